Background: an optimization exercise with open tools, aiming at small area, a short achievable clock period and few clock cycles per item. Do not read the settings as production practice.
Where RTL was checked, it was by simulation tests only, not by an equivalence proof against the original.
Runs are listed by start time; runs that overlapped did not see each other's results, and the first one shown may already differ from the original design.
Not every run is shown, and edits may drop behaviour that the tests do not exercise.
For runs 2, 4 and 5, only the layout was checked, not whether the RTL still works.
Power figures rest on the tool's default switching activity, not on a simulated workload.

==> design/flow/run.sh <==
#!/bin/bash
# synth_recipe.tcl (not shown) runs the flow's synth.tcl, then flattens the netlist and writes it again
# the make line also repeats each setting of config.mk as NAME=value (left out here)
make -C /OpenROAD-flow-scripts/flow DESIGN_CONFIG=/design/flow/config.mk WORK_HOME=/design/flow/orfs CLKGATE_MAP_FILE= SYNTH_SCRIPT=/design/flow/synth_recipe.tcl finish
==> design/flow/config.mk <==
export PLATFORM = sky130hd
export DESIGN_NAME = semi_discrete_ot_averaged_sgd
export DESIGN_NICKNAME = semi_discrete_ot_averaged_sgd
export VERILOG_FILES = /design/flow/design.v
export SDC_FILE = /design/flow/constraint.sdc
export NUM_CORES = 4
export LEC_CHECK = 0
export CAP_MARGIN = 20
export CORE_MARGIN = 2
export CORE_UTILIZATION = 40
export PLACE_DENSITY = 0.6
export SLEW_MARGIN = 20
==> design/flow/constraint.sdc <==
create_clock -name core_clock -period 11.0 [get_ports {clock}]
set_input_delay 2.2000 -clock core_clock [delete_from_list [all_inputs] [get_ports {clock}]]
set_output_delay 2.2000 -clock core_clock [all_outputs]
set_load 0.01 [all_outputs]
==> design/flow/design.v <==
package sdot_pkg;
   localparam int DEF_ROWS        = 16;
   localparam int DEF_MAX_COLUMNS = 1048576;
   localparam int VAL_W  = 32;   
   localparam int GAIN_W = 24;   
   localparam int RIU_W  = 5;    
   localparam int CSR_W  = 24;   
   localparam int IDX_W  = 2;    
   localparam int DIV_W  = 48;   
   localparam int DVR_W  = 24;   
   localparam logic [IDX_W-1:0] CSR_STEP_GAIN   = 2'd0;
   localparam logic [IDX_W-1:0] CSR_ROWS_IN_USE = 2'd1;
endpackage
module sdot_ram #(
   parameter int WIDTH = 32,
   parameter int DEPTH = 16
) (
   input  logic                     clock,
   input  logic                     wr_en,
   input  logic [$clog2(DEPTH)-1:0] wr_addr,
   input  logic [WIDTH-1:0]         wr_data,
   input  logic [$clog2(DEPTH)-1:0] rd_addr,
   output logic [WIDTH-1:0]         rd_data
);
   logic [WIDTH-1:0] mem_ff [DEPTH];
   logic [WIDTH-1:0] rd_data_ff;
   always_ff @(posedge clock) begin
      if (wr_en) begin
         mem_ff[wr_addr] <= wr_data;
      end
      rd_data_ff <= mem_ff[rd_addr];
   end
   assign rd_data = rd_data_ff;
endmodule
import sdot_pkg::*;
module sdot_div (
   input  logic             clock,
   input  logic             reset,
   input  logic             start,
   input  logic [sdot_pkg::DIV_W-1:0] dividend,
   input  logic [sdot_pkg::DVR_W-1:0] divisor,
   output logic             done,
   output logic [sdot_pkg::DIV_W-1:0] quotient
);
   localparam int CNT_W = $clog2(DIV_W);
   logic             busy_ff, busy_in;
   logic             done_ff, done_in;
   logic [CNT_W-1:0] cnt_ff, cnt_in;
   logic [DVR_W-1:0] rem_ff, rem_in;
   logic [DVR_W-1:0] dvs_ff, dvs_in;
   logic [DIV_W-1:0] quo_ff, quo_in;
   logic [DVR_W:0]   rem_sh;
   always_comb begin
      busy_in = busy_ff;
      done_in = 1'b0;
      cnt_in  = cnt_ff;
      rem_in  = rem_ff;
      dvs_in  = dvs_ff;
      quo_in  = quo_ff;
      rem_sh  = {rem_ff, quo_ff[DIV_W-1]};
      if (start) begin
         busy_in = 1'b1;
         cnt_in  = '0;
         rem_in  = '0;
         dvs_in  = divisor;
         quo_in  = dividend;
      end else if (busy_ff) begin
         if (rem_sh >= {1'b0, dvs_ff}) begin
            rem_in = DVR_W'(rem_sh - {1'b0, dvs_ff});
            quo_in = {quo_ff[DIV_W-2:0], 1'b1};
         end else begin
            rem_in = rem_sh[DVR_W-1:0];
            quo_in = {quo_ff[DIV_W-2:0], 1'b0};
         end
         cnt_in = cnt_ff + 1'b1;
         if (cnt_ff == CNT_W'(DIV_W - 1)) begin
            busy_in = 1'b0;
            done_in = 1'b1;
         end
      end
   end
   always_ff @(posedge clock) begin
      if (reset) begin
         busy_ff <= 1'b0;
         done_ff <= 1'b0;
         cnt_ff  <= '0;
      end else begin
         busy_ff <= busy_in;
         done_ff <= done_in;
         cnt_ff  <= cnt_in;
      end
      rem_ff <= rem_in;
      dvs_ff <= dvs_in;
      quo_ff <= quo_in;
   end
   assign done     = done_ff;
   assign quotient = quo_ff;
endmodule
import sdot_pkg::*;
module semi_discrete_ot_averaged_sgd #(
   parameter int ROWS        = sdot_pkg::DEF_ROWS,
   parameter int MAX_COLUMNS = sdot_pkg::DEF_MAX_COLUMNS
) (
   input  logic             clock,
   input  logic             reset,
   input  logic             req_valid,
   output logic             req_stall,
   input  logic [31:0]      req_cost,
   input  logic             req_final_column,
   output logic             rsp_valid,
   input  logic             rsp_stall,
   output logic [3:0]       rsp_potential_index,
   output logic [31:0]      rsp_potential_value,
   output logic             rsp_last_of_run,
   input  logic             csr_write,
   input  logic [sdot_pkg::IDX_W-1:0] csr_index,
   input  logic [sdot_pkg::CSR_W-1:0] csr_data
);
   function automatic logic [31:0] sat32_l(input logic signed [33:0] x);
      if (x > 34'sh0_7FFF_FFFF)       sat32_l = 32'h7FFF_FFFF;
      else if (x < -34'sh0_8000_0000) sat32_l = 32'h8000_0000;
      else                            sat32_l = x[31:0];
   endfunction
   localparam int RW = $clog2(ROWS);          
   localparam int QW = $clog2(ROWS + 1);      
   localparam int NW = $clog2(MAX_COLUMNS);   
   typedef enum logic [3:0] {
      S_ACCEPT, S_CMP, S_MUL, S_DIVN_GO, S_DIVN_WAIT, S_SQRT,
      S_DIVQ_GO, S_DIVQ_WAIT, S_RD, S_UPD, S_AVG_WAIT, S_ERD, S_ELD, S_EOUT
   } state_type;
   state_type             state_ff, state_in;
   logic [GAIN_W-1:0]     gain_ff, gain_in;
   logic [RIU_W-1:0]      riu_ff, riu_in;
   logic [ROWS-1:0]       vld_ff, vld_in;
   logic [RW-1:0]         row_ff, row_in;
   logic [NW-1:0]         col_ff, col_in;
   logic signed [32:0]    min_ff, min_in;
   logic [RW-1:0]         amin_ff, amin_in;
   logic [31:0]           cost_ff, cost_in;
   logic                  fin_ff, fin_in;
   logic [DIV_W-1:0]      prod_ff, prod_in;
   logic [DIV_W-1:0]      sx_ff, sx_in;
   logic [DIV_W-1:0]      sr_ff, sr_in;
   logic [DIV_W-1:0]      sbit_ff, sbit_in;
   logic [4:0]            scnt_ff, scnt_in;
   logic [DVR_W-1:0]      eta_ff, eta_in;
   logic [DVR_W-1:0]      rise_ff, rise_in;
   logic [RW-1:0]         idx_ff, idx_in;
   logic [31:0]           dn_ff, dn_in;
   logic [31:0]           v_ff, v_in;
   logic                  neg_ff, neg_in;
   logic                  rsp_valid_ff, rsp_valid_in;
   logic [31:0]           rsp_value_ff, rsp_value_in;
   logic                  rsp_last_ff, rsp_last_in;
   logic [RW-1:0]         rd_addr;
   logic [31:0]           dp_rdata, av_rdata;
   logic                  wr_en;
   logic [31:0]           dp_wdata, av_wdata;
   logic                  div_start, div_done;
   logic [DIV_W-1:0]      div_dividend, div_quot;
   logic [DVR_W-1:0]      div_divisor;
   logic [7:0]            q8;
   logic [QW-1:0]         q;
   logic [31:0]           d_rd, v_rd;
   logic signed [32:0]    diff_cmp;
   logic [33:0]           dsum;
   logic [31:0]           dnew;
   logic [32:0]           adiff, amag;
   logic [33:0]           step34;
   logic [DIV_W:0]        strial;
   logic                  last_row;
   always_comb begin
      q8 = 8'(riu_ff);
      if (q8 < 8'd2)               q8 = 8'd2;
      else if (q8 > 8'(ROWS))      q8 = 8'(ROWS);
      q = QW'(q8);
   end
   assign d_rd = vld_ff[(state_ff == S_CMP) ? row_ff : idx_ff] ? dp_rdata : 32'd0;
   assign v_rd = vld_ff[idx_ff] ? av_rdata : 32'd0;
   assign diff_cmp = $signed({cost_ff[31], cost_ff}) - $signed({d_rd[31], d_rd});
   assign dsum = {{2{d_rd[31]}}, d_rd} + {10'd0, rise_ff}
                 - ((idx_ff == amin_ff) ? {10'd0, eta_ff} : 34'd0);
   assign dnew = sat32_l($signed(dsum));
   assign adiff = {dnew[31], dnew} - {v_rd[31], v_rd};
   assign amag  = adiff[32] ? (33'd0 - adiff) : adiff;
   assign step34 = neg_ff ? (34'd0 - {1'b0, div_quot[32:0]}) : {1'b0, div_quot[32:0]};
   assign strial   = {1'b0, sx_ff} - ({1'b0, sr_ff} + {1'b0, sbit_ff});
   assign last_row = (8'(idx_ff) + 8'd1) == 8'(q);
   always_comb begin
      state_in     = state_ff;
      gain_in      = gain_ff;
      riu_in       = riu_ff;
      vld_in       = vld_ff;
      row_in       = row_ff;
      col_in       = col_ff;
      min_in       = min_ff;
      amin_in      = amin_ff;
      cost_in      = cost_ff;
      fin_in       = fin_ff;
      prod_in      = prod_ff;
      sx_in        = sx_ff;
      sr_in        = sr_ff;
      sbit_in      = sbit_ff;
      scnt_in      = scnt_ff;
      eta_in       = eta_ff;
      rise_in      = rise_ff;
      idx_in       = idx_ff;
      dn_in        = dn_ff;
      v_in         = v_ff;
      neg_in       = neg_ff;
      rsp_valid_in = rsp_valid_ff;
      rsp_value_in = rsp_value_ff;
      rsp_last_in  = rsp_last_ff;
      rd_addr      = idx_ff;
      wr_en        = 1'b0;
      dp_wdata     = dn_ff;
      av_wdata     = sat32_l($signed({{2{v_ff[31]}}, v_ff} + step34));
      div_start    = 1'b0;
      div_dividend = prod_ff;
      div_divisor  = DVR_W'(col_ff);
      if (csr_write) begin
         case (csr_index)
            CSR_STEP_GAIN:   gain_in = csr_data[GAIN_W-1:0];
            CSR_ROWS_IN_USE: riu_in  = csr_data[RIU_W-1:0];
            default: ;
         endcase
      end
      case (state_ff)
         S_ACCEPT: begin
            rd_addr = row_ff;
            if (req_valid) begin
               cost_in  = req_cost;
               fin_in   = req_final_column;
               state_in = S_CMP;
            end
         end
         S_CMP: begin
            if (row_ff == '0 || diff_cmp < min_ff) begin
               min_in  = diff_cmp;
               amin_in = row_ff;
            end
            if ((8'(row_ff) + 8'd1) < 8'(q)) begin
               row_in   = row_ff + 1'b1;
               state_in = S_ACCEPT;
            end else begin
               row_in = '0;
               if (col_ff < NW'(MAX_COLUMNS - 1)) col_in = col_ff + 1'b1;
               state_in = S_MUL;
            end
         end
         S_MUL: begin
            prod_in  = DIV_W'(gain_ff) * DIV_W'(gain_ff);
            state_in = S_DIVN_GO;
         end
         S_DIVN_GO: begin
            div_start = 1'b1;
            state_in  = S_DIVN_WAIT;
         end
         S_DIVN_WAIT: begin
            if (div_done) begin
               sx_in    = div_quot;
               sr_in    = '0;
               sbit_in  = DIV_W'(1) << (DIV_W - 2);
               scnt_in  = '0;
               state_in = S_SQRT;
            end
         end
         S_SQRT: begin
            if (!strial[DIV_W]) begin
               sx_in = strial[DIV_W-1:0];
               sr_in = (sr_ff >> 1) + sbit_ff;
            end else begin
               sr_in = sr_ff >> 1;
            end
            sbit_in = sbit_ff >> 2;
            scnt_in = scnt_ff + 1'b1;
            if (scnt_ff == 5'(DIV_W / 2 - 1)) begin
               eta_in   = sr_in[DVR_W-1:0];
               state_in = S_DIVQ_GO;
            end
         end
         S_DIVQ_GO: begin
            div_start    = 1'b1;
            div_dividend = DIV_W'(eta_ff);
            div_divisor  = DVR_W'(q);
            state_in     = S_DIVQ_WAIT;
         end
         S_DIVQ_WAIT: begin
            if (div_done) begin
               rise_in  = div_quot[DVR_W-1:0];
               idx_in   = '0;
               state_in = S_RD;
            end
         end
         S_RD: begin
            state_in = S_UPD;
         end
         S_UPD: begin
            dn_in        = dnew;
            v_in         = v_rd;
            neg_in       = adiff[32];
            div_start    = 1'b1;
            div_dividend = DIV_W'(amag);
            state_in     = S_AVG_WAIT;
         end
         S_AVG_WAIT: begin
            if (div_done) begin
               wr_en          = 1'b1;
               vld_in[idx_ff] = 1'b1;
               if (last_row) begin
                  idx_in   = '0;
                  state_in = fin_ff ? S_ERD : S_ACCEPT;
               end else begin
                  idx_in   = idx_ff + 1'b1;
                  state_in = S_RD;
               end
            end
         end
         S_ERD: begin
            state_in = S_ELD;
         end
         S_ELD: begin
            rsp_valid_in = 1'b1;
            rsp_value_in = v_rd;
            rsp_last_in  = last_row;
            state_in     = S_EOUT;
         end
         S_EOUT: begin
            if (!rsp_stall) begin
               rsp_valid_in = 1'b0;
               if (last_row) begin
                  vld_in   = '0;
                  row_in   = '0;
                  col_in   = '0;
                  min_in   = '0;
                  amin_in  = '0;
                  idx_in   = '0;
                  state_in = S_ACCEPT;
               end else begin
                  idx_in   = idx_ff + 1'b1;
                  state_in = S_ERD;
               end
            end
         end
         default: state_in = S_ACCEPT;
      endcase
   end
   always_ff @(posedge clock) begin
      if (reset) begin
         state_ff     <= S_ACCEPT;
         gain_ff      <= GAIN_W'(65536);
         riu_ff       <= RIU_W'(16);
         vld_ff       <= '0;
         row_ff       <= '0;
         col_ff       <= '0;
         min_ff       <= '0;
         amin_ff      <= '0;
         idx_ff       <= '0;
         rsp_valid_ff <= 1'b0;
      end else begin
         state_ff     <= state_in;
         gain_ff      <= gain_in;
         riu_ff       <= riu_in;
         vld_ff       <= vld_in;
         row_ff       <= row_in;
         col_ff       <= col_in;
         min_ff       <= min_in;
         amin_ff      <= amin_in;
         idx_ff       <= idx_in;
         rsp_valid_ff <= rsp_valid_in;
      end
      cost_ff      <= cost_in;
      fin_ff       <= fin_in;
      prod_ff      <= prod_in;
      sx_ff        <= sx_in;
      sr_ff        <= sr_in;
      sbit_ff      <= sbit_in;
      scnt_ff      <= scnt_in;
      eta_ff       <= eta_in;
      rise_ff      <= rise_in;
      dn_ff        <= dn_in;
      v_ff         <= v_in;
      neg_ff       <= neg_in;
      rsp_value_ff <= rsp_value_in;
      rsp_last_ff  <= rsp_last_in;
   end
   sdot_ram #(.WIDTH(32), .DEPTH(ROWS)) u_deflected (
      .clock   (clock),
      .wr_en   (wr_en),
      .wr_addr (idx_ff),
      .wr_data (dp_wdata),
      .rd_addr (rd_addr),
      .rd_data (dp_rdata)
   );
   sdot_ram #(.WIDTH(32), .DEPTH(ROWS)) u_averaged (
      .clock   (clock),
      .wr_en   (wr_en),
      .wr_addr (idx_ff),
      .wr_data (av_wdata),
      .rd_addr (rd_addr),
      .rd_data (av_rdata)
   );
   sdot_div u_div (
      .clock    (clock),
      .reset    (reset),
      .start    (div_start),
      .dividend (div_dividend),
      .divisor  (div_divisor),
      .done     (div_done),
      .quotient (div_quot)
   );
   assign req_stall           = (state_ff != S_ACCEPT);
   assign rsp_valid           = rsp_valid_ff;
   assign rsp_potential_index = 4'(idx_ff);
   assign rsp_potential_value = rsp_value_ff;
   assign rsp_last_of_run     = rsp_last_ff;
endmodule
==> results.py, run 1 <==
metrics = {
    "placed_design": {
        "place_congestion": 0.9366,
        "hpwlAfterDp_mm": 181.3,
        "port_buffers": 102,
        "dp.cells": 10734,
    },
    "global_routing": {
        "track_usage_pct": 21.76,
        "antenna_found_initial": 13,
        "overflow": 0,
        "grt_pass1_vias": 61568,
        "grt_max_degree": 113,
        "grt_pass1_wl_mm": 395.1,
    },
    "power": {
        "sequentialPowerShare_pct": 45.1,
        "power_frac_comb_pct": 18.3,
        "finalPower_mw": 16.58,
        "clkPwrFrac_pct": 36.5,
        "p_int_mw": 11.94,
        "power.leakage_nw": 40.56,
        "switching_share_pct": 27.98,
        "peakVddDrop_v": 0.0001724,
        "powerDensity_nw_per_um2": 157.0,
        "power_switching_mw": 4.640,
    },
    "logic_synthesis": {
        "syn_inst": 7666,
        "synth_seq_cells": 1654,
        "avgSynthCellArea_um2": 12.33,
        "synthesis.area_um2": 94490,
        "async_flop_share_pct": 0,
        "synth_edf_count": 1443,
        "ys.flop_type": "edfxtp_1",
        "synth-seq-area-share_pct": 50.33,
        "ys_warn_count": 3,
        "yosysUniqueCellTypes": 93,
    },
    "die": {
        "die_x_um": 490.0,
        "pin_count": 103,
        "core_area_um2": 235000,
        "die_area_um2": 240100,
        "die_h_um": 490.0,
        "rows": 178,
        "start_util_pct": 40.22,
    },
    "critical_path": {
        "crit_fanout": 18,
        "reg2reg_depth": 38,
        "crit_path_max_incr_delay_ps": 570,
        "cp.arrival_ps": 10920,
        "r2r-end": "u_div.quo_ff[30]$_DFFE_PP_",
        "critPathSlowestCell": "o311ai_1",
        "worstReg2RegStart": "state_ff[0]$_SDFFE_PP0P_",
        "reg2reg_slack_ps": 580,
        "endpoint_kind": "flop",
        "cp.required_ps": 11500,
        "crit_type": "flop to flop",
        "crit_path_start_kind": "flop",
        "cpMostUsedCell": "buf_4",
    },
    "clocking": {
        "hold_buffers": 0,
        "cts_buffer_depth": 3,
        "clock_sinks": 1654,
        "cts_resized": 0,
        "clock_tree.root_cell": "clkbuf_16",
        "cts_inserted_buffers": 176,
        "clkLatencyLatePin_ps": 840,
        "post_cts_buffers": 0,
        "cts_tree": "done",
        "path_clk_slew_ps": 60,
        "htreeDepth": 4,
    },
    "routing": {
        "dr.pass1.iters": 6,
        "dr_total_vias": 61484,
        "wl_mm": 264.3,
        "route.detailed.drc": 0,
        "post_drt_wl_per_cell_um": 23.89,
        "vias_per_cell": 5.557,
        "drt_iter0_drc": 6274,
        "antenna_left": 0,
    },
    "worst_hold_path": {
        "min_path_cells": 2,
        "min_from": "gain_ff[14]$_SDFFE_PP0P_",
        "min_path_type": "flop to flop",
        "whs_endpoint": "gain_ff[14]$_SDFFE_PP0P_",
    },
    "sta": {
        "setup_violations": 0,
        "worst_pin_slew_ps": 1131,
        "fmax_mhz": 96.00,
        "min_period_ps": 10420,
        "period_share_pct": 94.70,
        "slew_violations": 0,
        "finalHoldViolCount": 0,
        "clock_skew_ps": 57.50,
        "tns_ps": 0,
        "max-slew-margin-rel_pct": 24.39,
        "rsz0062_at_grt": "false",
    },
    "final_layout": {
        "final_nets": 8771,
        "synthToLayoutAreaGrowth_pct": 11.76,
        "top_regs": "u_averaged.mem_ff x512, u_deflected.mem_ff x512",
        "layout-drive-gt1-share_pct": 9.947,
        "layoutNonFillerInstCount": 11064,
    },
    "outcome": {
        "status": "no timing/DRC/antenna violations",
    },
    "run": {
        "max-cap-violations": 0,
    },
}
[power groups by stage]
stage / registers [mW] / logic, mW / clock network (mW)
3_5_place_dp: 7.61 / 3.02 / 0
2_1_floorplan: 7.49 / 2.21 / 0
3_3_place_gp: 7.61 / 2.97 / 0
5_1_grt: 7.50 / 3.38 / 6.40
6_report: 7.48 / 3.04 / 6.06
4_1_cts: 7.48 / 3.04 / 6.17
[worst max-delay path by stage]
| stage | from | end | slack [ps] |
|---|---|---|---|
| floorplan | state_ff[0]$_SDFFE_PP0P_ | u_div.quo_ff[30]$_DFFE_PP_ | 1140 |
| global placement | state_ff[0]$_SDFFE_PP0P_ | u_div.quo_ff[28]$_DFFE_PP_ | 470 |
| detailed placement | state_ff[0]$_SDFFE_PP0P_ | u_div.quo_ff[17]$_DFFE_PP_ | 330 |
| CTS | state_ff[0]$_SDFFE_PP0P_ | u_div.quo_ff[28]$_DFFE_PP_ | 220 |
| global route | state_ff[0]$_SDFFE_PP0P_ | u_div.quo_ff[30]$_DFFE_PP_ | 20 |
| finish | state_ff[0]$_SDFFE_PP0P_ | u_div.quo_ff[30]$_DFFE_PP_ | 580 |
[cell families after synthesis]
family	Yosys count	share of synthesized area, %
xor+xnor	350	3.244
compound gates	1382	9.356
simple gates	1819	9.135
buf+inv	1200	4.779
mux	317	6.883
fa+ha+maj	944	16.27
flops	1654	50.33
[cells in the mapped netlist, drive strengths merged (17+ instances only)]
library cell,number,area (µm²)
mux4,265,5968
nor2,393,1475
xor2,115,1007
fa,475,9509
nor2b,37,231.5
ha,469,5868
xnor2,235,2058
a21o,161,1210
clkbuf,274,1028
o21ai,287,1451
mux2i,40,400.4
o211ai,26,195.2
nand2b,58,362.9
o21bai,44,330.3
a211oi,127,953.4
or3,38,237.7
nand2,689,2586
a31oi,136,850.8
nand4,43,284.0
o31ai,38,285.3
nand3,75,375.4
buf,45,180.2
or2,20,127.6
a21oi,356,1785
and3,32,201.5
edfxtp,1443,43330
and2,290,1817
nor3,70,350.3
dfxtp,211,4224
o2111ai,17,148.9
inv,876,3288
o21a,36,270.3
[per-layer routing]
| metal | global-route usage (%) | share of wire (%) |
|---|---|---|
| met1 | 31.51 | 44 |
| met2 | 34.01 | 46 |
| met3 | 3.466 | 7.5 |
| met4 | 5.732 | 2.6 |
| met5 | 0 | 0 |
[worst max-delay path, delay by kind of cell, from the launching register on]
family          cells  cell delay (ps)
fa+ha+maj           3             1050
xor+xnor            1              160
buf+inv             6             1000
simple gates        8             1790
compound gates     18             4950
mux                 2              780
flops               1              330
[final cells by class]
type	instances	area (µm²)
antenna	2	5.005
clock buffer	228	4801
clock inverter	99	1140
fill	21219	129400
inverter	881	3316
multi-input combinational	4812	42740
sequential	1654	47560
tap	3150	3941
timing repair buffer	238	2102
[stage by stage]
step	hold slack [ps]	worst slack, ps	instance area [µm²]	utilization, %
detailed placement	450.9	328.1	99590	42.39
global route	473.9	22.02	105600	44.94
CTS	458.7	221.3	105500	44.92
global placement	447.7	471.6	99590	42.39
finish	457.0	582.8	105600	44.94
floorplan	445.8	1138	94490	-
[cells in the final DEF, fill, tap and decap left out, types with 115 or more instances in the layout]
master and n:
and2_1 289, a31oi_1 136, dfxtp_1 209, nor2_1 374, fa_1 475, mux4_2 265, clkbuf_16 177, xnor2_1 235
a21oi_1 353, buf_4 132, xor2_1 115, edfxtp_1 1443, a211oi_1 124, o21ai_0 277, inv_1 872, a21o_1 160
nand2_1 688, ha_1 469
Testbench counts, summed over its fixed seeds: cycles 218,101, columns 374.
==> inputs of run 2 (changes only) <==
==> design/flow/design.v (replaced) <==
package sdot_pkg;
   localparam int DEF_ROWS        = 16;
   localparam int DEF_MAX_COLUMNS = 1048576;
   localparam int VAL_W  = 32;   
   localparam int GAIN_W = 24;   
   localparam int RIU_W  = 5;    
   localparam int CSR_W  = 24;   
   localparam int IDX_W  = 2;    
   localparam int DIV_W  = 48;   
   localparam int DVR_W  = 24;   
   localparam logic [IDX_W-1:0] CSR_STEP_GAIN   = 2'd0;
   localparam logic [IDX_W-1:0] CSR_ROWS_IN_USE = 2'd1;
endpackage
module sdot_ram #(
   parameter int WIDTH = 32,
   parameter int DEPTH = 16
) (
   input  logic                     clock,
   input  logic                     wr_en,
   input  logic [$clog2(DEPTH)-1:0] wr_addr,
   input  logic [WIDTH-1:0]         wr_data,
   input  logic [$clog2(DEPTH)-1:0] rd_addr,
   output logic [WIDTH-1:0]         rd_data
);
   logic [WIDTH-1:0] mem_ff [DEPTH];
   logic [WIDTH-1:0] rd_data_ff;
   always_ff @(posedge clock) begin
      if (wr_en) begin
         mem_ff[wr_addr] <= wr_data;
      end
      rd_data_ff <= mem_ff[rd_addr];
   end
   assign rd_data = rd_data_ff;
endmodule
import sdot_pkg::*;
module sdot_div (
   input  logic             clock,
   input  logic             reset,
   input  logic             start,
   input  logic [sdot_pkg::DIV_W-1:0] dividend,
   input  logic [sdot_pkg::DVR_W-1:0] divisor,
   output logic             done,
   output logic [sdot_pkg::DIV_W-1:0] quotient
);
   localparam int CNT_W = $clog2(DIV_W);
   logic             busy_ff, busy_in;
   logic             done_ff, done_in;
   logic [CNT_W-1:0] cnt_ff, cnt_in;
   logic [DVR_W-1:0] rem_ff, rem_in;
   logic [DVR_W-1:0] dvs_ff, dvs_in;
   logic [DIV_W-1:0] quo_ff, quo_in;
   logic [DVR_W:0]   rem_sh;
   always_comb begin
      busy_in = busy_ff;
      done_in = 1'b0;
      cnt_in  = cnt_ff;
      rem_in  = rem_ff;
      dvs_in  = dvs_ff;
      quo_in  = quo_ff;
      rem_sh  = {rem_ff, quo_ff[DIV_W-1]};
      if (start) begin
         busy_in = 1'b1;
         cnt_in  = '0;
         rem_in  = '0;
         dvs_in  = divisor;
         quo_in  = dividend;
      end else if (busy_ff) begin
         if (rem_sh >= {1'b0, dvs_ff}) begin
            rem_in = DVR_W'(rem_sh - {1'b0, dvs_ff});
            quo_in = {quo_ff[DIV_W-2:0], 1'b1};
         end else begin
            rem_in = rem_sh[DVR_W-1:0];
            quo_in = {quo_ff[DIV_W-2:0], 1'b0};
         end
         cnt_in = cnt_ff + 1'b1;
         if (cnt_ff == CNT_W'(DIV_W - 1)) begin
            busy_in = 1'b0;
            done_in = 1'b1;
         end
      end
   end
   always_ff @(posedge clock) begin
      if (reset) begin
         busy_ff <= 1'b0;
         done_ff <= 1'b0;
         cnt_ff  <= '0;
      end else begin
         busy_ff <= busy_in;
         done_ff <= done_in;
         cnt_ff  <= cnt_in;
      end
      rem_ff <= rem_in;
      dvs_ff <= dvs_in;
      quo_ff <= quo_in;
   end
   assign done     = done_ff;
   assign quotient = quo_ff;
endmodule
import sdot_pkg::*;
module semi_discrete_ot_averaged_sgd #(
   parameter int ROWS        = sdot_pkg::DEF_ROWS,
   parameter int MAX_COLUMNS = sdot_pkg::DEF_MAX_COLUMNS
) (
   input  logic             clock,
   input  logic             reset,
   input  logic             req_valid,
   output logic             req_stall,
   input  logic [31:0]      req_cost,
   input  logic             req_final_column,
   output logic             rsp_valid,
   input  logic             rsp_stall,
   output logic [3:0]       rsp_potential_index,
   output logic [31:0]      rsp_potential_value,
   output logic             rsp_last_of_run,
   input  logic             csr_write,
   input  logic [sdot_pkg::IDX_W-1:0] csr_index,
   input  logic [sdot_pkg::CSR_W-1:0] csr_data
);
   localparam int SPC  = 4;                                
   localparam int S0   = 4;                                
   localparam int NC   = 1 + (32 - S0 + SPC - 1) / SPC;    
   localparam int L    = NC + 2;                           
   localparam int M    = (L < 16) ? 16 - L : 1;            
   localparam int ESPC = 2;                                
   localparam int RSPC = 6;                                
   localparam logic [19:0] NMAX = 20'd1048575;
   function automatic logic [31:0] sat32_l(input logic signed [33:0] x);
      if (x > 34'sh0_7FFF_FFFF)       sat32_l = 32'h7FFF_FFFF;
      else if (x < -34'sh0_8000_0000) sat32_l = 32'h8000_0000;
      else                            sat32_l = x[31:0];
   endfunction
   function automatic logic [51:0] dstep(input logic [51:0] rw, input logic [19:0] dv);
      logic [20:0] rs;
      logic [20:0] df;
      rs = {rw[51:32], rw[31]};
      df = rs - {1'b0, dv};
      if (!df[20]) dstep = {df[19:0], rw[30:0], 1'b1};
      else         dstep = {rs[19:0], rw[30:0], 1'b0};
   endfunction
   logic [23:0] gain_ff;
   logic [4:0]  riu_ff;
   logic [4:0]  q;           
   logic [4:0]  qm1;
   logic [4:0]  per;         
   logic [4:0]  meff;        
   always_comb begin
      if (riu_ff < 5'd2)       q = 5'd2;
      else if (riu_ff > 5'd16) q = 5'd16;
      else                     q = riu_ff;
      qm1  = q - 5'd1;
      per  = (q > 5'(L)) ? q : 5'(L);
      meff = (q > 5'(L)) ? (q - 5'(L)) : 5'd0;
   end
   wire csr_gain = csr_write && (csr_index == CSR_STEP_GAIN);
   wire csr_riu  = csr_write && (csr_index == CSR_ROWS_IN_USE);
   logic [4:0]  hr;                  
   logic        ib_v, ib_fin;        
   logic [31:0] ib_cost;
   logic [19:0] k_cnt;               
   logic [3:0]  cur_row;             
   logic        fl_act;              
   logic        fl_z;                
   logic [4:0]  fl_ptr;
   logic        out_act;             
   logic [4:0]  out_ptr;
   logic [4:0]  ft_ptr;              
   logic [23:0] u_eta, u_rise;       
   logic [19:0] u_n;
   logic [3:0]  a_reg;               
   logic signed [32:0] cmp_min;
   logic [3:0]  cmp_arg;
   logic [31:0] r0_d, r0_v;
   logic [31:0] dp2, dm2, v2, c2;
   logic [19:0] n2;
   logic [4:0]  row2;
   logic        act2, cst2, col1_2, fl2, last2;
   logic [NC-1:0][19:0] rem_c;
   logic [NC-1:0][31:0] w_c;
   logic [NC-1:0][19:0] n_c;
   logic [NC-1:0][31:0] d_c;
   logic [NC-1:0][31:0] v_c;
   logic [NC-1:0][4:0] row_c;
   logic [NC-1:0] neg_c;
   logic [NC-1:0] act_c;
   logic [NC-1:0] fl_c;
   logic [M-1:0][31:0] f_d;
   logic [M-1:0][31:0] f_v;
   logic        rsp_v_ff, rsp_last_ff;
   logic [3:0]  rsp_idx_ff;
   logic [31:0] rsp_val_ff;
   logic [47:0] g2;
   logic        g2_vld, gm_busy;
   logic [23:0] gm_sr;
   logic [4:0]  gm_cnt;
   logic [19:0] nxt_idx;
   logic        sq_busy, sq_rdy;
   logic [47:0] sq_a, sq_x;
   logic [65:0] sq_y;
   logic [23:0] sq_e;
   logic [4:0]  sq_j;
   logic [19:0] sq_n;
   logic        dq_busy, dq_rdy;
   logic [4:0]  dq_rem;
   logic [23:0] dq_w, dq_eta;
   logic [19:0] dq_n;
   logic [4:0]  dq_cnt;
   logic        e_vld;
   logic [23:0] e_eta, e_rise;
   logic [19:0] e_n;
   logic        rv, fl_here, fl_go, c_here, c_ok, acc, act, uload, zin, col1;
   logic [23:0] eta_e, rise_e;
   logic [19:0] n_e;
   logic [31:0] din, vin;
   logic [31:0] dp, dm;
   always_comb begin
      rv      = hr < q;
      fl_here = fl_act && rv && (hr == fl_ptr);
      fl_go   = fl_here && ((fl_ptr != 5'd0) || (e_vld && !out_act));
      c_here  = ib_v && rv && (hr == {1'b0, cur_row});
      if (k_cnt == 20'd0)
         c_ok = !fl_act || (fl_ptr > hr) || fl_go;
      else
         c_ok = ((hr != 5'd0) || e_vld) &&
                !((k_cnt == 20'd1) && out_act && (hr >= out_ptr));
      acc    = c_here && c_ok;
      act    = fl_go || (acc && (k_cnt != 20'd0));
      uload  = act && (hr == 5'd0);
      zin    = (acc && (k_cnt == 20'd1)) || (fl_go && fl_z);
      col1   = acc && (k_cnt == 20'd0);
      eta_e  = act ? (uload ? e_eta  : u_eta)  : 24'd0;
      rise_e = act ? (uload ? e_rise : u_rise) : 24'd0;
      n_e    = uload ? e_n : u_n;
      din    = zin ? 32'd0 : r0_d;
      vin    = zin ? 32'd0 : r0_v;
      dp     = sat32_l($signed({{2{din[31]}}, din}) + $signed({10'd0, rise_e}));
      dm     = sat32_l($signed({{2{din[31]}}, din}) + $signed({10'd0, rise_e})
                       - $signed({10'd0, eta_e}));
   end
   assign req_stall = ib_v && !acc;
   logic        sel2, take2;
   logic [31:0] dsel2, csel2;
   logic [32:0] diff2, x2, xb2;
   logic [31:0] ax2;
   logic        neg2;
   always_comb begin
      sel2  = act2 && (row2 == {1'b0, a_reg});
      dsel2 = sel2 ? dm2 : dp2;
      csel2 = col1_2 ? 32'd0 : dsel2;
      diff2 = {c2[31], c2} - {csel2[31], csel2};
      take2 = (row2 == 5'd0) || ($signed(diff2) < cmp_min);
      x2    = {dsel2[31], dsel2} - {v2[31], v2};
      xb2   = {v2[31], v2} - {dsel2[31], dsel2};
      neg2  = x2[32];
      ax2   = neg2 ? xb2[31:0] : x2[31:0];
   end
   logic [NC-1:0][19:0] rem_o;
   logic [NC-1:0][31:0] w_o;
   genvar gs;
   generate
      for (gs = 0; gs < NC; gs++) begin : g_seg
         localparam int LO = (gs == 0) ? 0 : (((S0 + (gs - 1) * SPC) > 32) ? 32 : (S0 + (gs - 1) * SPC));
         localparam int HI = (((S0 + gs * SPC) > 32) ? 32 : (S0 + gs * SPC));
         always_comb begin : b_seg
            logic [51:0] rw;
            rw = {rem_c[gs], w_c[gs]};
            for (int i = LO; i < HI; i++) rw = dstep(rw, n_c[gs]);
            rem_o[gs] = rw[51:32];
            w_o[gs]   = rw[31:0];
         end
      end
   endgenerate
   logic [31:0] t_d, t_v, t_q;
   logic [4:0]  t_row;
   logic        t_act, t_fl, t_cand, t_ld;
   always_comb begin
      t_q   = w_o[NC-1];
      t_d   = d_c[NC-1];
      t_row = row_c[NC-1];
      t_act = act_c[NC-1];
      t_fl  = fl_c[NC-1];
      if (!t_act)            t_v = v_c[NC-1];
      else if (neg_c[NC-1])  t_v = v_c[NC-1] - t_q;
      else                   t_v = v_c[NC-1] + t_q;
      t_cand = out_act && (t_row == out_ptr) && (t_fl || (t_row < ft_ptr));
      t_ld   = t_cand && (!rsp_v_ff || !rsp_stall);
   end
   always_ff @(posedge clock) begin
      r0_d <= (meff == 5'd0) ? t_d : f_d[0];
      r0_v <= (meff == 5'd0) ? t_v : f_v[0];
      for (int i = 0; i < M; i++) begin
         if (i == M - 1 || meff == 5'(i + 1)) begin
            f_d[i] <= t_d;
            f_v[i] <= t_v;
         end else begin
            f_d[i] <= f_d[(i + 1 < M) ? i + 1 : i];
            f_v[i] <= f_v[(i + 1 < M) ? i + 1 : i];
         end
      end
      dp2  <= dp;
      dm2  <= dm;
      v2   <= vin;
      c2   <= ib_cost;
      n2   <= n_e;
      row2 <= hr;
      rem_c[0] <= 20'd0;
      w_c[0]   <= ax2;
      n_c[0]   <= n2;
      d_c[0]   <= dsel2;
      v_c[0]   <= v2;
      row_c[0] <= row2;
      neg_c[0] <= neg2;
      for (int s = 1; s < NC; s++) begin
         rem_c[s] <= rem_o[s-1];
         w_c[s]   <= w_o[s-1];
         n_c[s]   <= n_c[s-1];
         d_c[s]   <= d_c[s-1];
         v_c[s]   <= v_c[s-1];
         row_c[s] <= row_c[s-1];
         neg_c[s] <= neg_c[s-1];
      end
   end
   always_ff @(posedge clock) begin
      if (reset) begin
         act2   <= 1'b0;
         cst2   <= 1'b0;
         col1_2 <= 1'b0;
         fl2    <= 1'b0;
         last2  <= 1'b0;
         for (int s = 0; s < NC; s++) begin
            act_c[s] <= 1'b0;
            fl_c[s]  <= 1'b0;
         end
      end else begin
         act2   <= act;
         cst2   <= acc;
         col1_2 <= col1;
         fl2    <= fl_go;
         last2  <= acc && (hr == qm1);
         act_c[0] <= act2;
         fl_c[0]  <= fl2;
         for (int s = 1; s < NC; s++) begin
            act_c[s] <= act_c[s-1];
            fl_c[s]  <= fl_c[s-1];
         end
      end
   end
   always_ff @(posedge clock) begin
      if (reset) begin
         gain_ff    <= 24'd65536;
         riu_ff     <= 5'd16;
         hr         <= 5'd0;
         ib_v       <= 1'b0;
         k_cnt      <= 20'd0;
         cur_row    <= 4'd0;
         fl_act     <= 1'b0;
         fl_ptr     <= 5'd0;
         fl_z       <= 1'b0;
         out_act    <= 1'b0;
         out_ptr    <= 5'd0;
         ft_ptr     <= 5'd0;
         rsp_v_ff   <= 1'b0;
      end else begin
         if (csr_gain) gain_ff <= csr_data[23:0];
         if (csr_riu)  riu_ff  <= csr_data[4:0];
         if (csr_riu || (hr == per - 5'd1)) hr <= 5'd0;
         else                               hr <= hr + 5'd1;
         if (!ib_v || acc) ib_v <= req_valid;
         if (fl_go) begin
            fl_ptr <= fl_ptr + 5'd1;
            if (fl_ptr == qm1) fl_act <= 1'b0;
         end
         if (acc) begin
            if (hr == qm1) begin
               cur_row <= 4'd0;
               if (ib_fin) begin
                  k_cnt  <= 20'd0;
                  fl_act <= 1'b1;
                  fl_ptr <= 5'd0;
                  fl_z   <= (k_cnt == 20'd0);
               end else if (k_cnt != NMAX) begin
                  k_cnt  <= k_cnt + 20'd1;
               end
            end else begin
               cur_row <= cur_row + 4'd1;
            end
         end
         if (t_fl) ft_ptr <= ft_ptr + 5'd1;
         if (t_ld) begin
            rsp_v_ff <= 1'b1;
            out_ptr  <= out_ptr + 5'd1;
            if (t_row == qm1) out_act <= 1'b0;
         end else if (!rsp_stall) begin
            rsp_v_ff <= 1'b0;
         end
         if (fl_go && (fl_ptr == 5'd0)) begin
            out_act <= 1'b1;
            out_ptr <= 5'd0;
            ft_ptr  <= 5'd0;
         end
      end
   end
   always_ff @(posedge clock) begin
      if (!ib_v || acc) begin
         ib_cost <= req_cost;
         ib_fin  <= req_final_column;
      end
      if (uload) begin
         u_eta  <= e_eta;
         u_rise <= e_rise;
         u_n    <= e_n;
      end
      if (cst2 && take2) begin
         cmp_min <= diff2;
         cmp_arg <= row2[3:0];
      end
      if (cst2 && last2) a_reg <= take2 ? row2[3:0] : cmp_arg;
      if (t_ld) begin
         rsp_idx_ff  <= t_row[3:0];
         rsp_val_ff  <= t_v;
         rsp_last_ff <= (t_row == qm1);
      end
   end
   assign rsp_valid           = rsp_v_ff;
   assign rsp_potential_index = rsp_idx_ff;
   assign rsp_potential_value = rsp_val_ff;
   assign rsp_last_of_run     = rsp_last_ff;
   wire restart = reset || csr_write || (uload && fl_go);
   logic [47:0] gm_acc_n;
   logic [23:0] gm_sr_n;
   always_comb begin
      gm_acc_n = g2;
      gm_sr_n  = gm_sr;
      for (int i = 0; i < 2; i++) begin
         gm_acc_n = {gm_acc_n[46:0], 1'b0} + (gm_sr_n[23] ? {24'd0, gain_ff} : 48'd0);
         gm_sr_n  = {gm_sr_n[22:0], 1'b0};
      end
   end
   logic [47:0] sq_a_n, sq_x_n;
   logic [65:0] sq_y_n;
   logic [23:0] sq_e_n;
   logic [4:0]  sq_j_n;
   always_comb begin : b_sq
      logic [48:0] tt;
      sq_a_n = sq_a;
      sq_x_n = sq_x;
      sq_y_n = sq_y;
      sq_e_n = sq_e;
      sq_j_n = sq_j;
      for (int i = 0; i < ESPC; i++) begin
         tt = {1'b0, sq_x_n} + {1'b0, sq_y_n[47:0]};
         if ((sq_y_n[65:48] == 18'd0) && !tt[48] && (sq_a_n >= tt[47:0])) begin
            sq_a_n = sq_a_n - tt[47:0];
            sq_x_n = {1'b0, sq_x_n[47:1]} + sq_y_n[47:0];
            sq_e_n = sq_e_n | (24'd1 << sq_j_n);
         end else begin
            sq_x_n = {1'b0, sq_x_n[47:1]};
         end
         sq_y_n = {2'b00, sq_y_n[65:2]};
         sq_j_n = sq_j_n - 5'd1;
      end
   end
   logic [4:0]  dq_rem_n;
   logic [23:0] dq_w_n;
   always_comb begin : b_dq
      logic [5:0] rs, df;
      dq_rem_n = dq_rem;
      dq_w_n   = dq_w;
      for (int i = 0; i < RSPC; i++) begin
         rs = {dq_rem_n, dq_w_n[23]};
         df = rs - {1'b0, q};
         if (!df[5]) begin
            dq_rem_n = df[4:0];
            dq_w_n   = {dq_w_n[22:0], 1'b1};
         end else begin
            dq_rem_n = rs[4:0];
            dq_w_n   = {dq_w_n[22:0], 1'b0};
         end
      end
   end
   wire sq_start = !sq_busy && !sq_rdy && ((nxt_idx == 20'd1) || g2_vld);
   wire dq_take  = sq_rdy && !dq_busy && !dq_rdy;
   wire e_take   = dq_rdy && (!e_vld || uload);
   always_ff @(posedge clock) begin
      if (reset) begin
         g2      <= 48'd1 << 32;
         g2_vld  <= 1'b1;
         gm_busy <= 1'b0;
      end else if (csr_gain) begin
         g2      <= 48'd0;
         g2_vld  <= 1'b0;
         gm_busy <= 1'b1;
         gm_sr   <= csr_data[23:0];
         gm_cnt  <= 5'd0;
      end else if (gm_busy) begin
         g2     <= gm_acc_n;
         gm_sr  <= gm_sr_n;
         gm_cnt <= gm_cnt + 5'd1;
         if (gm_cnt == 5'd11) begin
            gm_busy <= 1'b0;
            g2_vld  <= 1'b1;
         end
      end
      if (restart) begin
         nxt_idx <= 20'd1;
         sq_busy <= 1'b0;
         sq_rdy  <= 1'b0;
         dq_busy <= 1'b0;
         dq_rdy  <= 1'b0;
         e_vld   <= 1'b0;
      end else begin
         if (sq_start) begin
            sq_n <= nxt_idx;
            if (nxt_idx != NMAX) nxt_idx <= nxt_idx + 20'd1;
            if (nxt_idx == 20'd1) begin
               sq_e   <= gain_ff;
               sq_rdy <= 1'b1;
            end else begin
               sq_a    <= g2;
               sq_x    <= 48'd0;
               sq_y    <= {nxt_idx, 46'd0};
               sq_e    <= 24'd0;
               sq_j    <= 5'd23;
               sq_busy <= 1'b1;
            end
         end else if (sq_busy) begin
            sq_a <= sq_a_n;
            sq_x <= sq_x_n;
            sq_y <= sq_y_n;
            sq_e <= sq_e_n;
            sq_j <= sq_j_n;
            if (sq_j == 5'(ESPC - 1)) begin
               sq_busy <= 1'b0;
               sq_rdy  <= 1'b1;
            end
         end else if (dq_take) begin
            sq_rdy <= 1'b0;
         end
         if (dq_take) begin
            dq_busy <= 1'b1;
            dq_rem  <= 5'd0;
            dq_w    <= sq_e;
            dq_eta  <= sq_e;
            dq_n    <= sq_n;
            dq_cnt  <= 5'd0;
         end else if (dq_busy) begin
            dq_rem <= dq_rem_n;
            dq_w   <= dq_w_n;
            dq_cnt <= dq_cnt + 5'd1;
            if (dq_cnt == 5'(24 / RSPC - 1)) begin
               dq_busy <= 1'b0;
               dq_rdy  <= 1'b1;
            end
         end else if (e_take) begin
            dq_rdy <= 1'b0;
         end
         if (e_take) begin
            e_vld  <= 1'b1;
            e_eta  <= dq_eta;
            e_rise <= dq_w;
            e_n    <= dq_n;
         end else if (uload) begin
            e_vld <= 1'b0;
         end
      end
   end
endmodule
==> run 2 against run 1 <==
Against the previous run:
- now fails the layout checks on setup timing
- hold slack got worse by 180 ps
- sequential cell count increased by 781
- clock skew increased by 33 ps
- utilization increased by 7.6 points
- area after synthesis increased by 41%
- register-to-register slack got worse by 2100 ps
- sequential share of layout area decreased by 14 points
- design area increased by 65%
- highest routed layer is now met5
==> results.py, run 2 <==
metrics = {
    "clocking": {
        "hold_buffers": 0,
        "cts_buffer_depth": 4,
        "htreeDepth": 4,
        "clkLatencyLatePin_ps": 940,
        "cts_tree": "done",
        "path_clk_slew_ps": 70,
        "clock_sinks": 2435,
        "cts_inserted_buffers": 244,
        "clock_tree.root_cell": "clkbuf_16",
    },
    "worst_hold_path": {
        "min_from": "d_c[77]$_DFF_P_",
        "min_path_type": "flop to flop",
    },
    "die": {
        "rows": 212,
        "die_area_um2": 338200,
        "pin_count": 103,
        "die_x_um": 581.5,
        "start_util_pct": 40.11,
        "core_area_um2": 332600,
        "die_h_um": 581.5,
    },
    "critical_path": {
        "startpoint": "w_c[255]$_DFF_P_",
        "critPathSlowestCell": "mux2_2",
        "endpoint_kind": "flop",
        "crit_fanout": 7,
        "worstReg2RegStart": "w_c[255]$_DFF_P_",
        "crit_path_max_incr_delay_ps": 400,
        "cp.required_ps": 11640,
        "cpMostUsedCell": "buf_4",
        "crit_type": "flop to flop",
        "crit_path_start_kind": "flop",
        "reg2reg_slack_ps": -1480,
        "cp.arrival_ps": 13110,
    },
    "sta": {
        "rsz0062_at_grt": "true",
        "fmax_mhz": 80.14,
        "finalHoldViolCount": 0,
        "worst_pin_slew_ps": 1152,
        "setup_violations": 463,
        "slew_violations": 0,
        "clock_skew_ps": 90.28,
        "min_period_ps": 12480,
        "tns_ps": -309580,
        "period_share_pct": 113.4,
        "max-slew-margin-rel_pct": 22.15,
        "setup_ws_ps": -1478,
    },
    "logic_synthesis": {
        "yosysUniqueCellTypes": 115,
        "ys.flop_type": "dfxtp_1",
        "synth_area_leaders": "dfxtp_1 (29%), edfxtp_1 (12%), ha_1 (12%), nand2_1 (5.3%), xnor2_1 (4.3%)",
        "synth-seq-area-share_pct": 40.41,
        "async_flop_share_pct": 0,
        "synth_top_area_share_pct": 28.80,
        "ys_warn_count": 1,
        "synth_seq_cells": 2435,
        "yosysTopAreaCell": "dfxtp_1",
        "synth_commonest_cells": "dfxtp_1 (1,919), nand2_1 (1,901), ha_1 (1,235)",
        "synth_edf_count": 516,
        "synthesis.area_um2": 133400,
        "syn_inst": 14658,
        "synth.most_common_cell": "dfxtp_1",
        "avgSynthCellArea_um2": 9.102,
    },
    "global_routing": {
        "antenna_found_initial": 20,
        "track_usage_pct": 23.03,
        "grt_pass1_vias": 110801,
        "grtUsageMet1_pct": 30.88,
        "grt_util_met2_pct": 38.84,
        "overflow": 0,
        "grt_pass1_wl_mm": 623.8,
        "grt_max_degree": 147,
        "grt_use_met3_pct": 2.666,
        "grt_most_used_layer": "met2",
    },
    "placed_design": {
        "hpwlAfterDp_mm": 303.6,
        "port_buffers": 102,
        "place_congestion": 0.9195,
    },
    "final_layout": {
        "final_nets": 18907,
        "nFillCells": 30441,
        "top_regs": "d_c x256, v_c x256, w_c x256",
        "final_cell_mix": "buf_4 (2,813), dfxtp_1 (1,905), nand2_1 (1,876), ha_1 (1,198), nor2_1 (925)",
        "synthToLayoutAreaGrowth_pct": 30.96,
        "layout-drive-gt1-share_pct": 24.87,
        "layout_commonest_cell": "buf_4",
    },
    "routing": {
        "drt_iter0_drc": 6979,
        "dr_total_vias": 114214,
        "wl_mm": 400.3,
        "vias_per_cell": 5.154,
        "route.detailed.drc": 0,
        "post_drt_wl_per_cell_um": 18.06,
        "antenna_left": 0,
        "dr.pass1.iters": 6,
    },
    "outcome": {
        "so_faults": "setup timing",
        "status": "failed layout checks",
    },
    "run": {
        "max-cap-violations": 0,
    },
}
[run 2: worst max-delay path: cells and delay by family, from the launching register on]
family          cells  cell delay, ps
compound gates     28            4790
fa+ha+maj           7            1980
simple gates        7            1180
mux                 2             570
xor+xnor            4             680
buf+inv            24            2690
flops               1             330
[run 2: worst paths after layout]
check	to	depth (start not counted)
setup / recovery	rsp_val_ff[26]$_DFFE_PP_	72
hold / removal	d_c[109]$_DFF_P_	0
setup reg to reg	rsp_val_ff[26]$_DFFE_PP_	72
hold reg to reg	d_c[109]$_DFF_P_	0
[run 2: area by class of cell]
class                   instances  area [µm²]  area share [%]
clock buffers                 329        6970           3.990
repair buffers               3065       24850           14.22
multi-input cells           11007       78970           45.20
flip-flops and latches       2435       53930           30.87
clock inverters               126        1444          0.8264
diodes                          6       15.01        0.008594
inverters                     805        3045           1.743
well taps                    4387        5489           3.142
[run 2: kinds of logic (layout without fill, tap and decap cells)]
group,count (synthesis),in the layout,share of synthesized area (%)
muxes,447,447,3.645
DFF,2435,2435,40.41
xor gates and xnor gates,1069,1070,7.079
AOI/OAI and AO/OA,3695,3695,17.52
and+or+nand+nor,4499,4501,15.51
buffers and inverters,1227,4325,3.498
adders and majority gates,1285,1285,12.33
other,1,15,0.002811
[run 2: through the flow]
step	cells	instance area (µm²)	util, %	worst slack [ps]	hold WS, ps
2_1_floorplan	14666	135700	-	-1242	309.5
3_3_place_gp	21460	161300	48.48	-1894	309.8
3_5_place_dp	21461	161300	48.48	-1935	312.1
4_1_cts	22146	174400	52.43	-1548	261.3
5_1_grt	22156	174700	52.52	-2078	280.2
6_report	22160	174700	52.52	-1478	277.9
[run 2: metal layers]
layer / up-vias / part of all wire (%)
li1: 57513 / -
met1: 53723 / 46
met2: 2406 / 46
met3: 566 / 4.7
met4: 6 / 3.1
met5: - / 0.010
[run 2: repair_timing]
action / CTS / global route
pin swaps: 328 / 51
resized for setup: 520 / 50
cloned: 36 / 0
setup buffers: 205 / 8
setup endpoints to repair: 491 / 530
Power of run 2 is left out: the tool's default activity adds up to more than one toggle a clock period on the data nets, which glitch-free logic cannot reach.
==> inputs of run 3 (changes only) <==
--- a/design/flow/design.v
+++ b/design/flow/design.v
@@ -118,10 +118,8 @@
 );
-   localparam int SPC  = 4;                                
-   localparam int S0   = 4;                                
-   localparam int NC   = 1 + (32 - S0 + SPC - 1) / SPC;    
-   localparam int L    = NC + 2;                           
-   localparam int M    = (L < 16) ? 16 - L : 1;            
-   localparam int ESPC = 2;                                
-   localparam int RSPC = 6;                                
+   localparam int L    = 5;                                
+   localparam int M    = 16 - L;                           
+   localparam int RSPC = 3;                                
+   localparam int CDPC = 2;                                
    localparam logic [19:0] NMAX = 20'd1048575;
+   localparam logic [49:0] BK  = 50'h1555600000000;        
    function automatic logic [31:0] sat32_l(input logic signed [33:0] x);
@@ -131,23 +129,41 @@
    endfunction
-   function automatic logic [51:0] dstep(input logic [51:0] rw, input logic [19:0] dv);
-      logic [20:0] rs;
-      logic [20:0] df;
-      rs = {rw[51:32], rw[31]};
-      df = rs - {1'b0, dv};
-      if (!df[20]) dstep = {df[19:0], rw[30:0], 1'b1};
-      else         dstep = {rs[19:0], rw[30:0], 1'b0};
+   function automatic logic [47:0] bmul(input logic [31:0] x, input logic [15:0] y);
+      logic [18:0] yx;
+      logic [33:0] mag, pp;
+      logic        b0, b1, b2, ng, one, two;
+      logic [49:0] acc, negv;
+      yx   = {2'b00, y, 1'b0};
+      acc  = BK;
+      negv = 50'd0;
+      for (int i = 0; i < 9; i++) begin
+         b0  = yx[2*i];
+         b1  = yx[2*i+1];
+         b2  = yx[2*i+2];
+         ng  = b2 && !(b1 && b0);
+         one = b1 ^ b0;
+         two = (b2 && !b1 && !b0) || (!b2 && b1 && b0);
+         mag = one ? {2'b00, x} : (two ? {1'b0, x, 1'b0} : 34'd0);
+         pp  = ng ? ~mag : mag;
+         acc = acc + ({16'd0, !pp[33], pp[32:0]} << (2 * i));
+         negv[2*i] = ng;
+      end
+      acc  = acc + negv;
+      bmul = acc[47:0];
+   endfunction
+   function automatic logic neg3(input logic [34:0] a, input logic [34:0] b, input logic [34:0] c);
+      logic [34:0] nb, nc, s, cy, r;
+      nb   = ~b;
+      nc   = ~c;
+      s    = a ^ nb ^ nc;
+      cy   = ((a & nb) | (a & nc) | (nb & nc)) << 1;
+      r    = s + cy + 35'd2;
+      neg3 = r[34];
    endfunction
    logic [23:0] gain_ff;
-   logic [4:0]  riu_ff;
-   logic [4:0]  q;           
-   logic [4:0]  qm1;
-   logic [4:0]  per;         
-   logic [4:0]  meff;        
+   logic [4:0]  q, qm1, per, meff;     
+   logic [4:0]  q_n;
    always_comb begin
-      if (riu_ff < 5'd2)       q = 5'd2;
-      else if (riu_ff > 5'd16) q = 5'd16;
-      else                     q = riu_ff;
-      qm1  = q - 5'd1;
-      per  = (q > 5'(L)) ? q : 5'(L);
-      meff = (q > 5'(L)) ? (q - 5'(L)) : 5'd0;
+      if (csr_data[4:0] < 5'd2)       q_n = 5'd2;
+      else if (csr_data[4:0] > 5'd16) q_n = 5'd16;
+      else                            q_n = csr_data[4:0];
    end
@@ -159,2 +175,4 @@
    logic [19:0] k_cnt;               
+   logic        k0, k1;              
+   logic [19:0] k_nx;
    logic [3:0]  cur_row;             
@@ -166,4 +184,6 @@
    logic [4:0]  ft_ptr;              
-   logic [23:0] u_eta, u_rise;       
-   logic [19:0] u_n;
+   logic [23:0] u_rise;              
+   logic [24:0] u_rme;               
+   logic [31:0] u_m;                 
+   logic [4:0]  u_l;                 
    logic [3:0]  a_reg;               
@@ -172,15 +192,15 @@
    logic [31:0] r0_d, r0_v;
-   logic [31:0] dp2, dm2, v2, c2;
-   logic [19:0] n2;
-   logic [4:0]  row2;
+   logic [31:0] dp2, dm2, v2, c2, m2;
+   logic [4:0]  l2, row2;
    logic        act2, cst2, col1_2, fl2, last2;
-   logic [NC-1:0][19:0] rem_c;
-   logic [NC-1:0][31:0] w_c;
-   logic [NC-1:0][19:0] n_c;
-   logic [NC-1:0][31:0] d_c;
-   logic [NC-1:0][31:0] v_c;
-   logic [NC-1:0][4:0] row_c;
-   logic [NC-1:0] neg_c;
-   logic [NC-1:0] act_c;
-   logic [NC-1:0] fl_c;
+   logic [31:0] ax3, d3, v3, m3;
+   logic [4:0]  l3, row3;
+   logic        neg3_r, act3, fl3;
+   logic [47:0] plo4, phi4;
+   logic [31:0] ax4, d4, v4;
+   logic [4:0]  l4, row4;
+   logic        neg4, act4, fl4;
+   logic [31:0] quo5, d5, v5;
+   logic [4:0]  row5;
+   logic        neg5, act5, fl5;
    logic [M-1:0][31:0] f_d;
@@ -197,6 +217,5 @@
    logic [47:0] sq_a, sq_x;
-   logic [65:0] sq_y;
+   logic [63:0] sq_y;
    logic [23:0] sq_e;
-   logic [4:0]  sq_j;
-   logic [19:0] sq_n;
+   logic [3:0]  sq_j;
    logic        dq_busy, dq_rdy;
@@ -204,40 +223,65 @@
    logic [23:0] dq_w, dq_eta;
-   logic [19:0] dq_n;
-   logic [4:0]  dq_cnt;
-   logic        e_vld;
-   logic [23:0] e_eta, e_rise;
-   logic [19:0] e_n;
-   logic        rv, fl_here, fl_go, c_here, c_ok, acc, act, uload, zin, col1;
-   logic [23:0] eta_e, rise_e;
-   logic [19:0] n_e;
-   logic [31:0] din, vin;
-   logic [31:0] dp, dm;
+   logic [3:0]  dq_cnt;
+   logic [19:0] rc_idx, rc_n;
+   logic [21:0] rc_n3;
+   logic [1:0]  rc_st;               
+   logic [19:0] rc_rem;
+   logic [31:0] rc_m;
+   logic [4:0]  rc_l;
+   logic [3:0]  rc_cnt;
+   logic        e_vld, r_vld;        
+   logic [23:0] e_rise;
+   logic [24:0] e_rme;
+   logic [31:0] r_m;
+   logic [4:0]  r_l;
+   logic        rv, hr0, c_vld, fl_here, fl_go, c_here, c_ok, acc, act, uload, zin, col1;
+   logic [23:0] rise_s;
+   logic [24:0] rme_s;
+   logic [31:0] m_e;
+   logic [4:0]  l_e;
+   logic [33:0] sp, sm;
+   logic [31:0] dp, dm, vin;
    always_comb begin
       rv      = hr < q;
+      hr0     = (hr == 5'd0);
+      c_vld   = e_vld && r_vld;
       fl_here = fl_act && rv && (hr == fl_ptr);
-      fl_go   = fl_here && ((fl_ptr != 5'd0) || (e_vld && !out_act));
+      fl_go   = fl_here && ((fl_ptr != 5'd0) || (c_vld && !out_act));
       c_here  = ib_v && rv && (hr == {1'b0, cur_row});
-      if (k_cnt == 20'd0)
+      if (k0)
          c_ok = !fl_act || (fl_ptr > hr) || fl_go;
       else
-         c_ok = ((hr != 5'd0) || e_vld) &&
-                !((k_cnt == 20'd1) && out_act && (hr >= out_ptr));
+         c_ok = (!hr0 || c_vld) && !(k1 && out_act && (hr >= out_ptr));
       acc    = c_here && c_ok;
-      act    = fl_go || (acc && (k_cnt != 20'd0));
-      uload  = act && (hr == 5'd0);
-      zin    = (acc && (k_cnt == 20'd1)) || (fl_go && fl_z);
-      col1   = acc && (k_cnt == 20'd0);
-      eta_e  = act ? (uload ? e_eta  : u_eta)  : 24'd0;
-      rise_e = act ? (uload ? e_rise : u_rise) : 24'd0;
-      n_e    = uload ? e_n : u_n;
-      din    = zin ? 32'd0 : r0_d;
+      act    = fl_go || (acc && !k0);
+      uload  = act && hr0;
+      zin    = (acc && k1) || (fl_go && fl_z);
+      col1   = acc && k0;
+      rise_s = hr0 ? e_rise : u_rise;
+      rme_s  = hr0 ? e_rme  : u_rme;
+      m_e    = hr0 ? r_m    : u_m;
+      l_e    = hr0 ? r_l    : u_l;
+      sp     = {{2{r0_d[31]}}, r0_d} + {10'd0, rise_s};
+      sm     = {{2{r0_d[31]}}, r0_d} + {{9{rme_s[24]}}, rme_s};
+      if (zin) begin
+         dp = {8'd0, rise_s};
+         dm = {{7{rme_s[24]}}, rme_s};
+      end else if (act) begin
+         dp = sat32_l($signed(sp));
+         dm = sat32_l($signed(sm));
+      end else begin
+         dp = r0_d;
+         dm = r0_d;
+      end
       vin    = zin ? 32'd0 : r0_v;
-      dp     = sat32_l($signed({{2{din[31]}}, din}) + $signed({10'd0, rise_e}));
-      dm     = sat32_l($signed({{2{din[31]}}, din}) + $signed({10'd0, rise_e})
-                       - $signed({10'd0, eta_e}));
+      k_nx   = k_cnt;
+      if (acc && (hr == qm1)) begin
+         if (ib_fin)              k_nx = 20'd0;
+         else if (k_cnt != NMAX)  k_nx = k_cnt + 20'd1;
+      end
    end
    assign req_stall = ib_v && !acc;
-   logic        sel2, take2;
-   logic [31:0] dsel2, csel2;
-   logic [32:0] diff2, x2, xb2;
+   logic        sel2, take2, ltp, ltm;
+   logic [31:0] dsel2, cp2, cm2;
+   logic [32:0] dfp, dfm, diff2, x2, xb2;
    logic [31:0] ax2;
@@ -246,6 +290,11 @@
       sel2  = act2 && (row2 == {1'b0, a_reg});
+      cp2   = col1_2 ? 32'd0 : dp2;
+      cm2   = col1_2 ? 32'd0 : dm2;
+      dfp   = {c2[31], c2} - {cp2[31], cp2};
+      dfm   = {c2[31], c2} - {cm2[31], cm2};
+      ltp   = neg3({{3{c2[31]}}, c2}, {{3{cp2[31]}}, cp2}, {{2{cmp_min[32]}}, cmp_min});
+      ltm   = neg3({{3{c2[31]}}, c2}, {{3{cm2[31]}}, cm2}, {{2{cmp_min[32]}}, cmp_min});
+      take2 = (row2 == 5'd0) || (sel2 ? ltm : ltp);
+      diff2 = sel2 ? dfm : dfp;
       dsel2 = sel2 ? dm2 : dp2;
-      csel2 = col1_2 ? 32'd0 : dsel2;
-      diff2 = {c2[31], c2} - {csel2[31], csel2};
-      take2 = (row2 == 5'd0) || ($signed(diff2) < cmp_min);
       x2    = {dsel2[31], dsel2} - {v2[31], v2};
@@ -255,31 +304,14 @@
    end
-   logic [NC-1:0][19:0] rem_o;
-   logic [NC-1:0][31:0] w_o;
-   genvar gs;
-   generate
-      for (gs = 0; gs < NC; gs++) begin : g_seg
-         localparam int LO = (gs == 0) ? 0 : (((S0 + (gs - 1) * SPC) > 32) ? 32 : (S0 + (gs - 1) * SPC));
-         localparam int HI = (((S0 + gs * SPC) > 32) ? 32 : (S0 + gs * SPC));
-         always_comb begin : b_seg
-            logic [51:0] rw;
-            rw = {rem_c[gs], w_c[gs]};
-            for (int i = LO; i < HI; i++) rw = dstep(rw, n_c[gs]);
-            rem_o[gs] = rw[51:32];
-            w_o[gs]   = rw[31:0];
-         end
-      end
-   endgenerate
-   logic [31:0] t_d, t_v, t_q;
-   logic [4:0]  t_row;
-   logic        t_act, t_fl, t_cand, t_ld;
+   logic [65:0] sum4;
+   logic [32:0] t4;
+   logic [31:0] quo4, t_v;
+   logic        t_cand, t_ld;
    always_comb begin
-      t_q   = w_o[NC-1];
-      t_d   = d_c[NC-1];
-      t_row = row_c[NC-1];
-      t_act = act_c[NC-1];
-      t_fl  = fl_c[NC-1];
-      if (!t_act)            t_v = v_c[NC-1];
-      else if (neg_c[NC-1])  t_v = v_c[NC-1] - t_q;
-      else                   t_v = v_c[NC-1] + t_q;
-      t_cand = out_act && (t_row == out_ptr) && (t_fl || (t_row < ft_ptr));
+      sum4 = {2'b00, ax4, 32'd0} + {2'b00, phi4, 16'd0} + {18'd0, plo4};
+      t4   = sum4[64:32];
+      quo4 = 32'(t4 >> l4);
+      if (!act5)     t_v = v5;
+      else if (neg5) t_v = v5 - quo5;
+      else           t_v = v5 + quo5;
+      t_cand = out_act && (row5 == out_ptr) && (fl5 || (row5 < ft_ptr));
       t_ld   = t_cand && (!rsp_v_ff || !rsp_stall);
@@ -287,3 +319,3 @@
    always_ff @(posedge clock) begin
-      r0_d <= (meff == 5'd0) ? t_d : f_d[0];
+      r0_d <= (meff == 5'd0) ? d5  : f_d[0];
       r0_v <= (meff == 5'd0) ? t_v : f_v[0];
@@ -291,3 +323,3 @@
          if (i == M - 1 || meff == 5'(i + 1)) begin
-            f_d[i] <= t_d;
+            f_d[i] <= d5;
             f_v[i] <= t_v;
@@ -302,20 +334,25 @@
       c2   <= ib_cost;
-      n2   <= n_e;
+      m2   <= m_e;
+      l2   <= l_e;
       row2 <= hr;
-      rem_c[0] <= 20'd0;
-      w_c[0]   <= ax2;
-      n_c[0]   <= n2;
-      d_c[0]   <= dsel2;
-      v_c[0]   <= v2;
-      row_c[0] <= row2;
-      neg_c[0] <= neg2;
-      for (int s = 1; s < NC; s++) begin
-         rem_c[s] <= rem_o[s-1];
-         w_c[s]   <= w_o[s-1];
-         n_c[s]   <= n_c[s-1];
-         d_c[s]   <= d_c[s-1];
-         v_c[s]   <= v_c[s-1];
-         row_c[s] <= row_c[s-1];
-         neg_c[s] <= neg_c[s-1];
-      end
+      ax3    <= ax2;
+      neg3_r <= neg2;
+      d3     <= dsel2;
+      v3     <= v2;
+      m3     <= m2;
+      l3     <= l2;
+      row3   <= row2;
+      plo4 <= bmul(ax3, m3[15:0]);
+      phi4 <= bmul(ax3, m3[31:16]);
+      ax4  <= ax3;
+      neg4 <= neg3_r;
+      d4   <= d3;
+      v4   <= v3;
+      l4   <= l3;
+      row4 <= row3;
+      quo5 <= quo4;
+      neg5 <= neg4;
+      d5   <= d4;
+      v5   <= v4;
+      row5 <= row4;
    end
@@ -328,6 +365,8 @@
          last2  <= 1'b0;
-         for (int s = 0; s < NC; s++) begin
-            act_c[s] <= 1'b0;
-            fl_c[s]  <= 1'b0;
-         end
+         act3   <= 1'b0;
+         fl3    <= 1'b0;
+         act4   <= 1'b0;
+         fl4    <= 1'b0;
+         act5   <= 1'b0;
+         fl5    <= 1'b0;
       end else begin
@@ -338,8 +377,8 @@
          last2  <= acc && (hr == qm1);
-         act_c[0] <= act2;
-         fl_c[0]  <= fl2;
-         for (int s = 1; s < NC; s++) begin
-            act_c[s] <= act_c[s-1];
-            fl_c[s]  <= fl_c[s-1];
-         end
+         act3   <= act2;
+         fl3    <= fl2;
+         act4   <= act3;
+         fl4    <= fl3;
+         act5   <= act4;
+         fl5    <= fl4;
       end
@@ -349,3 +388,6 @@
          gain_ff    <= 24'd65536;
-         riu_ff     <= 5'd16;
+         q          <= 5'd16;
+         qm1        <= 5'd15;
+         per        <= 5'd16;
+         meff       <= 5'(16 - L);
          hr         <= 5'd0;
@@ -353,6 +395,8 @@
          k_cnt      <= 20'd0;
+         k0         <= 1'b1;
+         k1         <= 1'b0;
          cur_row    <= 4'd0;
          fl_act     <= 1'b0;
-         fl_ptr     <= 5'd0;
          fl_z       <= 1'b0;
+         fl_ptr     <= 5'd0;
          out_act    <= 1'b0;
@@ -363,3 +407,8 @@
          if (csr_gain) gain_ff <= csr_data[23:0];
-         if (csr_riu)  riu_ff  <= csr_data[4:0];
+         if (csr_riu) begin
+            q    <= q_n;
+            qm1  <= q_n - 5'd1;
+            per  <= (q_n > 5'(L)) ? q_n : 5'(L);
+            meff <= (q_n > 5'(L)) ? (q_n - 5'(L)) : 5'd0;
+         end
          if (csr_riu || (hr == per - 5'd1)) hr <= 5'd0;
@@ -367,2 +416,5 @@
          if (!ib_v || acc) ib_v <= req_valid;
+         k_cnt <= k_nx;
+         k0    <= (k_nx == 20'd0);
+         k1    <= (k_nx == 20'd1);
          if (fl_go) begin
@@ -375,8 +427,5 @@
                if (ib_fin) begin
-                  k_cnt  <= 20'd0;
                   fl_act <= 1'b1;
                   fl_ptr <= 5'd0;
-                  fl_z   <= (k_cnt == 20'd0);
-               end else if (k_cnt != NMAX) begin
-                  k_cnt  <= k_cnt + 20'd1;
+                  fl_z   <= k0;
                end
@@ -386,3 +435,3 @@
          end
-         if (t_fl) ft_ptr <= ft_ptr + 5'd1;
+         if (fl5) ft_ptr <= ft_ptr + 5'd1;
          if (t_ld) begin
@@ -390,3 +439,3 @@
             out_ptr  <= out_ptr + 5'd1;
-            if (t_row == qm1) out_act <= 1'b0;
+            if (row5 == qm1) out_act <= 1'b0;
          end else if (!rsp_stall) begin
@@ -407,5 +456,6 @@
       if (uload) begin
-         u_eta  <= e_eta;
          u_rise <= e_rise;
-         u_n    <= e_n;
+         u_rme  <= e_rme;
+         u_m    <= r_m;
+         u_l    <= r_l;
       end
@@ -417,5 +467,5 @@
       if (t_ld) begin
-         rsp_idx_ff  <= t_row[3:0];
+         rsp_idx_ff  <= row5[3:0];
          rsp_val_ff  <= t_v;
-         rsp_last_ff <= (t_row == qm1);
+         rsp_last_ff <= (row5 == qm1);
       end
@@ -426,3 +476,5 @@
    assign rsp_last_of_run     = rsp_last_ff;
-   wire restart = reset || csr_write || (uload && fl_go);
+   logic restart_q;
+   always_ff @(posedge clock) restart_q <= !reset && (csr_write || (uload && fl_go));
+   wire restart = reset || restart_q;
    logic [47:0] gm_acc_n;
@@ -438,23 +490,45 @@
    logic [47:0] sq_a_n, sq_x_n;
-   logic [65:0] sq_y_n;
-   logic [23:0] sq_e_n;
-   logic [4:0]  sq_j_n;
+   logic [1:0]  sq_d;
    always_comb begin : b_sq
-      logic [48:0] tt;
-      sq_a_n = sq_a;
-      sq_x_n = sq_x;
-      sq_y_n = sq_y;
-      sq_e_n = sq_e;
-      sq_j_n = sq_j;
-      for (int i = 0; i < ESPC; i++) begin
-         tt = {1'b0, sq_x_n} + {1'b0, sq_y_n[47:0]};
-         if ((sq_y_n[65:48] == 18'd0) && !tt[48] && (sq_a_n >= tt[47:0])) begin
-            sq_a_n = sq_a_n - tt[47:0];
-            sq_x_n = {1'b0, sq_x_n[47:1]} + sq_y_n[47:0];
-            sq_e_n = sq_e_n | (24'd1 << sq_j_n);
-         end else begin
-            sq_x_n = {1'b0, sq_x_n[47:1]};
-         end
-         sq_y_n = {2'b00, sq_y_n[65:2]};
-         sq_j_n = sq_j_n - 5'd1;
+      logic [53:0] a, nx, nx2, ny, ny4, ny8, ys;
+      logic [53:0] s1, c1, s2, c2, s3, c3, s4, c4, s5, c5, d1, d2, d3;
+      logic [47:0] xq, yh, yy, e1, e2, e3;
+      logic        ok1, ok2, ok3;
+      ys  = (sq_y[63:48] != 16'd0) ? (54'd1 << 48) : {6'd0, sq_y[47:0]};
+      a   = {6'd0, sq_a};
+      nx  = ~{6'd0, sq_x};
+      nx2 = ~{5'd0, sq_x, 1'b0};
+      ny  = ~ys;
+      ny4 = ~(ys << 2);
+      ny8 = ~(ys << 3);
+      s1 = a ^ nx ^ ny;
+      c1 = ((a & nx) | (a & ny) | (nx & ny)) << 1;
+      d1 = s1 + c1 + 54'd2;
+      s2 = a ^ nx2 ^ ny4;
+      c2 = ((a & nx2) | (a & ny4) | (nx2 & ny4)) << 1;
+      d2 = s2 + c2 + 54'd2;
+      s3 = a ^ nx2 ^ nx;
+      c3 = ((a & nx2) | (a & nx) | (nx2 & nx)) << 1;
+      s4 = s3 ^ c3 ^ ny8;
+      c4 = ((s3 & c3) | (s3 & ny8) | (c3 & ny8)) << 1;
+      s5 = s4 ^ c4 ^ ny;
+      c5 = ((s4 & c4) | (s4 & ny) | (c4 & ny)) << 1;
+      d3 = s5 + c5 + 54'd4;
+      ok1 = !d1[53];
+      ok2 = !d2[53];
+      ok3 = !d3[53];
+      xq = {2'b00, sq_x[47:2]};
+      yh = {1'b0, ys[47:1]};
+      yy = ys[47:0];
+      e1 = xq + yh;
+      e2 = xq + yy;
+      e3 = xq + yy + yh;
+      if (ok3) begin
+         sq_d = 2'd3; sq_a_n = d3[47:0]; sq_x_n = e3;
+      end else if (ok2) begin
+         sq_d = 2'd2; sq_a_n = d2[47:0]; sq_x_n = e2;
+      end else if (ok1) begin
+         sq_d = 2'd1; sq_a_n = d1[47:0]; sq_x_n = e1;
+      end else begin
+         sq_d = 2'd0; sq_a_n = sq_a; sq_x_n = xq;
       end
@@ -479,2 +553,35 @@
    end
+   logic [19:0] rc_rem_n;
+   logic [31:0] rc_m_n;
+   always_comb begin : b_rc
+      logic [21:0] rs;
+      logic [22:0] t1, t2, t3;
+      rc_rem_n = rc_rem;
+      rc_m_n   = rc_m;
+      for (int i = 0; i < CDPC; i++) begin
+         rs = {rc_rem_n, 2'b00};
+         t1 = {1'b0, rs} - {3'b000, rc_n};
+         t2 = {1'b0, rs} - {2'b00, rc_n, 1'b0};
+         t3 = {1'b0, rs} - {1'b0, rc_n3};
+         if (!t3[22]) begin
+            rc_rem_n = t3[19:0]; rc_m_n = {rc_m_n[29:0], 2'd3};
+         end else if (!t2[22]) begin
+            rc_rem_n = t2[19:0]; rc_m_n = {rc_m_n[29:0], 2'd2};
+         end else if (!t1[22]) begin
+            rc_rem_n = t1[19:0]; rc_m_n = {rc_m_n[29:0], 2'd1};
+         end else begin
+            rc_rem_n = rs[19:0]; rc_m_n = {rc_m_n[29:0], 2'd0};
+         end
+      end
+   end
+   logic [19:0] rc_nm1;
+   logic [4:0]  rc_ln;
+   logic [20:0] rc_r0;
+   always_comb begin
+      rc_nm1 = rc_idx - 20'd1;
+      rc_ln  = 5'd0;
+      for (int i = 0; i < 20; i++) if (rc_nm1[i]) rc_ln = 5'(i + 1);
+      rc_r0  = (21'd1 << rc_ln) - {1'b0, rc_idx};
+   end
+   wire rc_rdy   = (rc_st == 2'd3);
    wire sq_start = !sq_busy && !sq_rdy && ((nxt_idx == 20'd1) || g2_vld);
@@ -482,2 +589,3 @@
    wire e_take   = dq_rdy && (!e_vld || uload);
+   wire r_take   = rc_rdy && (!r_vld || uload);
    always_ff @(posedge clock) begin
@@ -508,6 +616,8 @@
          dq_rdy  <= 1'b0;
+         rc_idx  <= 20'd1;
+         rc_st   <= 2'd0;
          e_vld   <= 1'b0;
+         r_vld   <= 1'b0;
       end else begin
          if (sq_start) begin
-            sq_n <= nxt_idx;
             if (nxt_idx != NMAX) nxt_idx <= nxt_idx + 20'd1;
@@ -519,5 +629,5 @@
                sq_x    <= 48'd0;
-               sq_y    <= {nxt_idx, 46'd0};
+               sq_y    <= {nxt_idx, 44'd0};
                sq_e    <= 24'd0;
-               sq_j    <= 5'd23;
+               sq_j    <= 4'd0;
                sq_busy <= 1'b1;
@@ -527,6 +637,6 @@
             sq_x <= sq_x_n;
-            sq_y <= sq_y_n;
-            sq_e <= sq_e_n;
-            sq_j <= sq_j_n;
-            if (sq_j == 5'(ESPC - 1)) begin
+            sq_y <= {4'd0, sq_y[63:4]};
+            sq_e <= {sq_e[21:0], sq_d};
+            sq_j <= sq_j + 4'd1;
+            if (sq_j == 4'd11) begin
                sq_busy <= 1'b0;
@@ -542,4 +652,3 @@
             dq_eta  <= sq_e;
-            dq_n    <= sq_n;
-            dq_cnt  <= 5'd0;
+            dq_cnt  <= 4'd0;
          end else if (dq_busy) begin
@@ -547,4 +656,4 @@
             dq_w   <= dq_w_n;
-            dq_cnt <= dq_cnt + 5'd1;
-            if (dq_cnt == 5'(24 / RSPC - 1)) begin
+            dq_cnt <= dq_cnt + 4'd1;
+            if (dq_cnt == 4'(24 / RSPC - 1)) begin
                dq_busy <= 1'b0;
@@ -557,7 +666,36 @@
             e_vld  <= 1'b1;
-            e_eta  <= dq_eta;
             e_rise <= dq_w;
-            e_n    <= dq_n;
+            e_rme  <= {1'b0, dq_w} - {1'b0, dq_eta};
+         end else if (uload) begin
+            e_vld  <= 1'b0;
+         end
+         case (rc_st)
+            2'd0: begin
+               rc_st  <= 2'd1;
+               rc_n   <= rc_idx;
+               rc_n3  <= {2'b00, rc_idx} + {1'b0, rc_idx, 1'b0};
+               rc_rem <= rc_r0[19:0];
+               rc_l   <= rc_ln;
+               rc_m   <= 32'd0;
+               rc_cnt <= 4'd0;
+               if (rc_idx != NMAX) rc_idx <= rc_idx + 20'd1;
+            end
+            2'd1: begin
+               rc_rem <= rc_rem_n;
+               rc_m   <= rc_m_n;
+               rc_cnt <= rc_cnt + 4'd1;
+               if (rc_cnt == 4'(16 / CDPC - 1)) rc_st <= 2'd2;
+            end
+            2'd2: begin
+               rc_m  <= rc_m + {31'd0, (rc_rem != 20'd0)};
+               rc_st <= 2'd3;
+            end
+            default: if (r_take) rc_st <= 2'd0;
+         endcase
+         if (r_take) begin
+            r_vld <= 1'b1;
+            r_m   <= rc_m;
+            r_l   <= rc_l;
          end else if (uload) begin
-            e_vld <= 1'b0;
+            r_vld <= 1'b0;
          end
==> run 3 against run 2 <==
Against the previous run:
- the run now finishes clean
- sequential cell count is 205 lower
- clock skew is 84 ps higher
- critical endpoint is now plo4[47]$_DFF_P_
- critical path type unchanged
- die area is 15% higher
==> results.py, run 3 <==
metrics = {
    "outcome": {
        "status": "no timing/DRC/antenna violations",
    },
    "critical_path": {
        "crit_fanout": 47,
        "crit_path_start_kind": "flop",
        "startpoint": "m3[1]$_DFF_P_",
        "worstReg2RegStart": "m3[1]$_DFF_P_",
        "endpoint_kind": "flop",
        "crit_type": "flop to flop",
        "cp.required_ps": 11830,
        "cp.arrival_ps": 9510,
    },
    "logic_synthesis": {
        "avgSynthCellArea_um2": 9.595,
        "syn_inst": 15992,
        "synth_edf_count": 659,
        "yosysUniqueCellTypes": 101,
        "yosysTopAreaCell": "dfxtp_1",
        "synth_area_leaders": "dfxtp_1 (20%), edfxtp_1 (13%), ha_1 (12%), fa_1 (10%), xnor2_1 (4.3%)",
        "ys_warn_count": 1,
        "synth.most_common_cell": "dfxtp_1",
        "async_flop_share_pct": 0,
        "synth_seq_cells": 2230,
        "synth-seq-area-share_pct": 33.39,
        "synth_top_area_share_pct": 20.50,
        "ys.flop_type": "dfxtp_1",
        "synthesis.area_um2": 153400,
        "synth_commonest_cells": "dfxtp_1 (1,571), ha_1 (1,459), nand2_1 (1,402)",
    },
    "routing": {
        "route.detailed.drc": 0,
        "drt_iter0_drc": 8696,
        "met2WireLength_mm": 198.9,
        "antenna_left": 0,
        "dr_total_vias": 115634,
        "dr_wl_met3_mm": 27.07,
        "wl_mm": 447.3,
        "wl_met1_mm": 199.2,
        "maxUsedRoutingLayer": "met5",
        "post_drt_wl_per_cell_um": 21.29,
        "vias_per_cell": 5.504,
        "dr.pass1.iters": 6,
    },
    "sta": {
        "fmax_mhz": 115.1,
        "clock_skew_ps": 174.1,
        "max-slew-margin-rel_pct": 9.492,
        "min_period_ps": 8684,
        "setup_ws_ps": 2316,
        "finalHoldViolCount": 0,
        "tns_ps": 0,
        "slew_violations": 0,
        "worst_pin_slew_ps": 1343,
        "setup_violations": 0,
        "rsz0062_at_grt": "false",
        "period_share_pct": 78.95,
    },
    "die": {
        "die_x_um": 623.4,
        "pin_count": 103,
        "start_util_pct": 40.17,
        "die_h_um": 623.4,
        "die_area_um2": 388600,
        "rows": 227,
        "core_area_um2": 382000,
    },
    "global_routing": {
        "antenna_found_initial": 26,
        "track_usage_pct": 22.48,
        "grt_pass1_wl_mm": 686.1,
        "overflow": 0,
        "grt_max_degree": 112,
        "grt_pass1_vias": 114333,
    },
    "final_layout": {
        "top_regs": "f_d x352, f_v x352, sq_y x64",
        "final_nets": 18021,
        "nFillCells": 36506,
        "layout-drive-gt1-share_pct": 8.167,
        "layout_commonest_cell": "dfxtp_1",
        "seq_area_um2": 51250,
        "final_cell_mix": "dfxtp_1 (1,562), ha_1 (1,458), nand2_1 (1,392), inv_1 (1,102), o21ai_0 (952)",
        "multi_input_area_um2": 95420,
        "synthToLayoutAreaGrowth_pct": 9.639,
    },
    "clocking": {
        "hold_buffers": 0,
        "clock_tree.root_cell": "clkbuf_16",
        "cts_resized": 0,
        "cts_tree": "done",
        "post_cts_buffers": 0,
        "cts_buffer_depth": 4,
        "clock_sinks": 2230,
        "clkLatencyLatePin_ps": 1040,
        "htreeDepth": 4,
        "path_clk_slew_ps": 60,
        "cts_inserted_buffers": 243,
    },
    "placed_design": {
        "hpwlAfterDp_mm": 335.0,
        "preCtsSetupSlack_ps": 2367,
        "port_buffers": 102,
        "place_congestion": 0.9342,
    },
    "run": {
        "max-cap-violations": 0,
    },
    "worst_hold_path": {
        "min_from": "v4[17]$_DFF_P_",
        "min_path_type": "flop to flop",
    },
}
run 3: cell types whose count changed after synthesis, sizes merged, moves of 163 or more:
| cell | previous run | this run |
|---|---|---|
| nand2 | 1901 | 1402 |
| clkbuf | 364 | 681 |
| a22oi | 34 | 492 |
| ha | 1235 | 1459 |
| fa | 50 | 765 |
| mux2 | 266 | 486 |
| a21oi | 1030 | 867 |
| dfxtp | 1919 | 1571 |
| inv | 798 | 1110 |
run 3: path summary, 6_finish.rpt:
| path | end | slack (ps) | cells past startpoint |
|---|---|---|---|
| setup reg to reg | plo4[47]$_DFF_P_ | 2320 | 27 |
| hold reg to reg | v5[17]$_DFF_P_ | 190 | 0 |
| setup / recovery | plo4[47]$_DFF_P_ | 2320 | 27 |
| hold / removal | v5[17]$_DFF_P_ | 190 | 0 |
run 3: metrics by stage:
stage          area (µm²)  hold slack (ps)  cells  utilization (%)
3_5_place_dp       159700            312.0  20523            41.81
4_1_cts            168100            185.3  20977            44.01
3_3_place_gp       159700            309.6  20522            41.80
5_1_grt            168200            197.3  21003            44.03
2_1_floorplan      153400            309.6  15992                -
6_report           168200            193.1  21009            44.04
run 3: final cells by class:
cell class	instances	area share (%)
flip-flops and latches	2230	30.46
clock buffers	307	3.934
clock inverters	147	1.053
repair buffers	308	1.559
multi-input cells	11838	56.72
well taps	5038	3.747
inverters	1112	2.483
diodes	29	0.04314
run 3: metal layers:
| layer | vias to the layer above | track usage (%) |
|---|---|---|
| li1 | 55499 | - |
| met1 | 55977 | 30.22 |
| met2 | 3369 | 35.91 |
| met3 | 785 | 3.102 |
| met4 | 4 | 10.01 |
| met5 | - | 0 |
run 3: cell families (layout without fill, tap and decap cells):
group | Yosys count | in the layout | synth area share (%)
buffers and inverters | 1924 | 1874 | 4.724
XOR/XNOR | 1314 | 1314 | 7.505
AO/OA/AOI/OAI | 3843 | 3843 | 16.12
multiplexers | 706 | 706 | 5.045
other | 0 | 29 | 0
adder cells (fa/ha/maj) | 2224 | 2224 | 21.88
flip-flops | 2230 | 2230 | 33.39
AND/OR/NAND/NOR | 3751 | 3751 | 11.33
run 3: critical path, cell delays in order, from the launching register on:
cell,delay (ps)
dfxtp_1,300
buf_4,480
ha_1,330
buf_4,270
nor2_2,500
buf_4,380
a22oi_1,130
xor2_1,190
fa_1,550
fa_1,440
fa_1,500
inv_1,50
fa_1,450
ha_1,290
ha_1,330
a21o_1,180
a21o_1,170
a21o_1,180
a21o_1,200
o41a_1,450
o2bb2ai_1,230
a2111oi_2,550
o31ai_1,220
a21o_1,260
a41oi_2,310
o211ai_1,170
o41ai_1,320
xnor2_1,160
Testbench counts for the RTL of run 3, summed over its fixed seeds: cycles 6,150, columns 374.
Power of run 3 is left out for the same reason.
==> inputs of run 4 (changes only) <==
--- a/design/flow/design.v
+++ b/design/flow/design.v
@@ -121,3 +121,2 @@
    localparam int RSPC = 3;                                
-   localparam int CDPC = 2;                                
    localparam logic [19:0] NMAX = 20'd1048575;
@@ -214,8 +213,12 @@
    logic [4:0]  gm_cnt;
-   logic [19:0] nxt_idx;
-   logic        sq_busy, sq_rdy;
-   logic [47:0] sq_a, sq_x;
-   logic [63:0] sq_y;
-   logic [23:0] sq_e;
-   logic [3:0]  sq_j;
+   logic [19:0] en_idx, en_n;
+   logic [21:0] en_n3;
+   logic [1:0]  en_st;               
+   logic [19:0] en_r1, en_r2;
+   logic [3:0]  en_p, en_nib, en_rc, en_nb;
+   logic        en_nibv, en_last, en_sd;
+   logic [29:0] en_R;
+   logic [23:0] en_e;
+   logic [31:0] en_m;
+   logic [4:0]  en_l;
    logic        dq_busy, dq_rdy;
@@ -223,10 +226,5 @@
    logic [23:0] dq_w, dq_eta;
+   logic [31:0] dq_m;
+   logic [4:0]  dq_l;
    logic [3:0]  dq_cnt;
-   logic [19:0] rc_idx, rc_n;
-   logic [21:0] rc_n3;
-   logic [1:0]  rc_st;               
-   logic [19:0] rc_rem;
-   logic [31:0] rc_m;
-   logic [4:0]  rc_l;
-   logic [3:0]  rc_cnt;
    logic        e_vld, r_vld;        
@@ -479,2 +477,15 @@
    wire restart = reset || restart_q;
+   function automatic logic [21:0] div4(input logic [19:0] r, input logic [1:0] b,
+                                         input logic [19:0] n, input logic [21:0] n3);
+      logic [21:0] rs;
+      logic [22:0] t1, t2, t3;
+      rs = {r, b};
+      t1 = {1'b0, rs} - {3'b000, n};
+      t2 = {1'b0, rs} - {2'b00, n, 1'b0};
+      t3 = {1'b0, rs} - {1'b0, n3};
+      if (!t3[22])      div4 = {2'd3, t3[19:0]};
+      else if (!t2[22]) div4 = {2'd2, t2[19:0]};
+      else if (!t1[22]) div4 = {2'd1, t1[19:0]};
+      else              div4 = {2'd0, rs[19:0]};
+   endfunction
    logic [47:0] gm_acc_n;
@@ -489,47 +500,49 @@
    end
-   logic [47:0] sq_a_n, sq_x_n;
-   logic [1:0]  sq_d;
-   always_comb begin : b_sq
-      logic [53:0] a, nx, nx2, ny, ny4, ny8, ys;
-      logic [53:0] s1, c1, s2, c2, s3, c3, s4, c4, s5, c5, d1, d2, d3;
-      logic [47:0] xq, yh, yy, e1, e2, e3;
-      logic        ok1, ok2, ok3;
-      ys  = (sq_y[63:48] != 16'd0) ? (54'd1 << 48) : {6'd0, sq_y[47:0]};
-      a   = {6'd0, sq_a};
-      nx  = ~{6'd0, sq_x};
-      nx2 = ~{5'd0, sq_x, 1'b0};
-      ny  = ~ys;
-      ny4 = ~(ys << 2);
-      ny8 = ~(ys << 3);
-      s1 = a ^ nx ^ ny;
-      c1 = ((a & nx) | (a & ny) | (nx & ny)) << 1;
-      d1 = s1 + c1 + 54'd2;
-      s2 = a ^ nx2 ^ ny4;
-      c2 = ((a & nx2) | (a & ny4) | (nx2 & ny4)) << 1;
-      d2 = s2 + c2 + 54'd2;
-      s3 = a ^ nx2 ^ nx;
-      c3 = ((a & nx2) | (a & nx) | (nx2 & nx)) << 1;
-      s4 = s3 ^ c3 ^ ny8;
-      c4 = ((s3 & c3) | (s3 & ny8) | (c3 & ny8)) << 1;
-      s5 = s4 ^ c4 ^ ny;
-      c5 = ((s4 & c4) | (s4 & ny) | (c4 & ny)) << 1;
-      d3 = s5 + c5 + 54'd4;
-      ok1 = !d1[53];
-      ok2 = !d2[53];
-      ok3 = !d3[53];
-      xq = {2'b00, sq_x[47:2]};
-      yh = {1'b0, ys[47:1]};
-      yy = ys[47:0];
-      e1 = xq + yh;
-      e2 = xq + yy;
-      e3 = xq + yy + yh;
-      if (ok3) begin
-         sq_d = 2'd3; sq_a_n = d3[47:0]; sq_x_n = e3;
-      end else if (ok2) begin
-         sq_d = 2'd2; sq_a_n = d2[47:0]; sq_x_n = e2;
-      end else if (ok1) begin
-         sq_d = 2'd1; sq_a_n = d1[47:0]; sq_x_n = e1;
+   logic [3:0] g2_skip;
+   always_comb begin
+      g2_skip = 4'd11;
+      for (int i = 10; i >= 0; i--) if (g2[47-4*i -: 4] != 4'd0) g2_skip = 4'(i);
+   end
+   logic [3:0]  gn_nib;
+   logic [19:0] gn_r1;
+   logic [29:0] sq_R_n;
+   logic [23:0] sq_e_n;
+   logic [19:0] rc_r2_n;
+   logic [31:0] rc_m_n;
+   always_comb begin : b_eng
+      logic [21:0] o1, o2;
+      logic [3:0]  nb;
+      logic [29:0] rr;
+      logic [30:0] t1, t2, t3;
+      nb     = en_nb;
+      o1     = div4(en_r1, nb[3:2], en_n, en_n3);
+      o2     = div4(o1[19:0], nb[1:0], en_n, en_n3);
+      gn_nib = {o1[21:20], o2[21:20]};
+      gn_r1  = o2[19:0];
+      rr = {en_R[25:0], en_nib};
+      t1 = {1'b0, rr} - {4'd0, en_e[22:0], 3'd1};
+      t2 = {1'b0, rr} - {3'd0, en_e[22:0], 4'd4};
+      t3 = {1'b0, rr} - ({3'd0, en_e[22:0], 4'd0} + {4'd0, en_e[22:0], 3'd0} + 31'd9);
+      if (!t3[30]) begin
+         sq_R_n = t3[29:0]; sq_e_n = {en_e[21:0], 2'd3};
+      end else if (!t2[30]) begin
+         sq_R_n = t2[29:0]; sq_e_n = {en_e[21:0], 2'd2};
+      end else if (!t1[30]) begin
+         sq_R_n = t1[29:0]; sq_e_n = {en_e[21:0], 2'd1};
       end else begin
-         sq_d = 2'd0; sq_a_n = sq_a; sq_x_n = xq;
+         sq_R_n = rr;       sq_e_n = {en_e[21:0], 2'd0};
       end
+      o1      = div4(en_r2, 2'd0, en_n, en_n3);
+      o2      = div4(o1[19:0], 2'd0, en_n, en_n3);
+      rc_r2_n = o2[19:0];
+      rc_m_n  = {en_m[27:0], o1[21:20], o2[21:20]};
+   end
+   logic [19:0] su_nm1;
+   logic [4:0]  su_l;
+   logic [20:0] su_r0;
+   always_comb begin
+      su_nm1 = en_idx - 20'd1;
+      su_l   = 5'd0;
+      for (int i = 0; i < 20; i++) if (su_nm1[i]) su_l = 5'(i + 1);
+      su_r0  = (21'd1 << su_l) - {1'b0, en_idx};
    end
@@ -553,39 +566,10 @@
    end
-   logic [19:0] rc_rem_n;
-   logic [31:0] rc_m_n;
-   always_comb begin : b_rc
-      logic [21:0] rs;
-      logic [22:0] t1, t2, t3;
-      rc_rem_n = rc_rem;
-      rc_m_n   = rc_m;
-      for (int i = 0; i < CDPC; i++) begin
-         rs = {rc_rem_n, 2'b00};
-         t1 = {1'b0, rs} - {3'b000, rc_n};
-         t2 = {1'b0, rs} - {2'b00, rc_n, 1'b0};
-         t3 = {1'b0, rs} - {1'b0, rc_n3};
-         if (!t3[22]) begin
-            rc_rem_n = t3[19:0]; rc_m_n = {rc_m_n[29:0], 2'd3};
-         end else if (!t2[22]) begin
-            rc_rem_n = t2[19:0]; rc_m_n = {rc_m_n[29:0], 2'd2};
-         end else if (!t1[22]) begin
-            rc_rem_n = t1[19:0]; rc_m_n = {rc_m_n[29:0], 2'd1};
-         end else begin
-            rc_rem_n = rs[19:0]; rc_m_n = {rc_m_n[29:0], 2'd0};
-         end
-      end
-   end
-   logic [19:0] rc_nm1;
-   logic [4:0]  rc_ln;
-   logic [20:0] rc_r0;
-   always_comb begin
-      rc_nm1 = rc_idx - 20'd1;
-      rc_ln  = 5'd0;
-      for (int i = 0; i < 20; i++) if (rc_nm1[i]) rc_ln = 5'(i + 1);
-      rc_r0  = (21'd1 << rc_ln) - {1'b0, rc_idx};
-   end
-   wire rc_rdy   = (rc_st == 2'd3);
-   wire sq_start = !sq_busy && !sq_rdy && ((nxt_idx == 20'd1) || g2_vld);
-   wire dq_take  = sq_rdy && !dq_busy && !dq_rdy;
-   wire e_take   = dq_rdy && (!e_vld || uload);
-   wire r_take   = rc_rdy && (!r_vld || uload);
+   wire        dq_free = !dq_busy && !dq_rdy;
+   wire        sq_fin  = en_nibv && en_last;
+   wire        en_fin  = (en_st == 2'd1) && (sq_fin || en_sd) && en_rc[3];
+   wire [23:0] e_fin   = sq_fin ? sq_e_n : en_e;
+   wire [31:0] m_fin   = (en_rc == 4'd8) ? (en_m + {31'd0, (en_r2 != 20'd0)}) : en_m;
+   wire        dq_take = dq_free && (en_fin || (en_st == 2'd3));
+   wire        en_go   = ((en_st == 2'd0) || dq_take) && ((en_idx == 20'd1) || g2_vld);
+   wire        e_take  = dq_rdy && !e_vld;
    always_ff @(posedge clock) begin
@@ -611,9 +595,6 @@
       if (restart) begin
-         nxt_idx <= 20'd1;
-         sq_busy <= 1'b0;
-         sq_rdy  <= 1'b0;
+         en_idx  <= 20'd1;
+         en_st   <= 2'd0;
          dq_busy <= 1'b0;
          dq_rdy  <= 1'b0;
-         rc_idx  <= 20'd1;
-         rc_st   <= 2'd0;
          e_vld   <= 1'b0;
@@ -621,27 +602,54 @@
       end else begin
-         if (sq_start) begin
-            if (nxt_idx != NMAX) nxt_idx <= nxt_idx + 20'd1;
-            if (nxt_idx == 20'd1) begin
-               sq_e   <= gain_ff;
-               sq_rdy <= 1'b1;
+         if (en_go) begin
+            if (en_idx != NMAX) en_idx <= en_idx + 20'd1;
+            if (en_idx == 20'd1) begin
+               en_e  <= gain_ff;
+               en_m  <= 32'd0;
+               en_l  <= 5'd0;
+               en_st <= 2'd3;
             end else begin
-               sq_a    <= g2;
-               sq_x    <= 48'd0;
-               sq_y    <= {nxt_idx, 44'd0};
-               sq_e    <= 24'd0;
-               sq_j    <= 4'd0;
-               sq_busy <= 1'b1;
-            end
-         end else if (sq_busy) begin
-            sq_a <= sq_a_n;
-            sq_x <= sq_x_n;
-            sq_y <= {4'd0, sq_y[63:4]};
-            sq_e <= {sq_e[21:0], sq_d};
-            sq_j <= sq_j + 4'd1;
-            if (sq_j == 4'd11) begin
-               sq_busy <= 1'b0;
-               sq_rdy  <= 1'b1;
+               en_n    <= en_idx;
+               en_n3   <= {2'b00, en_idx} + {1'b0, en_idx, 1'b0};
+               en_r1   <= 20'd0;
+               en_p    <= g2_skip;
+               en_nb   <= g2[47 - 4 * g2_skip -: 4];
+               en_nibv <= 1'b0;
+               en_last <= 1'b0;
+               en_R    <= 30'd0;
+               en_e    <= 24'd0;
+               en_r2   <= su_r0[19:0];
+               en_m    <= 32'd0;
+               en_l    <= su_l;
+               en_rc   <= 4'd0;
+               en_sd   <= 1'b0;
+               en_st   <= 2'd1;
             end
          end else if (dq_take) begin
-            sq_rdy <= 1'b0;
+            en_st <= 2'd0;
+         end else if (en_fin) begin
+            en_e  <= e_fin;
+            en_m  <= m_fin;
+            en_st <= 2'd3;
+         end else if (en_st == 2'd1) begin
+            en_r1   <= gn_r1;
+            en_nib  <= gn_nib;
+            en_nibv <= !en_last && !en_sd;
+            if (en_p == 4'd11) en_last <= 1'b1;
+            else begin
+               en_p  <= en_p + 4'd1;
+               en_nb <= g2[43 - 4 * en_p -: 4];
+            end
+            if (en_nibv) begin
+               en_R <= sq_R_n;
+               en_e <= sq_e_n;
+               if (en_last) en_sd <= 1'b1;
+            end
+            if (en_rc < 4'd8) begin
+               en_r2 <= rc_r2_n;
+               en_m  <= rc_m_n;
+               en_rc <= en_rc + 4'd1;
+            end else if (en_rc == 4'd8) begin
+               en_m  <= m_fin;
+               en_rc <= 4'd9;
+            end
          end
@@ -650,4 +658,6 @@
             dq_rem  <= 5'd0;
-            dq_w    <= sq_e;
-            dq_eta  <= sq_e;
+            dq_w    <= (en_st == 2'd3) ? en_e : e_fin;
+            dq_eta  <= (en_st == 2'd3) ? en_e : e_fin;
+            dq_m    <= (en_st == 2'd3) ? en_m : m_fin;
+            dq_l    <= en_l;
             dq_cnt  <= 4'd0;
@@ -666,36 +676,10 @@
             e_vld  <= 1'b1;
+            r_vld  <= 1'b1;
             e_rise <= dq_w;
             e_rme  <= {1'b0, dq_w} - {1'b0, dq_eta};
+            r_m    <= dq_m;
+            r_l    <= dq_l;
          end else if (uload) begin
             e_vld  <= 1'b0;
-         end
-         case (rc_st)
-            2'd0: begin
-               rc_st  <= 2'd1;
-               rc_n   <= rc_idx;
-               rc_n3  <= {2'b00, rc_idx} + {1'b0, rc_idx, 1'b0};
-               rc_rem <= rc_r0[19:0];
-               rc_l   <= rc_ln;
-               rc_m   <= 32'd0;
-               rc_cnt <= 4'd0;
-               if (rc_idx != NMAX) rc_idx <= rc_idx + 20'd1;
-            end
-            2'd1: begin
-               rc_rem <= rc_rem_n;
-               rc_m   <= rc_m_n;
-               rc_cnt <= rc_cnt + 4'd1;
-               if (rc_cnt == 4'(16 / CDPC - 1)) rc_st <= 2'd2;
-            end
-            2'd2: begin
-               rc_m  <= rc_m + {31'd0, (rc_rem != 20'd0)};
-               rc_st <= 2'd3;
-            end
-            default: if (r_take) rc_st <= 2'd0;
-         endcase
-         if (r_take) begin
-            r_vld <= 1'b1;
-            r_m   <= rc_m;
-            r_l   <= rc_l;
-         end else if (uload) begin
-            r_vld <= 1'b0;
+            r_vld  <= 1'b0;
          end
--- a/design/flow/config.mk
+++ b/design/flow/config.mk
@@ -11,2 +11,3 @@
 export PLACE_DENSITY = 0.6
+export SETUP_SLACK_MARGIN = 3.0
 export SLEW_MARGIN = 20
==> run 4 against run 3 <==
Against the previous run:
- utilization rose by 0.17 points
- die area fell by 10%
- critical endpoint is now phi4[46]$_DFF_P_
- worst setup slack improved by 1100 ps
- largest cell class unchanged
- still clean on timing, DRC and antenna
- non-clock buffer count fell by 12
- maximum frequency rose by 14%
- first-iteration DRC count fell by 9.5%
- global-route usage fell by 1.1 points
==> results.py, run 4 <==
metrics = {
    "outcome": {
        "status": "no timing/DRC/antenna violations",
    },
    "logic_synthesis": {
        "synth_seq_cells": 2141,
        "synthSimpleGateAreaFrac_pct": 12.08,
        "synth.most_common_cell": "dfxtp_1",
        "avgSynthCellArea_um2": 9.539,
        "synth-seq-area-share_pct": 35.37,
        "ys.flop_type": "dfxtp_1",
        "synth_compound_gate_area_share_pct": 16.09,
        "synth_edf_count": 593,
        "synth_comb_area_leader": "adder cells",
        "synth_commonest_cells": "dfxtp_1 (1,548), nand2_1 (1,427), ha_1 (1,189)",
        "synth_top_area_share_pct": 22.46,
        "synthMuxAreaShare_pct": 5.195,
        "yosysUniqueCellTypes": 117,
        "synth-adder-area-share_pct": 18.81,
        "async_flop_share_pct": 0,
        "synthesis.area_um2": 138000,
        "ys_warn_count": 1,
        "synth_xor_area_share_pct": 8.089,
        "yosysTopAreaCell": "dfxtp_1",
        "synth_area_leaders": "dfxtp_1 (22%), edfxtp_1 (13%), ha_1 (11%), fa_1 (8.0%), xnor2_1 (4.4%)",
        "syn_inst": 14463,
    },
    "die": {
        "die_x_um": 591.3,
        "die_area_um2": 349600,
        "rows": 215,
        "pin_count": 103,
        "start_util_pct": 40.19,
        "die_h_um": 591.3,
        "core_area_um2": 343300,
    },
    "sta": {
        "finalHoldViolCount": 0,
        "tns_ps": 0,
        "worst_pin_slew_ps": 1001,
        "slew_violations": 0,
        "max-slew-margin-rel_pct": 31.35,
        "clock_skew_ps": 94.76,
        "rsz0062_at_grt": "false",
        "setup_violations": 0,
        "period_share_pct": 69.30,
        "min_period_ps": 7623,
        "fmax_mhz": 131.2,
    },
    "clocking": {
        "clock_tree.root_cell": "clkbuf_16",
        "path_clk_slew_ps": 60,
        "clkLatencyLatePin_ps": 940,
        "cts_buffer_depth": 4,
        "htreeDepth": 4,
        "cts_inserted_buffers": 227,
        "clock_sinks": 2141,
        "cts_tree": "done",
    },
    "critical_path": {
        "worstReg2RegStart": "m3[21]$_DFF_P_",
        "critPathSlowestCell": "ha_2",
        "reg2reg_slack_ps": 3380,
        "crit_path_max_incr_delay_ps": 550,
        "endpoint_kind": "flop",
        "critPathTopFamily": "adder cells",
        "cpMostUsedCell": "fa_1",
        "startpoint": "m3[21]$_DFF_P_",
        "crit_path_start_kind": "flop",
        "crit_fanout": 32,
        "critPathBufInv": 3,
        "cp.arrival_ps": 8440,
        "reg2reg_depth": 25,
        "path_depth": 25,
        "critPathCapture": "phi4[46]$_DFF_P_",
        "r2r-end": "phi4[46]$_DFF_P_",
        "cp.required_ps": 11820,
        "crit_type": "flop to flop",
    },
    "run": {
        "max-cap-violations": 0,
    },
    "final_layout": {
        "final_cell_mix": "dfxtp_1 (1,542), nand2_1 (1,422), ha_1 (1,187), o21ai_0 (854), nor2_1 (820)",
        "layout_commonest_cell": "dfxtp_1",
        "layout-drive-gt1-share_pct": 8.474,
        "final_nets": 16003,
        "top_regs": "f_d x352, f_v x352",
        "synthToLayoutAreaGrowth_pct": 9.989,
    },
    "global_routing": {
        "overflow": 0,
        "grt_pass1_vias": 101109,
        "track_usage_pct": 21.33,
        "antenna_found_initial": 17,
        "grt_max_degree": 97,
        "grt_pass1_wl_mm": 593.0,
    },
    "routing": {
        "dr.pass1.iters": 6,
        "drt_iter0_drc": 7866,
        "wl_mm": 380.3,
        "antenna_left": 0,
        "post_drt_wl_per_cell_um": 20.05,
        "dr_total_vias": 103504,
        "route.detailed.drc": 0,
        "vias_per_cell": 5.457,
    },
    "placed_design": {
        "place_congestion": 0.9040,
        "port_buffers": 102,
        "hpwlAfterDp_mm": 276.5,
    },
    "worst_hold_path": {
        "min_path_type": "flop to flop",
    },
}
-- run 4: changes by cell type after synthesis, moves of 38 or more --
cell,change
a21o_1,-132
o21ai_0,-93
inv_1,-306
mux2_2,-67
nor2_1,-72
and2_1,-49
nand4_1,-38
nor3_1,-40
ha_1,-270
edfxtp_1,-66
a21oi_1,-54
xnor2_1,-56
buf_1,-44
fa_1,-213
-- run 4: worst min path at each step --
| stage | slack, ps | cells after the start | endpoint | start |
|---|---|---|---|---|
| global route | 280 | 0 | c2[26]$_DFF_P_ | ib_cost[26]$_DFFE_PN_ |
| finish | 290 | 0 | v4[18]$_DFF_P_ | v3[18]$_DFF_P_ |
| detailed placement | 310 | 0 | d4[11]$_DFF_P_ | d3[11]$_DFF_P_ |
| global placement | 310 | 0 | m3[19]$_DFF_P_ | m2[19]$_DFF_P_ |
| floorplan | 310 | 0 | d4[0]$_DFF_P_ | d3[0]$_DFF_P_ |
| CTS | 270 | 0 | c2[26]$_DFF_P_ | ib_cost[26]$_DFFE_PN_ |
-- run 4: logic make-up (layout without fill, tap and decap cells) --
family / after synthesis / in the layout
AO/OA/AOI/OAI: 3458 / 3458
multiplexers: 650 / 650
adder cells (fa/ha/maj): 1743 / 1743
AND/OR/NAND/NOR: 3602 / 3602
flip-flops: 2141 / 2141
buffers and inverters: 1597 / 1531
XOR/XNOR: 1272 / 1272
other: 0 / 14
-- run 4: layout make-up --
class	count	area, µm²
fillers	33044	191500
multi-input cells	10725	83580
flip-flops and latches	2141	48800
clock buffers	299	6441
well taps	4557	5702
inverters	807	3037
repair buffers	296	2511
clock inverters	129	1635
diodes	14	35.03
-- run 4: repair_timing --
item / CTS / global route
pin swaps: 0 / 1
endpoints found under the setup margin: 15 / 53
hold buffers: 0 / 0
setup buffers: 0 / 17
gates resized for setup: 3 / 22
-- run 4: routing by layer --
layer | routed length [µm] | global-route usage [%]
met3 | 20750 | 2.515
met2 | 172300 | 34.88
met4 | 9990 | 5.514
met1 | 177300 | 29.81
met5 | 0 | 0
-- run 4: worst reg2reg max path, cell delays in order, from the launching register on --
cell and delay, ps:
dfxtp_1 350, ha_2 550, buf_4 390, nor2_2 70, buf_4 270, a22oi_1 240, xor2_1 200, fa_1 520
fa_1 480, fa_1 520, inv_1 50, fa_1 360, ha_1 310, ha_1 320, or3_1 370, and2_1 180
a41o_1 280, a31oi_1 260, o221a_2 260, nor2_1 60, nor4_1 300, o21ai_0 240, a41oi_1 420, o21bai_1 110
a21oi_1 260, o311a_1 210
-- run 4: stage by stage --
step / worst slack (ps) / cells / utilization, % / hold WS, ps / instance area, µm²
6_report: 3377 / 18968 / 44.21 / 287.1 / 151700
5_1_grt: 2990 / 18962 / 44.20 / 283.6 / 151700
4_1_cts: 3023 / 18937 / 44.12 / 273.8 / 151500
3_5_place_dp: 2656 / 18509 / 41.77 / 312.1 / 143400
3_3_place_gp: 2672 / 18509 / 41.77 / 309.5 / 143400
2_1_floorplan: 4376 / 14463 / - / 309.6 / 138000
Power of run 4 is left out for the same reason.
==> inputs of run 5 (changes only) <==
--- a/design/flow/design.v
+++ b/design/flow/design.v
@@ -122,3 +122,3 @@
    localparam logic [19:0] NMAX = 20'd1048575;
-   localparam logic [49:0] BK  = 50'h1555600000000;        
+   localparam logic [65:0] BK  = 66'h15555555600000000;    
    function automatic logic [31:0] sat32_l(input logic signed [33:0] x);
@@ -128,25 +128,2 @@
    endfunction
-   function automatic logic [47:0] bmul(input logic [31:0] x, input logic [15:0] y);
-      logic [18:0] yx;
-      logic [33:0] mag, pp;
-      logic        b0, b1, b2, ng, one, two;
-      logic [49:0] acc, negv;
-      yx   = {2'b00, y, 1'b0};
-      acc  = BK;
-      negv = 50'd0;
-      for (int i = 0; i < 9; i++) begin
-         b0  = yx[2*i];
-         b1  = yx[2*i+1];
-         b2  = yx[2*i+2];
-         ng  = b2 && !(b1 && b0);
-         one = b1 ^ b0;
-         two = (b2 && !b1 && !b0) || (!b2 && b1 && b0);
-         mag = one ? {2'b00, x} : (two ? {1'b0, x, 1'b0} : 34'd0);
-         pp  = ng ? ~mag : mag;
-         acc = acc + ({16'd0, !pp[33], pp[32:0]} << (2 * i));
-         negv[2*i] = ng;
-      end
-      acc  = acc + negv;
-      bmul = acc[47:0];
-   endfunction
    function automatic logic neg3(input logic [34:0] a, input logic [34:0] b, input logic [34:0] c);
@@ -197,4 +174,4 @@
    logic        neg3_r, act3, fl3;
-   logic [47:0] plo4, phi4;
-   logic [31:0] ax4, d4, v4;
+   logic [65:0] ps4, pc4;                
+   logic [31:0] d4, v4;
    logic [4:0]  l4, row4;
@@ -302,2 +279,55 @@
    end
+   logic [17:0][65:0] pt0;
+   logic [11:0][65:0] pt1;
+   logic [7:0][65:0]  pt2;
+   logic [5:0][65:0]  pt3;
+   logic [3:0][65:0]  pt4;
+   logic [2:0][65:0]  pt5;
+   logic [1:0][65:0]  pt6;
+   always_comb begin : b_booth
+      logic [34:0] mx;
+      logic [33:0] mag, pp;
+      logic        b0, b1, b2, ng, one, two;
+      logic [65:0] negv;
+      mx   = {2'b01, m3, 1'b0};
+      negv = 66'd0;
+      for (int i = 0; i < 17; i++) begin
+         b0  = mx[2*i];
+         b1  = mx[2*i+1];
+         b2  = mx[2*i+2];
+         ng  = b2 && !(b1 && b0);
+         one = b1 ^ b0;
+         two = (b2 && !b1 && !b0) || (!b2 && b1 && b0);
+         mag = one ? {2'b00, ax3} : (two ? {1'b0, ax3, 1'b0} : 34'd0);
+         pp  = ng ? ~mag : mag;
+         pt0[i]    = {32'd0, !pp[33], pp[32:0]} << (2 * i);
+         negv[2*i] = ng;
+      end
+      pt0[17] = BK | negv;
+   end
+   always_comb begin : b_tree
+      for (int g = 0; g < 6; g++) begin
+         pt1[2*g]   = pt0[3*g] ^ pt0[3*g+1] ^ pt0[3*g+2];
+         pt1[2*g+1] = ((pt0[3*g] & pt0[3*g+1]) | (pt0[3*g] & pt0[3*g+2]) | (pt0[3*g+1] & pt0[3*g+2])) << 1;
+      end
+      for (int g = 0; g < 4; g++) begin
+         pt2[2*g]   = pt1[3*g] ^ pt1[3*g+1] ^ pt1[3*g+2];
+         pt2[2*g+1] = ((pt1[3*g] & pt1[3*g+1]) | (pt1[3*g] & pt1[3*g+2]) | (pt1[3*g+1] & pt1[3*g+2])) << 1;
+      end
+      for (int g = 0; g < 2; g++) begin
+         pt3[2*g]   = pt2[3*g] ^ pt2[3*g+1] ^ pt2[3*g+2];
+         pt3[2*g+1] = ((pt2[3*g] & pt2[3*g+1]) | (pt2[3*g] & pt2[3*g+2]) | (pt2[3*g+1] & pt2[3*g+2])) << 1;
+      end
+      pt3[4] = pt2[6];
+      pt3[5] = pt2[7];
+      for (int g = 0; g < 2; g++) begin
+         pt4[2*g]   = pt3[3*g] ^ pt3[3*g+1] ^ pt3[3*g+2];
+         pt4[2*g+1] = ((pt3[3*g] & pt3[3*g+1]) | (pt3[3*g] & pt3[3*g+2]) | (pt3[3*g+1] & pt3[3*g+2])) << 1;
+      end
+      pt5[0] = pt4[0] ^ pt4[1] ^ pt4[2];
+      pt5[1] = ((pt4[0] & pt4[1]) | (pt4[0] & pt4[2]) | (pt4[1] & pt4[2])) << 1;
+      pt5[2] = pt4[3];
+      pt6[0] = pt5[0] ^ pt5[1] ^ pt5[2];
+      pt6[1] = ((pt5[0] & pt5[1]) | (pt5[0] & pt5[2]) | (pt5[1] & pt5[2])) << 1;
+   end
    logic [65:0] sum4;
@@ -307,3 +337,3 @@
    always_comb begin
-      sum4 = {2'b00, ax4, 32'd0} + {2'b00, phi4, 16'd0} + {18'd0, plo4};
+      sum4 = ps4 + pc4;
       t4   = sum4[64:32];
@@ -342,5 +372,4 @@
       row3   <= row2;
-      plo4 <= bmul(ax3, m3[15:0]);
-      phi4 <= bmul(ax3, m3[31:16]);
-      ax4  <= ax3;
+      ps4  <= pt6[0];
+      pc4  <= pt6[1];
       neg4 <= neg3_r;
==> run 5 against run 4 <==
Against the previous run:
- still clean on timing, DRC and antenna
- count of clock-buffer cells in the layout increased by 26
- first-iteration DRC count up 7.8%
- cell count grew 0.65%
- die area shrank 0.33%
- utilization down 0.050 points
- design area fell by 0.35%
- synthesized cell count up 1.1%
- critical path type unchanged
- largest cell class unchanged
==> results.py, run 5 <==
metrics = {
    "outcome": {
        "status": "no timing/DRC/antenna violations",
    },
    "global_routing": {
        "track_usage_pct": 22.91,
        "grt_pass1_wl_mm": 627.0,
        "antenna_found_initial": 15,
        "grt_pass1_vias": 103976,
        "grt_max_degree": 85,
        "overflow": 0,
    },
    "sta": {
        "fmax_mhz": 131.8,
        "finalHoldViolCount": 0,
        "max-slew-margin-rel_pct": 22.57,
        "tns_ps": 0,
        "slew_violations": 0,
        "min_period_ps": 7586,
        "clock_skew_ps": 109.8,
        "setup_violations": 0,
        "worst_pin_slew_ps": 1158,
        "rsz0062_at_grt": "false",
        "period_share_pct": 68.96,
    },
    "clocking": {
        "htreeDepth": 4,
        "clock_tree.root_cell": "clkbuf_16",
        "cts_inserted_buffers": 233,
        "path_clk_slew_ps": 70,
        "clkLatencyLatePin_ps": 960,
        "hold_buffers": 0,
        "cts_buffer_depth": 4,
        "clock_sinks": 2151,
        "cts_tree": "done",
    },
    "logic_synthesis": {
        "avgSynthCellArea_um2": 9.405,
        "ys_warn_count": 1,
        "syn_inst": 14621,
        "synth_edf_count": 593,
        "synth.most_common_cell": "nand2_1",
        "synth_top_area_share_pct": 22.68,
        "yosysTopAreaCell": "dfxtp_1",
        "synth_seq_cells": 2151,
        "yosysUniqueCellTypes": 133,
        "synthesis.area_um2": 137500,
        "ys.flop_type": "dfxtp_1",
        "synth-seq-area-share_pct": 35.63,
        "async_flop_share_pct": 0,
        "synth_commonest_cells": "nand2_1 (1,693), dfxtp_1 (1,558), ha_1 (1,076)",
        "synth_area_leaders": "dfxtp_1 (23%), edfxtp_1 (13%), ha_1 (9.8%), fa_1 (8.3%), xnor2_1 (5.8%)",
    },
    "critical_path": {
        "endpoint_kind": "flop",
        "startpoint": "en_n3[0]$_DFFE_PP_",
        "crit_type": "flop to flop",
        "crit_fanout": 15,
        "crit_path_start_kind": "flop",
        "cp.arrival_ps": 8230,
        "cp.required_ps": 11640,
        "worstReg2RegStart": "en_n3[0]$_DFFE_PP_",
    },
    "die": {
        "die_h_um": 590.3,
        "start_util_pct": 40.15,
        "pin_count": 103,
        "die_area_um2": 348500,
        "core_area_um2": 342400,
        "rows": 215,
        "die_x_um": 590.3,
    },
    "final_layout": {
        "synthToLayoutAreaGrowth_pct": 9.970,
        "layout_commonest_cell": "nand2_1",
        "final_cell_mix": "nand2_1 (1,683), dfxtp_1 (1,553), ha_1 (1,065), inv_1 (1,005), xnor2_1 (918)",
        "top_regs": "f_d x352, f_v x352, ps4 x63",
        "final_nets": 16044,
        "layout-drive-gt1-share_pct": 8.293,
    },
    "routing": {
        "antenna_left": 0,
        "post_drt_wl_per_cell_um": 21.32,
        "drt_iter0_drc": 8477,
        "route.detailed.drc": 0,
        "dr.pass1.iters": 6,
        "vias_per_cell": 5.516,
        "dr_total_vias": 105308,
        "wl_mm": 407.1,
    },
    "worst_hold_path": {
        "min_from": "l2[3]$_DFF_P_",
        "min_path_type": "flop to flop",
    },
    "placed_design": {
        "port_buffers": 102,
        "hpwlAfterDp_mm": 293.5,
        "place_congestion": 0.9271,
    },
    "run": {
        "max-cap-violations": 0,
    },
}
run 5: cell type report:
class / count / area (µm²)
tap: 4557 / 5702
multi-input combinational: 10628 / 82030
clock buffer: 325 / 6734
inverter: 1024 / 3856
sequential: 2151 / 49000
antenna: 4 / 10.01
clock inverter: 109 / 1374
timing repair buffer: 293 / 2514
fill: 33059 / 191200
run 5: final timing paths:
check,to,slack (ps),cells after the start
setup / recovery,en_r1[2]$_SDFFCE_PP0P_,3410,25
hold / removal,l3[3]$_DFF_P_,250,0
setup reg to reg,en_r1[2]$_SDFFCE_PP0P_,3410,25
hold reg to reg,l3[3]$_DFF_P_,250,0
run 5: per-stage QoR:
step                instance area (µm²)  hold WS (ps)  setup WS, ps  cells  utilization, %
floorplan                        137500         309.6          3937  14621               -
global placement                 142900         309.7          2702  18642           41.72
detailed placement               142900         312.1          2694  18642           41.72
CTS                              151000         247.5          3108  19076           44.09
global route                     151200         262.1          2982  19089           44.16
finish                           151200         246.9          3414  19091           44.16
run 5: per-layer routing:
layer  GRT usage, %  part of all wire, %  vias to the layer above
met5              0                    0                        -
met2          36.58                   44                     3282
li1               -                    -                    50340
met4          7.563                  3.5                        0
met3          3.294                  6.7                      665
met1          31.75                   45                    51021
run 5: kinds of logic after synthesis:
logic type                 count (synthesis)  share of synthesized area [%]
muxes                                    560                          4.572
AOI/OAI and AO/OA                       3431                          16.30
and+or+nand+nor                         3741                          12.30
xor gates and xnor gates                1247                          7.948
DFF                                     2151                          35.63
adders and majority gates               1649                          18.13
buffers and inverters                   1842                          5.117
run 5: timing repair:
item                                    4_1_cts  5_1_grt
endpoints found under the setup margin       10       41
setup buffers                                 0        7
resized for setup                             2       12
run 5: critical path, cell delays in order, from the launching register on:
cell	delay [ps]
edfxtp_1	350
buf_4	250
ha_1	250
inv_1	90
fa_1	410
a21o_1	190
a21oi_2	220
o21ai_1	140
a41oi_2	310
o311ai_2	210
a2111oi_2	430
nor2_1	230
nor2_1	430
clkinv_1	420
o221ai_1	540
ha_1	390
o21a_1	210
o221a_2	300
a311o_1	400
nand2_1	120
o2111ai_1	200
a221oi_4	440
o21ai_2	230
buf_6	220
mux2i_1	200
o21ai_0	130
Power of run 5 is left out for the same reason.
==> inputs of run 6 (changes only) <==
--- a/design/flow/design.v
+++ b/design/flow/design.v
@@ -186,6 +186,4 @@
    logic [31:0] rsp_val_ff;
-   logic [47:0] g2;
-   logic        g2_vld, gm_busy;
-   logic [23:0] gm_sr;
-   logic [4:0]  gm_cnt;
+   logic [47:0] g2;                  
+   logic        g2_vld, gsq3, gsq4;
    logic [19:0] en_idx, en_n;
@@ -365,3 +363,3 @@
       row2 <= hr;
-      ax3    <= ax2;
+      ax3    <= csr_gain ? {8'd0, csr_data} : ax2;
       neg3_r <= neg2;
@@ -369,3 +367,3 @@
       v3     <= v2;
-      m3     <= m2;
+      m3     <= csr_gain ? {8'd0, csr_data} : m2;
       l3     <= l2;
@@ -519,12 +517,2 @@
    endfunction
-   logic [47:0] gm_acc_n;
-   logic [23:0] gm_sr_n;
-   always_comb begin
-      gm_acc_n = g2;
-      gm_sr_n  = gm_sr;
-      for (int i = 0; i < 2; i++) begin
-         gm_acc_n = {gm_acc_n[46:0], 1'b0} + (gm_sr_n[23] ? {24'd0, gain_ff} : 48'd0);
-         gm_sr_n  = {gm_sr_n[22:0], 1'b0};
-      end
-   end
    logic [3:0] g2_skip;
@@ -605,19 +593,12 @@
       if (reset) begin
-         g2      <= 48'd1 << 32;
-         g2_vld  <= 1'b1;
-         gm_busy <= 1'b0;
-      end else if (csr_gain) begin
-         g2      <= 48'd0;
-         g2_vld  <= 1'b0;
-         gm_busy <= 1'b1;
-         gm_sr   <= csr_data[23:0];
-         gm_cnt  <= 5'd0;
-      end else if (gm_busy) begin
-         g2     <= gm_acc_n;
-         gm_sr  <= gm_sr_n;
-         gm_cnt <= gm_cnt + 5'd1;
-         if (gm_cnt == 5'd11) begin
-            gm_busy <= 1'b0;
-            g2_vld  <= 1'b1;
-         end
+         g2     <= 48'd1 << 32;
+         g2_vld <= 1'b1;
+         gsq3   <= 1'b0;
+         gsq4   <= 1'b0;
+      end else begin
+         gsq3 <= csr_gain;
+         gsq4 <= gsq3;
+         if (gsq4) g2 <= {sum4[47:32] - gain_ff[15:0], sum4[31:0]};
+         if (csr_gain || gsq3) g2_vld <= 1'b0;
+         else if (gsq4)        g2_vld <= 1'b1;
       end
--- a/design/flow/config.mk
+++ b/design/flow/config.mk
@@ -11,3 +11,3 @@
 export PLACE_DENSITY = 0.6
-export SETUP_SLACK_MARGIN = 3.0
+export SETUP_SLACK_MARGIN = 4.0
 export SLEW_MARGIN = 20
==> run 6 against run 5 <==
Against the previous run:
- design area decreased by 1.7%
- via count shrank 3.0%
- non-clock buffer count is 4 lower
- register-to-register slack gained 820 ps
- critical endpoint is now en_r2[18]$_DFFE_PP_
- die area decreased by 1.7%
- count of clock-buffer cells in the layout down 8
- area after synthesis decreased by 1.8%
==> results.py, run 6 <==
metrics = {
    "outcome": {
        "status": "no timing/DRC/antenna violations",
    },
    "sta": {
        "finalHoldViolCount": 0,
        "rsz0062_at_grt": "false",
        "worst_pin_slew_ps": 1146,
        "hold_ws_ps": 278.4,
        "max-slew-margin-rel_pct": 22.37,
        "clock_skew_ps": 112.1,
        "slew_violations": 0,
        "fmax_mhz": 147.8,
        "min_period_ps": 6764,
        "setup_violations": 0,
        "period_share_pct": 61.49,
        "setup_ws_ps": 4236,
        "tns_ps": 0,
    },
    "die": {
        "start_util_pct": 40.17,
        "die_x_um": 585.1,
        "die_area_um2": 342400,
        "die_h_um": 585.1,
        "rows": 213,
        "core_area_um2": 336300,
        "pin_count": 103,
    },
    "clocking": {
        "hold_buffers": 0,
        "cts_tree": "done",
        "clock_sinks": 2126,
        "clkLatencyLatePin_ps": 960,
        "path_clk_slew_ps": 70,
        "cts_inserted_buffers": 225,
        "cts_buffer_depth": 4,
        "clock_tree.root_cell": "clkbuf_16",
        "htreeDepth": 4,
    },
    "logic_synthesis": {
        "synth-seq-area-share_pct": 35.69,
        "synth_commonest_cells": "dfxtp_1 (1,562), nand2_1 (1,276), ha_1 (1,048)",
        "yosysTopAreaCell": "dfxtp_1",
        "synth_edf_count": 564,
        "avgSynthCellArea_um2": 9.565,
        "synthesis.area_um2": 135100,
        "async_flop_share_pct": 0,
        "synth_top_area_share_pct": 23.15,
        "syn_inst": 14123,
        "ys.flop_type": "dfxtp_1",
        "yosysUniqueCellTypes": 122,
        "synth.most_common_cell": "dfxtp_1",
        "synth_seq_cells": 2126,
        "synth_area_leaders": "dfxtp_1 (23%), edfxtp_1 (13%), ha_1 (9.7%), fa_1 (8.5%), xnor2_1 (5.8%)",
        "ys_warn_count": 1,
    },
    "placed_design": {
        "dp.cells": 18118,
        "port_buffers": 102,
        "preCtsSetupSlack_ps": 3157,
        "place_congestion": 0.9374,
        "hpwlAfterDp_mm": 294.2,
    },
    "critical_path": {
        "crit_type": "flop to flop",
        "critPathSlowestCell": "edfxtp_1",
        "critPathBufInv": 4,
        "crit_fanout": 30,
        "cp.required_ps": 11600,
        "critPathTopFamily": "compound AO/OA/AOI/OAI gates",
        "crit_path_max_incr_delay_ps": 440,
        "cp.arrival_ps": 7370,
        "crit_path_start_kind": "flop",
        "endpoint_kind": "flop",
    },
    "run": {
        "max-cap-violations": 0,
    },
    "routing": {
        "antenna_left": 0,
        "vias_per_cell": 5.502,
        "wl_mm": 402.2,
        "maxUsedRoutingLayer": "met5",
        "met2WireLength_mm": 179.4,
        "wl_met1_mm": 176.1,
        "dr.pass1.iters": 6,
        "route.detailed.drc": 0,
        "dr_wl_met3_mm": 25.47,
        "post_drt_wl_per_cell_um": 21.66,
        "dr_total_vias": 102149,
        "drt_iter0_drc": 8378,
    },
    "final_layout": {
        "seq_area_um2": 48220,
        "layout-drive-gt1-share_pct": 9.363,
        "top_regs": "f_d x352, f_v x352, ps4 x65",
        "layout_commonest_cell": "dfxtp_1",
        "final_nets": 15526,
        "multi_input_area_um2": 80500,
        "layoutNonFillerInstCount": 18565,
        "synthToLayoutAreaGrowth_pct": 10.08,
        "nFillCells": 32513,
        "final_cell_mix": "dfxtp_1 (1,554), nand2_1 (1,262), ha_1 (1,036), inv_1 (1,028), xnor2_1 (896)",
    },
    "worst_hold_path": {
        "min_path_type": "flop to flop",
    },
    "global_routing": {
        "grt_pass1_vias": 99983,
        "track_usage_pct": 23.00,
        "grt_pass1_wl_mm": 612.9,
        "overflow": 0,
        "grt_max_degree": 102,
        "antenna_found_initial": 17,
    },
}
==> run 6: cell count changes in the layout (fill, tap and decap cells not counted), moves of 31 or more <==
cell     change
nand2_1    -421
mux2_2     +131
a21o_1      -56
nand3_1     -35
xor2_1      -34
and2_1      -31
==> run 6: worst paths after layout <==
kind	slack, ps	start	end	depth (start not counted)
worst max-delay path	4240	en_n[1]$_DFFE_PP_	en_r2[18]$_DFFE_PP_	26
worst min-delay path	280	l3[3]$_DFF_P_	l4[3]$_DFF_P_	0
worst max register to register	4240	en_n[1]$_DFFE_PP_	en_r2[18]$_DFFE_PP_	26
worst min register to register	280	l3[3]$_DFF_P_	l4[3]$_DFF_P_	0
==> run 6: layer usage <==
layer / track usage [%] / vias to the layer above
met5: 0.1121 / -
met4: 11.00 / 6
met3: 3.316 / 768
met2: 36.59 / 3314
met1: 30.67 / 49234
li1: - / 48827
==> run 6: layout make-up <==
cell class,instances,area share (%)
Sequential cell,2126,32.42
Antenna cell,16,0.02693
Tap cell,4515,3.799
Inverter,1045,2.640
Timing Repair Buffer,289,1.686
Clock inverter,102,0.8675
Multi-Input combinational cell,10155,54.13
Clock buffer,317,4.422
==> run 6: logic make-up after synthesis <==
kind of cell | count (synthesis) | synth area share (%)
simple gates | 3272 | 11.09
compound gates | 3356 | 16.21
fa+ha+maj | 1620 | 18.18
flops | 2126 | 35.69
xor+xnor | 1193 | 7.740
buf+inv | 1842 | 5.162
mux | 714 | 5.935
==> run 6: repair_timing <==
action	CTS	global route
pin swaps	2	4
setup endpoints to repair	43	60
resized for setup	25	53
setup buffers	2	8
==> run 6: through the flow <==
step	area, µm²	util, %
2_1_floorplan	135100	-
3_3_place_gp	140400	41.74
3_5_place_dp	140400	41.74
4_1_cts	148400	44.11
5_1_grt	148700	44.21
6_report	148700	44.21
Testbench counts for the RTL of run 6, summed over its fixed seeds: cycles 5,021, columns 374.
Power of run 6 is left out for the same reason.
==> inputs of run 7 (changes only) <==
--- a/design/flow/config.mk
+++ b/design/flow/config.mk
@@ -11,3 +11,3 @@
 export PLACE_DENSITY = 0.6
-export SETUP_SLACK_MARGIN = 4.0
+export SETUP_SLACK_MARGIN = 3.0
 export SLEW_MARGIN = 20
==> run 7 against run 6 <==
Against the previous run:
- via count about the same
- design area decreased by 0.22%
- first-iteration DRC count increased by 2.1%
- non-clock buffer count decreased by 8
- critical endpoint is now en_r1[19]$_SDFFCE_PP0P_
- sequential cell count unchanged
- global-route usage about the same
- die area unchanged
- worst setup slack got worse by 830 ps
==> results.py, run 7 <==
metrics = {
    "outcome": {
        "status": "no timing/DRC/antenna violations",
    },
    "routing": {
        "wl_mm": 401.8,
        "vias_per_cell": 5.500,
        "dr_total_vias": 102074,
        "post_drt_wl_per_cell_um": 21.65,
        "route.detailed.drc": 0,
        "maxUsedRoutingLayer": "met5",
        "antenna_left": 0,
        "dr_wl_met3_mm": 24.83,
        "wl_met1_mm": 176.7,
        "drt_iter0_drc": 8553,
        "dr.pass1.iters": 6,
        "met2WireLength_mm": 179.0,
    },
    "logic_synthesis": {
        "syn_inst": 14123,
        "synth.most_common_cell": "dfxtp_1",
        "avgSynthCellArea_um2": 9.565,
        "yosysUniqueCellTypes": 122,
        "synth_edf_count": 564,
        "ys.flop_type": "dfxtp_1",
        "synth_area_leaders": "dfxtp_1 (23%), edfxtp_1 (13%), ha_1 (9.7%), fa_1 (8.5%), xnor2_1 (5.8%)",
        "synth_top_area_share_pct": 23.15,
        "ys_warn_count": 1,
        "yosysTopAreaCell": "dfxtp_1",
        "synth_commonest_cells": "dfxtp_1 (1,562), nand2_1 (1,276), ha_1 (1,048)",
        "async_flop_share_pct": 0,
        "synth_seq_cells": 2126,
        "synth-seq-area-share_pct": 35.69,
        "synthesis.area_um2": 135100,
    },
    "final_layout": {
        "fin_area_um2": 148400,
        "layout_commonest_cell": "dfxtp_1",
        "synthToLayoutAreaGrowth_pct": 9.841,
        "seq_area_um2": 48210,
        "multi_input_area_um2": 80290,
        "final_nets": 15518,
        "top_regs": "f_d x352, f_v x352, ps4 x65",
        "layout-drive-gt1-share_pct": 9.040,
        "nFillCells": 32512,
        "final_cell_mix": "dfxtp_1 (1,556), nand2_1 (1,264), ha_1 (1,037), inv_1 (1,028), xnor2_1 (897)",
    },
    "critical_path": {
        "endpoint_kind": "flop",
        "startpoint": "en_n3[0]$_DFFE_PP_",
        "cp.arrival_ps": 8250,
        "crit_fanout": 23,
        "crit_type": "flop to flop",
        "worstReg2RegStart": "en_n3[0]$_DFFE_PP_",
        "cp.required_ps": 11660,
        "crit_path_start_kind": "flop",
    },
    "clocking": {
        "cts_tree": "done",
        "clock_sinks": 2126,
        "hold_buffers": 0,
        "htreeDepth": 4,
        "clock_tree.root_cell": "clkbuf_16",
        "cts_inserted_buffers": 225,
        "cts_buffer_depth": 4,
        "path_clk_slew_ps": 60,
        "clkLatencyLatePin_ps": 960,
    },
    "sta": {
        "worst_pin_slew_ps": 1156,
        "period_share_pct": 69.00,
        "finalHoldViolCount": 0,
        "setup_violations": 0,
        "slew_violations": 0,
        "fmax_mhz": 131.7,
        "max-slew-margin-rel_pct": 22.76,
        "tns_ps": 0,
        "min_period_ps": 7590,
        "rsz0062_at_grt": "true",
        "clock_skew_ps": 112.8,
    },
    "die": {
        "pin_count": 103,
        "rows": 213,
        "die_x_um": 585.1,
        "start_util_pct": 40.17,
        "die_area_um2": 342400,
        "core_area_um2": 336300,
        "die_h_um": 585.1,
    },
    "global_routing": {
        "grt_max_degree": 102,
        "overflow": 0,
        "grt_pass1_vias": 99886,
        "grt_pass1_wl_mm": 612.5,
        "antenna_found_initial": 17,
        "track_usage_pct": 22.99,
    },
    "worst_hold_path": {
        "min_from": "l3[3]$_DFF_P_",
        "min_path_type": "flop to flop",
    },
    "placed_design": {
        "hpwlAfterDp_mm": 294.2,
        "dpl_cell_area_um2": 140400,
        "port_buffers": 102,
        "place_congestion": 0.9374,
    },
    "run": {
        "max-cap-violations": 0,
    },
}
-- run 7: path summary, 6_finish.rpt --
path,endpoint,slack (ps),depth (start not counted)
min reg2reg,l4[3]$_DFF_P_,280,0
max reg2reg,en_r1[19]$_SDFFCE_PP0P_,3410,24
max,en_r1[19]$_SDFFCE_PP0P_,3410,24
min,l4[3]$_DFF_P_,280,0
-- run 7: final cells by class --
type                       instances  share of cell area, %
multi-input combinational      10155                  54.11
timing repair buffer             281                  1.614
clock buffer                     317                  4.432
sequential                      2126                  32.49
clock inverter                   102                 0.8694
antenna                           18                0.03036
tap                             4515                  3.807
inverter                        1045                  2.644
-- run 7: kinds of logic (layout without fill, tap and decap cells) --
| logic type | after synthesis | after routing | synth area share (%) |
|---|---|---|---|
| adder cells (fa/ha/maj) | 1620 | 1620 | 18.18 |
| buffers and inverters | 1842 | 1745 | 5.162 |
| other | 0 | 18 | 0 |
| XOR/XNOR | 1193 | 1193 | 7.740 |
| flip-flops | 2126 | 2126 | 35.69 |
| AND/OR/NAND/NOR | 3272 | 3272 | 11.09 |
| AO/OA/AOI/OAI | 3356 | 3356 | 16.21 |
| multiplexers | 714 | 714 | 5.935 |
-- run 7: critical path: stages (launching register included) --
cell and delay, ps:
edfxtp_1 330, buf_4 230, ha_1 240, inv_1 100
fa_1 420, a211oi_1 280, o21ai_0 240, a21oi_1 350
o211ai_1 160, a21oi_1 350, o31ai_1 160, a21o_1 430
o21ai_0 640, ha_1 400, a21o_1 180, nand2_1 110
and3_1 230, nor3_1 120, o21ai_0 400, a31oi_1 210
o41ai_2 420, and4_1 250, a31o_2 280, nand3_2 360
o311ai_0 470
-- run 7: stage by stage --
stage / setup slack, ps / util [%] / std cells / hold WS [ps]
final: 3410 / 44.12 / 18559 / 278.3
after global routing: 2950 / 44.11 / 18554 / 281.1
after CTS: 3038 / 44.08 / 18537 / 272.3
after detailed placement: 3157 / 41.74 / 18118 / 312.0
after global placement: 3230 / 41.74 / 18118 / 309.7
after floorplan: 4837 / - / 14123 / 309.6
-- run 7: timing repair --
action / 4_1_cts / 5_1_grt
setup buffers: 0 / 2
setup endpoints to repair: 0 / 28
gates resized for setup: 0 / 5
-- run 7: per-layer routing --
metal	track usage, %	up-vias
li1	-	48818
met1	30.67	49240
met2	36.54	3235
met3	3.298	775
met4	11.01	6
met5	0.1121	-
Power of run 7 is left out for the same reason.
==> inputs of run 8 (changes only) <==
--- a/design/flow/config.mk
+++ b/design/flow/config.mk
@@ -11,3 +11,3 @@
 export PLACE_DENSITY = 0.6
-export SETUP_SLACK_MARGIN = 3.0
+export SETUP_SLACK_MARGIN = 5.0
 export SLEW_MARGIN = 20
==> run 8 against run 7 <==
Against the previous run:
- register-to-register slack improved by 1700 ps
- maximum frequency increased by 28%
- die area unchanged
- first-iteration DRC count decreased by 2.7%
- non-clock buffer count increased by 195
- count of clock-buffer cells in the layout decreased by 12
- hold slack got worse by 12 ps
- sequential share of layout area decreased by 0.79 points
- design area increased by 2.6%
- cell count increased by 1.1%
- utilization increased by 1.1 points
- critical path type unchanged
- largest cell class unchanged
==> results.py, run 8 <==
metrics = {
    "logic_synthesis": {
        "synth.most_common_cell": "dfxtp_1",
        "ys_warn_count": 1,
        "ys.flop_type": "dfxtp_1",
        "synth_seq_cells": 2126,
        "syn_inst": 14123,
        "yosysTopAreaCell": "dfxtp_1",
        "synth_area_leaders": "dfxtp_1 (23%), edfxtp_1 (13%), ha_1 (9.7%), fa_1 (8.5%), xnor2_1 (5.8%)",
        "synth_edf_count": 564,
        "synthesis.area_um2": 135100,
        "synth-seq-area-share_pct": 35.69,
        "async_flop_share_pct": 0,
        "yosysUniqueCellTypes": 122,
        "synth_commonest_cells": "dfxtp_1 (1,562), nand2_1 (1,276), ha_1 (1,048)",
        "avgSynthCellArea_um2": 9.565,
        "synth_top_area_share_pct": 23.15,
    },
    "routing": {
        "drt_iter0_drc": 8324,
        "route.detailed.drc": 0,
        "dr_total_vias": 103488,
        "post_drt_wl_per_cell_um": 21.94,
        "wl_mm": 411.6,
        "antenna_left": 0,
        "vias_per_cell": 5.518,
        "dr.pass1.iters": 5,
    },
    "die": {
        "die_x_um": 585.1,
        "die_h_um": 585.1,
        "core_area_um2": 336300,
        "pin_count": 103,
        "start_util_pct": 40.17,
        "die_area_um2": 342400,
        "rows": 213,
    },
    "critical_path": {
        "cp.arrival_ps": 6520,
        "crit_path_start_kind": "flop",
        "crit_type": "flop to flop",
        "endpoint_kind": "flop",
        "startpoint": "en_n[1]$_DFFE_PP_",
        "crit_fanout": 10,
        "worstReg2RegStart": "en_n[1]$_DFFE_PP_",
        "cp.required_ps": 11610,
    },
    "placed_design": {
        "port_buffers": 102,
        "hpwlAfterDp_mm": 295.0,
        "place_congestion": 0.9434,
    },
    "final_layout": {
        "final_nets": 15722,
        "layout_commonest_cell": "dfxtp_1",
        "synthToLayoutAreaGrowth_pct": 12.66,
        "nFillCells": 32154,
        "top_regs": "f_d x352, f_v x352, ps4 x65",
        "layout-drive-gt1-share_pct": 12.31,
        "final_cell_mix": "dfxtp_1 (1,547), nand2_1 (1,258), ha_1 (1,004), inv_1 (999), xnor2_1 (895)",
    },
    "sta": {
        "min_period_ps": 5909,
        "worst_pin_slew_ps": 1123,
        "clock_skew_ps": 87.81,
        "slew_violations": 0,
        "finalHoldViolCount": 0,
        "rsz0062_at_grt": "true",
        "period_share_pct": 53.71,
        "max-slew-margin-rel_pct": 25.12,
        "tns_ps": 0,
        "setup_violations": 0,
        "fmax_mhz": 169.2,
    },
    "global_routing": {
        "grt_pass1_wl_mm": 619.8,
        "overflow": 0,
        "grt_max_degree": 103,
        "antenna_found_initial": 13,
        "grt_pass1_vias": 100162,
        "track_usage_pct": 23.30,
    },
    "clocking": {
        "clock_tree.root_cell": "clkbuf_16",
        "path_clk_slew_ps": 70,
        "htreeDepth": 4,
        "cts_tree": "done",
        "cts_buffer_depth": 4,
        "clock_sinks": 2126,
        "clkLatencyLatePin_ps": 960,
        "cts_inserted_buffers": 225,
    },
    "worst_hold_path": {
        "min_path_type": "flop to flop",
        "min_from": "v4[0]$_DFF_P_",
    },
    "run": {
        "max-cap-violations": 0,
    },
    "outcome": {
        "status": "no timing/DRC/antenna violations",
    },
}
-- run 8: cell counts after synthesis --
Identical to the previous run, type by type.
-- run 8: worst paths after layout --
path	slack [ps]	cells past startpoint	endpoint
max	5090	21	en_r1[6]$_SDFFCE_PP0P_
min	270	0	v5[0]$_DFF_P_
max reg2reg	5090	21	en_r1[6]$_SDFFCE_PP0P_
min reg2reg	270	0	v5[0]$_DFF_P_
-- run 8: cell families (layout without fill, tap and decap cells) --
kind of cell    Yosys count  after routing  synth area share, %
mux                     714            714                5.935
other cells               0             13                    0
buf+inv                1842           1938                5.162
fa+ha+maj              1620           1620                18.18
xor+xnor               1193           1193                7.740
flops                  2126           2126                35.69
compound gates         3356           3359                16.21
simple gates           3272           3278                11.09
-- run 8: what timing repair did --
item                       4_1_cts  5_1_grt
setup endpoints to repair      192      185
pin swaps                       46      111
gates cloned                     7        8
setup buffers                   89      106
hold buffers                     0        0
gates resized for setup        222      254
-- run 8: layout make-up --
type	instances	area, µm²	area share [%]
diodes	13	32.53	0.02138
well taps	4515	5649	3.712
repair buffers	476	4224	2.776
inverters	1045	4013	2.637
clock inverters	112	1420	0.9331
flip-flops and latches	2126	48250	31.70
clock buffers	305	6461	4.245
multi-input cells	10164	82150	53.98
-- run 8: metrics by stage --
step                utilization [%]  instance area, µm²  hold slack [ps]  cells  worst slack, ps
finish                        45.25              152200            266.3  18756             5091
global route                  45.25              152200            260.4  18752             4848
CTS                           44.59              150000            261.2  18628             4997
detailed placement            41.74              140400            312.1  18115             2835
global placement              41.73              140400            309.9  18114             2822
floorplan                         -              135100            309.6  14123             4996
-- run 8: routing by layer --
layer | vias up | part of all wire [%] | track usage (%)
met4 | 4 | 5.1 | 10.86
li1 | 49240 | - | -
met2 | 3356 | 45 | 36.83
met5 | - | 0.0051 | 0.07005
met1 | 50077 | 44 | 31.41
met3 | 811 | 6.2 | 3.286
-- run 8: critical path: stages (launching register included) --
cell and delay [ps]:
edfxtp_1 390, clkinvlp_4 180, buf_4 180, buf_4 130
fa_1 450, a21o_1 190, a41oi_1 290, nand3_1 220
a41oi_4 350, o41ai_1 120, a2111oi_1 590, o221a_2 350
a21bo_2 360, inv_2 110, ha_1 210, a211o_1 240
a21oi_1 390, a211o_4 290, nor2_4 70, buf_4 200
a22oi_1 180, o21ai_1 100
Power of run 8 is left out for the same reason.
==> inputs of run 9 (changes only) <==
==> design/flow/flow/run.sh (new file) <==
#!/bin/bash
set -euo pipefail
bash standard.sh SETUP_SLACK_MARGIN=6.0 finish > standard_flow.log 2>&1
==> design/flow/standard.sh (new file) <==
#!/bin/bash
# synth_recipe.tcl (not shown) runs the flow's synth.tcl, then flattens the netlist and writes it again
# the make line also repeats each setting of config.mk as NAME=value (left out here)
make -C /OpenROAD-flow-scripts/flow DESIGN_CONFIG=/design/flow/config.mk WORK_HOME=/design/flow/orfs CLKGATE_MAP_FILE= SYNTH_SCRIPT=/design/flow/synth_recipe.tcl "${@:-finish}"
--- a/design/flow/config.mk
+++ b/design/flow/config.mk
@@ -11,3 +11,2 @@
 export PLACE_DENSITY = 0.6
-export SETUP_SLACK_MARGIN = 5.0
 export SLEW_MARGIN = 20
removed: design/flow/run.sh
==> run 9 against run 8 <==
Against the previous run:
- largest cell class unchanged
- utilization up 2.9 points
- synthesized cell count is the same
- critical endpoint is now en_r2[18]$_DFFE_PP_
- count of clock-buffer cells in the layout is 5 lower
- still clean
- worst setup slack gained 110 ps
- first-iteration DRC count is 27% higher
- highest routed layer unchanged
- die area stayed put
==> results.py, run 9 <==
metrics = {
    "outcome": {
        "status": "no timing/DRC/antenna violations",
    },
    "final_layout": {
        "utilization_pct": 48.17,
        "top_regs": "f_d x352, f_v x352, ps4 x65",
        "nFillCells": 31189,
        "layout-drive-gt1-share_pct": 18.82,
        "final_cell_mix": "dfxtp_1 (1,514), nand2_1 (1,241), inv_1 (955), ha_1 (888), xnor2_1 (881)",
        "layout_commonest_cell": "dfxtp_1",
        "multi_input_area_um2": 86130,
        "synthToLayoutAreaGrowth_pct": 19.92,
        "seq_area_um2": 48320,
        "final_nets": 16206,
    },
    "routing": {
        "wl_mm": 444.5,
        "dr_total_vias": 108286,
        "route.detailed.drc": 0,
        "drt_iter0_drc": 10558,
        "vias_per_cell": 5.624,
        "dr.pass1.iters": 6,
        "post_drt_wl_per_cell_um": 23.09,
        "antenna_left": 0,
    },
    "logic_synthesis": {
        "avgSynthCellArea_um2": 9.565,
        "ys_warn_count": 1,
        "syn_inst": 14123,
        "synth_area_leaders": "dfxtp_1 (23%), edfxtp_1 (13%), ha_1 (9.7%), fa_1 (8.5%), xnor2_1 (5.8%)",
        "synth_seq_cells": 2126,
        "yosysUniqueCellTypes": 122,
        "ys.flop_type": "dfxtp_1",
        "synth_edf_count": 564,
        "synth_top_area_share_pct": 23.15,
        "synth_commonest_cells": "dfxtp_1 (1,562), nand2_1 (1,276), ha_1 (1,048)",
        "synthesis.area_um2": 135100,
        "async_flop_share_pct": 0,
        "synth.most_common_cell": "dfxtp_1",
        "yosysTopAreaCell": "dfxtp_1",
        "synth-seq-area-share_pct": 35.69,
    },
    "clocking": {
        "htreeDepth": 4,
        "cts_inserted_buffers": 229,
        "clkLatencyLatePin_ps": 970,
        "path_clk_slew_ps": 60,
        "hold_buffers": 0,
        "cts_buffer_depth": 4,
        "cts_tree": "done",
        "clock_sinks": 2126,
        "clock_tree.root_cell": "clkbuf_16",
    },
    "global_routing": {
        "overflow": 0,
        "track_usage_pct": 24.88,
        "grt_pass1_wl_mm": 658.7,
        "grt_max_degree": 76,
        "grt_pass1_vias": 104959,
        "antenna_found_initial": 17,
    },
    "placed_design": {
        "port_buffers": 102,
        "hpwlAfterDp_mm": 303.5,
        "place_congestion": 0.9522,
    },
    "sta": {
        "min_period_ps": 5800,
        "max-slew-margin-rel_pct": 24.75,
        "rsz0062_at_grt": "true",
        "setup_violations": 0,
        "fmax_mhz": 172.4,
        "period_share_pct": 52.72,
        "tns_ps": 0,
        "slew_violations": 0,
        "worst_pin_slew_ps": 1100,
        "finalHoldViolCount": 0,
        "clock_skew_ps": 130.1,
    },
    "critical_path": {
        "worstReg2RegStart": "en_r2[7]$_DFFE_PP_",
        "critPathTopFamily": "compound AO/OA/AOI/OAI gates",
        "critPathSlowestCell": "edfxtp_1",
        "crit_type": "flop to flop",
        "cpMostUsedCell": "buf_4",
        "r2r-end": "en_r2[18]$_DFFE_PP_",
        "crit_fanout": 7,
        "crit_path_max_incr_delay_ps": 520,
        "reg2reg_depth": 30,
        "endpoint_kind": "flop",
        "critPathBufInv": 10,
        "reg2reg_slack_ps": 5200,
        "crit_path_start_kind": "flop",
        "cp.arrival_ps": 6410,
        "cp.required_ps": 11610,
    },
    "worst_hold_path": {
        "min_path_cells": 0,
        "min_from": "v4[16]$_DFF_P_",
        "min_path_type": "flop to flop",
        "whs_endpoint": "v5[16]$_DFF_P_",
    },
    "die": {
        "pin_count": 103,
        "start_util_pct": 40.17,
        "die_h_um": 585.1,
        "core_area_um2": 336300,
        "rows": 213,
        "die_area_um2": 342400,
        "die_x_um": 585.1,
    },
    "run": {
        "max-cap-violations": 0,
    },
}
==> run 9: cell counts after synthesis <==
No cell type changed its count.
==> run 9: final cells by class <==
cell class | instances | area share [%]
Antenna cell | 17 | 0.02626
Timing Repair inverter | 2 | 0.006179
Clock buffer | 300 | 3.883
Sequential cell | 2126 | 29.83
Inverter | 1045 | 2.550
Multi-Input combinational cell | 10171 | 53.16
Clock inverter | 130 | 0.9863
Tap cell | 4515 | 3.487
Timing Repair Buffer | 947 | 6.068
==> run 9: timing repair <==
item                       4_1_cts  5_1_grt
cloned                          43       15
gates resized for setup        837      601
pin swaps                      311      432
setup buffers                  399      243
setup endpoints to repair      410      403
==> run 9: through the flow <==
step	cell area [µm²]	worst slack (ps)	hold WS [ps]	instances
floorplan	135800	5467	309.6	14123
global placement	140700	3918	309.7	18103
detailed placement	140700	3796	312.1	18104
CTS	156900	5373	246.4	18976
global route	162000	5088	254.0	19245
finish	162000	5200	259.1	19253
==> run 9: how the worst max path moves through the flow <==
stage	startpoint	to	slack (ps)	cells after the start
finish	en_r2[7]$_DFFE_PP_	en_r2[18]$_DFFE_PP_	5200	30
global route	en_n[11]$_DFFE_PP_	en_r2[18]$_DFFE_PP_	5090	29
CTS	en_n[1]$_DFFE_PP_	en_r2[3]$_DFFE_PP_	5370	26
detailed placement	en_n[1]$_DFFE_PP_	en_r1[18]$_SDFFCE_PP0P_	3800	25
global placement	en_n[1]$_DFFE_PP_	en_r1[18]$_SDFFCE_PP0P_	3920	25
floorplan	en_n[1]$_DFFE_PP_	en_r2[3]$_DFFE_PP_	5470	27
==> run 9: routing by layer <==
metal	vias up	GRT usage (%)	part of all wire, %
met2	4258	38.77	44
li1	50263	-	-
met4	10	14.01	6.4
met3	1145	3.686	7.1
met5	-	0	0.014
met1	52610	32.99	42
==> run 9: kinds of logic after synthesis <==
family	Yosys count	share of synthesized area (%)
buf+inv	1842	5.162
xor+xnor	1193	7.740
simple gates	3272	11.09
mux	714	5.935
flops	2126	35.69
compound gates	3356	16.21
fa+ha+maj	1620	18.18
==> run 9: worst register-to-register path: cells and delay by family, from the launching register on <==
kind / cells / cell delay [ps]
AOI/OAI and AO/OA: 12 / 2240
buffers and inverters: 10 / 1400
and+or+nand+nor: 6 / 810
adders and majority gates: 2 / 540
DFF: 1 / 520
Power of run 9 is left out for the same reason.
==> inputs of run 10 (changes only) <==
--- a/design/flow/design.v
+++ b/design/flow/design.v
@@ -150,2 +150,4 @@
    logic [31:0] ib_cost;
+   logic        ib1_v, ib1_fin;      
+   logic [31:0] ib1_cost;
    logic [19:0] k_cnt;               
@@ -255,3 +257,4 @@
    end
-   assign req_stall = ib_v && !acc;
+   assign req_stall = ib1_v;
+   wire   ib_in     = req_valid && !ib1_v;
    logic        sel2, take2, ltp, ltm;
@@ -419,2 +422,3 @@
          ib_v       <= 1'b0;
+         ib1_v      <= 1'b0;
          k_cnt      <= 20'd0;
@@ -440,3 +444,9 @@
          else                               hr <= hr + 5'd1;
-         if (!ib_v || acc) ib_v <= req_valid;
+         if (acc) begin
+            ib_v  <= ib1_v || ib_in;
+            ib1_v <= 1'b0;
+         end else if (ib_in) begin
+            if (ib_v) ib1_v <= 1'b1;
+            else      ib_v  <= 1'b1;
+         end
          k_cnt <= k_nx;
@@ -476,3 +486,6 @@
    always_ff @(posedge clock) begin
-      if (!ib_v || acc) begin
+      if (acc && ib1_v) begin
+         ib_cost <= ib1_cost;
+         ib_fin  <= ib1_fin;
+      end else if (!ib_v || acc) begin
          ib_cost <= req_cost;
@@ -480,2 +493,6 @@
       end
+      if (ib_v && !acc && !ib1_v) begin
+         ib1_cost <= req_cost;
+         ib1_fin  <= req_final_column;
+      end
       if (uload) begin
==> design/flow/run.sh (new file) <==
#!/bin/bash
# synth_recipe.tcl (not shown) runs the flow's synth.tcl, then flattens the netlist and writes it again
# the make line also repeats each setting of config.mk as NAME=value (left out here)
make -C /OpenROAD-flow-scripts/flow DESIGN_CONFIG=/design/flow/config.mk WORK_HOME=/design/flow/orfs CLKGATE_MAP_FILE= SYNTH_SCRIPT=/design/flow/synth_recipe.tcl finish
--- a/design/flow/config.mk
+++ b/design/flow/config.mk
@@ -9,4 +9,5 @@
 export CORE_MARGIN = 2
-export CORE_UTILIZATION = 40
-export PLACE_DENSITY = 0.6
+export CORE_UTILIZATION = 55
+export PLACE_DENSITY = 0.68
+export SETUP_SLACK_MARGIN = 5.0
 export SLEW_MARGIN = 20
removed: design/flow/flow/run.sh
removed: design/flow/standard.sh
==> run 10 against run 9 <==
Against the previous run:
- still clean
- die area decreased by 26%
- register-to-register slack got worse by 660 ps
- hold slack improved by 28 ps
- first-iteration DRC count fell by 2.0%
- cell count decreased by 5.2%
- maximum frequency is 10% lower
- clock skew down 30 ps
- utilization grew 13 points
- synthesized cell count grew 5.3%
- critical path depth is 2 lower
- non-clock buffer count is 474 lower
- worst setup slack got worse by 660 ps
==> results.py, run 10 <==
metrics = {
    "outcome": {
        "status": "no timing/DRC/antenna violations",
    },
    "final_layout": {
        "nFillCells": 21025,
        "seq_area_um2": 49240,
        "layout-drive-gt1-share_pct": 9.133,
        "final_cell_mix": "nand2_1 (2,218), dfxtp_1 (1,547), ha_1 (1,010), inv_1 (998), xnor2_1 (877)",
        "final_nets": 16422,
        "synthToLayoutAreaGrowth_pct": 10.95,
        "layout_commonest_cell": "nand2_1",
        "multi_input_area_um2": 82080,
        "top_regs": "f_d x352, f_v x352, ps4 x65",
    },
    "clocking": {
        "cts_tree": "done",
        "path_clk_slew_ps": 70,
        "htreeDepth": 4,
        "clock_tree.root_cell": "clkbuf_16",
        "hold_buffers": 0,
        "cts_inserted_buffers": 213,
        "clkLatencyLatePin_ps": 920,
        "cts_buffer_depth": 3,
        "clock_sinks": 2160,
    },
    "die": {
        "pin_count": 103,
        "die_area_um2": 252000,
        "start_util_pct": 55.41,
        "core_area_um2": 246200,
        "die_h_um": 502,
        "rows": 182,
        "die_x_um": 502,
    },
    "logic_synthesis": {
        "ys_warn_count": 1,
        "syn_inst": 14874,
        "yosysTopAreaCell": "dfxtp_1",
        "async_flop_share_pct": 0,
        "synth_compound_gate_area_share_pct": 15.94,
        "synthSimpleGateAreaFrac_pct": 13.69,
        "synth_commonest_cells": "nand2_1 (2,231), dfxtp_1 (1,563), ha_1 (1,048)",
        "synth_edf_count": 597,
        "synth_top_area_share_pct": 22.94,
        "synthMuxAreaShare_pct": 3.479,
        "ys.flop_type": "dfxtp_1",
        "synth-seq-area-share_pct": 36.08,
        "synth-adder-area-share_pct": 18.02,
        "synth_seq_cells": 2160,
        "avgSynthCellArea_um2": 9.171,
        "synthesis.area_um2": 136400,
        "synth_xor_area_share_pct": 7.621,
        "synth_comb_area_leader": "adder cells",
        "synth_area_leaders": "dfxtp_1 (23%), edfxtp_1 (13%), ha_1 (9.6%), fa_1 (8.4%), nand2_1 (6.1%)",
        "yosysUniqueCellTypes": 103,
        "synth.most_common_cell": "nand2_1",
    },
    "global_routing": {
        "grt_max_degree": 109,
        "antenna_found_initial": 12,
        "grt_pass1_wl_mm": 626.2,
        "overflow": 0,
        "grt_pass1_vias": 105317,
        "track_usage_pct": 31.93,
    },
    "placed_design": {
        "hpwlAfterDp_mm": 292.4,
        "place_congestion": 0.9870,
        "port_buffers": 102,
    },
    "sta": {
        "clock_skew_ps": 100.3,
        "min_period_ps": 6455,
        "worst_pin_slew_ps": 1129,
        "fmax_mhz": 154.9,
        "hold_ws_ps": 286.9,
        "max-slew-margin-rel_pct": 22.60,
        "slew_violations": 0,
        "rsz0062_at_grt": "true",
        "period_share_pct": 58.68,
        "finalHoldViolCount": 0,
        "setup_violations": 0,
        "tns_ps": 0,
    },
    "critical_path": {
        "critPathBufInv": 6,
        "endpoint_kind": "flop",
        "crit_type": "flop to flop",
        "crit_path_start_kind": "flop",
        "critPathSlowestCell": "a2111oi_4",
        "crit_fanout": 8,
        "cpMostUsedCell": "buf_6",
        "cp.arrival_ps": 7050,
        "crit_path_max_incr_delay_ps": 530,
        "cp.required_ps": 11590,
        "critPathTopFamily": "compound AO/OA/AOI/OAI gates",
    },
    "routing": {
        "dr_total_vias": 108542,
        "wl_mm": 409.7,
        "route.detailed.drc": 0,
        "post_drt_wl_per_cell_um": 22.46,
        "drt_iter0_drc": 10350,
        "antenna_left": 0,
        "vias_per_cell": 5.949,
        "dr.pass1.iters": 9,
    },
    "run": {
        "max-cap-violations": 0,
    },
    "worst_hold_path": {
        "min_path_type": "flop to flop",
    },
}
==> run 10: final cells by class <==
type	instances	share of cell area, %
well taps	3312	2.738
diodes	8	0.01323
repair inverters	1	0.004961
flip-flops and latches	2160	32.54
clock inverters	110	1.018
multi-input cells	10850	54.24
inverters	1039	2.623
repair buffers	473	2.843
clock buffers	291	3.984
==> run 10: what timing repair did <==
item | in CTS | in global routing
endpoints found under the setup margin | 177 | 209
setup buffers | 143 | 32
gates cloned | 12 | 5
pin swaps | 93 | 59
endpoints found under the hold margin | 0 | 0
resized for setup | 257 | 80
==> run 10: metrics by stage <==
| step | cells | setup WS, ps | cell area, µm² | utilization (%) |
|---|---|---|---|---|
| global route | 18240 | 4279 | 151300 | 61.47 |
| CTS | 18199 | 4651 | 150700 | 61.21 |
| floorplan | 14874 | 4649 | 136700 | - |
| detailed placement | 17643 | 3225 | 140500 | 57.07 |
| global placement | 17643 | 3294 | 140500 | 57.07 |
| finish | 18244 | 4545 | 151300 | 61.48 |
==> run 10: cells by family after synthesis <==
kind of cell    after synthesis
compound gates             3348
xor+xnor                   1186
fa+ha+maj                  1621
buf+inv                    1872
flops                      2160
mux                         426
simple gates               4261
==> run 10: per-layer routing <==
metal / GRT usage, % / up-vias / part of all wire (%)
li1: - / 51075 / -
met1: 41.60 / 52041 / 41
met2: 50.86 / 4447 / 45
met3: 5.798 / 977 / 8.2
met4: 16.17 / 2 / 5.8
met5: 0 / - / 0.0032
==> run 10: path summary, 6_finish.rpt <==
check | start | to | slack (ps) | cells after the start
worst max-delay path | en_n[1]$_DFFE_PP_ | en_r2[19]$_DFFE_PP_ | 4550 | 28
worst min register to register | d3[27]$_DFF_P_ | d4[27]$_DFF_P_ | 290 | 0
worst max register to register | en_n[1]$_DFFE_PP_ | en_r2[19]$_DFFE_PP_ | 4550 | 28
worst min-delay path | d3[27]$_DFF_P_ | d4[27]$_DFF_P_ | 290 | 0
Testbench counts for the RTL of run 10, summed over its fixed seeds: cycles 5,021, columns 374.
Power of run 10 is left out for the same reason.

-- separate check: timing with driven ports --
No port has a modelled driver above. Below, the same layouts with a new extraction and two added sets of constraints. Step 1, drivers: a clkbuf_16 drives clock and a buf_2 each remaining input, both assumed. Step 2, shift: input delay + t, output delay - t, t = (earliest + latest rising clock arrival at the registers) / 2. This alone moves slack from input paths to output paths. Slacks: ideal / step 1 / step 2; pairs: ideal / step 1.
run | shift t [ns] | setup WS [ns] | worst setup path after step 2 | pins driven straight from the clock port
run 1 | 0.909 | 0.583 / 0.583 / 0.583 | register to register | 1
run 2 | 0.995 | -1.478 / -1.478 / -1.478 | register to register | 1
run 3 | 1.067 | 2.316 / 2.316 / 2.316 | register to register | 1
run 4 | 0.980 | 3.377 / 3.377 / 3.377 | register to register | 1
run 5 | 1.000 | 3.414 / 3.414 / 3.414 | register to register | 1
run 6 | 1.009 | 4.236 / 4.236 / 4.236 | register to register | 1
run 7 | 1.008 | 3.410 / 3.410 / 3.410 | register to register | 1
run 8 | 1.016 | 5.091 / 5.077 / 5.091 | register to register | 1
run 9 | 1.006 | 5.200 / 5.200 / 5.200 | register to register | 1
run 10 | 0.964 | 4.545 / 4.545 / 4.545 | register to register | 1
